What follows belongs to an exercise in optimizing a design on an open flow for small area, a short achievable clock period and few clock cycles per item; a production flow would make more cautious choices.
Where RTL was checked, it was by simulation tests only, not by an equivalence proof against the original.
The runs stand in the order in which they began. Some may have run side by side, so a run need not build on the results above it, and the first need not be the original design.
Some runs may be left out. An edit can pass the tests and still lose a function that they never use.
No functional check of the RTL was part of run 6.

$ cat design/flow/run.sh
#!/bin/bash
# synth_recipe.tcl (not shown) runs the flow's synth.tcl, then flattens the netlist and writes it again
# the make line also repeats each setting of config.mk as NAME=value (left out here)
make -C /OpenROAD-flow-scripts/flow DESIGN_CONFIG=/design/flow/config.mk WORK_HOME=/design/flow/orfs CLKGATE_MAP_FILE= SYNTH_SCRIPT=/design/flow/synth_recipe.tcl finish
$ cat design/flow/config.mk
export PLATFORM = sky130hd
export DESIGN_NAME = idct_top
export DESIGN_NICKNAME = idct_top
export VERILOG_FILES = /design/flow/design.v
export SDC_FILE = /design/flow/constraint.sdc
export NUM_CORES = 4
export LEC_CHECK = 0
export CAP_MARGIN = 20
export CELL_PAD_IN_SITES_DETAIL_PLACEMENT = 2
export CELL_PAD_IN_SITES_GLOBAL_PLACEMENT = 4
export CORE_MARGIN = 2
export CORE_UTILIZATION = 30
export PLACE_DENSITY = 0.6
export SLEW_MARGIN = 20
$ cat design/flow/constraint.sdc
create_clock -name core_clock -period 7.0 [get_ports {Clock}]
set_input_delay 1.4000 -clock core_clock [delete_from_list [all_inputs] [get_ports {Clock}]]
set_output_delay 1.4000 -clock core_clock [all_outputs]
set_load 0.01 [all_outputs]
$ cat design/flow/design.v
package idct_pkg;
	typedef logic [18-1:0] sram_addr_t;
	typedef logic [16-1:0] sram_data_t;
	typedef logic signed [12:0] cos_t;
	typedef logic signed [15:0] coeff_t;
	typedef logic signed [31:0] acc_t;
	typedef logic [7:0] pixel_t;
	typedef logic [5:0] elem_idx_t;
	typedef enum logic [1:0] {FETCH_IDLE, FETCH_READ, FETCH_DRAIN} fetch_state_t;
	typedef enum logic [1:0] {STORE_IDLE, STORE_READ, STORE_WRITE, STORE_DONE} store_state_t;
	typedef enum logic [1:0] {ENG_IDLE, ENG_PASS1, ENG_WAIT_OUT, ENG_PASS2} engine_state_t;
endpackage
module idct_top (
	input  logic       Clock,
	input  logic       Resetn,
	input  logic       start_i,
	input  idct_pkg::sram_addr_t block_addr_i,
	input  idct_pkg::sram_addr_t out_addr_i,
	output logic       ready_o,
	output logic       done_o,
	output idct_pkg::sram_addr_t sram_addr_o,
	output idct_pkg::sram_data_t sram_wdata_o,
	output logic       sram_we_n_o,
	input  idct_pkg::sram_data_t sram_rdata_i
);
	logic        nxt_v, cur_v, ready_q;
	logic [17:0] nxt_src, nxt_dst, cur_dst, wr_dst, rd_addr;
	logic [2:0]  rd_k, rd_row;
	logic [1:0]  cnt;           
	logic        rv1, rv2;      
	logic        take;
	logic        rd_issue;
	logic        rd_last;
	logic        cur_free;
	logic [127:0] sh, hold;
	logic [2:0]  ac;
	logic        sh_full, hold_v, hold_rel, xfer;
	logic [1:0]  ph;
	logic        p1_run, p2_pend, p2_run;
	logic [2:0]  p1_row, p2w;
	logic        wr_load;
	assign ready_o = ready_q;
	assign take = start_i & ready_q;
	logic        u_p1, u_p2;
	logic [1:0]  u_i;
	logic [2:0]  u_j;
	logic [175:0] rl0, rl1, rl2, rl3, rh0, rh1, rh2, rh3;
	logic [21:0] x [8];
	assign u_p1 = p1_run;
	assign u_p2 = p2_run;
	assign u_i  = p1_run ? (ph - 2'd1) : p2w[2:1];
	assign u_j  = {p2w[0], ph};
	always_comb begin
		for (int k = 0; k < 8; k++) begin
			if (p1_run)
				x[k] = {{6{hold[16*k+15]}}, hold[16*k +: 16]};
			else if (p2w[0])
				x[k] = rh0[22*k +: 22];
			else
				x[k] = rl0[22*k +: 22];
		end
	end
	logic [22:0] u_n;
	logic [21:0] a_n, b_n, c_n, d_n, f_n, g_n;
	always_comb begin
		u_n = (u_i == 2'd0 || u_i == 2'd3) ? ({x[0][21], x[0]} + {x[4][21], x[4]})
		                                   : ({x[0][21], x[0]} - {x[4][21], x[4]});
		case (u_i)
			2'd0: begin a_n =  x[1]; b_n = x[3]; c_n =  x[5]; d_n =  x[7]; f_n =  x[2]; g_n =  x[6]; end
			2'd1: begin a_n = ~x[5]; b_n = x[1]; c_n = ~x[7]; d_n = ~x[3]; f_n = ~x[6]; g_n =  x[2]; end
			2'd2: begin a_n = ~x[3]; b_n = x[7]; c_n =  x[1]; d_n =  x[5]; f_n =  x[6]; g_n = ~x[2]; end
			default: begin a_n = ~x[7]; b_n = x[5]; c_n = ~x[3]; d_n = x[1]; f_n = ~x[2]; g_n = ~x[6]; end
		endcase
	end
	logic        s1_p1, s1_p2;
	logic [1:0]  s1_i;
	logic [2:0]  s1_j, s1_row;
	logic [22:0] s1_u;
	logic [21:0] s1_a, s1_b, s1_c, s1_d, s1_f, s1_g;
	always_ff @(posedge Clock) begin
		s1_i <= u_i;
		s1_j <= u_j;
		s1_row <= p1_row;
		s1_u <= u_n;
		s1_a <= a_n;
		s1_b <= b_n;
		s1_c <= c_n;
		s1_d <= d_n;
		s1_f <= f_n;
		s1_g <= g_n;
	end
	logic [31:0] eu, ea, eb, ec, ed, ef, eg;
	logic [31:0] ke, ko;
	logic [31:0] ph_n, pr_n, px_n, py_n;
	assign eu = {{9{s1_u[22]}}, s1_u};
	assign ea = {{10{s1_a[21]}}, s1_a};
	assign eb = {{10{s1_b[21]}}, s1_b};
	assign ec = {{10{s1_c[21]}}, s1_c};
	assign ed = {{10{s1_d[21]}}, s1_d};
	assign ef = {{10{s1_f[21]}}, s1_f};
	assign eg = {{10{s1_g[21]}}, s1_g};
	always_comb begin
		case (s1_i)
			2'd0: begin ke = 32'd0;    ko = 32'd0;    end
			2'd1: begin ke = 32'd1892; ko = 32'd3547; end
			2'd2: begin ke = 32'd784;  ko = 32'd2009; end
			default: begin ke = 32'd2676; ko = 32'd3147; end
		endcase
	end
	assign ph_n = (eu << 10) + (eu << 9) - (eu << 7) + (eu << 5) + (eu << 3) + ke;
	assign pr_n = (ef << 11) - (ef << 7) - (ef << 5) + (ef << 2)
	            + (eg << 9) + (eg << 8) + (eg << 4);
	assign px_n = (ea << 11) - (ea << 5) - (ea << 3) + ea
	            + (ec << 10) + (ec << 7) - (ec << 4) + (ec << 1) + ko;
	assign py_n = (eb << 11) - (eb << 9) + (eb << 7) + (eb << 5) + (eb << 3) - eb
	            + (ed << 9) - (ed << 7) + (ed << 4);
	logic        s2_p1, s2_p2;
	logic [1:0]  s2_i;
	logic [2:0]  s2_j, s2_row;
	logic [31:0] s2_h, s2_r, s2_x, s2_y;
	always_ff @(posedge Clock) begin
		s2_i <= s1_i;
		s2_j <= s1_j;
		s2_row <= s1_row;
		s2_h <= ph_n;
		s2_r <= pr_n;
		s2_x <= px_n;
		s2_y <= py_n;
	end
	logic [31:0] ylo_n, yhi_n;
	assign ylo_n = s2_h + s2_r + s2_x + s2_y;
	assign yhi_n = s2_h + s2_r - s2_x - s2_y;
	logic        s3_p1, s3_p2;
	logic [1:0]  s3_i;
	logic [2:0]  s3_j, s3_row;
	logic [23:0] s3_lo, s3_hi;
	always_ff @(posedge Clock) begin
		s3_i <= s2_i;
		s3_j <= s2_j;
		s3_row <= s2_row;
		s3_lo <= ylo_n[31:8];
		s3_hi <= yhi_n[31:8];
	end
	always_ff @(posedge Clock or negedge Resetn) begin
		if (!Resetn) begin
			s1_p1 <= 1'b0; s1_p2 <= 1'b0;
			s2_p1 <= 1'b0; s2_p2 <= 1'b0;
			s3_p1 <= 1'b0; s3_p2 <= 1'b0;
		end else begin
			s1_p1 <= u_p1; s1_p2 <= u_p2;
			s2_p1 <= s1_p1; s2_p2 <= s1_p2;
			s3_p1 <= s2_p1; s3_p2 <= s2_p2;
		end
	end
	always_ff @(posedge Clock) begin
		rl0 <= rl1; rl1 <= rl2; rl2 <= rl3;
		rh0 <= rh1; rh1 <= rh2; rh2 <= rh3;
		for (int r = 0; r < 8; r++) begin
			rl3[22*r +: 22] <= (s3_p1 && s3_row == r) ? s3_lo[21:0] : rl0[22*r +: 22];
			rh3[22*r +: 22] <= (s3_p1 && s3_row == r) ? s3_hi[21:0] : rh0[22*r +: 22];
		end
	end
	logic [7:0]  px_top, px_bot;
	logic [7:0]  st_top, st_bot;
	logic [15:0] pend_word, word_top;
	logic [2:0]  pend_r;
	logic [1:0]  pend_w;
	logic        pend_v, pend_last;
	logic        wr_now_top;
	logic [2:0]  wr_r;
	logic [1:0]  wr_w, s3_w;
	logic [15:0] wr_word;
	logic        wr_last;
	logic        d1;
	assign px_top = s3_lo[23] ? 8'd0 : (|s3_lo[22:16]) ? 8'd255 : s3_lo[15:8];
	assign px_bot = s3_hi[23] ? 8'd0 : (|s3_hi[22:16]) ? 8'd255 : s3_hi[15:8];
	assign wr_now_top = s3_p2 & s3_j[0];
	assign s3_w = {s3_j[2], s3_j[1] ^ s3_j[2]};
	assign word_top = s3_j[2] ? {px_top, st_top} : {st_top, px_top};
	assign wr_load = wr_now_top | pend_v;
	assign wr_r = wr_now_top ? {1'b0, s3_i} : pend_r;
	assign wr_w = wr_now_top ? s3_w : pend_w;
	assign wr_word = wr_now_top ? word_top : pend_word;
	assign wr_last = ~wr_now_top & pend_last;
	always_ff @(posedge Clock) begin
		if (s3_p2 && !s3_j[0]) begin
			st_top <= px_top;
			st_bot <= px_bot;
		end
		if (wr_now_top) begin
			pend_word <= s3_j[2] ? {px_bot, st_bot} : {st_bot, px_bot};
			pend_r <= 3'd7 - {1'b0, s3_i};
			pend_w <= s3_w;
		end
	end
	assign rd_issue = cur_v & ~wr_load & ((rd_k != 3'd0) | (cnt != 2'd2));
	assign rd_last = rd_issue & (rd_k == 3'd7) & (rd_row == 3'd7);
	assign cur_free = ~cur_v | rd_last;
	assign hold_rel = p1_run & (ph == 2'd0);
	assign xfer = sh_full & (~hold_v | hold_rel);
	logic        hold_v_n, p2_pend_n;
	assign hold_v_n = xfer | (hold_v & ~hold_rel);
	assign p2_pend_n = p2_pend | (hold_rel & (p1_row == 3'd7));
	logic [17:0] wr_addr;
	logic [10:0] wr_off;
	always_comb begin
		case (wr_r)
			3'd0: wr_off = 11'd0;
			3'd1: wr_off = 11'd160;
			3'd2: wr_off = 11'd320;
			3'd3: wr_off = 11'd480;
			3'd4: wr_off = 11'd640;
			3'd5: wr_off = 11'd800;
			3'd6: wr_off = 11'd960;
			default: wr_off = 11'd1120;
		endcase
	end
	assign wr_addr = wr_dst + {7'd0, wr_off[10:2], wr_w};
	always_ff @(posedge Clock) begin
		if (take) begin
			nxt_src <= block_addr_i;
			nxt_dst <= out_addr_i;
		end
		if (cur_free && nxt_v) begin
			rd_addr <= nxt_src;
			cur_dst <= nxt_dst;
		end else if (rd_issue) begin
			rd_addr <= rd_addr + ((rd_k == 3'd7) ? 18'd313 : 18'd1);
		end
		if (rd_last)
			wr_dst <= cur_dst;
		if (rv2)
			sh <= {sram_rdata_i, sh[127:16]};
		if (xfer)
			hold <= sh;
		sram_addr_o <= wr_load ? wr_addr : rd_addr;
		sram_wdata_o <= wr_word;
	end
	always_ff @(posedge Clock or negedge Resetn) begin
		if (!Resetn) begin
			nxt_v <= 1'b0;
			cur_v <= 1'b0;
			ready_q <= 1'b0;
			rd_k <= '0;
			rd_row <= '0;
			cnt <= '0;
			rv1 <= 1'b0;
			rv2 <= 1'b0;
			ac <= '0;
			sh_full <= 1'b0;
			hold_v <= 1'b0;
			ph <= '0;
			p1_run <= 1'b0;
			p1_row <= '0;
			p2_pend <= 1'b0;
			p2_run <= 1'b0;
			p2w <= '0;
			pend_v <= 1'b0;
			pend_last <= 1'b0;
			sram_we_n_o <= 1'b1;
			d1 <= 1'b0;
			done_o <= 1'b0;
		end else begin
			ph <= ph + 2'd1;
			if (take)
				nxt_v <= 1'b1;
			else if (cur_free)
				nxt_v <= 1'b0;
			if (cur_free)
				cur_v <= nxt_v;
			ready_q <= ~(take | (nxt_v & ~cur_free));
			if (rd_issue) begin
				rd_k <= rd_k + 3'd1;
				if (rd_k == 3'd7)
					rd_row <= rd_row + 3'd1;
			end
			cnt <= cnt + {1'b0, rd_issue & (rd_k == 3'd0)} - {1'b0, hold_rel};
			rv1 <= rd_issue;
			rv2 <= rv1;
			if (rv2)
				ac <= ac + 3'd1;
			if (rv2 && ac == 3'd7)
				sh_full <= 1'b1;
			else if (xfer)
				sh_full <= 1'b0;
			hold_v <= hold_v_n;
			p2_pend <= p2_pend_n;
			if (ph == 2'd0) begin
				if (hold_rel)
					p1_row <= p1_row + 3'd1;
				p1_run <= hold_v_n & ~p2_pend_n & ~p2_run;
			end
			if (ph == 2'd3) begin
				if (p2_run) begin
					p2w <= p2w + 3'd1;
					if (p2w == 3'd7)
						p2_run <= 1'b0;
				end else if (p2_pend) begin
					p2_run <= 1'b1;
					p2_pend <= 1'b0;
				end
			end
			if (wr_now_top) begin
				pend_v <= 1'b1;
				pend_last <= (s3_i == 2'd3) && (s3_j == 3'd7);
			end else begin
				pend_v <= 1'b0;
				pend_last <= 1'b0;
			end
			sram_we_n_o <= ~wr_load;
			d1 <= wr_load & wr_last;
			done_o <= d1;
		end
	end
endmodule
==> out/metrics.csv, run 1 <==
metric,value,unit
status,timing/DRC/antenna clean,
CP Capture Type,flip-flop,
complex-gate fraction of the synthesized area,0.08346,
core area,0.2908,mm²
first-pass GRT wire length,410.2,mm
main combinational cell family by area after synthesis,adder cells,
Critical Path Max Stage Delay,0.52,ns
final setup TNS,0,ns
I/O pin total,92,
drc violations,0,
RR Endpoint,s3_lo[23]$_DFF_P_,
Avg Vias per Cell,4.550,
fin cells,11440,
r2r setup slk,0.87,ns
die width,544.4,µm
Hold Path Class,flip-flop to flip-flop,
startpoint types,flip-flop,
dpl cells,10950,
I/O Buffers,91,
"most common cell after layout, fill and taps aside",dfxtp_1,
most frequent cells in the layout,"dfxtp_1, inv_1, fa_1",
Syn Nets,8000,
CP max FO,4,
hpwl dp,218.7,mm
skew final,0.09522,ns
total vias in the final route,52040,
clock slew at reported path FFs,0.07,ns
Worst R2R Start,s2_h[2]$_DFF_P_,
post-synthesis area per instance,12.46,µm²
"area leader, netlist",dfxtp_1,
worst-margin pin slew,1.139,ns
number of max-cap violations,0,
worst path required time,7.66,ns
mux share of post-synthesis cell area,0.07289,
post-synth top area share,0.4102,
H-tree depth,5,
Post-synth EDFFs,380,
area grow syn2layout,17.17,%
clock root cell,clkbuf_16,
minimum clock period,6.133,ns
WS Path Type,flip-flop to flip-flop,
postcts setup bufs,0,
post-synthesis cell area,0.08761,mm²
vias in the first global route,58270,
"Critical Path, Cell by Cell",ha_1 -> fa_1 -> a21o_1 -> a21o_1 -> a21oi_1 -> o21ai_0 -> a21oi_1 -> buf_4 -> o31a_1 -> nor2_1 -> xnor2_1 -> fa_1 -> inv_1 -> ha_1 -> nand4_1 -> inv_1 -> a221oi_1 -> nand3b_1 -> o21ai_0 -> buf_4 -> a21oi_1 -> a211oi_1 -> xor2_1 -> xnor2_1,
largest net degree at the start of global routing,98,
WL/cell,24.85,µm
Final Setup Violations,0,
# hold bufs at CTS,0,
synthesis warning total,2,
synthesized-area fraction occupied by and/or/nand/nor cells,0.04339,
Yosys reg bits,2215,
ratio of cells with drive above 1 in the final layout,0.1277,
"FFs w/ async S/R, synth",0.01806,
initial antenna violation count,45,
total CTS buffers,265,
Clock Path Buffers,4,
num rows,198,
Max Freq,163.0,MHz
XOR/XNOR Fraction of Synth Area,0.02594,
RSZ-0062 raised after global routing,no,
"Seq/Total Area, Yosys",0.5518,
Tcrit/Tclk final,0.8762,
Hold Path Depth,0,
PostCTS Resize Cnt,0,
DR iter-0 viols,2735,
fraction of the mapped netlist area in adder cells,0.1759,
clock sinks,2215,
Final Slew Violations,0,
Mapped Cells,7031,
Synth cell types,98,
Slew HR,0.2308,
die area,0.2964,mm²
reg2reg path depth,24,
drt pass-1 iters,8,
"Max stage delay cell, worst path",fa_1,
"top cells by area, synth","dfxtp_1, edfxtp_1, fa_1, ha_1, mux2_2",
initial core utilization,0.3012,
Hold Crit Endpoint,rl0[72]$_DFF_P_,
Worst EP arrival,6.80,ns
GPL Wtd Cong,0.8106,
fin nets,8283,
Worst Hold Launch,rl1[72]$_DFF_P_,
ANT nets after route,0,
Most used DFF post-synth,dfxtp_1,
Routed WL,284.3,mm
GRT overflow,0,
final hold vios,0,
CTS tree,built,
gr usage total,0.1918,
Crit path top cell by count,a21oi_1,
DIE HEIGHT,544.4,µm
insertion delay to the later sink of the worst-skew pair,0.88,ns
-- synthesized netlist by cell type, types with 10 or more instances --
cell type,instances
a211oi_1,69
a21o_1,87
a21oi_1,353
a222oi_1,62
a22oi_1,16
a31oi_1,23
and2_1,13
and3_1,34
buf_2,18
clkbuf_1,175
dfrtp_1,39
dfxtp_1,1795
edfxtp_1,380
fa_1,529
ha_1,385
inv_1,874
mux2_2,364
mux2i_1,222
nand2_1,320
nand2b_1,32
nand3_1,39
nand4_1,14
nor2_1,218
nor2b_1,26
nor3_1,54
o211ai_1,10
o21a_1,73
o21ai_0,314
o21bai_1,27
o31ai_1,16
or3_1,16
xnor2_1,166
xor2_1,89
-- logic make-up (layout without fill, tap and decap cells) --
| group | after synthesis | in the layout |
|---|---|---|
| AND/OR/NAND/NOR | 823 | 823 |
| buffers and inverters | 1078 | 1566 |
| AO/OA/AOI/OAI | 1154 | 1154 |
| adder cells (fa/ha/maj) | 914 | 914 |
| multiplexers | 590 | 590 |
| flip-flops | 2215 | 2215 |
| XOR/XNOR | 257 | 257 |
| other | 0 | 19 |
-- per-stage QoR --
stage          setup WS [ns]    util  hold slack (ns)  instance area (µm²)
2_1_floorplan          1.323       -           0.3096                87610
3_3_place_gp          0.7662  0.3222           0.3095                93710
3_5_place_dp          0.6814  0.3223           0.3132                93740
4_1_cts               0.6242  0.3528           0.2882               102600
5_1_grt               0.2432  0.3528           0.3036               102600
6_report              0.8666  0.3530           0.2915               102700
-- layer usage --
metal	routed length, µm	GRT usage	vias to the layer above
met2	129000	0.3082	799
met3	9685	0.02551	405
met5	38	0	-
met4	10220	0.06643	6
met1	135300	0.2641	26640
li1	-	-	24190
-- layout make-up --
type / instances / area (µm²)
Fill cell: 30090 / 188200
Sequential cell: 2215 / 48360
Multi-Input combinational cell: 3738 / 35300
Clock buffer: 383 / 7780
Tap cell: 3900 / 4880
Inverter: 877 / 3294
Timing Repair Buffer: 217 / 1917
Clock inverter: 89 / 1074
Antenna cell: 19 / 47.55
-- registers in the layout, summed over array words and instances (netlist names), 30 cells and up --
| name | flops |
|---|---|
| s2_x | 32 |
| rl1 | 176 |
| rh1 | 176 |
| rh3 | 176 |
| rl2 | 176 |
| rl0 | 176 |
| sh | 128 |
| s2_r | 30 |
| s2_h | 30 |
| rh2 | 176 |
| rh0 | 176 |
| s2_y | 32 |
| hold | 128 |
| rl3 | 176 |
-- critical path: cells and delay by family, from the launching register on --
kind            cells  cell delay (ns)
compound gates     10             2.57
fa+ha+maj           4             1.44
xor+xnor            3             0.76
buf+inv             4             0.50
simple gates        3             0.39
flops               1             0.30
-- worst max path at each step --
| stage | from | end | slack (ns) | cells after the start |
|---|---|---|---|---|
| 2_1_floorplan | p1_run$_DFFE_PN0N_ | hold[0]$_DFFE_PP_ | 1.32 | 6 |
| 3_5_place_dp | s2_h[2]$_DFF_P_ | s3_lo[23]$_DFF_P_ | 0.68 | 24 |
| 3_3_place_gp | s2_h[2]$_DFF_P_ | s3_lo[23]$_DFF_P_ | 0.77 | 24 |
| 5_1_grt | s2_h[2]$_DFF_P_ | s3_lo[23]$_DFF_P_ | 0.24 | 24 |
| 6_report | s2_h[2]$_DFF_P_ | s3_lo[23]$_DFF_P_ | 0.87 | 24 |
| 4_1_cts | s2_h[2]$_DFF_P_ | s3_lo[23]$_DFF_P_ | 0.62 | 24 |
Testbench counts, summed over its fixed seeds: cycles 37,032, items 384.
Power of run 1 is left out: the tool's default activity adds up to more than one toggle a clock period on the data nets, which glitch-free logic cannot reach.
## Run 2: large edit since run 1, in outline
design/flow/design.v: 315 -> 1817 lines; modules unchanged: 0
  idct_sum_e: new, 479 lines, not shown
  idct_sum_o: new, 710 lines, shown in part
  idct_sum_y: new, 336 lines
  idct_top: edited, 303 -> 280 lines
==> module idct_sum_o as of run 2, first 45 of 710 lines <==
module idct_sum_o (
	input  logic [1:0]  i,
	input  logic [21:0] a,
	input  logic [21:0] b,
	input  logic [21:0] c,
	input  logic [21:0] d,
	output logic [31:0] s,
	output logic [31:0] co
);
	wire to_w1 = (i == 2'd0);
	wire to_w2 = (i == 2'd2);
	wire to_w3 = (i == 2'd1) | (i == 2'd3);
	wire to_w4 = (i == 2'd0);
	wire to_w5 = (i == 2'd0) | (i == 2'd1) | (i == 2'd2);
	wire to_w6 = (i == 2'd0);
	wire to_w7 = (i == 2'd0) | (i == 2'd1) | (i == 2'd2);
	wire to_w8 = (i == 2'd3);
	wire to_w9 = (i == 2'd0) | (i == 2'd2) | (i == 2'd3);
	wire to_w10 = (i == 2'd3);
	wire to_w11 = (i == 2'd2) | (i == 2'd3);
	wire to_w12 = (i == 2'd1);
	wire to_w13 = a[9] ^ ~a[6] ^ ~a[4];
	wire to_w14 = (a[9] & ~a[6]) | (a[9] & ~a[4]) | (~a[6] & ~a[4]);
	wire to_w15 = a[10] ^ ~a[7] ^ ~a[5];
	wire to_w16 = (a[10] & ~a[7]) | (a[10] & ~a[5]) | (~a[7] & ~a[5]);
	wire to_w17 = ~b[10] ^ b[7] ^ b[5];
	wire to_w18 = (~b[10] & b[7]) | (~b[10] & b[5]) | (b[7] & b[5]);
	wire to_w19 = a[11] ^ ~a[8] ^ ~a[6];
	wire to_w20 = (a[11] & ~a[8]) | (a[11] & ~a[6]) | (~a[8] & ~a[6]);
	wire to_w21 = a[0] ^ ~b[11] ^ b[8];
	wire to_w22 = (a[0] & ~b[11]) | (a[0] & b[8]) | (~b[11] & b[8]);
	wire to_w23 = b[6] ^ b[4] ^ ~b[2];
	wire to_w24 = (b[6] & b[4]) | (b[6] & ~b[2]) | (b[4] & ~b[2]);
	wire to_w25 = b[0] ^ c[10];
	wire to_w26 = b[0] & c[10];
	wire to_w27 = a[12] ^ ~a[9] ^ ~a[7];
	wire to_w28 = (a[12] & ~a[9]) | (a[12] & ~a[7]) | (~a[9] & ~a[7]);
	wire to_w29 = a[1] ^ ~b[12] ^ b[9];
	wire to_w30 = (a[1] & ~b[12]) | (a[1] & b[9]) | (~b[12] & b[9]);
	wire to_w31 = b[7] ^ b[5] ^ ~b[3];
	wire to_w32 = (b[7] & b[5]) | (b[7] & ~b[3]) | (b[5] & ~b[3]);
	wire to_w33 = b[1] ^ c[11] ^ ~c[8];
	wire to_w34 = (b[1] & c[11]) | (b[1] & ~c[8]) | (c[11] & ~c[8]);
	wire to_w35 = c[5] ^ c[2];
	wire to_w36 = c[5] & c[2];
==> module idct_sum_y as of run 2 <==
module idct_sum_y (
	input  logic [31:0] es,
	input  logic [31:0] ec,
	input  logic [31:0] os,
	input  logic [31:0] oc,
	output logic [23:0] ylo,
	output logic [23:0] yhi
);
	wire tl_w1 = es[0] ^ ec[0];
	wire tl_w2 = es[0] & ec[0];
	wire tl_w3 = es[1] ^ ec[1] ^ os[1];
	wire tl_w4 = (es[1] & ec[1]) | (es[1] & os[1]) | (ec[1] & os[1]);
	wire tl_w5 = es[2] ^ ec[2] ^ os[2];
	wire tl_w6 = (es[2] & ec[2]) | (es[2] & os[2]) | (ec[2] & os[2]);
	wire tl_w7 = es[3] ^ ec[3] ^ os[3];
	wire tl_w8 = (es[3] & ec[3]) | (es[3] & os[3]) | (ec[3] & os[3]);
	wire tl_w9 = es[4] ^ ec[4] ^ os[4];
	wire tl_w10 = (es[4] & ec[4]) | (es[4] & os[4]) | (ec[4] & os[4]);
	wire tl_w11 = es[5] ^ ec[5] ^ os[5];
	wire tl_w12 = (es[5] & ec[5]) | (es[5] & os[5]) | (ec[5] & os[5]);
	wire tl_w13 = es[6] ^ ec[6] ^ os[6];
	wire tl_w14 = (es[6] & ec[6]) | (es[6] & os[6]) | (ec[6] & os[6]);
	wire tl_w15 = es[7] ^ ec[7] ^ os[7];
	wire tl_w16 = (es[7] & ec[7]) | (es[7] & os[7]) | (ec[7] & os[7]);
	wire tl_w17 = es[8] ^ ec[8] ^ os[8];
	wire tl_w18 = (es[8] & ec[8]) | (es[8] & os[8]) | (ec[8] & os[8]);
	wire tl_w19 = es[9] ^ ec[9] ^ os[9];
	wire tl_w20 = (es[9] & ec[9]) | (es[9] & os[9]) | (ec[9] & os[9]);
	wire tl_w21 = es[10] ^ ec[10] ^ os[10];
	wire tl_w22 = (es[10] & ec[10]) | (es[10] & os[10]) | (ec[10] & os[10]);
	wire tl_w23 = es[11] ^ ec[11] ^ os[11];
	wire tl_w24 = (es[11] & ec[11]) | (es[11] & os[11]) | (ec[11] & os[11]);
	wire tl_w25 = es[12] ^ ec[12] ^ os[12];
	wire tl_w26 = (es[12] & ec[12]) | (es[12] & os[12]) | (ec[12] & os[12]);
	wire tl_w27 = es[13] ^ ec[13] ^ os[13];
	wire tl_w28 = (es[13] & ec[13]) | (es[13] & os[13]) | (ec[13] & os[13]);
	wire tl_w29 = es[14] ^ ec[14] ^ os[14];
	wire tl_w30 = (es[14] & ec[14]) | (es[14] & os[14]) | (ec[14] & os[14]);
	wire tl_w31 = es[15] ^ ec[15] ^ os[15];
	wire tl_w32 = (es[15] & ec[15]) | (es[15] & os[15]) | (ec[15] & os[15]);
	wire tl_w33 = es[16] ^ ec[16] ^ os[16];
	wire tl_w34 = (es[16] & ec[16]) | (es[16] & os[16]) | (ec[16] & os[16]);
	wire tl_w35 = es[17] ^ ec[17] ^ os[17];
	wire tl_w36 = (es[17] & ec[17]) | (es[17] & os[17]) | (ec[17] & os[17]);
	wire tl_w37 = es[18] ^ ec[18] ^ os[18];
	wire tl_w38 = (es[18] & ec[18]) | (es[18] & os[18]) | (ec[18] & os[18]);
	wire tl_w39 = es[19] ^ ec[19] ^ os[19];
	wire tl_w40 = (es[19] & ec[19]) | (es[19] & os[19]) | (ec[19] & os[19]);
	wire tl_w41 = es[20] ^ ec[20] ^ os[20];
	wire tl_w42 = (es[20] & ec[20]) | (es[20] & os[20]) | (ec[20] & os[20]);
	wire tl_w43 = es[21] ^ ec[21] ^ os[21];
	wire tl_w44 = (es[21] & ec[21]) | (es[21] & os[21]) | (ec[21] & os[21]);
	wire tl_w45 = es[22] ^ ec[22] ^ os[22];
	wire tl_w46 = (es[22] & ec[22]) | (es[22] & os[22]) | (ec[22] & os[22]);
	wire tl_w47 = es[23] ^ ec[23] ^ os[23];
	wire tl_w48 = (es[23] & ec[23]) | (es[23] & os[23]) | (ec[23] & os[23]);
	wire tl_w49 = es[24] ^ ec[24] ^ os[24];
	wire tl_w50 = (es[24] & ec[24]) | (es[24] & os[24]) | (ec[24] & os[24]);
	wire tl_w51 = es[25] ^ ec[25] ^ os[25];
	wire tl_w52 = (es[25] & ec[25]) | (es[25] & os[25]) | (ec[25] & os[25]);
	wire tl_w53 = es[26] ^ ec[26] ^ os[26];
	wire tl_w54 = (es[26] & ec[26]) | (es[26] & os[26]) | (ec[26] & os[26]);
	wire tl_w55 = es[27] ^ ec[27] ^ os[27];
	wire tl_w56 = (es[27] & ec[27]) | (es[27] & os[27]) | (ec[27] & os[27]);
	wire tl_w57 = es[28] ^ ec[28] ^ os[28];
	wire tl_w58 = (es[28] & ec[28]) | (es[28] & os[28]) | (ec[28] & os[28]);
	wire tl_w59 = es[29] ^ ec[29] ^ os[29];
	wire tl_w60 = (es[29] & ec[29]) | (es[29] & os[29]) | (ec[29] & os[29]);
	wire tl_w61 = es[30] ^ ec[30] ^ os[30];
	wire tl_w62 = (es[30] & ec[30]) | (es[30] & os[30]) | (ec[30] & os[30]);
	wire tl_w63 = es[31] ^ ec[31] ^ os[31];
	wire tl_w64 = (es[31] & ec[31]) | (es[31] & os[31]) | (ec[31] & os[31]);
	wire tl_w65 = os[0] ^ oc[0];
	wire tl_w66 = os[0] & oc[0];
	wire tl_w67 = oc[1] ^ tl_w3 ^ tl_w2;
	wire tl_w68 = (oc[1] & tl_w3) | (oc[1] & tl_w2) | (tl_w3 & tl_w2);
	wire tl_w69 = oc[2] ^ tl_w5 ^ tl_w4;
	wire tl_w70 = (oc[2] & tl_w5) | (oc[2] & tl_w4) | (tl_w5 & tl_w4);
	wire tl_w71 = oc[3] ^ tl_w7 ^ tl_w6;
	wire tl_w72 = (oc[3] & tl_w7) | (oc[3] & tl_w6) | (tl_w7 & tl_w6);
	wire tl_w73 = oc[4] ^ tl_w9 ^ tl_w8;
	wire tl_w74 = (oc[4] & tl_w9) | (oc[4] & tl_w8) | (tl_w9 & tl_w8);
	wire tl_w75 = oc[5] ^ tl_w11 ^ tl_w10;
	wire tl_w76 = (oc[5] & tl_w11) | (oc[5] & tl_w10) | (tl_w11 & tl_w10);
	wire tl_w77 = oc[6] ^ tl_w13 ^ tl_w12;
	wire tl_w78 = (oc[6] & tl_w13) | (oc[6] & tl_w12) | (tl_w13 & tl_w12);
	wire tl_w79 = oc[7] ^ tl_w15 ^ tl_w14;
	wire tl_w80 = (oc[7] & tl_w15) | (oc[7] & tl_w14) | (tl_w15 & tl_w14);
	wire tl_w81 = oc[8] ^ tl_w17 ^ tl_w16;
	wire tl_w82 = (oc[8] & tl_w17) | (oc[8] & tl_w16) | (tl_w17 & tl_w16);
	wire tl_w83 = oc[9] ^ tl_w19 ^ tl_w18;
	wire tl_w84 = (oc[9] & tl_w19) | (oc[9] & tl_w18) | (tl_w19 & tl_w18);
	wire tl_w85 = oc[10] ^ tl_w21 ^ tl_w20;
	wire tl_w86 = (oc[10] & tl_w21) | (oc[10] & tl_w20) | (tl_w21 & tl_w20);
	wire tl_w87 = oc[11] ^ tl_w23 ^ tl_w22;
	wire tl_w88 = (oc[11] & tl_w23) | (oc[11] & tl_w22) | (tl_w23 & tl_w22);
	wire tl_w89 = oc[12] ^ tl_w25 ^ tl_w24;
	wire tl_w90 = (oc[12] & tl_w25) | (oc[12] & tl_w24) | (tl_w25 & tl_w24);
	wire tl_w91 = oc[13] ^ tl_w27 ^ tl_w26;
	wire tl_w92 = (oc[13] & tl_w27) | (oc[13] & tl_w26) | (tl_w27 & tl_w26);
	wire tl_w93 = oc[14] ^ tl_w29 ^ tl_w28;
	wire tl_w94 = (oc[14] & tl_w29) | (oc[14] & tl_w28) | (tl_w29 & tl_w28);
	wire tl_w95 = oc[15] ^ tl_w31 ^ tl_w30;
	wire tl_w96 = (oc[15] & tl_w31) | (oc[15] & tl_w30) | (tl_w31 & tl_w30);
	wire tl_w97 = oc[16] ^ tl_w33 ^ tl_w32;
	wire tl_w98 = (oc[16] & tl_w33) | (oc[16] & tl_w32) | (tl_w33 & tl_w32);
	wire tl_w99 = oc[17] ^ tl_w35 ^ tl_w34;
	wire tl_w100 = (oc[17] & tl_w35) | (oc[17] & tl_w34) | (tl_w35 & tl_w34);
	wire tl_w101 = oc[18] ^ tl_w37 ^ tl_w36;
	wire tl_w102 = (oc[18] & tl_w37) | (oc[18] & tl_w36) | (tl_w37 & tl_w36);
	wire tl_w103 = oc[19] ^ tl_w39 ^ tl_w38;
	wire tl_w104 = (oc[19] & tl_w39) | (oc[19] & tl_w38) | (tl_w39 & tl_w38);
	wire tl_w105 = oc[20] ^ tl_w41 ^ tl_w40;
	wire tl_w106 = (oc[20] & tl_w41) | (oc[20] & tl_w40) | (tl_w41 & tl_w40);
	wire tl_w107 = oc[21] ^ tl_w43 ^ tl_w42;
	wire tl_w108 = (oc[21] & tl_w43) | (oc[21] & tl_w42) | (tl_w43 & tl_w42);
	wire tl_w109 = oc[22] ^ tl_w45 ^ tl_w44;
	wire tl_w110 = (oc[22] & tl_w45) | (oc[22] & tl_w44) | (tl_w45 & tl_w44);
	wire tl_w111 = oc[23] ^ tl_w47 ^ tl_w46;
	wire tl_w112 = (oc[23] & tl_w47) | (oc[23] & tl_w46) | (tl_w47 & tl_w46);
	wire tl_w113 = oc[24] ^ tl_w49 ^ tl_w48;
	wire tl_w114 = (oc[24] & tl_w49) | (oc[24] & tl_w48) | (tl_w49 & tl_w48);
	wire tl_w115 = oc[25] ^ tl_w51 ^ tl_w50;
	wire tl_w116 = (oc[25] & tl_w51) | (oc[25] & tl_w50) | (tl_w51 & tl_w50);
	wire tl_w117 = oc[26] ^ tl_w53 ^ tl_w52;
	wire tl_w118 = (oc[26] & tl_w53) | (oc[26] & tl_w52) | (tl_w53 & tl_w52);
	wire tl_w119 = oc[27] ^ tl_w55 ^ tl_w54;
	wire tl_w120 = (oc[27] & tl_w55) | (oc[27] & tl_w54) | (tl_w55 & tl_w54);
	wire tl_w121 = oc[28] ^ tl_w57 ^ tl_w56;
	wire tl_w122 = (oc[28] & tl_w57) | (oc[28] & tl_w56) | (tl_w57 & tl_w56);
	wire tl_w123 = oc[29] ^ tl_w59 ^ tl_w58;
	wire tl_w124 = (oc[29] & tl_w59) | (oc[29] & tl_w58) | (tl_w59 & tl_w58);
	wire tl_w125 = oc[30] ^ tl_w61 ^ tl_w60;
	wire tl_w126 = (oc[30] & tl_w61) | (oc[30] & tl_w60) | (tl_w61 & tl_w60);
	wire tl_w127 = oc[31] ^ tl_w63 ^ tl_w62;
	wire tl_w128 = (oc[31] & tl_w63) | (oc[31] & tl_w62) | (tl_w63 & tl_w62);
	wire th_w1 = es[1] ^ ec[1];
	wire th_w2 = es[1] & ec[1];
	wire th_w3 = es[2] ^ ec[2];
	wire th_w4 = es[2] & ec[2];
	wire th_w5 = es[3] ^ ec[3];
	wire th_w6 = es[3] & ec[3];
	wire th_w7 = es[4] ^ ec[4];
	wire th_w8 = es[4] & ec[4];
	wire th_w9 = es[5] ^ ec[5];
	wire th_w10 = es[5] & ec[5];
	wire th_w11 = es[6] ^ ec[6];
	wire th_w12 = es[6] & ec[6];
	wire th_w13 = es[7] ^ ec[7];
	wire th_w14 = es[7] & ec[7];
	wire th_w15 = es[8] ^ ec[8];
	wire th_w16 = es[8] & ec[8];
	wire th_w17 = es[9] ^ ec[9];
	wire th_w18 = es[9] & ec[9];
	wire th_w19 = es[10] ^ ec[10];
	wire th_w20 = es[10] & ec[10];
	wire th_w21 = es[11] ^ ec[11];
	wire th_w22 = es[11] & ec[11];
	wire th_w23 = es[12] ^ ec[12];
	wire th_w24 = es[12] & ec[12];
	wire th_w25 = es[13] ^ ec[13];
	wire th_w26 = es[13] & ec[13];
	wire th_w27 = es[14] ^ ec[14];
	wire th_w28 = es[14] & ec[14];
	wire th_w29 = es[15] ^ ec[15];
	wire th_w30 = es[15] & ec[15];
	wire th_w31 = es[16] ^ ec[16];
	wire th_w32 = es[16] & ec[16];
	wire th_w33 = es[17] ^ ec[17];
	wire th_w34 = es[17] & ec[17];
	wire th_w35 = es[18] ^ ec[18];
	wire th_w36 = es[18] & ec[18];
	wire th_w37 = es[19] ^ ec[19];
	wire th_w38 = es[19] & ec[19];
	wire th_w39 = es[20] ^ ec[20];
	wire th_w40 = es[20] & ec[20];
	wire th_w41 = es[21] ^ ec[21];
	wire th_w42 = es[21] & ec[21];
	wire th_w43 = es[22] ^ ec[22];
	wire th_w44 = es[22] & ec[22];
	wire th_w45 = es[23] ^ ec[23];
	wire th_w46 = es[23] & ec[23];
	wire th_w47 = es[24] ^ ec[24];
	wire th_w48 = es[24] & ec[24];
	wire th_w49 = es[25] ^ ec[25];
	wire th_w50 = es[25] & ec[25];
	wire th_w51 = es[26] ^ ec[26];
	wire th_w52 = es[26] & ec[26];
	wire th_w53 = es[27] ^ ec[27];
	wire th_w54 = es[27] & ec[27];
	wire th_w55 = es[28] ^ ec[28];
	wire th_w56 = es[28] & ec[28];
	wire th_w57 = es[29] ^ ec[29];
	wire th_w58 = es[29] & ec[29];
	wire th_w59 = es[30] ^ ec[30];
	wire th_w60 = es[30] & ec[30];
	wire th_w61 = es[31] ^ ec[31];
	wire th_w62 = es[31] & ec[31];
	wire th_w63 = es[0] ^ ec[0];
	wire th_w64 = es[0] & ec[0];
	wire th_w65 = ~os[1] ^ ~oc[1] ^ 1'b1;
	wire th_w66 = (~os[1] & ~oc[1]) | (~os[1] & 1'b1) | (~oc[1] & 1'b1);
	wire th_w67 = ~os[2] ^ ~oc[2] ^ th_w3;
	wire th_w68 = (~os[2] & ~oc[2]) | (~os[2] & th_w3) | (~oc[2] & th_w3);
	wire th_w69 = ~os[3] ^ ~oc[3] ^ th_w5;
	wire th_w70 = (~os[3] & ~oc[3]) | (~os[3] & th_w5) | (~oc[3] & th_w5);
	wire th_w71 = ~os[4] ^ ~oc[4] ^ th_w7;
	wire th_w72 = (~os[4] & ~oc[4]) | (~os[4] & th_w7) | (~oc[4] & th_w7);
	wire th_w73 = ~os[5] ^ ~oc[5] ^ th_w9;
	wire th_w74 = (~os[5] & ~oc[5]) | (~os[5] & th_w9) | (~oc[5] & th_w9);
	wire th_w75 = ~os[6] ^ ~oc[6] ^ th_w11;
	wire th_w76 = (~os[6] & ~oc[6]) | (~os[6] & th_w11) | (~oc[6] & th_w11);
	wire th_w77 = ~os[7] ^ ~oc[7] ^ th_w13;
	wire th_w78 = (~os[7] & ~oc[7]) | (~os[7] & th_w13) | (~oc[7] & th_w13);
	wire th_w79 = ~os[8] ^ ~oc[8] ^ th_w15;
	wire th_w80 = (~os[8] & ~oc[8]) | (~os[8] & th_w15) | (~oc[8] & th_w15);
	wire th_w81 = ~os[9] ^ ~oc[9] ^ th_w17;
	wire th_w82 = (~os[9] & ~oc[9]) | (~os[9] & th_w17) | (~oc[9] & th_w17);
	wire th_w83 = ~os[10] ^ ~oc[10] ^ th_w19;
	wire th_w84 = (~os[10] & ~oc[10]) | (~os[10] & th_w19) | (~oc[10] & th_w19);
	wire th_w85 = ~os[11] ^ ~oc[11] ^ th_w21;
	wire th_w86 = (~os[11] & ~oc[11]) | (~os[11] & th_w21) | (~oc[11] & th_w21);
	wire th_w87 = ~os[12] ^ ~oc[12] ^ th_w23;
	wire th_w88 = (~os[12] & ~oc[12]) | (~os[12] & th_w23) | (~oc[12] & th_w23);
	wire th_w89 = ~os[13] ^ ~oc[13] ^ th_w25;
	wire th_w90 = (~os[13] & ~oc[13]) | (~os[13] & th_w25) | (~oc[13] & th_w25);
	wire th_w91 = ~os[14] ^ ~oc[14] ^ th_w27;
	wire th_w92 = (~os[14] & ~oc[14]) | (~os[14] & th_w27) | (~oc[14] & th_w27);
	wire th_w93 = ~os[15] ^ ~oc[15] ^ th_w29;
	wire th_w94 = (~os[15] & ~oc[15]) | (~os[15] & th_w29) | (~oc[15] & th_w29);
	wire th_w95 = ~os[16] ^ ~oc[16] ^ th_w31;
	wire th_w96 = (~os[16] & ~oc[16]) | (~os[16] & th_w31) | (~oc[16] & th_w31);
	wire th_w97 = ~os[17] ^ ~oc[17] ^ th_w33;
	wire th_w98 = (~os[17] & ~oc[17]) | (~os[17] & th_w33) | (~oc[17] & th_w33);
	wire th_w99 = ~os[18] ^ ~oc[18] ^ th_w35;
	wire th_w100 = (~os[18] & ~oc[18]) | (~os[18] & th_w35) | (~oc[18] & th_w35);
	wire th_w101 = ~os[19] ^ ~oc[19] ^ th_w37;
	wire th_w102 = (~os[19] & ~oc[19]) | (~os[19] & th_w37) | (~oc[19] & th_w37);
	wire th_w103 = ~os[20] ^ ~oc[20] ^ th_w39;
	wire th_w104 = (~os[20] & ~oc[20]) | (~os[20] & th_w39) | (~oc[20] & th_w39);
	wire th_w105 = ~os[21] ^ ~oc[21] ^ th_w41;
	wire th_w106 = (~os[21] & ~oc[21]) | (~os[21] & th_w41) | (~oc[21] & th_w41);
	wire th_w107 = ~os[22] ^ ~oc[22] ^ th_w43;
	wire th_w108 = (~os[22] & ~oc[22]) | (~os[22] & th_w43) | (~oc[22] & th_w43);
	wire th_w109 = ~os[23] ^ ~oc[23] ^ th_w45;
	wire th_w110 = (~os[23] & ~oc[23]) | (~os[23] & th_w45) | (~oc[23] & th_w45);
	wire th_w111 = ~os[24] ^ ~oc[24] ^ th_w47;
	wire th_w112 = (~os[24] & ~oc[24]) | (~os[24] & th_w47) | (~oc[24] & th_w47);
	wire th_w113 = ~os[25] ^ ~oc[25] ^ th_w49;
	wire th_w114 = (~os[25] & ~oc[25]) | (~os[25] & th_w49) | (~oc[25] & th_w49);
	wire th_w115 = ~os[26] ^ ~oc[26] ^ th_w51;
	wire th_w116 = (~os[26] & ~oc[26]) | (~os[26] & th_w51) | (~oc[26] & th_w51);
	wire th_w117 = ~os[27] ^ ~oc[27] ^ th_w53;
	wire th_w118 = (~os[27] & ~oc[27]) | (~os[27] & th_w53) | (~oc[27] & th_w53);
	wire th_w119 = ~os[28] ^ ~oc[28] ^ th_w55;
	wire th_w120 = (~os[28] & ~oc[28]) | (~os[28] & th_w55) | (~oc[28] & th_w55);
	wire th_w121 = ~os[29] ^ ~oc[29] ^ th_w57;
	wire th_w122 = (~os[29] & ~oc[29]) | (~os[29] & th_w57) | (~oc[29] & th_w57);
	wire th_w123 = ~os[30] ^ ~oc[30] ^ th_w59;
	wire th_w124 = (~os[30] & ~oc[30]) | (~os[30] & th_w59) | (~oc[30] & th_w59);
	wire th_w125 = ~os[31] ^ ~oc[31] ^ th_w61;
	wire th_w126 = (~os[31] & ~oc[31]) | (~os[31] & th_w61) | (~oc[31] & th_w61);
	wire th_w127 = ~os[0] ^ ~oc[0];
	wire th_w128 = ~os[0] & ~oc[0];
	wire th_w129 = th_w1 ^ th_w65 ^ th_w64;
	wire th_w130 = (th_w1 & th_w65) | (th_w1 & th_w64) | (th_w65 & th_w64);
	wire th_w131 = th_w2 ^ th_w67 ^ th_w66;
	wire th_w132 = (th_w2 & th_w67) | (th_w2 & th_w66) | (th_w67 & th_w66);
	wire th_w133 = th_w4 ^ th_w69 ^ th_w68;
	wire th_w134 = (th_w4 & th_w69) | (th_w4 & th_w68) | (th_w69 & th_w68);
	wire th_w135 = th_w6 ^ th_w71 ^ th_w70;
	wire th_w136 = (th_w6 & th_w71) | (th_w6 & th_w70) | (th_w71 & th_w70);
	wire th_w137 = th_w8 ^ th_w73 ^ th_w72;
	wire th_w138 = (th_w8 & th_w73) | (th_w8 & th_w72) | (th_w73 & th_w72);
	wire th_w139 = th_w10 ^ th_w75 ^ th_w74;
	wire th_w140 = (th_w10 & th_w75) | (th_w10 & th_w74) | (th_w75 & th_w74);
	wire th_w141 = th_w12 ^ th_w77 ^ th_w76;
	wire th_w142 = (th_w12 & th_w77) | (th_w12 & th_w76) | (th_w77 & th_w76);
	wire th_w143 = th_w14 ^ th_w79 ^ th_w78;
	wire th_w144 = (th_w14 & th_w79) | (th_w14 & th_w78) | (th_w79 & th_w78);
	wire th_w145 = th_w16 ^ th_w81 ^ th_w80;
	wire th_w146 = (th_w16 & th_w81) | (th_w16 & th_w80) | (th_w81 & th_w80);
	wire th_w147 = th_w18 ^ th_w83 ^ th_w82;
	wire th_w148 = (th_w18 & th_w83) | (th_w18 & th_w82) | (th_w83 & th_w82);
	wire th_w149 = th_w20 ^ th_w85 ^ th_w84;
	wire th_w150 = (th_w20 & th_w85) | (th_w20 & th_w84) | (th_w85 & th_w84);
	wire th_w151 = th_w22 ^ th_w87 ^ th_w86;
	wire th_w152 = (th_w22 & th_w87) | (th_w22 & th_w86) | (th_w87 & th_w86);
	wire th_w153 = th_w24 ^ th_w89 ^ th_w88;
	wire th_w154 = (th_w24 & th_w89) | (th_w24 & th_w88) | (th_w89 & th_w88);
	wire th_w155 = th_w26 ^ th_w91 ^ th_w90;
	wire th_w156 = (th_w26 & th_w91) | (th_w26 & th_w90) | (th_w91 & th_w90);
	wire th_w157 = th_w28 ^ th_w93 ^ th_w92;
	wire th_w158 = (th_w28 & th_w93) | (th_w28 & th_w92) | (th_w93 & th_w92);
	wire th_w159 = th_w30 ^ th_w95 ^ th_w94;
	wire th_w160 = (th_w30 & th_w95) | (th_w30 & th_w94) | (th_w95 & th_w94);
	wire th_w161 = th_w32 ^ th_w97 ^ th_w96;
	wire th_w162 = (th_w32 & th_w97) | (th_w32 & th_w96) | (th_w97 & th_w96);
	wire th_w163 = th_w34 ^ th_w99 ^ th_w98;
	wire th_w164 = (th_w34 & th_w99) | (th_w34 & th_w98) | (th_w99 & th_w98);
	wire th_w165 = th_w36 ^ th_w101 ^ th_w100;
	wire th_w166 = (th_w36 & th_w101) | (th_w36 & th_w100) | (th_w101 & th_w100);
	wire th_w167 = th_w38 ^ th_w103 ^ th_w102;
	wire th_w168 = (th_w38 & th_w103) | (th_w38 & th_w102) | (th_w103 & th_w102);
	wire th_w169 = th_w40 ^ th_w105 ^ th_w104;
	wire th_w170 = (th_w40 & th_w105) | (th_w40 & th_w104) | (th_w105 & th_w104);
	wire th_w171 = th_w42 ^ th_w107 ^ th_w106;
	wire th_w172 = (th_w42 & th_w107) | (th_w42 & th_w106) | (th_w107 & th_w106);
	wire th_w173 = th_w44 ^ th_w109 ^ th_w108;
	wire th_w174 = (th_w44 & th_w109) | (th_w44 & th_w108) | (th_w109 & th_w108);
	wire th_w175 = th_w46 ^ th_w111 ^ th_w110;
	wire th_w176 = (th_w46 & th_w111) | (th_w46 & th_w110) | (th_w111 & th_w110);
	wire th_w177 = th_w48 ^ th_w113 ^ th_w112;
	wire th_w178 = (th_w48 & th_w113) | (th_w48 & th_w112) | (th_w113 & th_w112);
	wire th_w179 = th_w50 ^ th_w115 ^ th_w114;
	wire th_w180 = (th_w50 & th_w115) | (th_w50 & th_w114) | (th_w115 & th_w114);
	wire th_w181 = th_w52 ^ th_w117 ^ th_w116;
	wire th_w182 = (th_w52 & th_w117) | (th_w52 & th_w116) | (th_w117 & th_w116);
	wire th_w183 = th_w54 ^ th_w119 ^ th_w118;
	wire th_w184 = (th_w54 & th_w119) | (th_w54 & th_w118) | (th_w119 & th_w118);
	wire th_w185 = th_w56 ^ th_w121 ^ th_w120;
	wire th_w186 = (th_w56 & th_w121) | (th_w56 & th_w120) | (th_w121 & th_w120);
	wire th_w187 = th_w58 ^ th_w123 ^ th_w122;
	wire th_w188 = (th_w58 & th_w123) | (th_w58 & th_w122) | (th_w123 & th_w122);
	wire th_w189 = th_w60 ^ th_w125 ^ th_w124;
	wire th_w190 = (th_w60 & th_w125) | (th_w60 & th_w124) | (th_w125 & th_w124);
	logic [31:0] lo_s, lo_c, hi_s, hi_c, lo, hi;
	assign lo_s = {tl_w127, tl_w125, tl_w123, tl_w121, tl_w119, tl_w117, tl_w115, tl_w113, tl_w111, tl_w109, tl_w107, tl_w105, tl_w103, tl_w101, tl_w99, tl_w97, tl_w95, tl_w93, tl_w91, tl_w89, tl_w87, tl_w85, tl_w83, tl_w81, tl_w79, tl_w77, tl_w75, tl_w73, tl_w71, tl_w69, tl_w67, tl_w1};
	assign lo_c = {tl_w126, tl_w124, tl_w122, tl_w120, tl_w118, tl_w116, tl_w114, tl_w112, tl_w110, tl_w108, tl_w106, tl_w104, tl_w102, tl_w100, tl_w98, tl_w96, tl_w94, tl_w92, tl_w90, tl_w88, tl_w86, tl_w84, tl_w82, tl_w80, tl_w78, tl_w76, tl_w74, tl_w72, tl_w70, tl_w68, tl_w66, tl_w65};
	assign hi_s = {th_w189, th_w187, th_w185, th_w183, th_w181, th_w179, th_w177, th_w175, th_w173, th_w171, th_w169, th_w167, th_w165, th_w163, th_w161, th_w159, th_w157, th_w155, th_w153, th_w151, th_w149, th_w147, th_w145, th_w143, th_w141, th_w139, th_w137, th_w135, th_w133, th_w131, th_w129, th_w63};
	assign hi_c = {th_w188, th_w186, th_w184, th_w182, th_w180, th_w178, th_w176, th_w174, th_w172, th_w170, th_w168, th_w166, th_w164, th_w162, th_w160, th_w158, th_w156, th_w154, th_w152, th_w150, th_w148, th_w146, th_w144, th_w142, th_w140, th_w138, th_w136, th_w134, th_w132, th_w130, th_w128, th_w127};
	assign lo = lo_s + lo_c;
	assign hi = hi_s + hi_c;
	assign ylo = lo[31:8];
	assign yhi = hi[31:8];
endmodule
==> module idct_top, changes in run 2 <==
@@ -77,47 +77,24 @@
 		s1_f <= f_n;
 		s1_g <= g_n;
 	end
-	logic [31:0] eu, ea, eb, ec, ed, ef, eg;
-	logic [31:0] ke, ko;
-	logic [31:0] ph_n, pr_n, px_n, py_n;
-	assign eu = {{9{s1_u[22]}}, s1_u};
-	assign ea = {{10{s1_a[21]}}, s1_a};
-	assign eb = {{10{s1_b[21]}}, s1_b};
-	assign ec = {{10{s1_c[21]}}, s1_c};
-	assign ed = {{10{s1_d[21]}}, s1_d};
-	assign ef = {{10{s1_f[21]}}, s1_f};
-	assign eg = {{10{s1_g[21]}}, s1_g};
-	always_comb begin
-		case (s1_i)
-			2'd0: begin ke = 32'd0;    ko = 32'd0;    end
-			2'd1: begin ke = 32'd1892; ko = 32'd3547; end
-			2'd2: begin ke = 32'd784;  ko = 32'd2009; end
-			default: begin ke = 32'd2676; ko = 32'd3147; end
-		endcase
-	end
-	assign ph_n = (eu << 10) + (eu << 9) - (eu << 7) + (eu << 5) + (eu << 3) + ke;
-	assign pr_n = (ef << 11) - (ef << 7) - (ef << 5) + (ef << 2)
-	            + (eg << 9) + (eg << 8) + (eg << 4);
-	assign px_n = (ea << 11) - (ea << 5) - (ea << 3) + ea
-	            + (ec << 10) + (ec << 7) - (ec << 4) + (ec << 1) + ko;
-	assign py_n = (eb << 11) - (eb << 9) + (eb << 7) + (eb << 5) + (eb << 3) - eb
-	            + (ed << 9) - (ed << 7) + (ed << 4);
+	logic [31:0] es_n, ec_n, os_n, oc_n;
+	idct_sum_e sum_e (.i(s1_i), .u(s1_u), .f(s1_f), .g(s1_g), .s(es_n), .c(ec_n));
+	idct_sum_o sum_o (.i(s1_i), .a(s1_a), .b(s1_b), .c(s1_c), .d(s1_d), .s(os_n), .co(oc_n));
 	logic        s2_p1, s2_p2;
 	logic [1:0]  s2_i;
 	logic [2:0]  s2_j, s2_row;
-	logic [31:0] s2_h, s2_r, s2_x, s2_y;
+	logic [31:0] s2_es, s2_ec, s2_os, s2_oc;
 	always_ff @(posedge Clock) begin
 		s2_i <= s1_i;
 		s2_j <= s1_j;
 		s2_row <= s1_row;
-		s2_h <= ph_n;
-		s2_r <= pr_n;
-		s2_x <= px_n;
-		s2_y <= py_n;
-	end
-	logic [31:0] ylo_n, yhi_n;
-	assign ylo_n = s2_h + s2_r + s2_x + s2_y;
-	assign yhi_n = s2_h + s2_r - s2_x - s2_y;
+		s2_es <= es_n;
+		s2_ec <= ec_n;
+		s2_os <= os_n;
+		s2_oc <= oc_n;
+	end
+	logic [23:0] ylo_n, yhi_n;
+	idct_sum_y sum_y (.es(s2_es), .ec(s2_ec), .os(s2_os), .oc(s2_oc), .ylo(ylo_n), .yhi(yhi_n));
 	logic        s3_p1, s3_p2;
 	logic [1:0]  s3_i;
 	logic [2:0]  s3_j, s3_row;
@@ -126,8 +103,8 @@
 		s3_i <= s2_i;
 		s3_j <= s2_j;
 		s3_row <= s2_row;
-		s3_lo <= ylo_n[31:8];
-		s3_hi <= yhi_n[31:8];
+		s3_lo <= ylo_n;
+		s3_hi <= yhi_n;
 	end
 	always_ff @(posedge Clock or negedge Resetn) begin
 		if (!Resetn) begin
--- a/design/flow/config.mk
+++ b/design/flow/config.mk
@@ -11,4 +11,5 @@
 export CORE_MARGIN = 2
 export CORE_UTILIZATION = 30
 export PLACE_DENSITY = 0.6
+export SETUP_SLACK_MARGIN = 3.5
 export SLEW_MARGIN = 20
==> out/metrics.csv, run 2 <==
metric,value,unit
DIE HEIGHT,526.7,µm
"count leader, synth",dfxtp_1,
hold_ws,0.2216,ns
CP Capture Type,flip-flop,
post-synth top area share,0.4383,
fin area,0.09978,mm²
number of max-cap violations,0,
skew final,0.1450,ns
Layout fillers,27110,
Worst Hold Launch,rl2[95]$_DFF_P_,
Mapped Cells,6050,
Max Freq,253.7,MHz
DR iter-0 viols,2683,
synth cell count leaders,"dfxtp_1, inv_1, fa_1",
die area,0.2775,mm²
Slew HR,0.2053,
# hold bufs at CTS,0,
clock root cell,clkbuf_16,
drc violations,0,
post-layout util,0.3679,
Worst EP arrival,4.65,ns
Worst R2R Start,s2_es[6]$_DFF_P_,
WL/cell,25.91,µm
GPL Wtd Cong,0.8304,
H-tree depth,4,
worst path required time,7.71,ns
clock sinks,2215,
CTS tree,built,
Tcrit/Tclk final,0.5631,
post-synthesis area per instance,13.55,µm²
gr usage total,0.1907,
largest net degree at the start of global routing,115,
total vias in the final route,45960,
Yosys reg bits,2215,
Synth cell types,69,
"area leader, netlist",dfxtp_1,
Routed WL,265.9,mm
Clock Path Buffers,4,
Final Slew Violations,0,
drt pass-1 iters,9,
RSZ-0062 raised after global routing,yes,
most frequent cells in the layout,"dfxtp_1, inv_1, fa_1",
initial core utilization,0.3022,
startpoint types,flip-flop,
final setup TNS,0,ns
fin nets,7363,
"Seq/Total Area, Yosys",0.5898,
ratio of cells with drive above 1 in the final layout,0.2378,
worst-margin pin slew,1.185,ns
status,timing/DRC/antenna clean,
post-synthesis cell area,0.08198,mm²
synthesis warning total,2,
Most used DFF post-synth,dfxtp_1,
Syn Nets,6951,
Hold Path Class,flip-flop to flip-flop,
GRT overflow,0,
final hold vios,0,
I/O pin total,92,
Avg Vias per Cell,4.477,
Final Setup Violations,0,
hpwl dp,195.5,mm
first-pass GRT wire length,377.8,mm
area grow syn2layout,21.72,%
clock slew at reported path FFs,0.06,ns
"top cells by area, synth","dfxtp_1, fa_1, edfxtp_1, mux2_2, ha_1",
ANT nets after route,0,
"FFs w/ async S/R, synth",0.01806,
num rows,191,
insertion delay to the later sink of the worst-skew pair,0.94,ns
vias in the first global route,51010,
die width,526.7,µm
minimum clock period,3.942,ns
core area,0.2712,mm²
"most common cell after layout, fill and taps aside",dfxtp_1,
CP max FO,2,
Post-DP Area,0.08750,mm²
WS Path Type,flip-flop to flip-flop,
initial antenna violation count,47,
CP Launch Point,s2_es[6]$_DFF_P_,
total CTS buffers,244,
Post-synth EDFFs,380,
I/O Buffers,91,
==> run 2: cell types whose count changed after synthesis, sizes merged, moves of 27 or more <==
cell | previous run | this run
xnor2 | 167 | 99
a21o | 88 | 24
a21oi | 353 | 217
nor3 | 55 | 18
ha | 385 | 210
inv | 875 | 700
nor2b | 26 | 53
fa | 529 | 636
mux2i | 225 | 189
nor2 | 218 | 191
o21ai | 321 | 257
nand2 | 320 | 264
xor2 | 89 | 41
==> run 2: area by class of cell <==
type | instances | area (µm²) | share of cell area
Timing Repair Buffer | 364 | 3606 | 0.03614
Clock buffer | 363 | 7331 | 0.07347
Multi-Input combinational cell | 2936 | 31800 | 0.3187
Antenna cell | 21 | 52.55 | 0.0005266
Clock inverter | 95 | 999.7 | 0.01002
Inverter | 700 | 2836 | 0.02843
Sequential cell | 2215 | 48680 | 0.4879
Timing Repair inverter | 1 | 5.005 | 0.00005016
Tap cell | 3570 | 4467 | 0.04476
==> run 2: per-stage QoR <==
stage,setup slack (ns),instances
after floorplan,2.885,6050
after global placement,2.149,9585
after global routing,2.862,10250
final,3.058,10270
after detailed placement,2.109,9585
after CTS,3.018,10180
==> run 2: path summary, 6_finish.rpt <==
path | endpoint | slack (ns) | cells past startpoint
min in group asynchronous | nxt_v$_DFFE_PN0P_ | 0.57 | 2
max in group asynchronous | p2w[0]$_DFFE_PN0P_ | 5.87 | 2
min reg2reg | rl1[95]$_DFF_P_ | 0.22 | 0
max | s3_hi[19]$_DFF_P_ | 3.06 | 18
min | rl1[95]$_DFF_P_ | 0.22 | 0
max reg2reg | s3_hi[19]$_DFF_P_ | 3.06 | 18
==> run 2: worst max-delay path: stages (launching register included) <==
cell      delay (ns)
dfxtp_4         0.36
ha_4            0.26
inv_2           0.03
fa_1            0.47
inv_1           0.05
fa_1            0.51
ha_4            0.29
nand3_2         0.08
or4_4           0.51
a21oi_4         0.20
o21ai_4         0.10
nand2_4         0.10
a211oi_4        0.06
buf_6           0.15
buf_6           0.12
nor3b_4         0.23
buf_6           0.14
nor2_4          0.03
xnor2_2         0.13
==> run 2: timing repair <==
| action | 4_1_cts | 5_1_grt |
|---|---|---|
| setup endpoints to repair | 410 | 161 |
| setup buffers | 132 | 61 |
| pin swaps | 189 | 189 |
| gates resized for setup | 467 | 187 |
| cloned | 6 | 2 |
==> run 2: logic make-up (layout without fill, tap and decap cells) <==
family,after synthesis,after routing,share of synthesized area
fa+ha+maj,846,846,0.1874
buf+inv,899,1523,0.04209
flops,2215,2215,0.5898
xor+xnor,140,140,0.01496
simple gates,620,620,0.03338
other cells,0,21,0
mux,549,549,0.07268
compound gates,781,781,0.05975
==> run 2: metal layers <==
| metal | global-route usage | wire (µm) | share of wire |
|---|---|---|---|
| met5 | 0 | 7 | 0.000026 |
| met4 | 0.04649 | 6615 | 0.025 |
| met3 | 0.02382 | 10070 | 0.038 |
| met2 | 0.2848 | 114000 | 0.43 |
| met1 | 0.2899 | 135300 | 0.51 |
Testbench counts for the RTL of run 2, summed over its fixed seeds: cycles 37,032, items 384.
Power of run 2 is left out for the same reason.
==> run 3, diff against run 2 <==
==> design/flow/config.mk (replaced) <==
export PLATFORM = sky130hd
export DESIGN_NAME = idct_top
export DESIGN_NICKNAME = idct_top
export VERILOG_FILES = /design/flow/design.v
export SDC_FILE = /design/flow/constraint.sdc
export NUM_CORES = 4
export LEC_CHECK = 0
export CAP_MARGIN = 20
export CELL_PAD_IN_SITES_DETAIL_PLACEMENT = 1
export CELL_PAD_IN_SITES_GLOBAL_PLACEMENT = 2
export CORE_MARGIN = 2
export CORE_UTILIZATION = 50
export CTS_CLUSTER_DIAMETER = 60
export CTS_CLUSTER_SIZE = 20
export PLACE_DENSITY = 0.7
export SETUP_SLACK_MARGIN = 3.5
export SLEW_MARGIN = 20
==> out/metrics.csv, run 3 <==
metric,value,unit
post-synthesis area per instance,13.55,µm²
total vias in the final route,45240,
I/O Buffers,91,
die area,0.1672,mm²
Worst R2R Start,s2_es[7]$_DFF_P_,
Final Setup Violations,0,
"FFs w/ async S/R, synth",0.01806,
reg2reg path depth,16,
DIE HEIGHT,408.9,µm
Final Slew Violations,0,
GRT overflow,0,
Tcrit/Tclk final,0.5773,
Synth cell types,69,
Post-synth EDFFs,380,
Hold Path Depth,0,
synthesis warning total,2,
final hold vios,0,
"area leader, netlist",dfxtp_1,
skew final,0.06725,ns
initial core utilization,0.5036,
# hold bufs at CTS,0,
num rows,148,
ratio of cells with drive above 1 in the final layout,0.2051,
gr usage total,0.2644,
worst path required time,7.72,ns
vias in the first global route,48660,
drt pass-1 iters,7,
synth cell count leaders,"dfxtp_1, inv_1, fa_1",
Most used DFF post-synth,dfxtp_1,
fin nets,7253,
first-pass GRT wire length,323.5,mm
number of max-cap violations,0,
most frequent cells in the layout,"dfxtp_1, inv_1, fa_1",
post-synthesis cell area,0.08198,mm²
Hold Path Class,flip-flop to flip-flop,
startpoint types,flip-flop,
Syn Nets,6951,
initial antenna violation count,39,
WS Path Type,flip-flop to flip-flop,
area grow syn2layout,15.06,%
Clock Path Buffers,3,
total CTS buffers,156,
core area,0.1628,mm²
Mapped Cells,6050,
post-synth top area share,0.4383,
Yosys reg bits,2215,
hpwl dp,160.6,mm
Worst EP arrival,4.77,ns
insertion delay to the later sink of the worst-skew pair,0.85,ns
clock root cell,clkbuf_16,
worst-margin pin slew,1.141,ns
final setup TNS,0,ns
Slew HR,0.2391,
I/O pin total,92,
Avg Vias per Cell,5.234,
H-tree depth,4,
WL/cell,25.45,µm
GPL Wtd Cong,0.9367,
CTS tree,built,
clock slew at reported path FFs,0.08,ns
CP Launch Point,s2_es[7]$_DFF_P_,
"count leader, synth",dfxtp_1,
CP Capture Type,flip-flop,
status,timing/DRC/antenna clean,
largest net degree at the start of global routing,83,
DR iter-0 viols,3147,
CP max FO,4,
Routed WL,220.0,mm
die width,408.9,µm
"Seq/Total Area, Yosys",0.5898,
drc violations,0,
ANT nets after route,0,
RSZ-0062 raised after global routing,yes,
Max Freq,247.5,MHz
minimum clock period,4.041,ns
"most common cell after layout, fill and taps aside",dfxtp_1,
"top cells by area, synth","dfxtp_1, fa_1, edfxtp_1, mux2_2, ha_1",
Worst Hold Launch,rh1[109]$_DFF_P_,
clock sinks,2215,
run 3: cell counts after synthesis:
Identical to the previous run, type by type.
run 3: cell families after synthesis:
group / Yosys count / share of synthesized area
xor gates and xnor gates: 140 / 0.01496
AOI/OAI and AO/OA: 781 / 0.05975
muxes: 549 / 0.07268
DFF: 2215 / 0.5898
and+or+nand+nor: 620 / 0.03338
buffers and inverters: 899 / 0.04209
adders and majority gates: 846 / 0.1874
run 3: metal layers:
metal | vias up | global-route usage | part of all wire
li1 | 20500 | - | -
met1 | 23380 | 0.3996 | 0.48
met2 | 1072 | 0.4058 | 0.45
met3 | 291 | 0.03287 | 0.051
met4 | 2 | 0.06362 | 0.023
met5 | - | 0 | 0.000055
run 3: layout make-up:
class	instances	area, µm²
Multi-Input combinational cell	2936	31680
Fill cell	15420	68450
Inverter	700	2785
Timing Repair Buffer	343	3342
Clock buffer	208	4294
Sequential cell	2215	48630
Clock inverter	67	862.1
Tap cell	2175	2721
Antenna cell	1	2.502
run 3: repair_timing:
item	CTS	global route
gates resized for setup	345	174
setup buffers	117	70
pin swaps	203	187
endpoints found under the hold margin	0	0
setup endpoints to repair	256	147
gates cloned	2	2
run 3: per-stage QoR:
| step | util | hold WS, ns | instances | cell area [µm²] | worst slack (ns) |
|---|---|---|---|---|---|
| final | 0.5795 | 0.2984 | 8645 | 94320 | 2.959 |
| after global routing | 0.5795 | 0.3099 | 8644 | 94320 | 2.843 |
| after CTS | 0.5719 | 0.2954 | 8572 | 93090 | 3.039 |
| after detailed placement | 0.5261 | 0.3132 | 8178 | 85640 | 2.470 |
| after global placement | 0.5261 | 0.3095 | 8178 | 85640 | 2.482 |
| after floorplan | - | 0.3096 | 6050 | 82340 | 2.885 |
run 3: worst paths after layout:
kind	to	slack, ns
max	s3_lo[20]$_DFF_P_	2.96
min	rh0[109]$_DFF_P_	0.30
max reg2reg	s3_lo[20]$_DFF_P_	2.96
min reg2reg	rh0[109]$_DFF_P_	0.30
max in group asynchronous	p1_run$_DFFE_PN0N_	5.83
min in group asynchronous	d1$_DFF_PN0_	0.65
run 3: worst max-delay path, stage by stage (launching register included):
cell and delay, ns:
dfxtp_2 0.33, buf_4 0.13, buf_4 0.13, fa_1 0.54, inv_1 0.07, fa_1 0.52, inv_1 0.05, ha_1 0.31
o211ai_1 0.13, a21o_1 0.21, a211oi_4 0.24, o2111a_2 0.33, nor3_4 0.07, o21ai_4 0.23, a311oi_2 0.14, o21bai_1 0.23
xor2_1 0.28
Power of run 3 is left out for the same reason.
--- run 4: outline of the changes from run 3 ---
design/flow/design.v: 1817 -> 2234 lines; modules unchanged: 0
  idct_sum_e: edited, 479 -> 562 lines, not shown
  idct_sum_o: edited, 710 -> 702 lines, shown in part
  idct_sum_y: edited, 336 -> 651 lines, not shown
  idct_top: edited, 280 -> 307 lines
==> module idct_sum_o as of run 4, first 47 of 702 lines <==
module idct_sum_o (
	input  logic [1:0]  i,
	input  logic [21:0] a,
	input  logic [21:0] b,
	input  logic [21:0] c,
	input  logic [21:0] d,
	output logic [31:0] s0,
	output logic [31:0] s1,
	output logic [31:0] s2
);
	wire to_1 = (i == 2'd0);
	wire to_2 = (i == 2'd2);
	wire to_3 = (i == 2'd1) | (i == 2'd3);
	wire to_4 = (i == 2'd0);
	wire to_5 = (i == 2'd0) | (i == 2'd1) | (i == 2'd2);
	wire to_6 = (i == 2'd0);
	wire to_7 = (i == 2'd0) | (i == 2'd1) | (i == 2'd2);
	wire to_8 = (i == 2'd3);
	wire to_9 = (i == 2'd0) | (i == 2'd2) | (i == 2'd3);
	wire to_10 = (i == 2'd3);
	wire to_11 = (i == 2'd2) | (i == 2'd3);
	wire to_12 = (i == 2'd1);
	wire to_13 = a[6] ^ a[4] ^ b[9];
	wire to_14 = (a[6] & a[4]) | (a[6] & b[9]) | (a[4] & b[9]);
	wire to_15 = a[7] ^ a[5] ^ b[10];
	wire to_16 = (a[7] & a[5]) | (a[7] & b[10]) | (a[5] & b[10]);
	wire to_17 = b[1] ^ c[6] ^ d[3];
	wire to_18 = (b[1] & c[6]) | (b[1] & d[3]) | (c[6] & d[3]);
	wire to_19 = a[8] ^ a[6] ^ b[11];
	wire to_20 = (a[8] & a[6]) | (a[8] & b[11]) | (a[6] & b[11]);
	wire to_21 = b[2] ^ c[7] ^ d[4];
	wire to_22 = (b[2] & c[7]) | (b[2] & d[4]) | (c[7] & d[4]);
	wire to_23 = a[11] ^ a[0] ^ b[8];
	wire to_24 = (a[11] & a[0]) | (a[11] & b[8]) | (a[0] & b[8]);
	wire to_25 = b[6] ^ b[4];
	wire to_26 = b[6] & b[4];
	wire to_27 = a[9] ^ a[7] ^ b[12];
	wire to_28 = (a[9] & a[7]) | (a[9] & b[12]) | (a[7] & b[12]);
	wire to_29 = b[3] ^ c[8] ^ d[5];
	wire to_30 = (b[3] & c[8]) | (b[3] & d[5]) | (c[8] & d[5]);
	wire to_31 = a[12] ^ a[1] ^ b[9];
	wire to_32 = (a[12] & a[1]) | (a[12] & b[9]) | (a[1] & b[9]);
	wire to_33 = b[7] ^ b[5] ^ b[1];
	wire to_34 = (b[7] & b[5]) | (b[7] & b[1]) | (b[5] & b[1]);
	wire to_35 = c[11] ^ c[5];
	wire to_36 = c[11] & c[5];
	wire to_37 = a[10] ^ a[8] ^ b[13];
==> module idct_top, changes in run 4 <==
@@ -23,7 +23,7 @@
 	logic [127:0] sh, hold;
 	logic [2:0]  ac;
 	logic        sh_full, hold_v, hold_rel, xfer;
-	logic [1:0]  ph;
+	logic [2:0]  ph;
 	logic        p1_run, p2_pend, p2_run;
 	logic [2:0]  p1_row, p2w;
 	logic        wr_load;
@@ -32,20 +32,19 @@
 	logic        u_p1, u_p2;
 	logic [1:0]  u_i;
 	logic [2:0]  u_j;
-	logic [175:0] rl0, rl1, rl2, rl3, rh0, rh1, rh2, rh3;
+	logic [175:0] rg [8];
 	logic [21:0] x [8];
 	assign u_p1 = p1_run;
 	assign u_p2 = p2_run;
-	assign u_i  = p1_run ? (ph - 2'd1) : p2w[2:1];
-	assign u_j  = {p2w[0], ph};
+	logic [1:0]  i_q;
+	assign u_i  = i_q;
+	assign u_j  = ph;
 	always_comb begin
 		for (int k = 0; k < 8; k++) begin
 			if (p1_run)
 				x[k] = {{6{hold[16*k+15]}}, hold[16*k +: 16]};
-			else if (p2w[0])
-				x[k] = rh0[22*k +: 22];
 			else
-				x[k] = rl0[22*k +: 22];
+				x[k] = rg[0][22*k +: 22];
 		end
 	end
 	logic [22:0] u_n;
@@ -77,35 +76,49 @@
 		s1_f <= f_n;
 		s1_g <= g_n;
 	end
-	logic [31:0] es_n, ec_n, os_n, oc_n;
+	logic [31:0] es_n, ec_n, o0_n, o1_n, o2_n;
 	idct_sum_e sum_e (.i(s1_i), .u(s1_u), .f(s1_f), .g(s1_g), .s(es_n), .c(ec_n));
-	idct_sum_o sum_o (.i(s1_i), .a(s1_a), .b(s1_b), .c(s1_c), .d(s1_d), .s(os_n), .co(oc_n));
+	idct_sum_o sum_o (.i(s1_i), .a(s1_a), .b(s1_b), .c(s1_c), .d(s1_d), .s0(o0_n), .s1(o1_n), .s2(o2_n));
 	logic        s2_p1, s2_p2;
 	logic [1:0]  s2_i;
 	logic [2:0]  s2_j, s2_row;
-	logic [31:0] s2_es, s2_ec, s2_os, s2_oc;
+	logic [31:0] s2_es, s2_ec, s2_o0, s2_o1, s2_o2;
 	always_ff @(posedge Clock) begin
 		s2_i <= s1_i;
 		s2_j <= s1_j;
 		s2_row <= s1_row;
 		s2_es <= es_n;
 		s2_ec <= ec_n;
-		s2_os <= os_n;
-		s2_oc <= oc_n;
-	end
-	logic [23:0] ylo_n, yhi_n;
-	idct_sum_y sum_y (.es(s2_es), .ec(s2_ec), .os(s2_os), .oc(s2_oc), .ylo(ylo_n), .yhi(yhi_n));
+		s2_o0 <= o0_n;
+		s2_o1 <= o1_n;
+		s2_o2 <= o2_n;
+	end
+	logic [23:0] ls_n, lc_n, hs_n, hc_n;
+	logic        lk_n, hk_n;
+	idct_sum_y sum_y (.es(s2_es), .ec(s2_ec), .o0(s2_o0), .o1(s2_o1), .o2(s2_o2),
+	                  .lo_s(ls_n), .lo_c(lc_n), .lo_k(lk_n), .hi_s(hs_n), .hi_c(hc_n), .hi_k(hk_n));
 	logic        s3_p1, s3_p2;
 	logic [1:0]  s3_i;
 	logic [2:0]  s3_j, s3_row;
+	logic [23:0] s3_ls, s3_lc, s3_hs, s3_hc;
+	logic        s3_lk, s3_hk;
+	logic [24:0] ylo_w, yhi_w;
 	logic [23:0] s3_lo, s3_hi;
 	always_ff @(posedge Clock) begin
 		s3_i <= s2_i;
 		s3_j <= s2_j;
 		s3_row <= s2_row;
-		s3_lo <= ylo_n;
-		s3_hi <= yhi_n;
-	end
+		s3_ls <= ls_n;
+		s3_lc <= lc_n;
+		s3_lk <= lk_n;
+		s3_hs <= hs_n;
+		s3_hc <= hc_n;
+		s3_hk <= hk_n;
+	end
+	assign ylo_w = {s3_ls, 1'b1} + {s3_lc, s3_lk};
+	assign yhi_w = {s3_hs, 1'b1} + {s3_hc, s3_hk};
+	assign s3_lo = ylo_w[24:1];
+	assign s3_hi = yhi_w[24:1];
 	always_ff @(posedge Clock or negedge Resetn) begin
 		if (!Resetn) begin
 			s1_p1 <= 1'b0; s1_p2 <= 1'b0;
@@ -118,11 +131,12 @@
 		end
 	end
 	always_ff @(posedge Clock) begin
-		rl0 <= rl1; rl1 <= rl2; rl2 <= rl3;
-		rh0 <= rh1; rh1 <= rh2; rh2 <= rh3;
+		for (int q = 0; q < 7; q++)
+			if (q != 3)
+				rg[q] <= rg[q+1];
 		for (int r = 0; r < 8; r++) begin
-			rl3[22*r +: 22] <= (s3_p1 && s3_row == r) ? s3_lo[21:0] : rl0[22*r +: 22];
-			rh3[22*r +: 22] <= (s3_p1 && s3_row == r) ? s3_hi[21:0] : rh0[22*r +: 22];
+			rg[7][22*r +: 22] <= (s3_p1 && s3_row == r) ? s3_lo[21:0] : rg[0][22*r +: 22];
+			rg[3][22*r +: 22] <= (s3_p1 && s3_row == r) ? s3_hi[21:0] : rg[4][22*r +: 22];
 		end
 	end
 	logic [7:0]  px_top, px_bot;
@@ -161,9 +175,30 @@
 	assign rd_issue = cur_v & ~wr_load & ((rd_k != 3'd0) | (cnt != 2'd2));
 	assign rd_last = rd_issue & (rd_k == 3'd7) & (rd_row == 3'd7);
 	assign cur_free = ~cur_v | rd_last;
-	assign hold_rel = p1_run & (ph == 2'd0);
+	assign hold_rel = p1_run & (ph == 3'd0);
 	assign xfer = sh_full & (~hold_v | hold_rel);
-	logic        hold_v_n, p2_pend_n;
+	logic        hold_v_n, p2_pend_n, p1_run_n, p2_run_n;
+	logic [2:0]  p2w_n;
+	always_comb begin
+		p1_run_n = p1_run;
+		if (ph == 3'd0)
+			p1_run_n = 1'b0;
+		if (ph == 3'd4)
+			p1_run_n = hold_v_n & ~p2_pend_n & ~p2_run;
+		p2_run_n = p2_run;
+		p2w_n = p2w;
+		if (ph == 3'd3) begin
+			if (p2_run) begin
+				p2w_n = p2w + 3'd1;
+				if (p2w == 3'd3) begin
+					p2_run_n = 1'b0;
+					p2w_n = '0;
+				end
+			end else if (p2_pend) begin
+				p2_run_n = 1'b1;
+			end
+		end
+	end
 	assign hold_v_n = xfer | (hold_v & ~hold_rel);
 	assign p2_pend_n = p2_pend | (hold_rel & (p1_row == 3'd7));
 	logic [17:0] wr_addr;
@@ -220,13 +255,14 @@
 			p2_pend <= 1'b0;
 			p2_run <= 1'b0;
 			p2w <= '0;
+			i_q <= '0;
 			pend_v <= 1'b0;
 			pend_last <= 1'b0;
 			sram_we_n_o <= 1'b1;
 			d1 <= 1'b0;
 			done_o <= 1'b0;
 		end else begin
-			ph <= ph + 2'd1;
+			ph <= ph + 3'd1;
 			if (take)
 				nxt_v <= 1'b1;
 			else if (cur_free)
@@ -249,25 +285,16 @@
 			else if (xfer)
 				sh_full <= 1'b0;
 			hold_v <= hold_v_n;
-			p2_pend <= p2_pend_n;
-			if (ph == 2'd0) begin
-				if (hold_rel)
-					p1_row <= p1_row + 3'd1;
-				p1_run <= hold_v_n & ~p2_pend_n & ~p2_run;
-			end
-			if (ph == 2'd3) begin
-				if (p2_run) begin
-					p2w <= p2w + 3'd1;
-					if (p2w == 3'd7)
-						p2_run <= 1'b0;
-				end else if (p2_pend) begin
-					p2_run <= 1'b1;
-					p2_pend <= 1'b0;
-				end
-			end
+			p2_pend <= p2_pend_n & ~((ph == 3'd3) & ~p2_run);
+			if (hold_rel)
+				p1_row <= p1_row + 3'd1;
+			p1_run <= p1_run_n;
+			p2_run <= p2_run_n;
+			p2w <= p2w_n;
+			i_q <= p1_run_n ? ph[1:0] : p2w_n[1:0];
 			if (wr_now_top) begin
 				pend_v <= 1'b1;
-				pend_last <= (s3_i == 2'd3) && (s3_j == 3'd7);
+				pend_last <= (s3_i == 2'd3) && (s3_j == 3'd3);
 			end else begin
 				pend_v <= 1'b0;
 				pend_last <= 1'b0;
--- a/design/flow/config.mk
+++ b/design/flow/config.mk
@@ -13,5 +13,5 @@
 export CTS_CLUSTER_DIAMETER = 60
 export CTS_CLUSTER_SIZE = 20
 export PLACE_DENSITY = 0.7
-export SETUP_SLACK_MARGIN = 3.5
+export SETUP_SLACK_MARGIN = 3.9
 export SLEW_MARGIN = 20
==> out/metrics.csv, run 4 <==
metric,value,unit
I/O Buffers,91,
area grow syn2layout,16.16,%
GRT overflow,0,
Crit path top cell by count,a21o_1,
Reg with most FFs,rg,
Synth cell types,91,
post-synthesis area per instance,12.74,µm²
clock sinks,2300,
"Critical Path, Cell by Cell",buf_12 -> nor3_2 -> o21ai_4 -> o21bai_4 -> nand2_1 -> xor2_1 -> ha_1 -> a21o_1 -> a21o_1 -> a21o_1 -> a221oi_4 -> o21ai_2 -> a41o_1 -> o41a_1 -> a21o_1 -> a21oi_2 -> xnor2_1,
Most used DFF post-synth,dfxtp_1,
die width,412.4,µm
Max Freq,252.6,MHz
initial core utilization,0.5042,
Critical Path Max Stage Delay,0.59,ns
drc violations,0,
ratio of cells with drive above 1 in the final layout,0.1690,
Layout fillers,15940,
number of max-cap violations,0,
ANT nets after route,0,
first-pass GRT wire length,345.2,mm
DIE HEIGHT,412.4,µm
CP max FO,9,
"top cells by area, synth","dfxtp_1, fa_1, edfxtp_1, inv_1, ha_1",
vias in the first global route,50850,
Tcrit/Tclk final,0.5655,
initial antenna violation count,25,
I/O pin total,92,
GPL Wtd Cong,0.9211,
CTS tree,built,
total vias in the final route,48450,
Syn Nets,7468,
post-synth top area share,0.4507,
Hold Path Class,flip-flop to flip-flop,
CP Capture Type,flip-flop,
total CTS buffers,160,
largest net degree at the start of global routing,77,
CP Launch Point,p1_run$_DFF_PN0_,
Mapped Cells,6546,
drt pass-1 iters,6,
Worst R2R Start,p1_run$_DFF_PN0_,
Largest register FFs,1408,
clock slew at reported path FFs,0.08,ns
"area leader, netlist",dfxtp_1,
minimum clock period,3.959,ns
final hold vios,0,
DR iter-0 viols,3871,
fin cells,9170,
WL/cell,26.01,µm
Yosys reg bits,2300,
dpl cells,8655,
worst-margin pin slew,1.238,ns
top flop regs,"rg x1408, hold x128, sh x128",
Worst Hold Launch,rg[2][13]$_DFF_P_,
Routed WL,238.5,mm
Clock Path Buffers,3,
H-tree depth,4,
synthesis warning total,3,
Slew HR,0.1749,
fin nets,7785,
worst path required time,7.75,ns
Avg Vias per Cell,5.284,
skew final,0.03584,ns
final setup TNS,0,ns
num rows,149,
gr usage total,0.2826,
# hold bufs at CTS,0,
insertion delay to the later sink of the worst-skew pair,0.83,ns
Post-synth EDFFs,380,
synth cell count leaders,"dfxtp_1, inv_1, fa_1",
"most common cell after layout, fill and taps aside",dfxtp_1,
status,timing/DRC/antenna clean,
hpwl dp,174.1,mm
WS Path Type,flip-flop to flip-flop,
Final Slew Violations,0,
most frequent cells in the layout,"dfxtp_1, inv_1, fa_1",
post-synthesis cell area,0.08338,mm²
"Seq/Total Area, Yosys",0.6004,
clock root cell,clkbuf_16,
"FFs w/ async S/R, synth",0.01870,
startpoint types,flip-flop,
Worst EP arrival,4.71,ns
post-layout util,0.5857,
core area,0.1654,mm²
die area,0.1700,mm²
"count leader, synth",dfxtp_1,
RSZ-0062 raised after global routing,yes,
"Max stage delay cell, worst path",dfrtp_4,
Final Setup Violations,0,
-- run 4: final cells by class --
cell class | instances | area, µm² | share of cell area
Antenna cell | 5 | 12.51 | 0.0001292
Multi-Input combinational cell | 3179 | 31490 | 0.3251
Clock buffer | 211 | 4332 | 0.04472
Timing Repair Buffer | 371 | 3799 | 0.03922
Clock inverter | 64 | 711.9 | 0.007351
Sequential cell | 2300 | 50470 | 0.5211
Inverter | 851 | 3296 | 0.03403
Tap cell | 2189 | 2739 | 0.02828
-- run 4: cells by family after synthesis --
| family | count (synthesis) | share of synthesized area |
|---|---|---|
| AOI/OAI and AO/OA | 1078 | 0.07806 |
| xor gates and xnor gates | 134 | 0.01426 |
| adders and majority gates | 867 | 0.1904 |
| buffers and inverters | 1071 | 0.04862 |
| DFF | 2300 | 0.6004 |
| muxes | 146 | 0.01856 |
| and+or+nand+nor | 950 | 0.04965 |
-- run 4: metal layers --
metal / share of wire / global-route usage / vias up / wire, µm
met2: 0.45 / 0.4347 / 1180 / 106400
met1: 0.47 / 0.4174 / 25090 / 112200
met4: 0.030 / 0.07520 / 4 / 7063
li1: - / - / 21820 / -
met5: 0.000096 / 0 / - / 23
met3: 0.054 / 0.04471 / 358 / 12880
-- run 4: worst max-delay path: cells and delay by family (launching register included) --
kind / cells / cell delay (ns)
simple gates: 2 / 0.36
buf+inv: 1 / 0.19
compound gates: 11 / 2.15
flops: 1 / 0.59
fa+ha+maj: 1 / 0.29
xor+xnor: 2 / 0.29
-- run 4: path summary, 6_finish.rpt --
check	slack, ns	to	cells after the start
worst max-delay path	3.04	s1_u[21]$_DFF_P_	17
worst min-delay path	0.31	rg[1][13]$_DFF_P_	0
worst max register to register	3.04	s1_u[21]$_DFF_P_	17
worst min register to register	0.31	rg[1][13]$_DFF_P_	0
max in group asynchronous	5.76	p1_run$_DFF_PN0_	2
min in group asynchronous	0.67	rd_k[1]$_DFFE_PN0P_	2
-- run 4: what timing repair did --
action	CTS	global route
setup endpoints to repair	540	303
pin swaps	281	188
gates resized for setup	535	219
endpoints found under the hold margin	0	0
gates cloned	12	1
setup buffers	152	68
-- run 4: per-stage QoR --
stage | hold slack [ns] | setup slack (ns) | cell area (µm²)
after global routing | 0.3122 | 2.840 | 96840
after global placement | 0.3096 | 1.990 | 87110
after floorplan | 0.3096 | 2.673 | 83700
final | 0.3118 | 3.041 | 96850
after CTS | 0.3107 | 3.039 | 95430
after detailed placement | 0.3132 | 1.928 | 87190
Testbench counts for the RTL of run 4, summed over its fixed seeds: cycles 37,064, items 384.
Power of run 4 is left out for the same reason.
==> run 5, diff against run 4 <==
--- a/design/flow/design.v
+++ b/design/flow/design.v
@@ -1975,10 +1975,24 @@
 		end
 	end
 	logic [22:0] u_n;
+	logic        u_sub;
+	logic [22:0] u_p, u_q;
+	logic [8:0]  u_lo;
+	logic [8:0]  u_m0, u_m1;
+	logic [6:0]  u_h0, u_h1;
+	logic        u_c16;
+	assign u_sub = ~(u_i == 2'd0 || u_i == 2'd3);
+	assign u_p = {x[0][21], x[0]};
+	assign u_q = {x[4][21], x[4]} ^ {23{u_sub}};
+	assign u_lo = {1'b0, u_p[7:0]} + {1'b0, u_q[7:0]} + {8'd0, u_sub};
+	assign u_m0 = {1'b0, u_p[15:8]} + {1'b0, u_q[15:8]};
+	assign u_m1 = {1'b0, u_p[15:8]} + {1'b0, u_q[15:8]} + 9'd1;
+	assign u_h0 = u_p[22:16] + u_q[22:16];
+	assign u_h1 = u_p[22:16] + u_q[22:16] + 7'd1;
+	assign u_c16 = u_lo[8] ? u_m1[8] : u_m0[8];
+	assign u_n = {u_c16 ? u_h1 : u_h0, u_lo[8] ? u_m1[7:0] : u_m0[7:0], u_lo[7:0]};
 	logic [21:0] a_n, b_n, c_n, d_n, f_n, g_n;
 	always_comb begin
-		u_n = (u_i == 2'd0 || u_i == 2'd3) ? ({x[0][21], x[0]} + {x[4][21], x[4]})
-		                                   : ({x[0][21], x[0]} - {x[4][21], x[4]});
 		case (u_i)
 			2'd0: begin a_n =  x[1]; b_n = x[3]; c_n =  x[5]; d_n =  x[7]; f_n =  x[2]; g_n =  x[6]; end
 			2'd1: begin a_n = ~x[5]; b_n = x[1]; c_n = ~x[7]; d_n = ~x[3]; f_n = ~x[6]; g_n =  x[2]; end
==> out/metrics.csv, run 5 <==
metric,value,unit
fin cells,9091,
"count leader, synth",dfxtp_1,
hpwl dp,162.8,mm
H-tree depth,4,
minimum clock period,3.576,ns
clock sinks,2300,
Max Freq,279.7,MHz
final worst setup slack,3.424,ns
"most common cell after layout, fill and taps aside",dfxtp_1,
post-synthesis cell area,0.08315,mm²
Worst setup endpoint,s1_u[17]$_DFF_P_,
post-synthesis area per instance,12.85,µm²
Hold Path Class,flip-flop to flip-flop,
Worst EP arrival,4.27,ns
ANT nets after route,0,
final setup TNS,0,ns
I/O pin total,92,
core area,0.1650,mm²
Routed WL,224.0,mm
DIE HEIGHT,411.8,µm
mux share of post-synthesis cell area,0.02007,
largest net degree at the start of global routing,79,
insertion delay to the later sink of the worst-skew pair,0.82,ns
most frequent cells in the layout,"dfxtp_1, inv_1, fa_1",
Tcrit/Tclk final,0.5108,
startpoint types,flip-flop,
synthesis warning total,3,
Avg Vias per Cell,5.210,
WS Path Type,flip-flop to flip-flop,
XOR/XNOR Fraction of Synth Area,0.01544,
num rows,149,
clock slew at reported path FFs,0.08,ns
RR Endpoint,s1_u[17]$_DFF_P_,
RSZ-0062 raised after global routing,yes,
Reg with most FFs,rg,
Yosys reg bits,2300,
reg2reg path depth,14,
Most used DFF post-synth,dfxtp_1,
synthesized-area fraction occupied by and/or/nand/nor cells,0.04487,
synth cell count leaders,"dfxtp_1, inv_1, fa_1",
Clock Path Buffers,3,
drt pass-1 iters,7,
first-pass GRT wire length,332.4,mm
Largest register FFs,1408,
initial antenna violation count,15,
fraction of the mapped netlist area in adder cells,0.1914,
worst path required time,7.70,ns
dpl cells,8591,
complex-gate fraction of the synthesized area,0.07824,
status,timing/DRC/antenna clean,
skew final,0.03659,ns
total vias in the final route,47360,
vias in the first global route,50490,
Final Slew Violations,0,
dpl ws,2.796,ns
die area,0.1696,mm²
initial core utilization,0.5040,
main combinational cell family by area after synthesis,adder cells,
GRT overflow,0,
"Seq/Total Area, Yosys",0.6021,
die width,411.8,µm
Post-synth EDFFs,380,
"FFs w/ async S/R, synth",0.01870,
number of max-cap violations,0,
# hold bufs at CTS,0,
Worst R2R Start,i_q[0]$_DFF_PN0_,
area grow syn2layout,15.21,%
CP Capture Type,flip-flop,
I/O Buffers,91,
Slew HR,0.2256,
drc violations,0,
ratio of cells with drive above 1 in the final layout,0.1574,
worst-margin pin slew,1.158,ns
DR iter-0 viols,3290,
GPL Wtd Cong,0.9109,
"area leader, netlist",dfxtp_1,
CTS tree,built,
gr usage total,0.2679,
clock root cell,clkbuf_16,
total CTS buffers,160,
top flop regs,"rg x1408, hold x128, sh x128",
final hold vios,0,
WL/cell,24.64,µm
r2r setup slk,3.42,ns
Synth cell types,100,
Final Setup Violations,0,
fin nets,7711,
post-synth top area share,0.4519,
Syn Nets,7394,
Mapped Cells,6470,
CP Launch Point,i_q[0]$_DFF_PN0_,
CP max FO,7,
"top cells by area, synth","dfxtp_1, fa_1, edfxtp_1, inv_1, ha_1",
## run 5: metrics by stage
step,hold WS [ns],area [µm²],util
2_1_floorplan,0.3096,83370,-
3_3_place_gp,0.3095,86740,0.5257
3_5_place_dp,0.3132,86760,0.5259
4_1_cts,0.3044,94570,0.5732
5_1_grt,0.3085,95790,0.5806
6_report,0.3120,95810,0.5807
## run 5: cell families after synthesis
| group | Yosys count |
|---|---|
| simple gates | 883 |
| mux | 157 |
| fa+ha+maj | 869 |
| flops | 2300 |
| buf+inv | 1050 |
| xor+xnor | 144 |
| compound gates | 1067 |
## run 5: how the worst min path moves through the flow
stage,endpoint,startpoint,depth (start not counted),slack [ns]
2_1_floorplan,rg[0][0]$_DFF_P_,rg[1][0]$_DFF_P_,0,0.31
3_3_place_gp,rg[1][124]$_DFF_P_,rg[2][124]$_DFF_P_,0,0.31
3_5_place_dp,rg[1][166]$_DFF_P_,rg[2][166]$_DFF_P_,0,0.31
4_1_cts,rg[2][39]$_DFF_P_,rg[3][39]$_DFF_P_,0,0.30
5_1_grt,rg[5][127]$_DFF_P_,rg[6][127]$_DFF_P_,0,0.31
6_report,rg[2][39]$_DFF_P_,rg[3][39]$_DFF_P_,0,0.31
## run 5: layout make-up
cell class | count | area, µm²
fillers | 16000 | 69180
repair buffers | 362 | 3438
flip-flops and latches | 2300 | 50460
inverters | 841 | 3253
clock inverters | 71 | 940.9
clock buffers | 199 | 4305
diodes | 7 | 17.52
multi-input cells | 3122 | 30650
well taps | 2189 | 2739
## run 5: metal layers
metal  up-vias  routed length (µm)  share of wire  GRT usage
met1     24540              110000           0.49     0.4082
met5         -                   7       0.000031          0
met3       284               10760          0.048    0.04315
li1      21600                   -              -          -
met2       944               98210           0.44     0.4023
met4         2                4980          0.022    0.05974
## run 5: what timing repair did
| item | CTS | global route |
|---|---|---|
| setup endpoints to repair | 374 | 218 |
| pin swaps | 220 | 149 |
| resized for setup | 453 | 168 |
| setup buffers | 141 | 73 |
| gates cloned | 6 | 3 |
## run 5: critical path: stages, from the launching register on
cell,delay (ns)
dfrtp_2,0.37
inv_1,0.10
ha_4,0.39
mux2i_1,0.12
mux2i_2,0.25
fa_2,0.29
a21oi_2,0.07
o211ai_1,0.31
o41ai_2,0.13
buf_4,0.17
nand3b_1,0.18
or3_4,0.44
nor2_4,0.16
xnor2_2,0.15
mux2_4,0.31
Testbench counts for the RTL of run 5, summed over its fixed seeds: cycles 37,064, items 384.
Power of run 5 is left out for the same reason.
==> run 6, diff against run 5 <==
--- a/design/flow/design.v
+++ b/design/flow/design.v
@@ -1974,23 +1974,32 @@
 				x[k] = rg[0][22*k +: 22];
 		end
 	end
-	logic [22:0] u_n;
+	logic [22:0] u_n, u_r;
+	logic [16:0] u_h;
 	logic        u_sub;
-	logic [22:0] u_p, u_q;
-	logic [8:0]  u_lo;
-	logic [8:0]  u_m0, u_m1;
-	logic [6:0]  u_h0, u_h1;
-	logic        u_c16;
+	logic [22:0] ur_p, ur_q;
+	logic [8:0]  ur_lo, ur_m0, ur_m1;
+	logic [6:0]  ur_h0, ur_h1;
+	logic        ur_c16;
+	logic [16:0] uh_p, uh_q;
+	logic [8:0]  uh_lo, uh_m0, uh_m1;
 	assign u_sub = ~(u_i == 2'd0 || u_i == 2'd3);
-	assign u_p = {x[0][21], x[0]};
-	assign u_q = {x[4][21], x[4]} ^ {23{u_sub}};
-	assign u_lo = {1'b0, u_p[7:0]} + {1'b0, u_q[7:0]} + {8'd0, u_sub};
-	assign u_m0 = {1'b0, u_p[15:8]} + {1'b0, u_q[15:8]};
-	assign u_m1 = {1'b0, u_p[15:8]} + {1'b0, u_q[15:8]} + 9'd1;
-	assign u_h0 = u_p[22:16] + u_q[22:16];
-	assign u_h1 = u_p[22:16] + u_q[22:16] + 7'd1;
-	assign u_c16 = u_lo[8] ? u_m1[8] : u_m0[8];
-	assign u_n = {u_c16 ? u_h1 : u_h0, u_lo[8] ? u_m1[7:0] : u_m0[7:0], u_lo[7:0]};
+	assign ur_p = {rg[0][21], rg[0][21:0]};
+	assign ur_q = {rg[0][4*22+21], rg[0][4*22 +: 22]} ^ {23{u_sub}};
+	assign ur_lo = {1'b0, ur_p[7:0]} + {1'b0, ur_q[7:0]} + {8'd0, u_sub};
+	assign ur_m0 = {1'b0, ur_p[15:8]} + {1'b0, ur_q[15:8]};
+	assign ur_m1 = {1'b0, ur_p[15:8]} + {1'b0, ur_q[15:8]} + 9'd1;
+	assign ur_h0 = ur_p[22:16] + ur_q[22:16];
+	assign ur_h1 = ur_p[22:16] + ur_q[22:16] + 7'd1;
+	assign ur_c16 = ur_lo[8] ? ur_m1[8] : ur_m0[8];
+	assign u_r = {ur_c16 ? ur_h1 : ur_h0, ur_lo[8] ? ur_m1[7:0] : ur_m0[7:0], ur_lo[7:0]};
+	assign uh_p = {hold[15], hold[15:0]};
+	assign uh_q = {hold[4*16+15], hold[4*16 +: 16]} ^ {17{u_sub}};
+	assign uh_lo = {1'b0, uh_p[7:0]} + {1'b0, uh_q[7:0]} + {8'd0, u_sub};
+	assign uh_m0 = {1'b0, uh_p[15:8]} + {1'b0, uh_q[15:8]};
+	assign uh_m1 = {1'b0, uh_p[15:8]} + {1'b0, uh_q[15:8]} + 9'd1;
+	assign u_h = {uh_lo[8] ? {uh_p[16] ^ uh_q[16] ^ uh_m1[8], uh_m1[7:0]} : {uh_p[16] ^ uh_q[16] ^ uh_m0[8], uh_m0[7:0]}, uh_lo[7:0]};
+	assign u_n = p1_run ? {{6{u_h[16]}}, u_h} : u_r;
 	logic [21:0] a_n, b_n, c_n, d_n, f_n, g_n;
 	always_comb begin
 		case (u_i)
==> design/flow/config.mk (replaced) <==
export PLATFORM = sky130hd
export DESIGN_NAME = idct_top
export DESIGN_NICKNAME = idct_top
export VERILOG_FILES = /design/flow/design.v
export SDC_FILE = /design/flow/constraint.sdc
export NUM_CORES = 4
export LEC_CHECK = 0
export CAP_MARGIN = 10
export CELL_PAD_IN_SITES_DETAIL_PLACEMENT = 0
export CELL_PAD_IN_SITES_GLOBAL_PLACEMENT = 1
export CORE_MARGIN = 2
export CORE_UTILIZATION = 60
export CTS_CLUSTER_DIAMETER = 80
export CTS_CLUSTER_SIZE = 28
export PLACE_DENSITY = 0.8
export SETUP_SLACK_MARGIN = 3.8
export SLEW_MARGIN = 10
export TNS_END_PERCENT = 5
==> out/metrics.csv, run 6 <==
metric,value,unit
"count leader, synth",dfxtp_1,
final setup TNS,0,ns
synth cell count leaders,"dfxtp_1, inv_1, fa_1",
Mapped Cells,6494,
hold_ws,0.3147,ns
I/O pin total,92,
post-synthesis cell area,0.08325,mm²
first-pass GRT wire length,299.1,mm
GRT overflow,0,
Hold Path Class,flip-flop to flip-flop,
hpwl dp,149.2,mm
H-tree depth,3,
initial antenna violation count,21,
synthesis warning total,3,
largest net degree at the start of global routing,89,
WS Path Type,flip-flop to flip-flop,
Synth cell types,86,
top flop regs,"rg x1408, hold x128, sh x128",
# hold bufs at CTS,0,
die width,376.5,µm
Routed WL,203.7,mm
startpoint types,flip-flop,
vias in the first global route,45770,
drt pass-1 iters,8,
Most used DFF post-synth,dfxtp_1,
Final Setup Violations,0,
status,timing/DRC/antenna clean,
clock slew at reported path FFs,0.11,ns
die area,0.1418,mm²
"most common cell after layout, fill and taps aside",dfxtp_1,
GPL Wtd Cong,0.9365,
Syn Nets,7436,
RSZ-0062 raised after global routing,yes,
DR iter-0 viols,4587,
total CTS buffers,103,
ratio of cells with drive above 1 in the final layout,0.06978,
initial core utilization,0.6048,
Clock Path Buffers,3,
num rows,136,
skew final,0.06607,ns
Post-synth EDFFs,380,
drc violations,0,
number of max-cap violations,0,
"area leader, netlist",dfxtp_1,
Yosys reg bits,2300,
fin nets,7551,
clock root cell,clkbuf_16,
ANT nets after route,0,
"FFs w/ async S/R, synth",0.01870,
most frequent cells in the layout,"dfxtp_1, inv_1, fa_1",
final hold vios,0,
Tcrit/Tclk final,0.5615,
Max Freq,254.4,MHz
Post-DP Area,0.08624,mm²
Final Slew Violations,0,
worst path required time,7.62,ns
Reg with most FFs,rg,
Worst EP arrival,4.55,ns
Slew HR,0.1773,
CTS tree,built,
post-synthesis area per instance,12.82,µm²
WL/cell,23.99,µm
insertion delay to the later sink of the worst-skew pair,0.78,ns
area grow syn2layout,9.220,%
CP max FO,6,
CP Capture Type,flip-flop,
Avg Vias per Cell,5.474,
gr usage total,0.2905,
"Seq/Total Area, Yosys",0.6013,
Largest register FFs,1408,
core area,0.1377,mm²
total vias in the final route,46480,
clock sinks,2300,
post-synth top area share,0.4513,
DIE HEIGHT,376.5,µm
minimum clock period,3.930,ns
fin area,0.09093,mm²
post-layout util,0.6605,
I/O Buffers,91,
"top cells by area, synth","dfxtp_1, fa_1, edfxtp_1, inv_1, ha_1",
worst-margin pin slew,1.230,ns
## run 6: repair_timing
action	CTS	global route
setup buffers	36	32
gates cloned	2	3
setup endpoints to repair	344	362
pin swaps	30	41
gates resized for setup	52	77
## run 6: worst paths after layout
| kind | cells after the start | slack, ns | from | to |
|---|---|---|---|---|
| setup reg to reg | 17 | 3.07 | i_q[0]$_DFF_PN0_ | s1_u[20]$_DFF_P_ |
| max in group asynchronous | 1 | 5.43 | Resetn | rv2$_DFF_PN0_ |
| setup / recovery | 17 | 3.07 | i_q[0]$_DFF_PN0_ | s1_u[20]$_DFF_P_ |
| min in group asynchronous | 1 | 0.79 | Resetn | done_o$_DFF_PN0_ |
| hold / removal | 0 | 0.31 | rg[6][8]$_DFF_P_ | rg[5][8]$_DFF_P_ |
| hold reg to reg | 0 | 0.31 | rg[6][8]$_DFF_P_ | rg[5][8]$_DFF_P_ |
## run 6: area by class of cell
type / instances / area [µm²]
antenna: 5 / 12.51
sequential: 2300 / 50070
multi-input combinational: 3147 / 29990
tap: 1794 / 2245
inverter: 836 / 3151
fill: 10280 / 46730
clock inverter: 38 / 588.1
clock buffer: 150 / 2838
timing repair buffer: 221 / 2034
## run 6: routing by layer
metal	up-vias	share of wire	track usage
met5	-	0	0
met4	0	0.029	0.07608
met3	290	0.078	0.05522
met2	1601	0.42	0.4122
li1	21220	-	-
met1	23360	0.48	0.4583
## run 6: per-stage QoR
step	instances	setup WS, ns
2_1_floorplan	6494	3.108
3_3_place_gp	8225	2.622
3_5_place_dp	8225	2.560
4_1_cts	8451	3.043
5_1_grt	8487	2.902
6_report	8491	3.070
## run 6: worst max-delay path, stage by stage (launching register included)
cell	delay [ns]
dfrtp_2	0.42
inv_2	0.09
ha_4	0.22
buf_6	0.13
buf_6	0.13
xor2_1	0.15
ha_1	0.30
nor2b_4	0.14
o31a_1	0.26
buf_6	0.13
o311a_4	0.30
or4_4	0.56
nor4_4	0.26
xor2_4	0.26
buf_4	0.16
nand2_2	0.05
xor2_1	0.15
o21ai_1	0.07
## run 6: cells by family after synthesis
family | count (synthesis) | synth area share
compound gates | 1089 | 0.07780
xor+xnor | 179 | 0.01901
simple gates | 871 | 0.04516
fa+ha+maj | 887 | 0.1941
mux | 119 | 0.01515
buf+inv | 1049 | 0.04745
flops | 2300 | 0.6013
Power of run 6 is left out for the same reason.
==> run 7, diff against run 6 <==
--- a/design/flow/design.v
+++ b/design/flow/design.v
@@ -1974,32 +1974,23 @@
 				x[k] = rg[0][22*k +: 22];
 		end
 	end
-	logic [22:0] u_n, u_r;
-	logic [16:0] u_h;
+	logic [22:0] u_n;
 	logic        u_sub;
-	logic [22:0] ur_p, ur_q;
-	logic [8:0]  ur_lo, ur_m0, ur_m1;
-	logic [6:0]  ur_h0, ur_h1;
-	logic        ur_c16;
-	logic [16:0] uh_p, uh_q;
-	logic [8:0]  uh_lo, uh_m0, uh_m1;
+	logic [22:0] u_p, u_q;
+	logic [8:0]  u_lo;
+	logic [8:0]  u_m0, u_m1;
+	logic [6:0]  u_h0, u_h1;
+	logic        u_c16;
 	assign u_sub = ~(u_i == 2'd0 || u_i == 2'd3);
-	assign ur_p = {rg[0][21], rg[0][21:0]};
-	assign ur_q = {rg[0][4*22+21], rg[0][4*22 +: 22]} ^ {23{u_sub}};
-	assign ur_lo = {1'b0, ur_p[7:0]} + {1'b0, ur_q[7:0]} + {8'd0, u_sub};
-	assign ur_m0 = {1'b0, ur_p[15:8]} + {1'b0, ur_q[15:8]};
-	assign ur_m1 = {1'b0, ur_p[15:8]} + {1'b0, ur_q[15:8]} + 9'd1;
-	assign ur_h0 = ur_p[22:16] + ur_q[22:16];
-	assign ur_h1 = ur_p[22:16] + ur_q[22:16] + 7'd1;
-	assign ur_c16 = ur_lo[8] ? ur_m1[8] : ur_m0[8];
-	assign u_r = {ur_c16 ? ur_h1 : ur_h0, ur_lo[8] ? ur_m1[7:0] : ur_m0[7:0], ur_lo[7:0]};
-	assign uh_p = {hold[15], hold[15:0]};
-	assign uh_q = {hold[4*16+15], hold[4*16 +: 16]} ^ {17{u_sub}};
-	assign uh_lo = {1'b0, uh_p[7:0]} + {1'b0, uh_q[7:0]} + {8'd0, u_sub};
-	assign uh_m0 = {1'b0, uh_p[15:8]} + {1'b0, uh_q[15:8]};
-	assign uh_m1 = {1'b0, uh_p[15:8]} + {1'b0, uh_q[15:8]} + 9'd1;
-	assign u_h = {uh_lo[8] ? {uh_p[16] ^ uh_q[16] ^ uh_m1[8], uh_m1[7:0]} : {uh_p[16] ^ uh_q[16] ^ uh_m0[8], uh_m0[7:0]}, uh_lo[7:0]};
-	assign u_n = p1_run ? {{6{u_h[16]}}, u_h} : u_r;
+	assign u_p = {x[0][21], x[0]};
+	assign u_q = {x[4][21], x[4]} ^ {23{u_sub}};
+	assign u_lo = {1'b0, u_p[7:0]} + {1'b0, u_q[7:0]} + {8'd0, u_sub};
+	assign u_m0 = {1'b0, u_p[15:8]} + {1'b0, u_q[15:8]};
+	assign u_m1 = {1'b0, u_p[15:8]} + {1'b0, u_q[15:8]} + 9'd1;
+	assign u_h0 = u_p[22:16] + u_q[22:16];
+	assign u_h1 = u_p[22:16] + u_q[22:16] + 7'd1;
+	assign u_c16 = u_lo[8] ? u_m1[8] : u_m0[8];
+	assign u_n = {u_c16 ? u_h1 : u_h0, u_lo[8] ? u_m1[7:0] : u_m0[7:0], u_lo[7:0]};
 	logic [21:0] a_n, b_n, c_n, d_n, f_n, g_n;
 	always_comb begin
 		case (u_i)
==> design/flow/config.mk (replaced) <==
export PLATFORM = sky130hd
export DESIGN_NAME = idct_top
export DESIGN_NICKNAME = idct_top
export VERILOG_FILES = /design/flow/design.v
export SDC_FILE = /design/flow/constraint.sdc
export NUM_CORES = 4
export LEC_CHECK = 0
export CAP_MARGIN = 20
export CELL_PAD_IN_SITES_DETAIL_PLACEMENT = 1
export CELL_PAD_IN_SITES_GLOBAL_PLACEMENT = 2
export CORE_MARGIN = 2
export CORE_UTILIZATION = 50
export CTS_CLUSTER_DIAMETER = 60
export CTS_CLUSTER_SIZE = 20
export PLACE_DENSITY = 0.7
export SETUP_SLACK_MARGIN = 3.7
export SLEW_MARGIN = 20
export TNS_END_PERCENT = 5
==> out/metrics.csv, run 7 <==
metric,value,unit
status,timing/DRC/antenna clean,
Most used DFF post-synth,dfxtp_1,
Clock Path Buffers,3,
worst path required time,7.69,ns
CP Launch Point,p1_run$_DFF_PN0_,
"Critical Path, Cell by Cell",buf_12 -> buf_6 -> mux2_4 -> ha_4 -> fa_2 -> a21o_1 -> a21oi_2 -> buf_4 -> xnor2_2 -> nand2_1 -> or3_4 -> nor3_4 -> and4bb_2 -> xor2_1,
clock sinks,2300,
Worst R2R Start,p1_run$_DFF_PN0_,
"FFs w/ async S/R, synth",0.01870,
Tcrit/Tclk final,0.5036,
CP top delay family,simple AND/OR/NAND/NOR gates,
met2 GRT Util,0.3869,
drc violations,0,
post-synthesis cell area,0.08315,mm²
Critical Path Max Stage Delay,0.55,ns
Max Freq,283.7,MHz
clock root cell,clkbuf_16,
final setup TNS,0,ns
GR peak layer,met1,
Avg Vias per Cell,5.207,
ANT nets after route,0,
skew final,0.04862,ns
CTS tree,built,
Worst Hold Launch,rg[5][105]$_DFF_P_,
"Seq/Total Area, Yosys",0.6021,
largest net degree at the start of global routing,89,
area grow syn2layout,11.98,%
most frequent cells in the layout,"dfxtp_1, inv_1, fa_1",
die width,411.8,µm
GPL Wtd Cong,0.9044,
Final Slew Violations,0,
first-pass GRT wire length,322.6,mm
"top cells by area, synth","dfxtp_1, fa_1, edfxtp_1, inv_1, ha_1",
I/O Buffers,91,
synth cell count leaders,"dfxtp_1, inv_1, fa_1",
initial antenna violation count,25,
total CTS buffers,163,
clock slew at reported path FFs,0.08,ns
gr usage total,0.2591,
"most common cell after layout, fill and taps aside",dfxtp_1,
startpoint types,flip-flop,
Reg with most FFs,rg,
Bufs and invs on worst path,3,
WL/cell,24.26,µm
synthesis warning total,3,
hold_ws,0.3040,ns
hpwl dp,161.4,mm
worst-margin pin slew,1.128,ns
dpl ws,2.662,ns
Synth cell types,100,
"area leader, netlist",dfxtp_1,
core area,0.1650,mm²
Largest register FFs,1408,
total vias in the final route,46450,
post-synthesis area per instance,12.85,µm²
ratio of cells with drive above 1 in the final layout,0.09127,
met1 Use GR,0.3989,
CP Capture Type,flip-flop,
top flop regs,"rg x1408, hold x128, sh x128",
DIE HEIGHT,411.8,µm
num rows,149,
CP max FO,5,
minimum clock period,3.525,ns
vias in the first global route,49450,
Slew HR,0.2441,
"count leader, synth",dfxtp_1,
Post-synth EDFFs,380,
Final Setup Violations,0,
final worst setup slack,3.475,ns
Syn Nets,7394,
Global Route met3 Usage,0.03819,
multi-input logic area,0.02978,mm²
Routed WL,216.4,mm
final hold vios,0,
DR iter-0 viols,3774,
I/O pin total,92,
RSZ-0062 raised after global routing,yes,
H-tree depth,4,
Worst EP arrival,4.22,ns
"Max stage delay cell, worst path",dfrtp_4,
number of max-cap violations,0,
GRT overflow,0,
initial core utilization,0.5040,
WS Path Type,flip-flop to flip-flop,
drt pass-1 iters,6,
post-synth top area share,0.4519,
Layout fillers,16200,
register area,0.05014,mm²
fin nets,7540,
Mapped Cells,6470,
Yosys reg bits,2300,
insertion delay to the later sink of the worst-skew pair,0.83,ns
Hold Path Class,flip-flop to flip-flop,
die area,0.1696,mm²
## run 7: cell count changes after synthesis, moves of 11 or more
cell,delta
o21ai_0,-28
mux2_2,+22
nor3_1,+14
mux2i_1,+16
and3_1,-11
xor2_1,-38
clkbuf_1,-11
ha_1,-16
nor2_1,+21
## run 7: layer usage
metal | up-vias | part of all wire
met5 | - | 0
met4 | 0 | 0.020
met3 | 263 | 0.049
met2 | 973 | 0.43
met1 | 23990 | 0.50
li1 | 21230 | -
## run 7: per-stage QoR
step / utilization / std cells / instance area, µm²
after floorplan: - / 6470 / 83250
after global placement: 0.5252 / 8594 / 86660
after detailed placement: 0.5253 / 8594 / 86660
after CTS: 0.5614 / 8898 / 92620
after global routing: 0.5643 / 8917 / 93100
final: 0.5644 / 8922 / 93120
## run 7: final cells by class
class,count,area share
Antenna cell,6,0.0001612
Clock buffer,205,0.04722
Clock inverter,71,0.01013
Inverter,841,0.03416
Multi-Input combinational cell,3120,0.3198
Sequential cell,2300,0.5385
Tap cell,2189,0.02941
Timing Repair Buffer,190,0.02061
## run 7: cells by family (layout without fill, tap and decap cells)
logic type | after synthesis | after routing | synth area share
buffers and inverters | 1050 | 1307 | 0.04789
AOI/OAI and AO/OA | 1067 | 1067 | 0.07824
adders and majority gates | 869 | 869 | 0.1914
and+or+nand+nor | 883 | 883 | 0.04487
other | 0 | 6 | 0
xor gates and xnor gates | 144 | 144 | 0.01544
DFF | 2300 | 2300 | 0.6021
muxes | 157 | 157 | 0.02007
## run 7: worst paths after layout
path                                       to  slack [ns]  cells after the start
max in group asynchronous    p1_run$_DFF_PN0_        5.76                      2
hold reg to reg            rg[4][105]$_DFF_P_        0.30                      0
setup reg to reg             s1_u[20]$_DFF_P_        3.47                     14
min in group asynchronous    done_o$_DFF_PN0_        0.69                      2
hold / removal             rg[4][105]$_DFF_P_        0.30                      0
setup / recovery             s1_u[20]$_DFF_P_        3.47                     14
## run 7: timing repair
item                                    CTS  global route
resized for setup                       114            58
setup buffers                            28            13
endpoints found under the hold margin     0             0
pin swaps                                19            22
cloned                                    0             4
hold buffers                              0             0
endpoints found under the setup margin  289           314
Testbench counts for the RTL of run 7, summed over its fixed seeds: cycles 37,064, items 384.
Power of run 7 is left out for the same reason.
==> run 8, diff against run 7 <==
--- a/design/flow/design.v
+++ b/design/flow/design.v
@@ -1981,9 +1981,13 @@
 	logic [8:0]  u_m0, u_m1;
 	logic [6:0]  u_h0, u_h1;
 	logic        u_c16;
-	assign u_sub = ~(u_i == 2'd0 || u_i == 2'd3);
-	assign u_p = {x[0][21], x[0]};
-	assign u_q = {x[4][21], x[4]} ^ {23{u_sub}};
+	logic        u_sub_q, p1u_q;
+	logic [21:0] ux0, ux4;
+	assign u_sub = u_sub_q;
+	assign ux0 = p1u_q ? {{6{hold[15]}}, hold[15:0]} : rg[0][21:0];
+	assign ux4 = p1u_q ? {{6{hold[4*16+15]}}, hold[4*16 +: 16]} : rg[0][4*22 +: 22];
+	assign u_p = {ux0[21], ux0};
+	assign u_q = {ux4[21], ux4} ^ {23{u_sub}};
 	assign u_lo = {1'b0, u_p[7:0]} + {1'b0, u_q[7:0]} + {8'd0, u_sub};
 	assign u_m0 = {1'b0, u_p[15:8]} + {1'b0, u_q[15:8]};
 	assign u_m1 = {1'b0, u_p[15:8]} + {1'b0, u_q[15:8]} + 9'd1;
@@ -2197,6 +2201,8 @@
 			p2_run <= 1'b0;
 			p2w <= '0;
 			i_q <= '0;
+			u_sub_q <= 1'b0;
+			p1u_q <= 1'b0;
 			pend_v <= 1'b0;
 			pend_last <= 1'b0;
 			sram_we_n_o <= 1'b1;
@@ -2233,6 +2239,11 @@
 			p2_run <= p2_run_n;
 			p2w <= p2w_n;
 			i_q <= p1_run_n ? ph[1:0] : p2w_n[1:0];
+			u_sub_q <= p1_run_n ? (ph[1] ^ ph[0]) : (p2w_n[1] ^ p2w_n[0]);
+			if (ph == 3'd0)
+				p1u_q <= 1'b0;
+			if (ph == 3'd4)
+				p1u_q <= hold_v_n & ~p2_pend_n & ~p2_run;
 			if (wr_now_top) begin
 				pend_v <= 1'b1;
 				pend_last <= (s3_i == 2'd3) && (s3_j == 3'd3);
==> design/flow/config.mk (replaced) <==
export PLATFORM = sky130hd
export DESIGN_NAME = idct_top
export DESIGN_NICKNAME = idct_top
export VERILOG_FILES = /design/flow/design.v
export SDC_FILE = /design/flow/constraint.sdc
export NUM_CORES = 4
export LEC_CHECK = 0
export CAP_MARGIN = 10
export CELL_PAD_IN_SITES_DETAIL_PLACEMENT = 0
export CELL_PAD_IN_SITES_GLOBAL_PLACEMENT = 1
export CORE_MARGIN = 2
export CORE_UTILIZATION = 60
export CTS_CLUSTER_DIAMETER = 70
export CTS_CLUSTER_SIZE = 24
export PLACE_DENSITY = 0.8
export SETUP_SLACK_MARGIN = 3.7
export SLEW_MARGIN = 10
export TNS_END_PERCENT = 5
==> out/metrics.csv, run 8 <==
metric,value,unit
Reg with most FFs,rg,
insertion delay to the later sink of the worst-skew pair,0.79,ns
Layout fillers,10200,
number of max-cap violations,0,
RSZ-0062 raised after global routing,yes,
Avg Vias per Cell,5.361,
I/O pin total,92,
worst-margin pin slew,1.245,ns
Hold Path Class,flip-flop to flip-flop,
gr usage total,0.2936,
CTS tree,built,
ANT nets after route,0,
num rows,136,
initial antenna violation count,26,
Synth cell types,85,
WS Path Type,flip-flop to flip-flop,
first-pass GRT wire length,298.9,mm
synthesized-area fraction occupied by and/or/nand/nor cells,0.04885,
Syn Nets,7418,
Final Setup Violations,0,
main combinational cell family by area after synthesis,adder cells,
drt pass-1 iters,5,
complex-gate fraction of the synthesized area,0.06797,
Final Slew Violations,0,
drc violations,0,
"Critical Path, Cell by Cell",fa_1 -> fa_1 -> inv_1 -> fa_1 -> fa_1 -> inv_1 -> fa_1,
met2 GRT Util,0.4318,
Tcrit/Tclk final,0.4883,
"Seq/Total Area, Yosys",0.6007,
worst path required time,7.72,ns
ratio of cells with drive above 1 in the final layout,0.08767,
WL/cell,24.00,µm
mux share of post-synthesis cell area,0.02868,
skew final,0.03863,ns
register area,0.05027,mm²
H-tree depth,4,
Largest register FFs,1408,
multi-input logic area,0.02989,mm²
total vias in the final route,45590,
GR peak layer,met1,
Global Route met3 Usage,0.06541,
Mapped Cells,6498,
r2r setup slk,3.58,ns
"count leader, synth",dfxtp_1,
Yosys reg bits,2302,
Clock Path Buffers,3,
I/O Buffers,91,
DR iter-0 viols,3637,
Post-synth EDFFs,380,
top flop regs,"rg x1408, hold x128, sh x128",
"most common cell after layout, fill and taps aside",dfxtp_1,
GPL Wtd Cong,0.9848,
final hold vios,0,
Bufs and invs on worst path,2,
CP max FO,5,
clock root cell,clkbuf_16,
total CTS buffers,130,
met1 Use GR,0.4389,
"area leader, netlist",dfxtp_1,
minimum clock period,3.418,ns
# hold bufs at CTS,0,
GRT overflow,0,
clock sinks,2302,
post-synthesis area per instance,12.84,µm²
Routed WL,204.1,mm
hpwl dp,154.7,mm
status,timing/DRC/antenna clean,
Critical Path Max Stage Delay,0.63,ns
area grow syn2layout,9.864,%
largest net degree at the start of global routing,100,
"Max stage delay cell, worst path",dfxtp_1,
synthesis warning total,3,
post-synthesis cell area,0.08342,mm²
Worst EP arrival,4.14,ns
initial core utilization,0.6060,
final setup TNS,0,ns
vias in the first global route,45330,
Most used DFF post-synth,dfxtp_1,
"FFs w/ async S/R, synth",0.01955,
clock slew at reported path FFs,0.09,ns
synth cell count leaders,"dfxtp_1, inv_1, fa_1",
die area,0.1420,mm²
DIE HEIGHT,376.9,µm
core area,0.1377,mm²
die width,376.9,µm
Slew HR,0.1628,
XOR/XNOR Fraction of Synth Area,0.01575,
"top cells by area, synth","dfxtp_1, fa_1, edfxtp_1, inv_1, ha_1",
fraction of the mapped netlist area in adder cells,0.1902,
Max Freq,292.6,MHz
most frequent cells in the layout,"dfxtp_1, inv_1, fa_1",
CP Capture Type,flip-flop,
CP top delay family,adder cells,
fin nets,7527,
Crit path top cell by count,fa_1,
post-synth top area share,0.4504,
startpoint types,flip-flop,
run 8: cells by family after synthesis:
logic type                 Yosys count
AOI/OAI and AO/OA                  989
muxes                              184
adders and majority gates          865
buffers and inverters             1051
and+or+nand+nor                    957
DFF                               2302
xor gates and xnor gates           150
run 8: metrics by stage:
step	std cells	hold WS (ns)	util	worst slack (ns)	area (µm²)
finish	8504	0.3122	0.6658	3.582	91650
global route	8501	0.3163	0.6657	3.487	91640
CTS	8482	0.3115	0.6626	3.586	91210
detailed placement	8230	0.3121	0.6275	2.336	86390
global placement	8229	0.3095	0.6275	2.347	86380
floorplan	6498	0.3096	-	2.960	83420
run 8: layout make-up:
cell class,instances,share of cell area
antenna,3,0.00008191
clock buffer,183,0.03870
clock inverter,49,0.008177
inverter,836,0.03448
multi-input combinational,3146,0.3261
sequential,2302,0.5485
tap,1794,0.02449
timing repair buffer,191,0.01949
run 8: metal layers:
layer	vias to the layer above	wire (µm)
met2	1409	88230
met1	22800	93240
li1	21090	-
met4	6	6196
met3	279	16390
met5	-	38
run 8: worst register-to-register path: cells and delay by family, from the launching register on:
family | cells | cell delay, ns
adder cells (fa/ha/maj) | 5 | 2.62
flip-flops | 1 | 0.63
buffers and inverters | 2 | 0.11
run 8: what timing repair did:
action,CTS,global route
pin swaps,25,29
gates resized for setup,129,65
gates cloned,0,4
endpoints found under the setup margin,256,200
setup buffers,20,15
run 8: worst paths after layout:
kind / from / to / cells after the start
max: s1_u[4]$_DFF_P_ / s2_es[11]$_DFF_P_ / 7
min: rg[1][4]$_DFF_P_ / rg[0][4]$_DFF_P_ / 0
max reg2reg: s1_u[4]$_DFF_P_ / s2_es[11]$_DFF_P_ / 7
min reg2reg: rg[1][4]$_DFF_P_ / rg[0][4]$_DFF_P_ / 0
max in group asynchronous: Resetn / p1u_q$_DFFE_PN0P_ / 2
min in group asynchronous: Resetn / cur_v$_DFFE_PN0P_ / 2
Testbench counts for the RTL of run 8, summed over its fixed seeds: cycles 37,064, items 384.
Power of run 8 is left out for the same reason.
==> run 9, diff against run 8 <==
--- a/design/flow/config.mk
+++ b/design/flow/config.mk
@@ -9,10 +9,10 @@
 export CELL_PAD_IN_SITES_DETAIL_PLACEMENT = 0
 export CELL_PAD_IN_SITES_GLOBAL_PLACEMENT = 1
 export CORE_MARGIN = 2
-export CORE_UTILIZATION = 60
+export CORE_UTILIZATION = 70
 export CTS_CLUSTER_DIAMETER = 70
 export CTS_CLUSTER_SIZE = 24
-export PLACE_DENSITY = 0.8
+export PLACE_DENSITY = 0.85
 export SETUP_SLACK_MARGIN = 3.7
 export SLEW_MARGIN = 10
 export TNS_END_PERCENT = 5
==> out/metrics.csv, run 9 <==
metric,value,unit
status,timing/DRC/antenna clean,
CP Capture Type,flip-flop,
Reg with most FFs,rg,
"top cells by area, synth","dfxtp_1, fa_1, edfxtp_1, inv_1, ha_1",
die area,0.1220,mm²
ANT nets after route,0,
I/O Buffers,91,
Largest register FFs,1408,
final worst setup slack,3.536,ns
num rows,126,
"most common cell after layout, fill and taps aside",dfxtp_1,
"area leader, netlist",dfxtp_1,
total CTS buffers,120,
fin nets,7528,
clock slew at reported path FFs,0.09,ns
synthesis warning total,3,
drc violations,0,
Hold Path Class,flip-flop to flip-flop,
vias in the first global route,47420,
dpl ws,2.873,ns
Synth cell types,85,
Final Setup Violations,0,
largest net degree at the start of global routing,93,
Max Freq,288.7,MHz
# hold bufs at CTS,0,
ratio of cells with drive above 1 in the final layout,0.09145,
I/O pin total,92,
Layout fillers,7229,
Most used DFF post-synth,dfxtp_1,
Routed WL,198.0,mm
Tcrit/Tclk final,0.4949,
post-synthesis cell area,0.08342,mm²
GR peak layer,met2,
area grow syn2layout,9.164,%
Post-synth EDFFs,380,
Syn Nets,7418,
drt pass-1 iters,8,
Final Slew Violations,0,
hpwl dp,143.6,mm
met2 GRT Util,0.4966,
Global Route met3 Usage,0.07052,
Clock Path Buffers,3,
"Seq/Total Area, Yosys",0.6007,
Worst EP arrival,4.04,ns
final setup TNS,0,ns
"FFs w/ async S/R, synth",0.01955,
met1 Use GR,0.4854,
die width,349.2,µm
clock root cell,clkbuf_16,
skew final,0.04631,ns
startpoint types,flip-flop,
post-synth top area share,0.4504,
Avg Vias per Cell,5.667,
WS Path Type,flip-flop to flip-flop,
CP max FO,8,
clock sinks,2302,
H-tree depth,3,
initial core utilization,0.7065,
Yosys reg bits,2302,
synth cell count leaders,"dfxtp_1, inv_1, fa_1",
GPL Wtd Cong,0.9556,
DR iter-0 viols,4680,
CTS tree,built,
GRT overflow,0,
final hold vios,0,
most frequent cells in the layout,"dfxtp_1, inv_1, fa_1",
minimum clock period,3.464,ns
number of max-cap violations,0,
initial antenna violation count,22,
Slew HR,0.2028,
top flop regs,"rg x1408, hold x128, sh x128",
worst path required time,7.57,ns
gr usage total,0.3294,
RSZ-0062 raised after global routing,yes,
register area,0.05033,mm²
core area,0.1181,mm²
multi-input logic area,0.02983,mm²
first-pass GRT wire length,292.7,mm
Mapped Cells,6498,
post-synthesis area per instance,12.84,µm²
DIE HEIGHT,349.2,µm
insertion delay to the later sink of the worst-skew pair,0.79,ns
WL/cell,24.01,µm
"count leader, synth",dfxtp_1,
worst-margin pin slew,1.196,ns
total vias in the final route,46730,
[run 9: what timing repair did]
item,CTS,global route
endpoints found under the setup margin,334,318
setup buffers,14,41
gates resized for setup,32,216
cloned,0,3
pin swaps,9,34
[run 9: logic make-up (layout without fill, tap and decap cells)]
family,count (synthesis),in the layout,synth area share
flip-flops,2302,2302,0.6007
AND/OR/NAND/NOR,957,957,0.04885
AO/OA/AOI/OAI,989,989,0.06797
multiplexers,184,184,0.02868
XOR/XNOR,150,150,0.01575
buffers and inverters,1051,1256,0.04781
adder cells (fa/ha/maj),865,865,0.1902
other,0,7,0
[run 9: final timing paths]
path                              startpoint               endpoint  slack [ns]  cells after the start
max                         s3_ls[0]$_DFF_P_      rg[7][98]$_DFF_P_        3.54                      9
min                        rg[1][63]$_DFF_P_      rg[0][63]$_DFF_P_        0.32                      0
max reg2reg                 s3_ls[0]$_DFF_P_      rg[7][98]$_DFF_P_        3.54                      9
min reg2reg                rg[1][63]$_DFF_P_      rg[0][63]$_DFF_P_        0.32                      0
max in group asynchronous             Resetn  sram_we_n_o$_DFF_PN1_        5.91                      2
min in group asynchronous             Resetn  rd_row[2]$_DFFE_PN0P_        0.52                      1
[run 9: metrics by stage]
step,utilization,area (µm²),hold slack (ns),instances
after floorplan,-,83420,0.3096,6498
after global placement,0.7279,85950,0.3097,7963
after detailed placement,0.7279,85950,0.3121,7963
after CTS,0.7629,90090,0.3156,8194
after global routing,0.7711,91050,0.3264,8239
final,0.7712,91070,0.3194,8246
[run 9: critical path, stage by stage, from the launching register on]
cell	delay, ns
dfxtp_1	0.34
ha_1	0.32
a211oi_1	0.36
o211a_1	0.30
nor2_1	0.12
a221o_2	0.37
a21oi_1	0.19
xor2_1	0.73
buf_4	0.35
o21ai_0	0.17
[run 9: final cells by class]
type	count	share of cell area
timing repair buffer	203	0.02094
inverter	836	0.03488
tap	1536	0.02110
sequential	2302	0.5527
multi-input combinational	3145	0.3275
antenna	7	0.0001924
clock inverter	42	0.007007
clock buffer	175	0.03568
[run 9: per-layer routing]
metal	part of all wire	vias to the layer above
li1	-	21100
met1	0.43	23490
met2	0.44	1794
met3	0.093	342
met4	0.036	4
met5	0.00017	-
Power of run 9 is left out for the same reason.
==> run 10, diff against run 9 <==
--- a/design/flow/config.mk
+++ b/design/flow/config.mk
@@ -9,10 +9,10 @@
 export CELL_PAD_IN_SITES_DETAIL_PLACEMENT = 0
 export CELL_PAD_IN_SITES_GLOBAL_PLACEMENT = 1
 export CORE_MARGIN = 2
-export CORE_UTILIZATION = 70
+export CORE_UTILIZATION = 60
 export CTS_CLUSTER_DIAMETER = 70
 export CTS_CLUSTER_SIZE = 24
-export PLACE_DENSITY = 0.85
-export SETUP_SLACK_MARGIN = 3.7
+export PLACE_DENSITY = 0.8
+export SETUP_SLACK_MARGIN = 4.0
 export SLEW_MARGIN = 10
 export TNS_END_PERCENT = 5
==> out/metrics.csv, run 10 <==
metric,value,unit
"Seq/Total Area, Yosys",0.6007,
"Critical Path, Cell by Cell",fa_1 -> fa_1 -> inv_1 -> fa_1 -> fa_1 -> inv_1 -> fa_1,
"area leader, netlist",dfxtp_1,
I/O pin total,92,
GRT overflow,0,
fin nets,7556,
"most common cell after layout, fill and taps aside",dfxtp_1,
Most used DFF post-synth,dfxtp_1,
complex-gate fraction of the synthesized area,0.06797,
CP max FO,4,
fraction of the mapped netlist area in adder cells,0.1902,
Final Slew Violations,0,
Critical Path Max Stage Delay,0.69,ns
status,timing/DRC/antenna clean,
CP Capture Type,flip-flop,
DIE HEIGHT,376.9,µm
Mapped Cells,6498,
Synth cell types,85,
Avg Vias per Cell,5.346,
worst-margin pin slew,1.223,ns
final setup TNS,0,ns
core area,0.1377,mm²
clock root cell,clkbuf_16,
WS Path Type,flip-flop to flip-flop,
synthesized-area fraction occupied by and/or/nand/nor cells,0.04885,
Syn Nets,7418,
Largest register FFs,1408,
clock slew at reported path FFs,0.09,ns
final hold vios,0,
hpwl dp,154.7,mm
startpoint types,flip-flop,
Max Freq,291.6,MHz
hold_ws,0.3086,ns
"FFs w/ async S/R, synth",0.01955,
Post-synth EDFFs,380,
mux share of post-synthesis cell area,0.02868,
I/O Buffers,91,
post-synthesis area per instance,12.84,µm²
Yosys reg bits,2302,
num rows,136,
clock sinks,2302,
top flop regs,"rg x1408, hold x128, sh x128",
initial core utilization,0.6060,
post-layout util,0.6703,
Clock Path Buffers,3,
total vias in the final route,45630,
die area,0.1420,mm²
main combinational cell family by area after synthesis,adder cells,
gr usage total,0.2937,
"count leader, synth",dfxtp_1,
post-synth top area share,0.4504,
skew final,0.03815,ns
drt pass-1 iters,5,
CTS tree,built,
number of max-cap violations,0,
Routed WL,205.3,mm
total CTS buffers,130,
initial antenna violation count,26,
first-pass GRT wire length,299.0,mm
vias in the first global route,45350,
drc violations,0,
Tcrit/Tclk final,0.4899,
synthesis warning total,3,
Crit path top cell by count,fa_1,
RSZ-0062 raised after global routing,yes,
most frequent cells in the layout,"dfxtp_1, inv_1, fa_1",
Hold Path Class,flip-flop to flip-flop,
XOR/XNOR Fraction of Synth Area,0.01575,
die width,376.9,µm
post-synthesis cell area,0.08342,mm²
"Max stage delay cell, worst path",fa_1,
synth cell count leaders,"dfxtp_1, inv_1, fa_1",
H-tree depth,4,
DR iter-0 viols,3601,
minimum clock period,3.429,ns
GPL Wtd Cong,0.9848,
insertion delay to the later sink of the worst-skew pair,0.79,ns
Slew HR,0.1820,
Final Setup Violations,0,
Layout fillers,10120,
Worst EP arrival,4.11,ns
ratio of cells with drive above 1 in the final layout,0.09947,
"top cells by area, synth","dfxtp_1, fa_1, edfxtp_1, inv_1, ha_1",
WL/cell,24.06,µm
Reg with most FFs,rg,
largest net degree at the start of global routing,100,
area grow syn2layout,10.62,%
worst path required time,7.68,ns
ANT nets after route,0,
-- run 10: cell types whose count changed in the layout (fill, tap and decap cells not counted), moves of 6 or more --
| cell | change |
|---|---|
| clkbuf_16 | +14 |
| a21oi_1 | -13 |
| dfxtp_1 | +11 |
| ha_1 | -11 |
| inv_1 | +11 |
| buf_4 | +10 |
| dfxtp_4 | -10 |
| inv_2 | -9 |
| a21oi_4 | +7 |
| a21oi_2 | +6 |
| ha_2 | +6 |
-- run 10: critical path: cells and delay by family, from the launching register on --
family                     cells  cell delay (ns)
DFF                            1             0.58
adders and majority gates      5             2.65
buffers and inverters          2             0.11
-- run 10: final timing paths --
check | startpoint | to | slack, ns | depth (start not counted)
worst max-delay path | s1_f[16]$_DFF_P_ | s2_es[22]$_DFF_P_ | 3.57 | 7
worst min-delay path | rg[1][4]$_DFF_P_ | rg[0][4]$_DFF_P_ | 0.31 | 0
worst max register to register | s1_f[16]$_DFF_P_ | s2_es[22]$_DFF_P_ | 3.57 | 7
worst min register to register | rg[1][4]$_DFF_P_ | rg[0][4]$_DFF_P_ | 0.31 | 0
max in group asynchronous | Resetn | p1u_q$_DFFE_PN0P_ | 5.75 | 2
min in group asynchronous | Resetn | ac[0]$_DFFE_PN0P_ | 0.72 | 2
-- run 10: what timing repair did --
action                                  4_1_cts  5_1_grt
pin swaps                                    27       61
gates resized for setup                     140      140
hold buffers                                  0        0
setup buffers                                21       42
endpoints found under the setup margin      392      409
cloned                                        0        5
-- run 10: cells by family after synthesis --
family,count (synthesis)
simple gates,957
fa+ha+maj,865
buf+inv,1051
compound gates,989
flops,2302
mux,184
xor+xnor,150
-- run 10: per-stage QoR --
step	cells	cell area [µm²]	setup slack, ns
2_1_floorplan	6498	83420	2.960
3_3_place_gp	8229	86380	2.347
3_5_place_dp	8230	86390	2.336
4_1_cts	8483	91260	3.586
5_1_grt	8530	92270	3.492
6_report	8535	92280	3.571
-- run 10: cell type report --
| class | count | area (µm²) | share of cell area |
|---|---|---|---|
| Antenna cell | 5 | 12.51 | 0.0001356 |
| Clock buffer | 183 | 3547 | 0.03844 |
| Clock inverter | 49 | 749.5 | 0.008122 |
| Inverter | 836 | 3167 | 0.03432 |
| Multi-Input combinational cell | 3146 | 30190 | 0.3272 |
| Sequential cell | 2302 | 50290 | 0.5450 |
| Tap cell | 1794 | 2245 | 0.02432 |
| Timing Repair Buffer | 220 | 2078 | 0.02252 |
-- run 10: metal layers --
layer / track usage / up-vias / routed length, µm
met5: 0 / - / 38
met4: 0.08589 / 6 / 6313
li1: - / 21160 / -
met3: 0.06450 / 276 / 15360
met1: 0.4395 / 22890 / 94650
met2: 0.4322 / 1291 / 88960
Power of run 10 is left out for the same reason.
==> run 11, diff against run 10 <==
--- a/design/flow/design.v
+++ b/design/flow/design.v
@@ -2107,15 +2107,11 @@
 	assign wr_word = wr_now_top ? word_top : pend_word;
 	assign wr_last = ~wr_now_top & pend_last;
 	always_ff @(posedge Clock) begin
-		if (s3_p2 && !s3_j[0]) begin
-			st_top <= px_top;
-			st_bot <= px_bot;
-		end
-		if (wr_now_top) begin
-			pend_word <= s3_j[2] ? {px_bot, st_bot} : {st_bot, px_bot};
-			pend_r <= 3'd7 - {1'b0, s3_i};
-			pend_w <= s3_w;
-		end
+		st_top <= px_top;
+		st_bot <= px_bot;
+		pend_word <= s3_j[2] ? {px_bot, st_bot} : {st_bot, px_bot};
+		pend_r <= 3'd7 - {1'b0, s3_i};
+		pend_w <= s3_w;
 	end
 	assign rd_issue = cur_v & ~wr_load & ((rd_k != 3'd0) | (cnt != 2'd2));
 	assign rd_last = rd_issue & (rd_k == 3'd7) & (rd_row == 3'd7);
--- a/design/flow/config.mk
+++ b/design/flow/config.mk
@@ -13,6 +13,6 @@
 export CTS_CLUSTER_DIAMETER = 70
 export CTS_CLUSTER_SIZE = 24
 export PLACE_DENSITY = 0.8
-export SETUP_SLACK_MARGIN = 4.0
+export SETUP_SLACK_MARGIN = 3.7
 export SLEW_MARGIN = 10
 export TNS_END_PERCENT = 5
==> out/metrics.csv, run 11 <==
metric,value,unit
status,timing/DRC/antenna clean,
final setup TNS,0,ns
Syn Nets,7347,
fin cells,8410,
Max Freq,276.4,MHz
"Seq/Total Area, Yosys",0.6011,
fin nets,7435,
worst path required time,7.65,ns
ANT nets after route,0,
Slew HR,0.1422,
# hold bufs at CTS,0,
Largest register FFs,1408,
Routed WL,196.0,mm
GPL Wtd Cong,0.9521,
"count leader, synth",dfxtp_1,
Hold Path Depth,0,
insertion delay to the later sink of the worst-skew pair,0.82,ns
Most used DFF post-synth,dfxtp_1,
clock slew at reported path FFs,0.09,ns
Worst R2R Start,p1u_q$_DFFE_PN0P_,
skew final,0.07735,ns
clock sinks,2302,
dpl cells,8157,
first-pass GRT wire length,291.0,mm
Clock Path Buffers,3,
vias in the first global route,44740,
RSZ-0062 raised after global routing,yes,
"FFs w/ async S/R, synth",0.01955,
Worst EP arrival,4.27,ns
"top cells by area, synth","dfxtp_1, fa_1, edfxtp_1, inv_1, ha_1",
initial core utilization,0.6037,
Post-synth EDFFs,346,
Worst Hold Launch,rg[5][98]$_DFF_P_,
Post-DP Area,0.08577,mm²
ratio of cells with drive above 1 in the final layout,0.07032,
most frequent cells in the layout,"dfxtp_1, inv_1, fa_1",
Hold Crit Endpoint,rg[4][98]$_DFF_P_,
"most common cell after layout, fill and taps aside",dfxtp_1,
post-synthesis cell area,0.08280,mm²
I/O pin total,92,
clock root cell,clkbuf_16,
H-tree depth,3,
Avg Vias per Cell,5.346,
RR Endpoint,s1_u[17]$_DFF_P_,
"area leader, netlist",dfxtp_1,
number of max-cap violations,0,
area grow syn2layout,8.954,%
CP Capture Type,flip-flop,
Final Slew Violations,0,
die area,0.1410,mm²
WS Path Type,flip-flop to flip-flop,
post-synth top area share,0.4620,
GRT overflow,0,
num rows,136,
WL/cell,23.30,µm
Synth cell types,88,
minimum clock period,3.618,ns
I/O Buffers,91,
synth cell count leaders,"dfxtp_1, inv_1, fa_1",
core area,0.1372,mm²
initial antenna violation count,17,
Reg with most FFs,rg,
reg2reg path depth,15,
r2r setup slk,3.38,ns
startpoint types,flip-flop,
largest net degree at the start of global routing,166,
total vias in the final route,44960,
drt pass-1 iters,5,
top flop regs,"rg x1408, hold x128, sh x128",
post-synthesis area per instance,12.89,µm²
DR iter-0 viols,3736,
Mapped Cells,6426,
CP max FO,6,
CTS tree,built,
fin area,0.09022,mm²
synthesis warning total,3,
Final Setup Violations,0,
total CTS buffers,120,
CP Launch Point,p1u_q$_DFFE_PN0P_,
hpwl dp,146.9,mm
final hold vios,0,
gr usage total,0.2831,
worst-margin pin slew,1.282,ns
Yosys reg bits,2302,
DIE HEIGHT,375.5,µm
die width,375.5,µm
Tcrit/Tclk final,0.5169,
Hold Path Class,flip-flop to flip-flop,
drc violations,0,
==> run 11: cell types whose count changed after synthesis, sizes merged, moves of 9 or more <==
cell	before	now
dfxtp	1877	1911
edfxtp	380	346
nor2	264	231
a21oi	291	270
inv	834	823
buf	36	27
o22ai	0	9
==> run 11: kinds of logic after synthesis <==
group           after synthesis  synth area share
fa+ha+maj                   866            0.1918
mux                         181           0.02850
simple gates                932           0.04776
xor+xnor                    145           0.01552
buf+inv                    1028           0.04687
flops                      2302            0.6011
compound gates              972           0.06846
==> run 11: worst max-delay path by stage <==
stage / end / slack [ns] / cells after the start
after floorplan: s1_u[17]$_DFF_P_ / 2.89 / 14
after global placement: s1_u[17]$_DFF_P_ / 2.72 / 12
after detailed placement: rd_addr[15]$_DFFE_PP_ / 2.64 / 9
after CTS: s1_u[17]$_DFF_P_ / 3.39 / 13
after global routing: s1_u[19]$_DFF_P_ / 3.25 / 14
final: s1_u[17]$_DFF_P_ / 3.38 / 15
==> run 11: layout make-up <==
cell class	instances	area, µm²
fill	10240	46930
timing repair inverter	1	5.005
sequential	2302	49810
multi-input combinational	3096	29580
tap	1794	2245
clock buffer	177	3237
clock inverter	44	653.1
antenna	3	7.507
inverter	826	3117
timing repair buffer	167	1559
==> run 11: what timing repair did <==
action / CTS / global route
pin swaps: 11 / 8
setup buffers: 17 / 9
resized for setup: 43 / 30
setup endpoints to repair: 235 / 225
endpoints found under the hold margin: 0 / 0
cloned: 1 / 1
==> run 11: per-stage QoR <==
step | setup WS [ns] | utilization | hold slack, ns
after global routing | 3.252 | 0.6578 | 0.3001
final | 3.382 | 0.6578 | 0.2942
after global placement | 2.723 | 0.6254 | 0.3095
after CTS | 3.385 | 0.6560 | 0.2852
after detailed placement | 2.643 | 0.6254 | 0.3121
after floorplan | 2.889 | - | 0.3096
==> run 11: critical path: stages, from the launching register on <==
cell and delay, ns:
dfrtp_4 0.51, buf_6 0.14, buf_12 0.13, buf_6 0.13
mux2i_4 0.18, xnor2_2 0.16, ha_4 0.28, and3_1 0.15
a221o_1 0.19, o41ai_2 0.08, buf_4 0.17, nand3b_1 0.17
nand4b_1 0.26, or3_4 0.43, and2_4 0.18, mux2_4 0.28
==> run 11: per-layer routing <==
metal,track usage,vias up,part of all wire
met1,0.4382,22670,0.48
met3,0.05709,244,0.071
li1,-,20830,-
met2,0.4106,1220,0.43
met5,0,-,0.000066
met4,0.07047,2,0.026
Testbench counts for the RTL of run 11, summed over its fixed seeds: cycles 37,064, items 384.
Power of run 11 is left out for the same reason.
==> run 12, diff against run 11 <==
--- a/design/flow/design.v
+++ b/design/flow/design.v
@@ -2107,11 +2107,15 @@
 	assign wr_word = wr_now_top ? word_top : pend_word;
 	assign wr_last = ~wr_now_top & pend_last;
 	always_ff @(posedge Clock) begin
-		st_top <= px_top;
-		st_bot <= px_bot;
-		pend_word <= s3_j[2] ? {px_bot, st_bot} : {st_bot, px_bot};
-		pend_r <= 3'd7 - {1'b0, s3_i};
-		pend_w <= s3_w;
+		if (s3_p2 && !s3_j[0]) begin
+			st_top <= px_top;
+			st_bot <= px_bot;
+		end
+		if (wr_now_top) begin
+			pend_word <= s3_j[2] ? {px_bot, st_bot} : {st_bot, px_bot};
+			pend_r <= 3'd7 - {1'b0, s3_i};
+			pend_w <= s3_w;
+		end
 	end
 	assign rd_issue = cur_v & ~wr_load & ((rd_k != 3'd0) | (cnt != 2'd2));
 	assign rd_last = rd_issue & (rd_k == 3'd7) & (rd_row == 3'd7);
--- a/design/flow/config.mk
+++ b/design/flow/config.mk
@@ -12,6 +12,7 @@
 export CORE_UTILIZATION = 60
 export CTS_CLUSTER_DIAMETER = 70
 export CTS_CLUSTER_SIZE = 24
+export GPL_ROUTABILITY_DRIVEN = 0
 export PLACE_DENSITY = 0.8
 export SETUP_SLACK_MARGIN = 3.7
 export SLEW_MARGIN = 10
==> out/metrics.csv, run 12 <==
metric,value,unit
dpl cells,8229,
# hold bufs at CTS,0,
worst-margin pin slew,1.263,ns
r2r setup slk,3.47,ns
fin cells,8504,
insertion delay to the later sink of the worst-skew pair,0.80,ns
worst path required time,7.74,ns
Largest register FFs,1408,
Worst Hold Launch,rg[2][104]$_DFF_P_,
Clock Path Buffers,3,
startpoint types,flip-flop,
drt pass-1 iters,7,
final hold vios,0,
ratio of cells with drive above 1 in the final layout,0.08024,
Tcrit/Tclk final,0.5039,
RR Endpoint,s2_o1[19]$_DFF_P_,
"Seq/Total Area, Yosys",0.6007,
die area,0.1420,mm²
clock sinks,2302,
most frequent cells in the layout,"dfxtp_1, inv_1, fa_1",
met2 WL post-DR,86.81,mm
first-pass GRT wire length,293.3,mm
minimum clock period,3.527,ns
post-synthesis cell area,0.08342,mm²
CP Capture Type,flip-flop,
Final Setup Violations,0,
Post-synth EDFFs,380,
core area,0.1377,mm²
DIE HEIGHT,376.9,µm
Hold Crit Endpoint,rg[1][104]$_DFF_P_,
Synth cell types,85,
I/O pin total,92,
H-tree depth,4,
Most used DFF post-synth,dfxtp_1,
synth cell count leaders,"dfxtp_1, inv_1, fa_1",
Worst EP arrival,4.27,ns
WL met3,15.60,mm
synthesis warning total,3,
WL/cell,23.32,µm
RSZ-0062 raised after global routing,yes,
total vias in the final route,45930,
area grow syn2layout,9.557,%
Mapped Cells,6498,
num rows,136,
Yosys reg bits,2302,
hold_ws,0.3170,ns
post-synthesis area per instance,12.84,µm²
die width,376.9,µm
clock root cell,clkbuf_16,
"most common cell after layout, fill and taps aside",dfxtp_1,
Routed WL,198.3,mm
"count leader, synth",dfxtp_1,
DR iter-0 viols,3807,
clock slew at reported path FFs,0.09,ns
Worst R2R Start,s1_b[19]$_DFF_P_,
initial antenna violation count,20,
top flop regs,"rg x1408, hold x128, sh x128",
"area leader, netlist",dfxtp_1,
CTS tree,built,
Avg Vias per Cell,5.401,
reg2reg path depth,7,
vias in the first global route,45530,
I/O Buffers,91,
skew final,0.05423,ns
Hold Path Depth,0,
"FFs w/ async S/R, synth",0.01955,
"top cells by area, synth","dfxtp_1, fa_1, edfxtp_1, inv_1, ha_1",
status,timing/DRC/antenna clean,
highest routed layer,met5,
initial core utilization,0.6060,
total CTS buffers,130,
fin nets,7523,
Slew HR,0.1550,
Hold Path Class,flip-flop to flip-flop,
number of max-cap violations,0,
CP max FO,4,
GRT overflow,0,
gr usage total,0.2848,
final setup TNS,0,ns
drc violations,0,
Final Slew Violations,0,
met1 WL,89.31,mm
ANT nets after route,0,
hpwl dp,148.5,mm
largest net degree at the start of global routing,129,
post-synth top area share,0.4504,
Syn Nets,7418,
WS Path Type,flip-flop to flip-flop,
Max Freq,283.5,MHz
Reg with most FFs,rg,
==> run 12: final cells by class <==
class	count	area (µm²)
flip-flops and latches	2302	50200
fillers	10160	46270
multi-input cells	3145	29780
clock buffers	193	3613
inverters	836	3152
well taps	1794	2245
repair buffers	188	1814
clock inverters	41	578.1
diodes	5	12.51
==> run 12: cells by family (layout without fill, tap and decap cells) <==
logic type	Yosys count	count (layout)	synth area share
adders and majority gates	865	865	0.1902
muxes	184	184	0.02868
AOI/OAI and AO/OA	989	989	0.06797
buffers and inverters	1051	1258	0.04781
xor gates and xnor gates	150	150	0.01575
and+or+nand+nor	957	957	0.04885
other	0	5	0
DFF	2302	2302	0.6007
==> run 12: repair_timing <==
action,CTS,global route
pin swaps,22,19
setup endpoints to repair,192,230
cloned,1,2
resized for setup,75,68
setup buffers,24,9
==> run 12: how the worst max path moves through the flow <==
stage / cells after the start / to / startpoint
detailed placement: 12 / s1_u[17]$_DFF_P_ / p1u_q$_DFFE_PN0P_
global route: 20 / s1_u[6]$_DFF_P_ / p1u_q$_DFFE_PN0P_
floorplan: 13 / s1_u[17]$_DFF_P_ / p1u_q$_DFFE_PN0P_
global placement: 12 / s1_u[17]$_DFF_P_ / p1u_q$_DFFE_PN0P_
finish: 7 / s2_o1[19]$_DFF_P_ / s1_b[19]$_DFF_P_
CTS: 9 / s2_o1[11]$_DFF_P_ / s1_b[2]$_DFF_P_
==> run 12: critical path, stage by stage, from the launching register on <==
cell and delay [ns]:
dfxtp_1 0.58, inv_1 0.24, fa_1 0.53, inv_1 0.06, fa_1 0.56, fa_1 0.47
fa_1 0.53, fa_1 0.54
==> run 12: metrics by stage <==
step / util / worst slack, ns / instance area (µm²)
floorplan: - / 2.960 / 83420
global placement: 0.6274 / 2.553 / 86360
detailed placement: 0.6275 / 2.589 / 86390
CTS: 0.6613 / 3.475 / 91030
global route: 0.6638 / 3.423 / 91380
finish: 0.6639 / 3.473 / 91400
==> run 12: routing by layer <==
layer / vias up / global-route usage
li1: 21100 / -
met5: - / 0
met4: 8 / 0.09026
met2: 1383 / 0.4226
met1: 23140 / 0.4218
met3: 307 / 0.06044
Testbench counts for the RTL of run 12, summed over its fixed seeds: cycles 37,064, items 384.
Power of run 12 is left out for the same reason.
==> run 13, diff against run 12 <==
--- a/design/flow/design.v
+++ b/design/flow/design.v
@@ -2107,15 +2107,11 @@
 	assign wr_word = wr_now_top ? word_top : pend_word;
 	assign wr_last = ~wr_now_top & pend_last;
 	always_ff @(posedge Clock) begin
-		if (s3_p2 && !s3_j[0]) begin
-			st_top <= px_top;
-			st_bot <= px_bot;
-		end
-		if (wr_now_top) begin
-			pend_word <= s3_j[2] ? {px_bot, st_bot} : {st_bot, px_bot};
-			pend_r <= 3'd7 - {1'b0, s3_i};
-			pend_w <= s3_w;
-		end
+		st_top <= px_top;
+		st_bot <= px_bot;
+		pend_word <= s3_j[2] ? {px_bot, st_bot} : {st_bot, px_bot};
+		pend_r <= 3'd7 - {1'b0, s3_i};
+		pend_w <= s3_w;
 	end
 	assign rd_issue = cur_v & ~wr_load & ((rd_k != 3'd0) | (cnt != 2'd2));
 	assign rd_last = rd_issue & (rd_k == 3'd7) & (rd_row == 3'd7);
--- a/design/flow/config.mk
+++ b/design/flow/config.mk
@@ -12,8 +12,7 @@
 export CORE_UTILIZATION = 60
 export CTS_CLUSTER_DIAMETER = 70
 export CTS_CLUSTER_SIZE = 24
-export GPL_ROUTABILITY_DRIVEN = 0
 export PLACE_DENSITY = 0.8
-export SETUP_SLACK_MARGIN = 3.7
+export SETUP_SLACK_MARGIN = 3.85
 export SLEW_MARGIN = 10
 export TNS_END_PERCENT = 5
==> out/metrics.csv, run 13 <==
metric,value,unit
status,timing/DRC/antenna clean,
total CTS buffers,120,
Post-DP Area,0.08577,mm²
Reg with most FFs,rg,
final setup TNS,0,ns
DIE HEIGHT,375.5,µm
startpoint types,flip-flop,
"top cells by area, synth","dfxtp_1, fa_1, edfxtp_1, inv_1, ha_1",
GRT overflow,0,
CP max FO,6,
Syn Nets,7347,
gr usage total,0.2833,
synthesis warning total,3,
largest net degree at the start of global routing,166,
Mapped Cells,6426,
hold_ws,0.2934,ns
fin area,0.09079,mm²
most frequent cells in the layout,"dfxtp_1, inv_1, fa_1",
I/O pin total,92,
Final Slew Violations,0,
Final Setup Violations,0,
number of max-cap violations,0,
Max Freq,275.9,MHz
final hold vios,0,
met1 WL,93.36,mm
GPL Wtd Cong,0.9521,
Yosys reg bits,2302,
area grow syn2layout,9.642,%
initial antenna violation count,16,
Worst EP arrival,4.31,ns
total vias in the final route,45040,
"Max stage delay cell, worst path",dfrtp_4,
"area leader, netlist",dfxtp_1,
ANT nets after route,0,
ratio of cells with drive above 1 in the final layout,0.08879,
fin nets,7467,
Avg Vias per Cell,5.334,
first-pass GRT wire length,291.3,mm
core area,0.1372,mm²
CP top delay family,compound AO/OA/AOI/OAI gates,
Hold Path Class,flip-flop to flip-flop,
DR iter-0 viols,3641,
vias in the first global route,44770,
initial core utilization,0.6037,
insertion delay to the later sink of the worst-skew pair,0.82,ns
"count leader, synth",dfxtp_1,
clock sinks,2302,
WL/cell,23.30,µm
CP Capture Type,flip-flop,
post-synthesis area per instance,12.89,µm²
clock root cell,clkbuf_16,
"Seq/Total Area, Yosys",0.6011,
I/O Buffers,91,
clock slew at reported path FFs,0.09,ns
hpwl dp,146.9,mm
highest routed layer,met5,
worst path required time,7.68,ns
"Critical Path, Cell by Cell",buf_6 -> buf_12 -> mux2i_4 -> xnor2_2 -> fa_2 -> a21o_1 -> a221o_1 -> o41ai_2 -> buf_4 -> nand3b_1 -> nand4b_1 -> or3_4 -> nor3b_1 -> xor2_1,
Bufs and invs on worst path,3,
Clock Path Buffers,3,
Routed WL,196.7,mm
die width,375.5,µm
post-layout util,0.6620,
drc violations,0,
Slew HR,0.1393,
worst-margin pin slew,1.287,ns
minimum clock period,3.625,ns
met2 WL post-DR,84.16,mm
num rows,136,
WL met3,14.18,mm
Post-synth EDFFs,346,
"most common cell after layout, fill and taps aside",dfxtp_1,
drt pass-1 iters,6,
top flop regs,"rg x1408, hold x128, sh x128",
"FFs w/ async S/R, synth",0.01955,
RSZ-0062 raised after global routing,yes,
post-synth top area share,0.4620,
skew final,0.07208,ns
CTS tree,built,
die area,0.1410,mm²
post-synthesis cell area,0.08280,mm²
Critical Path Max Stage Delay,0.51,ns
Largest register FFs,1408,
Most used DFF post-synth,dfxtp_1,
WS Path Type,flip-flop to flip-flop,
Synth cell types,88,
H-tree depth,3,
# hold bufs at CTS,0,
Tcrit/Tclk final,0.5178,
synth cell count leaders,"dfxtp_1, inv_1, fa_1",
[run 13: cell count changes in the layout (fill, tap and decap cells not counted), moves of 18 or more]
cell / before / now
buf_4: 71 / 94
dfxtp_4: 6 / 39
inv_1: 827 / 799
edfxtp_1: 380 / 346
a21oi_1: 279 / 261
nor2_1: 262 / 231
[run 13: layer usage]
metal  track usage  up-vias
li1              -    20880
met1        0.4383    22710
met2        0.4113     1214
met3       0.05709      239
met4       0.07047        2
met5             0        -
[run 13: worst paths after layout]
path	end	cells after the start	slack, ns	from
setup / recovery	s1_u[19]$_DFF_P_	14	3.38	p1u_q$_DFFE_PN0P_
hold / removal	rg[6][13]$_DFF_P_	0	0.29	rg[7][13]$_DFF_P_
setup reg to reg	s1_u[19]$_DFF_P_	14	3.38	p1u_q$_DFFE_PN0P_
hold reg to reg	rg[6][13]$_DFF_P_	0	0.29	rg[7][13]$_DFF_P_
max in group asynchronous	p1u_q$_DFFE_PN0P_	1	5.45	Resetn
min in group asynchronous	ready_q$_DFF_PN0_	1	0.78	Resetn
[run 13: cells by family (layout without fill, tap and decap cells)]
kind of cell / Yosys count / in the layout / synth area share
buf+inv: 1028 / 1246 / 0.04687
flops: 2302 / 2302 / 0.6011
xor+xnor: 145 / 145 / 0.01552
fa+ha+maj: 866 / 866 / 0.1918
mux: 181 / 181 / 0.02850
compound gates: 972 / 972 / 0.06846
simple gates: 932 / 933 / 0.04776
other cells: 0 / 5 / 0
[run 13: per-stage QoR]
| stage | worst slack, ns | std cells |
|---|---|---|
| 2_1_floorplan | 2.889 | 6426 |
| 5_1_grt | 3.252 | 8439 |
| 3_5_place_dp | 2.643 | 8157 |
| 6_report | 3.375 | 8444 |
| 3_3_place_gp | 2.723 | 8157 |
| 4_1_cts | 3.385 | 8397 |
[run 13: area by class of cell]
cell class,count,area [µm²]
Timing Repair inverter,1,5.005
Clock buffer,177,3237
Inverter,826,3144
Fill cell,10180,46360
Sequential cell,2302,49990
Tap cell,1794,2245
Multi-Input combinational cell,3097,29660
Timing Repair Buffer,198,1842
Clock inverter,44,653.1
Antenna cell,5,12.51
[run 13: timing repair]
| item | 4_1_cts | 5_1_grt |
|---|---|---|
| resized for setup | 44 | 172 |
| cloned | 1 | 2 |
| setup buffers | 18 | 39 |
| endpoints found under the setup margin | 268 | 297 |
| pin swaps | 11 | 34 |
Testbench counts for the RTL of run 13, summed over its fixed seeds: cycles 37,064, items 384.
Power of run 13 is left out for the same reason.
==> run 14, diff against run 13 <==
--- a/design/flow/design.v
+++ b/design/flow/design.v
@@ -2107,11 +2107,15 @@
 	assign wr_word = wr_now_top ? word_top : pend_word;
 	assign wr_last = ~wr_now_top & pend_last;
 	always_ff @(posedge Clock) begin
-		st_top <= px_top;
-		st_bot <= px_bot;
-		pend_word <= s3_j[2] ? {px_bot, st_bot} : {st_bot, px_bot};
-		pend_r <= 3'd7 - {1'b0, s3_i};
-		pend_w <= s3_w;
+		if (s3_p2 && !s3_j[0]) begin
+			st_top <= px_top;
+			st_bot <= px_bot;
+		end
+		if (wr_now_top) begin
+			pend_word <= s3_j[2] ? {px_bot, st_bot} : {st_bot, px_bot};
+			pend_r <= 3'd7 - {1'b0, s3_i};
+			pend_w <= s3_w;
+		end
 	end
 	assign rd_issue = cur_v & ~wr_load & ((rd_k != 3'd0) | (cnt != 2'd2));
 	assign rd_last = rd_issue & (rd_k == 3'd7) & (rd_row == 3'd7);
==> out/metrics.csv, run 14 <==
metric,value,unit
"Seq/Total Area, Yosys",0.6007,
reg2reg path depth,7,
ANT nets after route,0,
Hold Path Depth,0,
top flop regs,"rg x1408, hold x128, sh x128",
CP Capture Type,flip-flop,
fin cells,8519,
# hold bufs at CTS,0,
fin area,0.09195,mm²
first-pass GRT wire length,299.0,mm
post-synthesis area per instance,12.84,µm²
H-tree depth,4,
fin nets,7538,
Syn Nets,7418,
Hold Path Class,flip-flop to flip-flop,
most frequent cells in the layout,"dfxtp_1, inv_1, fa_1",
die area,0.1420,mm²
GRT overflow,0,
Worst Hold Launch,rg[1][4]$_DFF_P_,
Worst EP arrival,4.10,ns
Largest register FFs,1408,
skew final,0.03879,ns
post-synthesis cell area,0.08342,mm²
Max Freq,292.7,MHz
num rows,136,
drt pass-1 iters,5,
Mapped Cells,6498,
Clock Path Buffers,3,
I/O Buffers,91,
"top cells by area, synth","dfxtp_1, fa_1, edfxtp_1, inv_1, ha_1",
number of max-cap violations,0,
post-synth top area share,0.4504,
I/O pin total,92,
Post-DP Area,0.08639,mm²
ratio of cells with drive above 1 in the final layout,0.09244,
r2r setup slk,3.58,ns
Routed WL,204.8,mm
CP max FO,4,
total CTS buffers,130,
Yosys reg bits,2302,
WL/cell,24.04,µm
Final Slew Violations,0,
post-layout util,0.6679,
register area,0.05027,mm²
clock slew at reported path FFs,0.09,ns
Post-synth EDFFs,380,
GPL Wtd Cong,0.9848,
worst path required time,7.69,ns
Synth cell types,85,
synth cell count leaders,"dfxtp_1, inv_1, fa_1",
Reg with most FFs,rg,
DIE HEIGHT,376.9,µm
WS Path Type,flip-flop to flip-flop,
CTS tree,built,
startpoint types,flip-flop,
Tcrit/Tclk final,0.4880,
initial antenna violation count,26,
status,timing/DRC/antenna clean,
"FFs w/ async S/R, synth",0.01955,
RR Endpoint,s2_es[22]$_DFF_P_,
Final Setup Violations,0,
final setup TNS,0,ns
DR iter-0 viols,3661,
drc violations,0,
Avg Vias per Cell,5.363,
worst-margin pin slew,1.192,ns
"area leader, netlist",dfxtp_1,
largest net degree at the start of global routing,100,
Layout fillers,10150,
clock sinks,2302,
die width,376.9,µm
"most common cell after layout, fill and taps aside",dfxtp_1,
dpl cells,8230,
core area,0.1377,mm²
insertion delay to the later sink of the worst-skew pair,0.79,ns
Slew HR,0.2029,
clock root cell,clkbuf_16,
RSZ-0062 raised after global routing,yes,
area grow syn2layout,10.22,%
total vias in the final route,45690,
Hold Crit Endpoint,rg[0][4]$_DFF_P_,
hpwl dp,154.7,mm
synthesis warning total,3,
Worst R2R Start,s1_f[16]$_DFF_P_,
vias in the first global route,45350,
initial core utilization,0.6060,
Most used DFF post-synth,dfxtp_1,
gr usage total,0.2937,
multi-input logic area,0.03003,mm²
"count leader, synth",dfxtp_1,
minimum clock period,3.416,ns
final hold vios,0,
run 14: final cells by class:
cell class                      instances  area share
Multi-Input combinational cell       3146      0.3266
Sequential cell                      2302      0.5467
Timing Repair Buffer                  202     0.02102
Tap cell                             1794     0.02441
Inverter                              836     0.03436
Clock inverter                         49    0.008151
Antenna cell                            7   0.0001905
Clock buffer                          183     0.03858
run 14: layer usage:
metal	vias up	wire length [µm]	track usage
met1	22860	93030	0.4395
met4	8	6501	0.08589
met3	293	16510	0.06450
li1	21120	-	-
met2	1410	88690	0.4322
met5	-	53	0
run 14: what timing repair did:
item / CTS / global route
setup buffers: 21 / 24
resized for setup: 139 / 92
setup endpoints to repair: 287 / 279
gates cloned: 0 / 5
pin swaps: 27 / 40
run 14: cells by family (layout without fill, tap and decap cells):
kind of cell / after synthesis / count (layout) / synth area share
xor gates and xnor gates: 150 / 150 / 0.01575
DFF: 2302 / 2302 / 0.6007
and+or+nand+nor: 957 / 958 / 0.04885
muxes: 184 / 184 / 0.02868
buffers and inverters: 1051 / 1270 / 0.04781
AOI/OAI and AO/OA: 989 / 989 / 0.06797
other: 0 / 7 / 0
adders and majority gates: 865 / 865 / 0.1902
run 14: how the worst max path moves through the flow:
| stage | startpoint | endpoint | slack [ns] | cells after the start |
|---|---|---|---|---|
| 2_1_floorplan | p1u_q$_DFFE_PN0P_ | s1_u[17]$_DFF_P_ | 2.96 | 13 |
| 3_3_place_gp | p1u_q$_DFFE_PN0P_ | s1_u[17]$_DFF_P_ | 2.35 | 11 |
| 3_5_place_dp | p1u_q$_DFFE_PN0P_ | s1_u[17]$_DFF_P_ | 2.34 | 11 |
| 4_1_cts | s1_d[5]$_DFF_P_ | s2_o1[12]$_DFF_P_ | 3.59 | 9 |
| 5_1_grt | s3_hs[0]$_DFF_P_ | pend_word[12]$_DFFE_PP_ | 3.50 | 12 |
| 6_report | s1_f[16]$_DFF_P_ | s2_es[22]$_DFF_P_ | 3.58 | 7 |
run 14: metrics by stage:
| step | setup slack (ns) | hold WS, ns |
|---|---|---|
| 2_1_floorplan | 2.960 | 0.3096 |
| 3_3_place_gp | 2.347 | 0.3095 |
| 3_5_place_dp | 2.336 | 0.3121 |
| 4_1_cts | 3.586 | 0.3115 |
| 5_1_grt | 3.496 | 0.3163 |
| 6_report | 3.584 | 0.3110 |
run 14: worst max-delay path, stage by stage, from the launching register on:
cell     delay, ns
dfxtp_1       0.57
fa_1          0.50
fa_1          0.49
inv_1         0.05
fa_1          0.45
fa_1          0.52
inv_1         0.06
fa_1          0.69
Testbench counts for the RTL of run 14, summed over its fixed seeds: cycles 37,064, items 384.
Power of run 14 is left out for the same reason.

==> port drivers added, routing unchanged <==
Ports are ideal in the flow. The routed layouts listed here were re-timed in OpenROAD. Step 1 (the two cells are an assumption about what drives the block):
set clk [get_ports {Clock}]
set_driving_cell -lib_cell sky130_fd_sc_hd__clkbuf_16 $clk
set_driving_cell -lib_cell sky130_fd_sc_hd__buf_2 [delete_from_list [all_inputs] $clk]
Step 2, shift: input delay + t, output delay - t, t = (earliest + latest rising clock arrival at the registers) / 2. This alone moves slack from input paths to output paths. Three values: ideal ports, drivers, drivers and shift; two values: the first two.
run	shift t [ns]	setup WS [ns]	hold slack, ns	worst setup path after step 2	worst data-port slew with drivers (ns)
run 1	0.928	0.867 / 0.867 / 0.867	0.292 / 0.292 / 0.292	register to register	0.10
run 2	0.958	3.058 / 3.058 / 3.058	0.222 / 0.222 / 0.222	register to register	0.13
run 3	0.897	2.959 / 2.959 / 2.959	0.298 / 0.298 / 0.298	register to register	0.05
run 4	0.899	3.041 / 3.041 / 3.041	0.312 / 0.312 / 0.312	register to register	0.14
run 5	0.890	3.424 / 3.424 / 3.424	0.312 / 0.312 / 0.312	register to register	0.12
run 6	0.829	3.070 / 3.070 / 3.070	0.315 / 0.315 / 0.315	register to register	0.11
run 7	0.903	3.475 / 3.475 / 3.475	0.304 / 0.304 / 0.304	register to register	0.08
run 8	0.851	3.582 / 3.582 / 3.582	0.312 / 0.312 / 0.312	register to register	0.06
run 9	0.843	3.536 / 3.536 / 3.536	0.319 / 0.319 / 0.319	register to register	0.12
run 10	0.850	3.571 / 3.571 / 3.571	0.309 / 0.309 / 0.309	register to register	0.06
run 11	0.859	3.382 / 3.382 / 3.382	0.294 / 0.294 / 0.294	register to register	0.07
run 12	0.854	3.473 / 3.473 / 3.473	0.317 / 0.317 / 0.317	register to register	0.09
run 13	0.864	3.375 / 3.375 / 3.375	0.293 / 0.293 / 0.293	register to register	0.07
run 14	0.852	3.584 / 3.584 / 3.584	0.311 / 0.311 / 0.311	register to register	0.06
After both steps every run listed still meets setup and hold.
